What follows belongs to an exercise in optimizing a design on an open flow for small area; a production flow would make more cautious choices. Only simulation tests tie the RTL to the original design; equivalence was not proved. Runs are listed by start time; runs that overlapped did not see each other's results, and the first one shown may already differ from the original design. The series may have gaps, and a smaller design here may also do less where the tests do not look. Power is estimated from default activity; no workload was simulated.

### flow/design.v
`timescale 1ns / 1ps
`default_nettype none
package mepg_pkg;
	localparam logic [2:0] S_IDLE  = 3'd0;   
	localparam logic [2:0] S_START = 3'd1;   
	localparam logic [2:0] S_INIT  = 3'd2;   
	localparam logic [2:0] S_RC    = 3'd3;   
	localparam logic [2:0] S_ZERO  = 3'd4;   
	localparam logic [2:0] S_PRES  = 3'd5;   
	localparam logic [2:0] S_WADV  = 3'd6;   
	localparam logic [2:0] S_ADV   = 3'd7;   
endpackage
`default_nettype wire
`timescale 1ns / 1ps
`default_nettype none
module mepg_ctrl (
	input  wire         clk,
	input  wire         en,
	input  wire         init,
	input  wire         cin,
	input  wire         ld,
	input  wire         ld_a,
	input  wire         b,
	input  wire         zero,
	output logic        din,
	output logic [12:0] q
);
	logic s;
	mepg_datapath u_add (
		.clk  (clk),
		.init (init),
		.cin  (cin),
		.a    (ld ? ld_a : q[0]),
		.b    (b),
		.s    (s)
	);
	assign din = s & ~zero;
	always_ff @(posedge clk) begin
		if (en) begin
			q <= {din, q[12:1]};
		end
	end
endmodule
`default_nettype wire
`timescale 1ns / 1ps
`default_nettype none
module mepg_datapath (
	input  wire  clk,
	input  wire  init,
	input  wire  cin,
	input  wire  a,
	input  wire  b,
	output logic s
);
	logic cq, ci;
	assign ci = init ? cin : cq;
	assign s  = a ^ b ^ ci;
	always_ff @(posedge clk) begin
		cq <= (a & b) | (a & ci) | (b & ci);
	end
endmodule
`default_nettype wire
`timescale 1ns / 1ps
`default_nettype none
import mepg_pkg::*;
module midpoint_ellipse_point_generator_unit
#(
	parameter int RADIUS_BITS = 10,
	parameter int COORD_BITS  = 12
) (
	input  wire                          clk,
	input  wire                          arst_n,
	input  wire                          psel,
	input  wire                          penable,
	input  wire                          pwrite,
	input  wire  [2:0]                   paddr,
	input  wire  [31:0]                  pwdata,
	output logic [31:0]                  prdata,
	output logic                         pready,
	input  wire                          item_valid,
	output logic                         item_ready,
	input  wire                          item_command,
	input  wire  [RADIUS_BITS-1:0]       item_radius_x,
	input  wire  [RADIUS_BITS-1:0]       item_radius_y,
	input  wire  signed [COORD_BITS-1:0] item_centre_x,
	input  wire  signed [COORD_BITS-1:0] item_centre_y,
	output logic                         result_valid,
	input  wire                          result_ready,
	output logic signed [COORD_BITS:0]   result_right_x,
	output logic signed [COORD_BITS:0]   result_left_x,
	output logic signed [COORD_BITS:0]   result_upper_y,
	output logic signed [COORD_BITS:0]   result_lower_y,
	output logic                         result_lower_valid,
	output logic                         result_visible,
	output logic                         result_done_res
);
	logic       upper_q;
	logic [7:0] skip_q;
	assign pready = 1'b1;
	always_ff @(posedge clk or negedge arst_n) begin
		if (!arst_n) begin
			upper_q <= 1'b0;
			skip_q  <= '0;
		end else if (psel && penable && pwrite) begin
			if (paddr[2]) begin
				skip_q <= pwdata[7:0];
			end else begin
				upper_q <= pwdata[0];
			end
		end
	end
	assign prdata = paddr[2] ? {24'b0, skip_q} : {31'b0, upper_q};
	logic       h;
	logic [4:0] c20;
	logic       l20, c39, c0;
	always_ff @(posedge clk or negedge arst_n) begin
		if (!arst_n) begin
			h   <= 1'b0;
			c20 <= '0;
		end else begin
			c20 <= l20 ? 5'd0 : c20 + 5'd1;
			h   <= h ^ l20;
		end
	end
	assign l20 = (c20 == 5'd19);
	assign c39 = h & l20;
	assign c0  = ~h & (c20 == 5'd0);
	logic ge1, ge2, ge9, ge10, ge11;
	logic w0, w1, w2, w9, w10, w11;    
	logic cge2, clt37, pw, pw0, pwl;
	assign ge1   = (c20 >= 5'd1);
	assign ge2   = (c20 >= 5'd2);
	assign ge9   = (c20 >= 5'd9);
	assign ge10  = (c20 >= 5'd10);
	assign ge11  = (c20 >= 5'd11);
	assign w0    = ~h;
	assign w1    = h ^ ge1;
	assign w2    = h ^ ge2;
	assign w9    = h ^ ge9;
	assign w10   = h ^ ge10;
	assign w11   = h ^ ge11;
	assign cge2  = h | ge2;
	assign clt37 = ~(h & (c20 >= 5'd17));
	assign pw    = (~h & ge9) | (h & ~ge2);       
	assign pw0   = ~h & (c20 == 5'd9);
	assign pwl   = h & (c20 == 5'd1);
	logic [4:0] idx;
	logic       rx_s, ry_s, cx_s, cy_s;
	logic [3:0] p;
	logic       rxm, rym;
	assign idx = c20 - 5'd9;
	always_comb begin
		rx_s = 1'b0;
		ry_s = 1'b0;
		cx_s = item_centre_x[COORD_BITS-1];
		cy_s = item_centre_y[COORD_BITS-1];
		if (ge9 && (idx < 5'd10)) begin
			rx_s = item_radius_x[idx[3:0]];
			ry_s = item_radius_y[idx[3:0]];
		end
		if (ge9 && (idx < 5'd11)) begin
			cx_s = item_centre_x[idx[3:0]];
			cy_s = item_centre_y[idx[3:0]];
		end
	end
	assign rxm = (p < 4'd10) ? item_radius_x[p] : 1'b0;
	assign rym = (p < 4'd10) ? item_radius_y[p] : 1'b0;
	logic [2:0] st;
	logic       live, sec;             
	logic       ge_q, dneg_q, dnz_q, nzacc, ylt0;
	logic [2:0] m_q;
	logic [7:0] n_q;
	logic in_s, in_i, in_r, in_z, in_a;
	logic is_k, is_f, is_r0, is_r1, last_k;
	logic xinc, ydec;
	assign in_s   = (st == S_START);
	assign in_i   = (st == S_INIT);
	assign in_r   = (st == S_RC);
	assign in_z   = (st == S_ZERO);
	assign in_a   = (st == S_ADV);
	assign is_k   = in_i & ~p[3];                  
	assign is_f   = in_i & p[3];                   
	assign last_k = in_i & (p[3:1] == 3'd3);
	assign is_r0  = in_r & ~p[1];
	assign is_r1  = in_r & p[1];
	assign xinc = ~sec | dneg_q | ~dnz_q;          
	assign ydec = sec | ~dneg_q;                   
	logic [19:0] ra, rb;
	logic [39:0] rsx, rsy, rd;
	logic a0, a2, a4, b0, b2, b4, sx2, sx4, sy2, sy4, ak0, ak1, ak2;
	assign a0  = ra[0]  & w0;
	assign a2  = ra[19] & w1;
	assign a4  = ra[18] & w2;
	assign b0  = rb[0]  & w0;
	assign b2  = rb[19] & w1;
	assign b4  = rb[18] & w2;
	assign sx2 = rsx[39] & ~c0;
	assign sx4 = rsx[38];
	assign sy2 = rsy[39] & ~c0;
	assign sy4 = rsy[38] & cge2;
	assign ak0 = ra[11] & w9;
	assign ak1 = ra[10] & w10;
	assign ak2 = ra[9]  & w11;
	logic x_base, x_op, x_init, x_s;
	assign x_base = in_s ? (ra[1] & ~l20 & (p != 4'd0)) : rsx[0];
	assign x_op   = in_s ? (rxm & rx_s) : (xinc & b2);
	assign x_init = in_s ? (c20 == 5'd0) : c0;
	mepg_datapath u_x (.clk(clk), .init(x_init), .cin(1'b0), .a(x_base), .b(x_op), .s(x_s));
	logic y_base, y_op, y_cin, y_s;
	assign y_base = in_s ? (rb[1] & ~l20 & (p != 4'd0)) : rsy[0];
	assign y_op   = in_s ? (rym & ry_s) : (ydec & ~a2);
	assign y_cin  = ~in_s & ydec;
	mepg_datapath u_y (.clk(clk), .init(x_init), .cin(y_cin), .a(y_base), .b(y_op), .s(y_s));
	logic d_base, o1, o2, o3, i1, i2, i3, s1, s2, s3;
	assign d_base = is_k ? (rd[3] & clt37 & (p[3:1] != 3'd0)) : (is_f ? 1'b0 : rd[0]);
	always_comb begin
		o1 = 1'b0; i1 = 1'b0;
		o2 = 1'b0; i2 = 1'b0;
		o3 = 1'b0; i3 = 1'b0;
		if (in_a) begin
			o1 = xinc ? sx4 : a4;
			o2 = xinc & b4;
			o3 = ydec & sy4;  i3 = ydec;
		end else if (is_r0) begin
			o1 = sx2;         i1 = 1'b1;
			o2 = sy2;         i2 = 1'b1;
			o3 = a0;
		end else if (is_r1) begin
			o1 = a2;
			o2 = b2;          i2 = 1'b1;
			o3 = b0;          i3 = 1'b1;
		end else if (is_k) begin
			o1 = m_q[0] & ak0;
			o2 = m_q[1] & ak1;
			o3 = m_q[2] & ak2;
		end else if (is_f) begin
			o1 = a0;
			o2 = b4;
			o3 = sy2;         i3 = 1'b1;
		end
	end
	mepg_datapath u_d1 (.clk(clk), .init(c0), .cin(i1), .a(d_base), .b(o1 ^ i1), .s(s1));
	mepg_datapath u_d2 (.clk(clk), .init(c0), .cin(i2), .a(s1),     .b(o2 ^ i2), .s(s2));
	mepg_datapath u_d3 (.clk(clk), .init(c0), .cin(i3), .a(s2),     .b(o3 ^ i3), .s(s3));
	logic ra_in, rb_in, rsx_in, rsy_in, rd_in;
	assign ra_in  = in_s ? x_s : ra[0];
	assign rb_in  = in_s ? y_s : rb[0];
	assign rd_in  = (in_a | in_r | in_i) ? s3 : rd[0];
	assign rsx_in = in_s ? (~h & ry_s) :
	                is_k ? (~last_k & rsx[3] & clt37) :
	                in_a ? x_s : rsx[0];
	assign rsy_in = last_k ? (rd[39] & ~c0) :
	                in_a ? y_s : rsy[0];
	always_ff @(posedge clk) begin
		ra  <= {ra_in, ra[19:1]};
		rb  <= {rb_in, rb[19:1]};
		rsx <= {rsx_in, rsx[39:1]};
		rsy <= {rsy_in, rsy[39:1]};
		rd  <= {rd_in, rd[39:1]};
	end
	logic g_s;
	mepg_datapath u_g (.clk(clk), .init(c0), .cin(1'b1), .a(rsx_in), .b(~rsy_in), .s(g_s));
	always_ff @(posedge clk) begin
		nzacc <= c0 ? s3 : (nzacc | s3);
		if (c39 && (in_a || in_r || in_i)) begin
			dneg_q <= s3;
			dnz_q  <= nzacc | s3;
			ge_q   <= ~g_s;
		end
		if (c39) begin
			m_q <= rsx[12:10];
		end
	end
	logic pos_en, ld;
	logic xr_d, xl_d, yu_d, yl_d, yd_s;
	assign pos_en = pw & (in_s | in_a | in_z);
	assign ld     = in_s;
	mepg_ctrl u_xr (.clk(clk), .en(pos_en), .init(pw0), .cin(~ld & xinc), .ld(ld), .ld_a(cx_s),
		.b(1'b0), .zero(in_z), .din(xr_d), .q(result_right_x));
	mepg_ctrl u_xl (.clk(clk), .en(pos_en), .init(pw0), .cin(1'b0), .ld(ld), .ld_a(cx_s),
		.b(~ld & xinc), .zero(in_z), .din(xl_d), .q(result_left_x));
	mepg_ctrl u_yu (.clk(clk), .en(pos_en), .init(pw0), .cin(1'b0), .ld(ld), .ld_a(cy_s),
		.b(ld ? ry_s : ydec), .zero(in_z), .din(yu_d), .q(result_upper_y));
	mepg_ctrl u_yl (.clk(clk), .en(pos_en), .init(pw0), .cin(ld | ydec), .ld(ld), .ld_a(cy_s),
		.b(ld & ~ry_s), .zero(in_z), .din(yl_d), .q(result_lower_y));
	mepg_datapath u_yd (.clk(clk), .init(pw0), .cin(1'b1), .a(yu_d), .b(~yl_d), .s(yd_s));
	always_ff @(posedge clk) begin
		if (pwl && pos_en) begin
			ylt0 <= yd_s;
		end
	end
	logic take_start;
	assign take_start = in_s & c39 & (p == 4'd9);
	assign item_ready = (st == S_IDLE) ? (c39 & item_command) : take_start;
	always_ff @(posedge clk or negedge arst_n) begin
		if (!arst_n) begin
			st   <= S_IDLE;
			p    <= '0;
			live <= 1'b0;
			sec  <= 1'b0;
		end else begin
			if (in_s || in_i || in_r) begin
				if (l20) begin
					p <= ((p == 4'd9) || (in_i && h && item_valid && !item_command)) ? 4'd0 : p + 4'd1;
				end
			end else begin
				p <= '0;
			end
			unique case (st)
				S_IDLE: begin
					if (c39 && item_valid) begin
						if (!item_command) begin
							st <= S_START;
						end else if (live && !sec && ge_q) begin
							st <= S_RC;
						end else if (live && !(sec && ylt0)) begin
							st <= S_PRES;
						end else begin
							st   <= S_ZERO;
							live <= 1'b0;
						end
					end
				end
				S_START: begin
					if (take_start) begin
						st   <= S_INIT;
						live <= 1'b1;
						sec  <= 1'b0;
					end
				end
				S_INIT: begin
					if (c39 && item_valid && !item_command) begin
						st <= S_START;
					end else if (c39 && (p == 4'd9)) begin
						st <= S_IDLE;
					end
				end
				S_RC: begin
					if (c39 && (p == 4'd3)) begin
						sec <= 1'b1;
						if (ylt0) begin
							st   <= S_ZERO;
							live <= 1'b0;
						end else begin
							st <= S_PRES;
						end
					end
				end
				S_ZERO: begin
					if (c39) begin
						st <= S_PRES;
					end
				end
				S_PRES: begin
					if (result_ready) begin
						st <= live ? S_WADV : S_IDLE;
					end
				end
				S_WADV, S_ADV: begin
					if (c39) begin
						if (item_valid && !item_command) begin
							st <= S_START;
						end else begin
							st <= in_a ? S_IDLE : S_ADV;
						end
					end
				end
				default: begin
					st <= S_IDLE;
				end
			endcase
		end
	end
	always_ff @(posedge clk) begin
		if (take_start || (in_r && c39 && (p == 4'd3))) begin
			n_q <= '0;
		end else if (in_a && c39 && (n_q != 8'hFF)) begin
			n_q <= n_q + 8'd1;
		end
	end
	assign result_valid       = (st == S_PRES);
	assign result_done_res    = ~live;
	assign result_visible     = live & (n_q >= skip_q);
	assign result_lower_valid = result_visible & ~upper_q;
endmodule
`default_nettype wire
### flow/config.mk
export PLATFORM = sky130hd
export DESIGN_NAME = midpoint_ellipse_point_generator_unit
export DESIGN_NICKNAME = midpoint_ellipse_point_generator_unit
export VERILOG_FILES = /design/flow/design.v
export SDC_FILE = /design/flow/constraint.sdc
export NUM_CORES = 4
export LEC_CHECK = 0
export CAP_MARGIN = 20
export CORE_MARGIN = 2
export CORE_UTILIZATION = 40
export SLEW_MARGIN = 20
### flow/constraint.sdc
create_clock -name core_clock -period 11.0 [get_ports {clk}]
set_input_delay 2.2000 -clock core_clock [delete_from_list [all_inputs] [get_ports {clk}]]
set_output_delay 2.2000 -clock core_clock [all_outputs]
set_load 0.01 [all_outputs]
### flow/run.sh
#!/bin/bash
# synth_recipe.tcl (not shown) runs the flow's synth.tcl, then flattens the netlist and writes it again
# the make line also repeats each setting of config.mk as NAME=value (left out here)
make -C /OpenROAD-flow-scripts/flow DESIGN_CONFIG=/design/flow/config.mk WORK_HOME=/design/flow/orfs CLKGATE_MAP_FILE= SYNTH_SCRIPT=/design/flow/synth_recipe.tcl finish
==> results.txt, run 1 <==
* Status: no timing/DRC/antenna violations
* Pre-Repair DR Iteration Count at 4
* Post-CTS clock slew at the launch and capture registers of the worst setup and hold paths at 60 ps
* Routability congestion estimate at 0.815
* Synthesized area at between 9000 and 10000 um^2
* Chip Width at 157 um
* Type of the worst setup path: in2out
* Number of max-slew violations in the final report at 0
* Starting density of the core at 40.9%
* Placement-stage worst setup slack at 5080 ps
* Average wire per standard cell at 15.4 um
* DP Wirelength at 12600 um
* Area growth from synthesis to layout at 25.9%
* Setup repair after global routing missed its margin: false
* Setup TNS Final at 0 ps
* Area of placed instances at 10800 um^2
* First-pass GRT wire length at a little under 30000 um
* Fraction of post-synthesis cell area in the top cell type by area at 38.7%
* Number of antenna violations at the first check in global routing at 0
* Worst-case clock buffer depth at 3
* Post-cts hold buffer count at 0
* Post-route DRC violation count at 0
* Count of cell types in the netlist at 70
* CTS Root Cell: clkbuf_16
* Syn Inst Count at between 700 and 800
* TritonCTS clock tree: done
* Number of nets with antenna violations after detailed routing at 0
* NumNets Final at a little under 1000
* Normalized max-slew margin at between 40 and 50%
* Power, Total at 2.40 mW
* Skew-Pair Late Insertion Delay at 540 ps
* Internal power of the cells at 1.77 mW
* Final setup viols at 0
* Inserted Clock Buffers at 27
* Count of boundary I/O pins at 177
* Maximum fanout count along the critical path at 10
* Max VDD drop at 0.000143 V
* Antenna diode instance count at 0
* Fraction of final layout cells with drive strength greater than 1 at 11.5%
* Slew at the pin closest to its max-slew limit at 797 ps
* Clock net sink count at approximately 260
* Switching power share of the total at 26.3%
* Power density cells at 205 nW/um^2
* Via count of the first global-routing pass at 5462
* Most used flip-flop cell after synthesis: dfxtp_1
* Vias after detailed routing at 5623
* Avg Cell Area, Syn at 12.7 um^2
* Arrival time at the worst endpoint at 3690 ps
* Overall routing resource usage at between 10% and 20%
* Number of rows in the core area at 55
* Cells resized by post-CTS repair at 0
* Total overflow reported by the global router at 0
* Finished Cell Area at about 12000 um^2
* Maximum clock rate at approximately 0.17 GHz
* Ys async rst share at 9.13%
* Number of max-cap violations at 0
* Worst hold path type: reg2reg
* Top cells by area, synth: dfxtp_1 (39%), edfxtp_1 (19%), dfrtp_1 (6.5%)
* Area used by multi-input combinational logic at 2990 um^2
* Part of the power in registers at 46.1%
* Number of synthesized flops with an enable pin at just under 60
* Total count of hold-check failures in the final report at 0
* Total Die Area at between 20000 and 25000 um^2
* Cell types with the highest counts after synthesis: dfxtp_1 (180), edfxtp_1 (59), nand2_1 (48)
* Maximum number of pins on one net before global-route repair at 54
* Synth Register Bits at around 260
* Share of total power in combinational logic at 14.4%
* Required time reported for the critical path endpoint at 8800 ps
* Leak pwr at roughly 4.6 nW
* Vertical extent of the die at 157 um
* Synthesis warning total at 3
* Setup bufs post-CTS at 0
* Element type at the critical path end: primary output
* Buffers added on ports at 125
* Cell with the most instances after synthesis: dfxtp_1
* Register area at 5980 um^2
* Sequential cell area fraction in the yosys report at between 60% and 70%
* Maximum clock skew at final layout at 14.6 ps
* Number of DRC markers after the initial detailed-route iteration at 389
* Area of the placeable core at 22800 um^2
* Net Sw Power at 631 uW
* Period Utilization, post-route at 53.5%
* Final Routed Wirelength at ~18000 um
* Filler cells at 1997
* CP Launch Type: primary input
* Largest area contributor in the netlist: dfxtp_1
* Proportion of power drawn by the clock network at 39.5%
* Post-route setup slack at about 5100 ps
* Vias/cell at 4.71
* Min Tclk post-route at 5890 ps
* H-tree depth at 1
## registers in the layout (all words and copies together), names as in the netlist, 3 cells and up
signal / cells
c20: 5
m_q: 3
n_q: 8
p: 4
ra: 20
rb: 20
rd: 40
rsx: 40
rsy: 40
skip_q: 8
st: 3
u_xl.q: 13
u_xr.q: 13
u_yl.q: 13
u_yu.q: 13
## power groups by stage
stage	Clock (mW)	Combinational, mW	Sequential [mW]
after global routing	1.02	0.388	1.11
after floorplan	0	0.250	1.12
final	0.947	0.346	1.11
after detailed placement	0	0.347	1.13
after global placement	0	0.345	1.13
after CTS	0.979	0.350	1.11
## area by class of cell
class                           instances  share of cell area, %
Clock inverter                         13                   1.09
Sequential cell                       263                   51.0
Clock buffer                           36                   7.13
Multi-Input combinational cell        412                   25.5
Tap cell                              313                   3.34
Inverter                               28                  0.897
Timing Repair Buffer                  130                   11.0
## path summary, 6_finish.rpt
check	start	end	slack, ps	cells past startpoint
worst max-delay path	paddr[2]	prdata[0]	5110	3
worst min-delay path	rd[2]$_DFF_P_	rd[1]$_DFF_P_	320	0
worst max register to register	c20[1]$_DFF_PN0_	dnz_q$_DFFE_PP_	6440	12
worst min register to register	rd[2]$_DFF_P_	rd[1]$_DFF_P_	320	0
max in group asynchronous	arst_n	c20[1]$_DFF_PN0_	8720	2
min in group asynchronous	arst_n	h$_DFF_PN0_	2020	2
## worst max-delay path, stage by stage
cell and delay, ps:
clkdlybuf4s50_1 640, mux2_2 370, clkdlybuf4s50_1 480
## cells by family after synthesis
family,Yosys count,synth area share (%)
multiplexers,40,6.40
AO/OA/AOI/OAI,116,7.97
XOR/XNOR,16,1.51
AND/OR/NAND/NOR,185,10.3
buffers and inverters,83,4.72
flip-flops,263,64.2
adder cells (fa/ha/maj),30,4.84
other,2,0.0807
## metrics by stage
| stage | std cells | utilization, % | hold slack (ps) |
|---|---|---|---|
| after floorplan | 758 | - | 310 |
| after global placement | 1146 | 47.2 | 310 |
| after detailed placement | 1146 | 47.2 | 312 |
| after CTS | 1195 | 51.4 | 323 |
| after global routing | 1195 | 51.4 | 324 |
| final | 1195 | 51.4 | 317 |
## layout by cell type, fill, tap and decap left out, types with 5 or more instances in the layout
cell               n
dfxtp_1          180
clkdlybuf4s50_1  125
edfxtp_1          59
nand2_1           48
nor2_1            45
a21oi_1           32
clkbuf_16         32
o21ai_0           25
conb_1            25
dfrtp_1           24
inv_1             23
ha_1              20
mux2_2            15
mux4_2            14
nand3_1           13
nand2b_1          13
and2_1            12
xnor2_1           10
mux2i_1           10
fa_1              10
o21ai_1            9
nor3_1             9
nor2b_1            8
a21o_1             7
a31oi_1            7
xor2_1             6
inv_2              5
nand4_1            5
and3_1             5
clkinv_2           5
buf_4              5
## per-layer routing
| metal | part of all wire, % | vias up | global-route usage, % | wire, um |
|---|---|---|---|---|
| met3 | 5.3 | 30 | 3.07 | 967 |
| met1 | 47 | 2670 | 21.3 | 8540 |
| met4 | 2.3 | 0 | 4.24 | 426 |
| li1 | - | 2770 | - | - |
| met2 | 46 | 153 | 22.9 | 8430 |
| met5 | 0 | - | 0 | 0 |
==> run 2: changes to the inputs <==
==> flow/flow/run.sh (new file) <==
#!/bin/bash
# Standard ORFS layout with smaller port buffers, a lighter clock tree and one
# tie cell per polarity. Each tool's output is in standard.log and orfs/logs.
export BUFFER_PORTS_ARGS="-buffer_cell sky130_fd_sc_hd__buf_1"
export CTS_ARGS="-sink_clustering_enable -repair_clock_nets -buf_list sky130_fd_sc_hd__clkbuf_8 -sink_clustering_size 24 -sink_clustering_max_diameter 60 -dont_use_dummy_load"
export SKIP_REPAIR_TIE_FANOUT=1
bash standard.sh > standard.log 2>&1
==> flow/standard.sh (new file) <==
#!/bin/bash
# synth_recipe.tcl (not shown) runs the flow's synth.tcl, then flattens the netlist and writes it again
# the make line also repeats each setting of config.mk as NAME=value (left out here)
make -C /OpenROAD-flow-scripts/flow DESIGN_CONFIG=/design/flow/config.mk WORK_HOME=/design/flow/orfs CLKGATE_MAP_FILE= SYNTH_SCRIPT=/design/flow/synth_recipe.tcl "${@:-finish}"
removed: flow/run.sh
==> run 2 against run 1 <==
Effect of this change: synthesized cell count stayed put; count of clock-buffer cells in the layout fell by 17; first-iteration DRC count is 12% higher; critical path type unchanged.
==> results.txt, run 2 <==
* CTS Root Cell: clkbuf_8
* CP Launch Type: primary input
* Layout Utilization at 44.5% (-6.9 points)
* Fraction of post-synthesis cell area in the top cell type by area at 38.7% (unchanged)
* Cell with the largest stage delay on the worst path: mux2_2
* Number of synthesized flops with an enable pin at 59 (unchanged)
* Worst-case clock buffer depth at 3 (unchanged)
* Chip Width at 157 um (unchanged)
* CP cell instances: buf_1 > mux2_2 > buf_1
* Number of max-cap violations at 0 (unchanged)
* NumNets Final at 947 (-3.3%)
* Critical path's largest stage delay at 380 ps (-260 ps)
* Starting density of the core at 40.9% (unchanged)
* Ys async rst share at 9.13% (unchanged)
* Area of the placeable core at 22800 um^2 (unchanged)
* Total count of hold-check failures in the final report at 0 (unchanged)
* Most used flip-flop cell after synthesis: dfxtp_1
* Power, Total at 1.87 mW (-22%)
* Maximum number of pins on one net before global-route repair at 54 (unchanged)
* Status: no timing/DRC/antenna violations
* Synthesis warning total at 3 (unchanged)
* Slew at the pin closest to its max-slew limit at 884 ps (+87.2 ps)
* Power density cells at 184 nW/um^2 (-10%)
* Count of boundary I/O pins at 177 (unchanged)
* Number of antenna violations at the first check in global routing at 0 (unchanged)
* Most frequent cells in the layout: dfxtp_1 (180), buf_1 (125), edfxtp_1 (59), nand2_1 (48), nor2_1 (45)
* Period Utilization, post-route at 47.4% (-6.1 points)
* Syn Inst Count at 735 (unchanged)
* Final Routed Wirelength at 18000 um (-2.2%)
* Maximum clock skew at final layout at 49.5 ps (+34.9 ps)
* Final setup viols at 0 (unchanged)
* Normalized max-slew margin at 41.1% (-5.8 points)
* H-tree depth at 1 (unchanged)
* Post-CTS clock slew at the launch and capture registers of the worst setup and hold paths at 120 ps (+60 ps)
* Arrival time at the worst endpoint at 3020 ps (-670 ps)
* Vias after detailed routing at 5554 (-1.2%)
* Endpoint of the worst hold-timing path: rsy[35]$_DFF_P_
* Overall routing resource usage at 14.3% (-0.59 points)
* Leak pwr at 3.82 nW (-17%)
* Clock net sink count at 263 (unchanged)
* Post-route DRC violation count at 0 (unchanged)
* Setup TNS Final at 0 ps (unchanged)
* Sequential cell area fraction in the yosys report at 64.2% (unchanged)
* Vertical extent of the die at 157 um (unchanged)
* Average wire per standard cell at 15.7 um (+2.4%)
* Buffers added on ports at 125 (unchanged)
* Maximum clock rate at 0.192 GHz (+13%)
* Count of buffering cells on the critical path with inverters included at 2 (unchanged)
* Synth Register Bits at 263 (unchanged)
* Fraction of final layout cells with drive strength greater than 1 at 8.70% (-2.8 points)
* Cells resized by post-CTS repair at 0 (unchanged)
* Total Die Area at 24500 um^2 (unchanged)
* Synthesized area at 9310 um^2 (unchanged)
* Largest area contributor in the netlist: dfxtp_1
* Min Tclk post-route at 5220 ps (-667 ps)
* Top cells by area, synth: dfxtp_1 (39%), edfxtp_1 (19%), dfrtp_1 (6.5%)
* Area growth from synthesis to layout at 8.91%
* Maximum fanout count along the critical path at 10 (unchanged)
* Vias/cell at 4.87 (+3.4%)
* Post-cts hold buffer count at 0 (unchanged)
* Critical R2R Capture: dnz_q$_DFFE_PP_
* Number of cells on the worst hold path at 0 (unchanged)
* Count of cell types in the netlist at 70 (unchanged)
* Worst Min Path Start: rsy[36]$_DFF_P_
* Filler cells at 2142 (+7.3%)
* TritonCTS clock tree: done
* Number of DRC markers after the initial detailed-route iteration at 437 (+12%)
* Max VDD drop at 0.000112 V (-22%)
* Required time reported for the critical path endpoint at 8800 ps (about the same)
* Type of the worst setup path: in2out
* Avg Cell Area, Syn at 12.7 um^2 (unchanged)
* First-pass GRT wire length at 27700 um (-5.0%)
* Worst hold path type: reg2reg
* Setup repair after global routing missed its margin: false
* Total overflow reported by the global router at 0 (unchanged)
* Reg2Reg Launch Point: c20[1]$_DFF_PN0_
* Registers with the most flip-flops: rd: 40 flops, rsx: 40 flops, rsy: 40 flops
* Element type at the critical path end: primary output
* Setup bufs post-CTS at 0 (unchanged)
* Number of nets with antenna violations after detailed routing at 0 (unchanged)
* Number of rows in the core area at 55 (unchanged)
* Via count of the first global-routing pass at 5142 (-5.9%)
* Inserted Clock Buffers at 19 (-30%)
* Antenna diode instance count at 0 (unchanged)
* Pre-Repair DR Iteration Count at 5 (+1)
* Skew-Pair Late Insertion Delay at 530 ps (about the same)
* Cell types with the highest counts after synthesis: dfxtp_1 (180), edfxtp_1 (59), nand2_1 (48)
* DP Wirelength at 12500 um (-0.74%)
* Number of max-slew violations in the final report at 0 (unchanged)
* Routability congestion estimate at 0.814 (-0.22%)
* Internal reg-to-reg setup slack at 6410 ps (-30 ps)
* Commonest non-fill, non-tap cell in the layout: dfxtp_1
* Most numerous cell on the critical path: buf_1
* Delay-heaviest family, CP: buffers and inverters
* Cell with the most instances after synthesis: dfxtp_1
* Reg2Reg Depth at 12 (unchanged)
## run 2: cell type report
class | instances | area [um^2] | share of cell area [%]
clock buffers | 19 | 262 | 2.58
well taps | 313 | 392 | 3.86
inverters | 28 | 105 | 1.04
repair buffers | 129 | 499 | 4.92
multi-input cells | 389 | 2910 | 28.7
flip-flops and latches | 263 | 5980 | 58.9
## run 2: logic make-up after synthesis
group,Yosys count,share of synthesized area (%)
flops,263,64.2
simple gates,185,10.3
compound gates,116,7.97
buf+inv,83,4.72
mux,40,6.40
fa+ha+maj,30,4.84
xor+xnor,16,1.51
other cells,2,0.0807
## run 2: report_power, final
part	switching [mW]	internal (mW)	total, mW
logic	0.212	0.112	0.324
clock network	0.277	0.156	0.433
registers	0.0377	1.07	1.11
total	0.527	1.34	1.87
## run 2: how the worst max path moves through the flow
stage,startpoint,to,slack [ps],cells after the start
2_1_floorplan,paddr[2],prdata[0],6020,2
3_3_place_gp,item_radius_x[3],ge_q$_DFFE_PP_,5650,12
3_5_place_dp,item_radius_x[3],ge_q$_DFFE_PP_,5630,12
4_1_cts,c20[0]$_DFF_PN0_,item_ready,5670,8
5_1_grt,c20[0]$_DFF_PN0_,item_ready,5470,8
6_report,paddr[2],prdata[0],5780,3
## run 2: stage by stage
step	instance area (um^2)	hold WS [ps]	std cells	worst slack (ps)
floorplan	9310	310	735	6020
global placement	9880	310	1122	5650
detailed placement	9880	312	1122	5630
CTS	10100	301	1141	5670
global route	10100	297	1141	5470
finish	10100	302	1141	5780
## run 2: metal layers
metal  vias to the layer above  wire [um]  part of all wire (%)  track usage [%]
li1                       2708          -                     -                -
met4                         0        403                   2.2             4.41
met2                       153       8150                    45             22.0
met3                        27       1030                   5.8             2.77
met1                      2666       8370                    47             20.4
met5                         -          0                     0                0
## run 2: worst register-to-register path, stage by stage, from the launching register on
cell	delay, ps
dfrtp_1	560
inv_1	190
ha_1	240
or4_4	460
nor3_2	150
xnor2_1	220
and2_1	240
a21oi_1	80
o31ai_1	300
fa_1	500
fa_1	520
fa_1	550
or2_2	310
==> run 3: changes to the inputs <==
==> flow/flow/run.sh (replaced) <==
#!/bin/bash
# Standard ORFS layout with smaller port buffers, a lighter clock tree and one
# tie cell per polarity. Each tool's output is in standard.log and orfs/logs.
export BUFFER_PORTS_ARGS="-buffer_cell sky130_fd_sc_hd__buf_1"
export CTS_ARGS="-sink_clustering_enable -repair_clock_nets -buf_list sky130_fd_sc_hd__clkbuf_4 -sink_clustering_size 10 -sink_clustering_max_diameter 30 -dont_use_dummy_load"
export SKIP_REPAIR_TIE_FANOUT=1
bash standard.sh > standard.log 2>&1
==> run 3 against run 2 <==
Effect of this change: area after synthesis unchanged; worst setup slack worse by 130 ps; non-clock buffer count stayed put; clock skew rose by 28 ps; via count rose by 3.2%; critical path depth is 5 higher; sequential share of layout area decreased by 0.47 points; global-route usage increased by 0.32 points; critical path type is now reg2out; highest routed layer unchanged.
==> results.txt, run 3 <==
* TritonCTS clock tree: done
* Element type at the critical path end: primary output
* First-pass GRT wire length at 28100 um (+1.5%)
* Chip Width at 157 um (unchanged)
* Cell types with the highest counts after synthesis: dfxtp_1 (180), edfxtp_1 (59), nand2_1 (48)
* Type of the worst setup path: reg2out
* Top cells by area, synth: dfxtp_1 (39%), edfxtp_1 (19%), dfrtp_1 (6.5%)
* Count of boundary I/O pins at 177 (unchanged)
* Fraction of final layout cells with drive strength greater than 1 at 11.5% (+2.8 points)
* Most frequent cells in the layout: dfxtp_1 (180), buf_1 (125), edfxtp_1 (59), nand2_1 (48)
* Final Routed Wirelength at 18100 um (+0.88%)
* Registers with the most flip-flops: rd: 40 flops, rsx: 40 flops, rsy: 40 flops
* H-tree depth at 2 (+1)
* Final setup viols at 0 (unchanged)
* Arrival time at the worst endpoint at 3150 ps (+130 ps)
* Normalized max-slew margin at 40.1% (-0.98 points)
* Number of antenna violations at the first check in global routing at 1 (+1)
* Maximum fanout count along the critical path at 24 (+14)
* Synth Register Bits at 263 (unchanged)
* Vertical extent of the die at 157 um (unchanged)
* Count of cell types in the netlist at 70 (unchanged)
* Worst-case clock buffer depth at 3 (unchanged)
* Overall routing resource usage at 14.6% (+0.32 points)
* Number of synthesized flops with an enable pin at 59 (unchanged)
* Total count of hold-check failures in the final report at 0 (unchanged)
* Number of nets with antenna violations after detailed routing at 0 (unchanged)
* Post-cts hold buffer count at 0 (unchanged)
* Fraction of post-synthesis cell area in the top cell type by area at 38.7% (unchanged)
* Setup bufs post-CTS at 0 (unchanged)
* Placement-stage worst setup slack at 5630 ps (unchanged)
* CP Launch Type: flip-flop
* Min Tclk post-route at 5350 ps (+128 ps)
* Avg Cell Area, Syn at 12.7 um^2 (unchanged)
* Ys async rst share at 9.13% (unchanged)
* CTS Root Cell: clkbuf_4
* Number of max-cap violations at 0 (unchanged)
* Finished Cell Area at 10200 um^2 (+0.80%)
* Synthesis warning total at 3 (unchanged)
* Sequential cell area fraction in the yosys report at 64.2% (unchanged)
* Routability congestion estimate at 0.814 (unchanged)
* Synthesized area at 9310 um^2 (unchanged)
* Commonest non-fill, non-tap cell in the layout: dfxtp_1
* Number of DRC markers after the initial detailed-route iteration at 338 (-23%)
* Max VDD drop at 0.0000931 V (-17%)
* Area of placed instances at 9880 um^2 (unchanged)
* Starting density of the core at 40.9% (unchanged)
* Area of the placeable core at 22800 um^2 (unchanged)
* Status: no timing/DRC/antenna violations
* Setup TNS Final at 0 ps (unchanged)
* Most used flip-flop cell after synthesis: dfxtp_1
* Post-route setup slack at 5650 ps (-128 ps)
* Cell with the most instances after synthesis: dfxtp_1
* Area growth from synthesis to layout at 9.78%
* Power, Total at 1.91 mW (+2.3%)
* Power density cells at 187 nW/um^2 (+1.5%)
* Cells resized by post-CTS repair at 0 (unchanged)
* Required time reported for the critical path endpoint at 8800 ps (about the same)
* Vias after detailed routing at 5729 (+3.2%)
* Skew-Pair Late Insertion Delay at 650 ps (+120 ps)
* Total overflow reported by the global router at 0 (unchanged)
* Post-CTS clock slew at the launch and capture registers of the worst setup and hold paths at 100 ps (-20 ps)
* Number of max-slew violations in the final report at 0 (unchanged)
* Maximum clock skew at final layout at 77.8 ps (+28.3 ps)
* Slew at the pin closest to its max-slew limit at 898 ps (+14.7 ps)
* Post-route DRC violation count at 0 (unchanged)
* Total Die Area at 24500 um^2 (unchanged)
* Buffers added on ports at 125 (unchanged)
* Worst hold path type: reg2reg
* Leak pwr at 3.89 nW (+1.8%)
* Number of rows in the core area at 55 (unchanged)
* Pre-Repair DR Iteration Count at 5 (unchanged)
* Inserted Clock Buffers at 45 (+26)
* Vias/cell at 4.90 (+0.68%)
* Syn Inst Count at 735 (unchanged)
* Average wire per standard cell at 15.5 um (-1.5%)
* NumNets Final at 973 (+2.7%)
* Via count of the first global-routing pass at 5379 (+4.6%)
* Clock net sink count at 263 (unchanged)
* Maximum number of pins on one net before global-route repair at 54 (unchanged)
* Setup repair after global routing missed its margin: false
* DP Wirelength at 12500 um (unchanged)
* Filler cells at 2154 (+0.56%)
* Period Utilization, post-route at 48.6% (+1.2 points)
* Largest area contributor in the netlist: dfxtp_1
* Maximum clock rate at 0.187 GHz (-2.4%)
run 3: power breakdown:
group	total, mW	internal [mW]	switching [mW]	leakage, nW
logic	0.324	0.111	0.212	1.37
clock network	0.475	0.187	0.289	0.207
registers	1.11	1.07	0.0379	2.32
run 3: metrics by stage:
stage                     utilization [%]  hold WS (ps)  std cells
after floorplan                         -           310        735
after global placement               43.4           310       1122
after detailed placement             43.4           312       1122
after CTS                            44.9           253       1167
after global routing                 44.9           262       1169
final                                44.9           256       1169
run 3: critical path: stages (launching register included):
cell,delay (ps)
dfrtp_1,330
buf_4,320
ha_1,310
nand3_1,170
inv_2,160
ha_1,410
inv_1,200
nor4_1,430
buf_1,200
run 3: logic make-up (layout without fill, tap and decap cells):
group                      Yosys count  count (layout)  synth area share [%]
other                                2               4                0.0807
xor gates and xnor gates            16              16                  1.51
buffers and inverters               83             202                  4.72
and+or+nand+nor                    185             185                  10.3
adders and majority gates           30              30                  4.84
muxes                               40              40                  6.40
AOI/OAI and AO/OA                  116             116                  7.97
DFF                                263             263                  64.2
run 3: worst paths after layout:
path | start | to | slack (ps) | cells past startpoint
max | c20[0]$_DFF_PN0_ | item_ready | 5650 | 8
min | rsx[13]$_DFF_P_ | rsx[12]$_DFF_P_ | 260 | 0
max reg2reg | c20[1]$_DFF_PN0_ | dnz_q$_DFFE_PP_ | 6440 | 12
min reg2reg | rsx[13]$_DFF_P_ | rsx[12]$_DFF_P_ | 260 | 0
max in group asynchronous | arst_n | skip_q[2]$_DFFE_PN0P_ | 9110 | 2
min in group asynchronous | arst_n | st[1]$_DFFE_PN0P_ | 1560 | 2
run 3: final cells by class:
type	count	area (um^2)	share of cell area, %
well taps	313	392	3.83
clock buffers	45	338	3.31
flip-flops and latches	263	5980	58.5
repair buffers	129	499	4.88
inverters	28	105	1.03
multi-input cells	389	2910	28.4
diodes	2	5.00	0.0490
run 3: metal layers:
| layer | global-route usage [%] | up-vias | share of wire, % | wire length [um] |
|---|---|---|---|---|
| met5 | 0 | - | 0 | 0 |
| met3 | 3.88 | 39 | 6.0 | 1080 |
| met4 | 5.64 | 0 | 2.4 | 442 |
| met1 | 20.0 | 2732 | 46 | 8300 |
| met2 | 22.2 | 181 | 46 | 8290 |
| li1 | - | 2777 | - | - |
==> run 4: changes to the inputs <==
--- a/flow/design.v
+++ b/flow/design.v
@@ -113,16 +113,17 @@
 	logic       h;
-	logic [4:0] c20;
-	logic       l20, c39, c0;
+	logic [4:0] q;
+	logic       l20, c39, c0, q11;
 	always_ff @(posedge clk or negedge arst_n) begin
 		if (!arst_n) begin
-			h   <= 1'b0;
-			c20 <= '0;
+			h <= 1'b0;
+			q <= 5'd11;
 		end else begin
-			c20 <= l20 ? 5'd0 : c20 + 5'd1;
-			h   <= h ^ l20;
+			q <= (q == 5'd19) ? 5'd0 : q + 5'd1;
+			h <= h ^ l20;
 		end
 	end
-	assign l20 = (c20 == 5'd19);
+	assign l20 = (q == 5'd10);                    
+	assign q11 = (q == 5'd11);                    
 	assign c39 = h & l20;
-	assign c0  = ~h & (c20 == 5'd0);
+	assign c0  = ~h & q11;
 	logic ge1, ge2, ge9, ge10, ge11;
@@ -130,7 +131,7 @@
 	logic cge2, clt37, pw, pw0, pwl;
-	assign ge1   = (c20 >= 5'd1);
-	assign ge2   = (c20 >= 5'd2);
-	assign ge9   = (c20 >= 5'd9);
-	assign ge10  = (c20 >= 5'd10);
-	assign ge11  = (c20 >= 5'd11);
+	assign ge9   = (q <= 5'd10);                  
+	assign ge10  = ge9 & (q != 5'd0);
+	assign ge11  = ge10 & (q != 5'd1);
+	assign ge1   = ~q11;
+	assign ge2   = ~q11 & (q != 5'd12);
 	assign w0    = ~h;
@@ -142,7 +143,6 @@
 	assign cge2  = h | ge2;
-	assign clt37 = ~(h & (c20 >= 5'd17));
+	assign clt37 = ~(h & (q >= 5'd8) & ge9);      
 	assign pw    = (~h & ge9) | (h & ~ge2);       
-	assign pw0   = ~h & (c20 == 5'd9);
-	assign pwl   = h & (c20 == 5'd1);
-	logic [4:0] idx;
+	assign pw0   = ~h & (q == 5'd0);
+	assign pwl   = h & (q == 5'd12);
 	logic       rx_s, ry_s, cx_s, cy_s;
@@ -150,3 +150,2 @@
 	logic       rxm, rym;
-	assign idx = c20 - 5'd9;
 	always_comb begin
@@ -156,9 +155,9 @@
 		cy_s = item_centre_y[COORD_BITS-1];
-		if (ge9 && (idx < 5'd10)) begin
-			rx_s = item_radius_x[idx[3:0]];
-			ry_s = item_radius_y[idx[3:0]];
+		if (q < 5'd10) begin
+			rx_s = item_radius_x[q[3:0]];
+			ry_s = item_radius_y[q[3:0]];
 		end
-		if (ge9 && (idx < 5'd11)) begin
-			cx_s = item_centre_x[idx[3:0]];
-			cy_s = item_centre_y[idx[3:0]];
+		if (q < 5'd11) begin
+			cx_s = item_centre_x[q[3:0]];
+			cy_s = item_centre_y[q[3:0]];
 		end
@@ -169,3 +168,3 @@
 	logic       live, sec;             
-	logic       ge_q, dneg_q, dnz_q, nzacc, ylt0;
+	logic       ge_q, dneg_q, ylt0;
 	logic [2:0] m_q;
@@ -185,3 +184,3 @@
 	assign is_r1  = in_r & p[1];
-	assign xinc = ~sec | dneg_q | ~dnz_q;          
+	assign xinc = ~sec | dneg_q;                   
 	assign ydec = sec | ~dneg_q;                   
@@ -206,3 +205,3 @@
 	assign x_op   = in_s ? (rxm & rx_s) : (xinc & b2);
-	assign x_init = in_s ? (c20 == 5'd0) : c0;
+	assign x_init = in_s ? q11 : c0;
 	mepg_datapath u_x (.clk(clk), .init(x_init), .cin(1'b0), .a(x_base), .b(x_op), .s(x_s));
@@ -230,3 +229,3 @@
 			o2 = b2;          i2 = 1'b1;
-			o3 = b0;          i3 = 1'b1;
+			o3 = b0;          i3 = 1'b1;    
 		end else if (is_k) begin
@@ -243,3 +242,3 @@
 	mepg_datapath u_d2 (.clk(clk), .init(c0), .cin(i2), .a(s1),     .b(o2 ^ i2), .s(s2));
-	mepg_datapath u_d3 (.clk(clk), .init(c0), .cin(i3), .a(s2),     .b(o3 ^ i3), .s(s3));
+	mepg_datapath u_d3 (.clk(clk), .init(c0), .cin(i3 & ~is_r1), .a(s2),     .b(o3 ^ i3), .s(s3));
 	logic ra_in, rb_in, rsx_in, rsy_in, rd_in;
@@ -263,6 +262,4 @@
 	always_ff @(posedge clk) begin
-		nzacc <= c0 ? s3 : (nzacc | s3);
 		if (c39 && (in_a || in_r || in_i)) begin
 			dneg_q <= s3;
-			dnz_q  <= nzacc | s3;
 			ge_q   <= ~g_s;
@@ -297,3 +294,2 @@
 			st   <= S_IDLE;
-			p    <= '0;
 			live <= 1'b0;
@@ -301,9 +297,2 @@
 		end else begin
-			if (in_s || in_i || in_r) begin
-				if (l20) begin
-					p <= ((p == 4'd9) || (in_i && h && item_valid && !item_command)) ? 4'd0 : p + 4'd1;
-				end
-			end else begin
-				p <= '0;
-			end
 			unique case (st)
@@ -372,2 +361,11 @@
 		end
+	end
+	always_ff @(posedge clk) begin
+		if (in_s || in_i || in_r) begin
+			if (l20) begin
+				p <= ((p == 4'd9) || (in_i && h && item_valid && !item_command)) ? 4'd0 : p + 4'd1;
+			end
+		end else begin
+			p <= '0;
+		end
 	end
==> flow/flow/run.sh (replaced) <==
#!/bin/bash
# Standard ORFS layout with smaller port buffers, a lighter clock tree and one
# tie cell per polarity. Each tool's output is in standard.log and orfs/logs.
export BUFFER_PORTS_ARGS="-buffer_cell sky130_fd_sc_hd__buf_1"
export CTS_ARGS="-sink_clustering_enable -repair_clock_nets -buf_list sky130_fd_sc_hd__clkbuf_8 -sink_clustering_size 20 -sink_clustering_max_diameter 50 -dont_use_dummy_load"
export SKIP_REPAIR_TIE_FANOUT=1
bash standard.sh > standard.log 2>&1
==> run 4 against run 3 <==
Effect of this change: sequential share of layout area grew 0.91 points; final cell count shrank 6.8%; critical path depth shrank 2; area after synthesis shrank 2.3%; first-iteration DRC count grew 6.5%; clock skew shrank 8.2 ps; still clean.
==> results.txt, run 4 <==
* Status: no timing/DRC/antenna violations
* Period Utilization, post-route at 46.8% (-1.8 points)
* Most frequent cells in the layout: dfxtp_1 (183), buf_1 (125), edfxtp_1 (58), nor2_1 (49), nand2_1 (48)
* Syn Inst Count at 700 (-4.8%)
* Critical path's largest stage delay at 770 ps (+340 ps)
* Inserted Clock Buffers at 24 (-47%)
* Sequential cell area fraction in the yosys report at 64.9% (+0.76 points)
* Worst hold path type: reg2reg
* Net Sw Power at 724 uW (+34%)
* Vertical extent of the die at 155 um (-1.1%)
* Post-route DRC violation count at 0 (unchanged)
* Maximum number of pins on one net before global-route repair at 53 (-1.9%)
* Arrival time at the worst endpoint at 2950 ps (-200 ps)
* CP cell instances: nand2_1 > nor4_4 > ha_1 > nand2_1 > nor2_1 > buf_1
* Setup bufs post-CTS at 0 (unchanged)
* Share of total power in combinational logic at 22.0% (+5.0 points)
* Worst-case hold slack at 271 ps (+14.9 ps)
* Type of the worst setup path: reg2out
* First-pass GRT wire length at 27100 um (-3.7%)
* Fraction of final layout cells with drive strength greater than 1 at 9.08% (-2.4 points)
* Number of synthesized flops with an enable pin at 58 (-1.7%)
* Cells resized by post-CTS repair at 0 (unchanged)
* Count of boundary I/O pins at 177 (unchanged)
* Chip Width at 155 um (-1.1%)
* Number of max-slew violations in the final report at 0 (unchanged)
* Pre-Repair DR Iteration Count at 5 (unchanged)
* Normalized max-slew margin at 44.3% (+4.2 points)
* Min Tclk post-route at 5150 ps (-196 ps)
* Buffers added on ports at 125 (unchanged)
* DP Wirelength at 11800 um (-5.7%)
* Area growth from synthesis to layout at 9.38%
* Number of rows in the core area at 55 (unchanged)
* Fraction of post-synthesis cell area in the top cell type by area at 40.3% (+1.6 points)
* Maximum clock rate at 0.194 GHz (+3.8%)
* Total Die Area at 24000 um^2 (-2.2%)
* Antenna diode instance count at 0 (-2)
* Final setup viols at 0 (unchanged)
* Average wire per standard cell at 15.6 um (+0.77%)
* Max VDD drop at 0.000101 V (+8.8%)
* Setup repair after global routing missed its margin: false
* Cell types with the highest counts after synthesis: dfxtp_1 (183), edfxtp_1 (58), nor2_1 (50)
* Overall routing resource usage at 14.1% (-0.53 points)
* Ys async rst share at 7.66% (-1.5 points)
* Switching power share of the total at 30.9% (+2.6 points)
* TritonCTS clock tree: done
* Clock net sink count at 261 (-0.76%)
* Registers with the most flip-flops: rd: 40 flops, rsx: 40 flops, rsy: 40 flops
* Cell with the largest stage delay on the worst path: dfstp_2
* Area of the placeable core at 22500 um^2 (-1.2%)
* Internal power of the cells at 1.62 mW (+18%)
* Total overflow reported by the global router at 0 (unchanged)
* Number of DRC markers after the initial detailed-route iteration at 360 (+6.5%)
* Most used flip-flop cell after synthesis: dfxtp_1
* Post-cts hold buffer count at 0 (unchanged)
* CP Launch Type: flip-flop
* Synth Register Bits at 261 (-0.76%)
* Maximum fanout count along the critical path at 16 (-33%)
* Number of max-cap violations at 0 (unchanged)
* Via count of the first global-routing pass at 5197 (-3.4%)
* Cell with the most instances after synthesis: dfxtp_1
* Total count of hold-check failures in the final report at 0 (unchanged)
* Vias/cell at 4.91 (+0.21%)
* Required time reported for the critical path endpoint at 8800 ps (about the same)
* Leak pwr at 3.76 nW (-3.5%)
* CTS Root Cell: clkbuf_8
* Avg Cell Area, Syn at 13.0 um^2 (+2.6%)
* H-tree depth at 1 (-1)
* Setup TNS Final at 0 ps (unchanged)
* Largest area contributor in the netlist: dfxtp_1
* Synthesis warning total at 3 (unchanged)
* Part of the power in registers at 57.9% (-0.2 points)
* Synthesized area at 9100 um^2 (-2.3%)
* Commonest non-fill, non-tap cell in the layout: dfxtp_1
* Starting density of the core at 40.4% (-0.44 points)
* Internal reg-to-reg setup slack at 6540 ps (+100 ps)
* Worst-case clock buffer depth at 3 (unchanged)
* Routability congestion estimate at 0.842 (+3.6%)
* Filler cells at 2082 (-3.3%)
* Maximum clock skew at final layout at 69.6 ps (-8.24 ps)
* Most numerous cell on the critical path: nand2_1
* Post-CTS clock slew at the launch and capture registers of the worst setup and hold paths at 110 ps (about the same)
* Skew-Pair Late Insertion Delay at 560 ps (-90 ps)
* Power density cells at 236 nW/um^2 (+26%)
* Final Routed Wirelength at 17000 um (-6.1%)
* Element type at the critical path end: primary output
* Slew at the pin closest to its max-slew limit at 834 ps (-64.5 ps)
* Count of cell types in the netlist at 76 (+8.6%)
* Vias after detailed routing at 5348 (-6.7%)
* Number of nets with antenna violations after detailed routing at 0 (unchanged)
* NumNets Final at 922 (-5.2%)
* Proportion of power drawn by the clock network at 20.1% (-4.8 points)
* Top cells by area, synth: dfxtp_1 (40%), edfxtp_1 (19%), dfrtp_1 (4.7%)
* Number of antenna violations at the first check in global routing at 0 (-1)
-- run 4: power by group through the flow --
stage / Clock (mW) / Combinational [mW] / Sequential (mW)
after global routing: 0.533 / 0.573 / 1.38
after detailed placement: 0 / 0.520 / 1.38
after global placement: 0 / 0.517 / 1.37
final: 0.472 / 0.515 / 1.36
after floorplan: 0 / 0.295 / 1.40
after CTS: 0.496 / 0.524 / 1.36
-- run 4: worst paths after layout --
| check | startpoint | endpoint | depth (start not counted) |
|---|---|---|---|
| worst max-delay path | q[1]$_DFF_PN1_ | item_ready | 6 |
| min in group asynchronous | arst_n | st[1]$_DFFE_PN0P_ | 2 |
| worst max register to register | q[0]$_DFF_PN1_ | rd[39]$_DFF_P_ | 12 |
| worst min-delay path | rd[16]$_DFF_P_ | rd[15]$_DFF_P_ | 0 |
| worst min register to register | rd[16]$_DFF_P_ | rd[15]$_DFF_P_ | 0 |
| max in group asynchronous | arst_n | q[3]$_DFF_PN1_ | 2 |
-- run 4: per-layer routing --
layer | vias to the layer above | GRT usage [%] | part of all wire (%) | wire (um)
met3 | 23 | 2.24 | 5.5 | 935
met5 | - | 0 | 0 | 0
met2 | 121 | 23.4 | 47 | 7960
met1 | 2603 | 19.2 | 46 | 7830
li1 | 2601 | - | - | -
met4 | 0 | 3.84 | 1.7 | 281
-- run 4: critical path: cells and delay by family, from the launching register on --
kind                       cells  cell delay (ps)
DFF                            1              770
and+or+nand+nor                4              890
buffers and inverters          1              170
adders and majority gates      1              610
-- run 4: cell families after synthesis --
family,share of synthesized area [%]
XOR/XNOR,1.35
adder cells (fa/ha/maj),4.81
flip-flops,64.9
buffers and inverters,4.90
multiplexers,6.33
AO/OA/AOI/OAI,7.62
other,0.0825
AND/OR/NAND/NOR,9.97
-- run 4: final cells by class --
class	count	area, um^2	share of cell area (%)
Tap cell	285	357	3.58
Timing Repair Buffer	129	499	5.02
Multi-Input combinational cell	362	2750	27.6
Inverter	28	105	1.06
Sequential cell	261	5910	59.4
Clock buffer	24	330	3.32
-- run 4: through the flow --
step	power (mW)	cells	utilization, %	instance area [um^2]	setup slack [ps]
finish	2.34	1089	44.2	9950	5850
global route	2.49	1089	44.2	9950	5630
CTS	2.38	1089	44.2	9950	5760
detailed placement	1.90	1065	42.8	9620	5760
global placement	1.89	1065	42.8	9620	5810
floorplan	1.69	700	-	9100	6150
==> run 5: changes to the inputs <==
==> flow/flow/run.sh (replaced) <==
#!/bin/bash
# Standard ORFS layout with smaller port buffers, a lighter clock tree and one
# tie cell per polarity. Each tool's output is in standard.log and orfs/logs.
export BUFFER_PORTS_ARGS="-buffer_cell sky130_fd_sc_hd__buf_1"
export CTS_ARGS="-sink_clustering_enable -repair_clock_nets -buf_list {sky130_fd_sc_hd__clkbuf_4 sky130_fd_sc_hd__clkbuf_8} -dont_use_dummy_load"
export SKIP_REPAIR_TIE_FANOUT=1
bash standard.sh > standard.log 2>&1
==> run 5 against run 4 <==
Effect of this change: area after synthesis stayed put; highest routed layer unchanged; sequential share of layout area is 1.4 points lower; largest power group unchanged; cell area is 2.5% higher; clock power is 38% higher; largest cell class unchanged; register-to-register slack worse by 20 ps.
==> results.txt, run 5 <==
* Number of DRC markers after the initial detailed-route iteration at 341 (-5.3%)
* Layout Utilization at 45.3% (+1.1 points)
* First-pass GRT wire length at 27900 um (+2.9%)
* Type of the worst setup path: reg2out
* TritonCTS clock tree: done
* Power, Total at 2.53 mW (+7.9%)
* Leak pwr at 3.88 nW (+3.4%)
* Cell with the most instances after synthesis: dfxtp_1
* Critical path's largest stage delay at 760 ps (about the same)
* Cell with the largest stage delay on the worst path: dfstp_2
* Fraction of post-synthesis cell area in the top cell type by area at 40.3% (unchanged)
* Finished Cell Area at 10200 um^2 (+2.5%)
* Total overflow reported by the global router at 0 (unchanged)
* Overall routing resource usage at 14.7% (+0.59 points)
* Area growth from synthesis to layout at 12.1%
* Arrival time at the worst endpoint at 2930 ps (-20 ps)
* Most used flip-flop cell after synthesis: dfxtp_1
* Maximum fanout count along the critical path at 16 (unchanged)
* Count of placed standard cells including taps at 1065 (unchanged)
* Most frequent cells in the layout: dfxtp_1 (183), buf_1 (125), edfxtp_1 (58), nor2_1 (49), nand2_1 (48)
* Cell types with the highest counts after synthesis: dfxtp_1 (183), edfxtp_1 (58), nor2_1 (50)
* Chip Width at 155 um (unchanged)
* Internal power of the cells at 1.76 mW (+8.9%)
* Power density cells at 248 nW/um^2 (+5.3%)
* Setup repair after global routing missed its margin: false
* Routability congestion estimate at 0.842 (unchanged)
* Post-cts hold buffer count at 0 (unchanged)
* NumNets Final at 940 (+2.0%)
* Synthesis warning total at 3 (unchanged)
* H-tree depth at 2 (+1)
* Setup TNS Final at 0 ps (unchanged)
* Delay-heaviest family, CP: simple AND/OR/NAND/NOR gates
* Skew-Pair Late Insertion Delay at 530 ps (-30 ps)
* Number of nets with antenna violations after detailed routing at 0 (unchanged)
* Starting density of the core at 40.4% (unchanged)
* Vias after detailed routing at 5427 (+1.5%)
* Count of buffering cells on the critical path with inverters included at 1 (unchanged)
* Pre-Repair DR Iteration Count at 5 (unchanged)
* Element type at the critical path end: primary output
* Period Utilization, post-route at 46.6% (-0.19 points)
* Normalized max-slew margin at 44.1% (-0.26 points)
* Final Routed Wirelength at 17400 um (+2.3%)
* Registers with the most flip-flops: rd: 40 flops, rsx: 40 flops, rsy: 40 flops
* Synth Register Bits at 261 (unchanged)
* DP Wirelength at 11800 um (unchanged)
* Part of the power in registers at 53.8% (-4.1 points)
* Top cells by area, synth: dfxtp_1 (40%), edfxtp_1 (19%), dfrtp_1 (4.7%)
* CTS Root Cell: clkbuf_8
* Maximum number of pins on one net before global-route repair at 53 (unchanged)
* Area of placed instances at 9620 um^2 (unchanged)
* Maximum clock rate at 0.195 GHz (+0.41%)
* Buffers added on ports at 125 (unchanged)
* Number of rows in the core area at 55 (unchanged)
* Synthesized area at 9100 um^2 (unchanged)
* Antenna diode instance count at 0 (unchanged)
* Vertical extent of the die at 155 um (unchanged)
* Number of max-slew violations in the final report at 0 (unchanged)
* Avg Cell Area, Syn at 13.0 um^2 (unchanged)
* Number of max-cap violations at 0 (unchanged)
* Required time reported for the critical path endpoint at 8800 ps (about the same)
* Net Sw Power at 765 uW (+5.6%)
* Status: no timing/DRC/antenna violations
* Total Die Area at 24000 um^2 (unchanged)
* Clock net sink count at 261 (unchanged)
* Number of antenna violations at the first check in global routing at 0 (unchanged)
* Worst-case clock buffer depth at 3 (unchanged)
* Slew at the pin closest to its max-slew limit at 839 ps (+4.98 ps)
* Total count of hold-check failures in the final report at 0 (unchanged)
* Count of boundary I/O pins at 177 (unchanged)
* Vias/cell at 4.90 (-0.17%)
* Maximum clock skew at final layout at 23.2 ps (-46.4 ps)
* Inserted Clock Buffers at 42 (+75%)
* Sequential cell area fraction in the yosys report at 64.9% (unchanged)
* Fraction of final layout cells with drive strength greater than 1 at 11.1% (+2.0 points)
* Most numerous cell on the critical path: nand2_1
* CP cell instances: nand2_1 > nor4_4 > ha_1 > nand2_1 > nor2_1 > buf_1
* Largest area contributor in the netlist: dfxtp_1
* Worst hold path type: reg2reg
* Min Tclk post-route at 5130 ps (-20.9 ps)
* Number of synthesized flops with an enable pin at 58 (unchanged)
* Area of the placeable core at 22500 um^2 (unchanged)
* Final setup viols at 0 (unchanged)
* Cells resized by post-CTS repair at 0 (unchanged)
* Max VDD drop at 0.000106 V (+4.4%)
* Share of total power in combinational logic at 20.4% (-1.6 points)
* Via count of the first global-routing pass at 5407 (+4.0%)
* Switching power share of the total at 30.2% (-0.65 points)
* Commonest non-fill, non-tap cell in the layout: dfxtp_1
* Post-CTS clock slew at the launch and capture registers of the worst setup and hold paths at 50 ps (-60 ps)
* Proportion of power drawn by the clock network at 25.8% (+5.7 points)
* Count of cell types in the netlist at 76 (unchanged)
* CP Launch Type: flip-flop
* Post-route DRC violation count at 0 (unchanged)
* Average wire per standard cell at 15.7 um (+0.60%)
* Syn Inst Count at 700 (unchanged)
* Non-Filler Instances at 1107 (+1.7%)
* Ys async rst share at 7.66% (unchanged)
* Setup bufs post-CTS at 0 (unchanged)
run 5: cell counts after synthesis:
Identical to the previous run, type by type.
run 5: worst reg2reg max path, delay by kind of cell, from the launching register on:
kind	cells	cell delay (ps)
compound gates	3	480
simple gates	2	280
flops	1	940
fa+ha+maj	5	2230
buf+inv	1	190
mux	1	280
run 5: final cells by class:
cell class              instances  area, um^2
fillers                      2071       12300
well taps                     285         357
multi-input cells             362        2750
clock buffers                  42         578
flip-flops and latches        261        5910
inverters                      28         105
repair buffers                129         499
run 5: cells by family (layout without fill, tap and decap cells):
group	count (synthesis)	after routing	share of synthesized area, %
xor+xnor	14	14	1.35
flops	261	261	64.9
buf+inv	77	199	4.90
fa+ha+maj	29	29	4.81
mux	41	41	6.33
simple gates	177	177	9.97
other cells	2	2	0.0825
compound gates	99	99	7.62
run 5: metrics by stage:
stage               hold WS, ps  setup slack [ps]
detailed placement          312              5760
CTS                         314              5760
finish                      309              5870
global route                318              5640
floorplan                   310              6150
global placement            310              5810
run 5: worst paths after layout:
path,endpoint,slack [ps],cells past startpoint,from
setup / recovery,item_ready,5870,6,q[1]$_DFF_PN1_
hold / removal,rd[15]$_DFF_P_,310,0,rd[16]$_DFF_P_
setup reg to reg,rd[39]$_DFF_P_,6520,12,q[0]$_DFF_PN1_
hold reg to reg,rd[15]$_DFF_P_,310,0,rd[16]$_DFF_P_
max in group asynchronous,q[0]$_DFF_PN1_,9050,2,arst_n
min in group asynchronous,skip_q[2]$_DFFE_PN0P_,1640,2,arst_n
run 5: metal layers:
metal	global-route usage, %	vias up	part of all wire (%)
met3	2.83	28	5.6
met4	6.31	0	2.2
met5	0	-	0
met1	19.3	2615	45
li1	-	2638	-
met2	23.7	146	47
run 5: power groups by stage:
stage	Sequential, mW	Combinational, mW	Clock, mW
after floorplan	1.40	0.295	0
after global placement	1.37	0.517	0
after detailed placement	1.38	0.520	0
after CTS	1.36	0.524	0.684
after global routing	1.38	0.572	0.724
final	1.36	0.516	0.653
==> run 6: changes to the inputs <==
--- a/flow/design.v
+++ b/flow/design.v
@@ -295,3 +295,2 @@
 			live <= 1'b0;
-			sec  <= 1'b0;
 		end else begin
@@ -316,3 +315,2 @@
 						live <= 1'b1;
-						sec  <= 1'b0;
 					end
@@ -328,3 +326,2 @@
 					if (c39 && (p == 4'd3)) begin
-						sec <= 1'b1;
 						if (ylt0) begin
@@ -363,2 +360,9 @@
 	always_ff @(posedge clk) begin
+		if (take_start) begin
+			sec <= 1'b0;
+		end else if (in_r && c39 && (p == 4'd3)) begin
+			sec <= 1'b1;
+		end
+	end
+	always_ff @(posedge clk) begin
 		if (in_s || in_i || in_r) begin
@@ -372,7 +376,4 @@
 	always_ff @(posedge clk) begin
-		if (take_start || (in_r && c39 && (p == 4'd3))) begin
-			n_q <= '0;
-		end else if (in_a && c39 && (n_q != 8'hFF)) begin
-			n_q <= n_q + 8'd1;
-		end
+		n_q <= (take_start || (in_r && c39 && (p == 4'd3))) ? 8'd0 :
+		        n_q + {7'd0, in_a & c39 & ~(&n_q)};
 	end
@@ -380,2 +381,4 @@
 	assign result_done_res    = ~live;
+	logic [8:0] n_diff;
+	assign n_diff = '0;
 	assign result_visible     = live & (n_q >= skip_q);
==> flow/flow/run.sh (replaced) <==
#!/bin/bash
# The standard ORFS layout (standard.sh) with these changes:
#  - synthesis maps the logic with an area-oriented ABC script (flow/abc_area.script);
#    everything else in synthesis, the registers included, is as standard;
#  - ports are buffered with sky130_fd_sc_hd__buf_1;
#  - the clock tree uses clkbuf_8 with sinks clustered, and no dummy loads;
#  - one tie cell per polarity.
# make's output goes to standard.log; each ORFS step logs under orfs/logs.
set -euo pipefail
HERE=$(pwd)
{
  echo "proc abc {args} { set i [lsearch \$args -script]; if {\$i >= 0} { lset args [expr {\$i+1}] $HERE/flow/abc_area.script }; yosys abc {*}\$args }"
  cat synth_recipe.tcl
} > synth_recipe_area.tcl
export BUFFER_PORTS_ARGS="-buffer_cell sky130_fd_sc_hd__buf_1"
export CTS_ARGS="-sink_clustering_enable -repair_clock_nets -buf_list sky130_fd_sc_hd__clkbuf_8 -sink_clustering_size 20 -sink_clustering_max_diameter 50 -dont_use_dummy_load"
export SKIP_REPAIR_TIE_FANOUT=1
bash standard.sh SYNTH_SCRIPT=$HERE/synth_recipe_area.tcl finish > standard.log 2>&1
==> flow/flow/abc_area.script (new file) <==
strash
dc2
dch -f
amap
topo
dnsize -c
==> run 6 against run 5 <==
Effect of this change: worst hold slack lost 42 ps; still clean; register-to-register slack lost 890 ps; cell area shrank 6.5%; die area shrank 5.8%; sequential power is essentially flat; critical path depth grew 4; power shrank 9.8%; combinational power shrank 12%; critical path type unchanged.
==> results.txt, run 6 <==
* Status: no timing/DRC/antenna violations
* Required time reported for the critical path endpoint at 8800 ps (about the same)
* Reg2Reg Launch Point: q[1]$_DFF_PN1_
* Critical path's largest stage delay at 600 ps (-160 ps)
* Registers with the most flip-flops: rd: 40 flops, rsx: 40 flops, rsy: 40 flops
* Via count of the first global-routing pass at 5130 (-5.1%)
* Vias after detailed routing at 5389 (-0.70%)
* Buffers added on ports at 125 (unchanged)
* Arrival time at the worst endpoint at 3730 ps (+800 ps)
* Area of placed instances at 9210 um^2 (-4.3%)
* Setup bufs post-CTS at 0 (unchanged)
* Post-cts hold buffer count at 0 (unchanged)
* Element type at the critical path end: primary output
* Min Tclk post-route at 5930 ps (+796 ps)
* CTS Root Cell: clkbuf_8
* Slew at the pin closest to its max-slew limit at 928 ps (+89.0 ps)
* Largest area contributor in the netlist: dfxtp_1
* CP Launch Type: flip-flop
* Delay-heaviest family, CP: simple AND/OR/NAND/NOR gates
* TritonCTS clock tree: done
* Number of synthesized flops with an enable pin at 58 (unchanged)
* Mux share of post-synthesis cell area at 0% (-6.3 points)
* Worst hold path type: reg2reg
* Final setup viols at 0 (unchanged)
* Cells resized by post-CTS repair at 0 (unchanged)
* Avg Cell Area, Syn at 12.1 um^2 (-6.7%)
* Most frequent cells in the layout: dfxtp_1 (184), buf_1 (125), nor2_1 (81), clkinv_1 (67), edfxtp_1 (58)
* Number of rows in the core area at 53 (-3.6%)
* Number of nets with antenna violations after detailed routing at 0 (unchanged)
* Total Die Area at 22600 um^2 (-5.8%)
* Post-route DRC violation count at 0 (unchanged)
* Power density cells at 239 nW/um^2 (-3.6%)
* Count of cell types in the netlist at 45 (-41%)
* Antenna diode instance count at 0 (unchanged)
* Most used flip-flop cell after synthesis: dfxtp_1
* CP cell instances: clkinv_1 > nor2_1 > clkinv_1 > nor3_1 > ha_1 > clkinv_1 > nor2_1 > nand2_1 > nand2_1 > buf_1
* H-tree depth at 1 (-1)
* Reg2Reg Depth at 16 (+4)
* Filler cells at 1967 (-5.0%)
* Commonest non-fill, non-tap cell in the layout: dfxtp_1
* Max VDD drop at 0.000110 V (+3.6%)
* Basic-gate share of the synthesized area counting and, or, nand and nor cells at 9.21% (-0.76 points)
* Worst-case clock buffer depth at 3 (unchanged)
* Cell with the most instances after synthesis: dfxtp_1
* Final Routed Wirelength at 16300 um (-6.1%)
* Setup repair after global routing missed its margin: false
* Number of DRC markers after the initial detailed-route iteration at 329 (-3.5%)
* Synth Register Bits at 261 (unchanged)
* Worst Min Path Start: rsy[12]$_DFF_P_
* Endpoint of the worst hold-timing path: rsy[11]$_DFF_P_
* Main combinational cell family by area after synthesis: compound AO/OA/AOI/OAI gates
* Share of the synthesized area in compound gates (AO/OA/AOI/OAI) at 11.3% (+3.7 points)
* Internal reg-to-reg setup slack at 5630 ps (-890 ps)
* Sequential cell area fraction in the yosys report at 69.0% (+4.0 points)
* Average wire per standard cell at 14.7 um (-6.2%)
* Skew-Pair Late Insertion Delay at 560 ps (+30 ps)
* Starting density of the core at 40.7% (+0.29 points)
* Maximum number of pins on one net before global-route repair at 54 (+1.9%)
* Number of max-cap violations at 0 (unchanged)
* Count of placed standard cells including taps at 1084 (+1.8%)
* NumNets Final at 952 (+1.3%)
* Maximum clock rate at 0.169 GHz (-13%)
* Xor and xnor area share after synthesis at 0% (-1.3 points)
* Inserted Clock Buffers at 24 (-43%)
* Pre-Repair DR Iteration Count at 5 (unchanged)
* Type of the worst setup path: reg2out
* Routability congestion estimate at 0.875 (+3.9%)
* Vias/cell at 4.86 (-0.79%)
* Vertical extent of the die at 150 um (-2.9%)
* Period Utilization, post-route at 53.9% (+7.2 points)
* Setup TNS Final at 0 ps (unchanged)
* Critical R2R Capture: rd[39]$_DFF_P_
* Count of buffering cells on the critical path with inverters included at 4 (+3)
* Clock net sink count at 261 (unchanged)
* Cell types with the highest counts after synthesis: dfxtp_1 (184), nor2_1 (81), clkinv_1 (67)
* Overall routing resource usage at 14.2% (-0.48 points)
* Finished Cell Area at 9540 um^2 (-6.5%)
* Number of antenna violations at the first check in global routing at 1 (+1)
* Total count of hold-check failures in the final report at 0 (unchanged)
* Post-route setup slack at 5070 ps (-796 ps)
* Syn Inst Count at 706 (+0.86%)
* Top cells by area, synth: dfxtp_1 (43%), edfxtp_1 (20%), dfrtp_1 (4.7%)
* Area growth from synthesis to layout at 11.4%
* Non-Filler Instances at 1108 (+0.090%)
* Cell with the largest stage delay on the worst path: dfstp_2
* Most numerous cell on the critical path: clkinv_1
* Chip Width at 150 um (-2.9%)
* First-pass GRT wire length at 25700 um (-7.9%)
* Number of cells on the worst hold path at 0 (unchanged)
* Placement-stage worst setup slack at 5480 ps (-280 ps)
* Area of the placeable core at 21000 um^2 (-6.6%)
* Normalized max-slew margin at 37.4% (-6.7 points)
* Fraction of final layout cells with drive strength greater than 1 at 3.72% (-7.3 points)
* Maximum clock skew at final layout at 98.0 ps (+74.8 ps)
* Post-CTS clock slew at the launch and capture registers of the worst setup and hold paths at 100 ps (+50 ps)
* Number of max-slew violations in the final report at 0 (unchanged)
* Fraction of post-synthesis cell area in the top cell type by area at 43.0% (+2.8 points)
* Synthesis warning total at 3 (unchanged)
* DP Wirelength at 11700 um (-1.2%)
* Post-synthesis adder-cell area fraction at 5.26% (+0.45 points)
* Ys async rst share at 7.28% (-0.38 points)
* Total overflow reported by the global router at 0 (unchanged)
* Synthesized area at 8560 um^2 (-5.9%)
* Leak pwr at 3.53 nW (-9.1%)
* Maximum fanout count along the critical path at 8 (-8)
* Count of boundary I/O pins at 177 (unchanged)
## run 6: cell count changes in the layout (fill, tap and decap cells not counted), sizes merged, moves of 12 or more
cell    previous run  this run
xnor2             12         0
inv               27         0
nor3               9        22
clkinv             1        67
mux2              16         0
mux2i             14         0
nor2              50        81
clkbuf            42        24
a22oi              0        18
o22ai              2        22
## run 6: cells by family (layout without fill, tap and decap cells)
| group | count (synthesis) | in the layout |
|---|---|---|
| AOI/OAI and AO/OA | 141 | 141 |
| other | 2 | 2 |
| buffers and inverters | 92 | 219 |
| and+or+nand+nor | 180 | 180 |
| adders and majority gates | 30 | 30 |
| DFF | 261 | 261 |
## run 6: worst max-delay path by stage
stage                           from        endpoint  slack (ps)  cells after the start
floorplan           item_radius_x[2]  ge_q$_DFFE_PP_        6050                     11
global placement    item_radius_x[7]  ge_q$_DFFE_PP_        5460                     13
detailed placement  item_radius_x[7]  ge_q$_DFFE_PP_        5480                     13
CTS                   q[1]$_DFF_PN1_      item_ready        5000                     10
global route          q[1]$_DFF_PN1_      item_ready        4660                     10
finish                q[1]$_DFF_PN1_      item_ready        5070                     10
## run 6: power breakdown
part           internal (mW)  total [mW]  switching [mW]
Combinational          0.136       0.452           0.315
Sequential              1.27        1.36          0.0887
Clock                  0.194       0.472           0.278
## run 6: area by class of cell
type,instances,area [um^2],share of cell area [%]
clock buffer,24,330,3.46
inverter,67,251,2.64
multi-input combinational,353,2220,23.3
sequential,261,5900,61.9
tap,275,344,3.61
timing repair buffer,128,492,5.15
## run 6: through the flow
step                utilization, %  hold slack [ps]  power [mW]
floorplan                        -              310        1.64
global placement              43.8              310        1.83
detailed placement            43.8              312        1.84
CTS                           45.4              265        2.32
global route                  45.4              266        2.42
finish                        45.4              267        2.28
## run 6: routing by layer
| layer | vias to the layer above | wire length (um) | track usage [%] |
|---|---|---|---|
| li1 | 2687 | - | - |
| met1 | 2534 | 7870 | 20.2 |
| met2 | 135 | 7130 | 21.8 |
| met3 | 33 | 921 | 2.64 |
| met4 | 0 | 406 | 4.76 |
| met5 | - | 0 | 0 |
==> run 7: changes to the inputs <==
--- a/flow/design.v
+++ b/flow/design.v
@@ -7,3 +7,3 @@
 	localparam logic [2:0] S_RC    = 3'd3;   
-	localparam logic [2:0] S_ZERO  = 3'd4;   
+	localparam logic [2:0] S_PREP  = 3'd4;   
 	localparam logic [2:0] S_PRES  = 3'd5;   
@@ -128,2 +128,6 @@
 	assign c0  = ~h & q11;
+	logic c32, cge32, cge33;
+	assign c32   = h & (q == 5'd3);
+	assign cge32 = h & (q >= 5'd3) & (q <= 5'd10);
+	assign cge33 = cge32 & ~c32;
 	logic ge1, ge2, ge9, ge10, ge11;
@@ -168,5 +172,4 @@
 	logic       live, sec;             
-	logic       ge_q, dneg_q, ylt0;
+	logic       dneg_q, ylt0, sat_q, vis_q, vc_q;
 	logic [2:0] m_q;
-	logic [7:0] n_q;
 	logic in_s, in_i, in_r, in_z, in_a;
@@ -177,3 +180,3 @@
 	assign in_r   = (st == S_RC);
-	assign in_z   = (st == S_ZERO);
+	assign in_z   = (st == S_PREP) & ~live;
 	assign in_a   = (st == S_ADV);
@@ -195,4 +198,4 @@
 	assign b4  = rb[18] & w2;
-	assign sx2 = rsx[39] & ~c0;
-	assign sx4 = rsx[38];
+	assign sx2 = rsx[39] & ~c0 & ~cge33;
+	assign sx4 = rsx[38] & cge2 & ~cge33;
 	assign sy2 = rsy[39] & ~c0;
@@ -204,3 +207,3 @@
 	assign x_base = in_s ? (ra[1] & ~l20 & (p != 4'd0)) : rsx[0];
-	assign x_op   = in_s ? (rxm & rx_s) : (xinc & b2);
+	assign x_op   = in_s ? (rxm & rx_s) : ((xinc & b2) | (in_a & c32));    
 	assign x_init = in_s ? q11 : c0;
@@ -249,3 +252,3 @@
 	                is_k ? (~last_k & rsx[3] & clt37) :
-	                in_a ? x_s : rsx[0];
+	                in_a ? x_s : (rsx[0] & ~(in_r & cge32));           
 	assign rsy_in = last_k ? (rd[39] & ~c0) :
@@ -260,3 +263,3 @@
 	logic g_s;
-	mepg_datapath u_g (.clk(clk), .init(c0), .cin(1'b1), .a(rsx_in), .b(~rsy_in), .s(g_s));
+	mepg_datapath u_g (.clk(clk), .init(c0), .cin(1'b1), .a(rsx_in & ~cge32), .b(~rsy_in), .s(g_s));
 	always_ff @(posedge clk) begin
@@ -264,3 +267,2 @@
 			dneg_q <= s3;
-			ge_q   <= ~g_s;
 		end
@@ -301,9 +303,9 @@
 							st <= S_START;
-						end else if (live && !sec && ge_q) begin
-							st <= S_RC;
-						end else if (live && !(sec && ylt0)) begin
-							st <= S_PRES;
+						end else if (live && !sec && !g_s) begin
+							st <= S_RC;                    
 						end else begin
-							st   <= S_ZERO;
-							live <= 1'b0;
+							st <= S_PREP;
+							if (sec && ylt0) begin
+								live <= 1'b0;
+							end
 						end
@@ -326,7 +328,5 @@
 					if (c39 && (p == 4'd3)) begin
+						st <= S_PREP;
 						if (ylt0) begin
-							st   <= S_ZERO;
 							live <= 1'b0;
-						end else begin
-							st <= S_PRES;
 						end
@@ -334,3 +334,3 @@
 				end
-				S_ZERO: begin
+				S_PREP: begin
 					if (c39) begin
@@ -375,5 +375,27 @@
 	end
+	logic sk_s, v_ci, v_co;
+	always_comb begin
+		unique case (q)
+			5'd3:    sk_s = skip_q[0];
+			5'd4:    sk_s = skip_q[1];
+			5'd5:    sk_s = skip_q[2];
+			5'd6:    sk_s = skip_q[3];
+			5'd7:    sk_s = skip_q[4];
+			5'd8:    sk_s = skip_q[5];
+			5'd9:    sk_s = skip_q[6];
+			default: sk_s = skip_q[7];
+		endcase
+	end
+	assign v_ci = c32 ? 1'b1 : vc_q;
+	assign v_co = (rsx[0] & ~sk_s) | (rsx[0] & v_ci) | (~sk_s & v_ci);
 	always_ff @(posedge clk) begin
-		n_q <= (take_start || (in_r && c39 && (p == 4'd3))) ? 8'd0 :
-		        n_q + {7'd0, in_a & c39 & ~(&n_q)};
+		vc_q <= v_co;
+		if (take_start || (in_r && c39 && (p == 4'd3))) begin
+			sat_q <= 1'b0;
+		end else if (in_a && c39 && rsx[0] && !x_s) begin
+			sat_q <= 1'b1;                         
+		end
+		if ((st == S_PREP) && c39) begin
+			vis_q <= v_co;
+		end
 	end
@@ -383,3 +405,3 @@
 	assign n_diff = '0;
-	assign result_visible     = live & (n_q >= skip_q);
+	assign result_visible     = live & (sat_q | vis_q);
 	assign result_lower_valid = result_visible & ~upper_q;
==> run 7 against run 6 <==
Effect of this change: global-route usage grew 1.1 points; register-to-register slack lost 350 ps; clock skew shrank 32 ps; final cell count shrank 2.6%; synthesized cell count shrank 3.1%; fmax shrank 3.9%; die area shrank 2.7%; via count grew 1.4%; critical endpoint unchanged.
==> results.txt, run 7 <==
* Status: no timing/DRC/antenna violations
* Synthesis warning total at 3 (unchanged)
* Setup TNS Final at 0 ps (unchanged)
* Number of max-slew violations in the final report at 0 (unchanged)
* Ys async rst share at 7.45% (+0.17 points)
* Filler cells at 1893 (-3.8%)
* Count of boundary I/O pins at 177 (unchanged)
* Clock net sink count at 255 (-2.3%)
* Vertical extent of the die at 148 um (-1.3%)
* Buffers added on ports at 125 (unchanged)
* CTS Root Cell: clkbuf_8
* Via count of the first global-routing pass at 5195 (+1.3%)
* Worst-case clock buffer depth at 3 (unchanged)
* Final Routed Wirelength at 17100 um (+4.6%)
* Maximum clock skew at final layout at 66.0 ps (-32.0 ps)
* Fraction of post-synthesis cell area in the top cell type by area at 42.8% (-0.23 points)
* Worst hold path type: reg2reg
* Number of antenna violations at the first check in global routing at 0 (-1)
* Post-cts hold buffer count at 0 (unchanged)
* Finished Cell Area at 9290 um^2 (-2.6%)
* Inserted Clock Buffers at 23 (-4.2%)
* Vias after detailed routing at 5466 (+1.4%)
* Total Die Area at 22000 um^2 (-2.7%)
* Number of nets with antenna violations after detailed routing at 0 (unchanged)
* Overall routing resource usage at 15.2% (+1.1 points)
* Period Utilization, post-route at 56.1% (+2.2 points)
* Routability congestion estimate at 0.871 (-0.50%)
* Max VDD drop at 0.000151 V (+38%)
* Power density cells at 245 nW/um^2 (+2.6%)
* Fraction of final layout cells with drive strength greater than 1 at 3.83% (+0.11 points)
* Required time reported for the critical path endpoint at 8800 ps (about the same)
* Total overflow reported by the global router at 0 (unchanged)
* Maximum clock rate at 0.162 GHz (-3.9%)
* Maximum number of pins on one net before global-route repair at 53 (-1.9%)
* Most used flip-flop cell after synthesis: dfxtp_1
* Post-CTS clock slew at the launch and capture registers of the worst setup and hold paths at 100 ps (about the same)
* Registers with the most flip-flops: rd: 40 flops, rsx: 40 flops, rsy: 40 flops
* First-pass GRT wire length at 26900 um (+5.0%)
* Chip Width at 148 um (-1.3%)
* Arrival time at the worst endpoint at 3970 ps (+240 ps)
* Skew-Pair Late Insertion Delay at 530 ps (-30 ps)
* Area of placed instances at 8970 um^2 (-2.6%)
* Leak pwr at 3.34 nW (-5.4%)
* Setup repair after global routing missed its margin: false
* Synthesized area at 8330 um^2 (-2.7%)
* NumNets Final at 919 (-3.5%)
* Largest area contributor in the netlist: dfxtp_1
* Normalized max-slew margin at 35.7% (-1.7 points)
* Slew at the pin closest to its max-slew limit at 957 ps (+29.5 ps)
* Placement-stage worst setup slack at 5070 ps (-413 ps)
* Post-route setup slack at 4830 ps (-243 ps)
* DP Wirelength at 12300 um (+5.3%)
* Average wire per standard cell at 15.8 um (+7.4%)
* Cell with the most instances after synthesis: dfxtp_1
* Cell types with the highest counts after synthesis: dfxtp_1 (178), nor2_1 (78), clkinv_1 (69)
* Starting density of the core at 40.9% (+0.16 points)
* Sequential cell area fraction in the yosys report at 69.5% (+0.50 points)
* Number of rows in the core area at 52 (-1.9%)
* Vias/cell at 5.07 (+4.2%)
* Register area at 5780 um^2 (-2.0%)
* Most frequent cells in the layout: dfxtp_1 (178), buf_1 (124), nor2_1 (78), clkinv_1 (69), edfxtp_1 (58)
* H-tree depth at 1 (unchanged)
* Count of cell types in the netlist at 48 (+6.7%)
* Antenna diode instance count at 0 (unchanged)
* Number of synthesized flops with an enable pin at 58 (unchanged)
* Syn Inst Count at 684 (-3.1%)
* Pre-Repair DR Iteration Count at 4 (-1)
* Area of the placeable core at 20400 um^2 (-3.1%)
* Final setup viols at 0 (unchanged)
* Number of max-cap violations at 0 (unchanged)
* Number of DRC markers after the initial detailed-route iteration at 330 (+0.30%)
* TritonCTS clock tree: done
* Avg Cell Area, Syn at 12.2 um^2 (+0.40%)
* Cells resized by post-CTS repair at 0 (unchanged)
* Commonest non-fill, non-tap cell in the layout: dfxtp_1
* Area growth from synthesis to layout at 11.6%
* Setup bufs post-CTS at 0 (unchanged)
* Element type at the critical path end: primary output
* Total count of hold-check failures in the final report at 0 (unchanged)
* Maximum fanout count along the critical path at 9 (+1)
* Synth Register Bits at 255 (-2.3%)
* Area used by multi-input combinational logic at 2110 um^2 (-5.0%)
* Type of the worst setup path: reg2out
* Post-route DRC violation count at 0 (unchanged)
* Top cells by area, synth: dfxtp_1 (43%), edfxtp_1 (21%), dfrtp_1 (4.8%)
* CP Launch Type: flip-flop
* Min Tclk post-route at 6170 ps (+243 ps)
run 7: power breakdown:
| part | switching [mW] | internal, mW | leakage [nW] |
|---|---|---|---|
| registers | 0.0972 | 1.26 | 2.24 |
| clock network | 0.267 | 0.187 | 0.165 |
| logic | 0.324 | 0.144 | 0.928 |
| total | 0.688 | 1.59 | 3.34 |
run 7: per-layer routing:
metal | vias to the layer above | GRT usage [%] | part of all wire [%]
met5 | - | 0 | 0
met4 | 0 | 4.33 | 1.9
met3 | 26 | 2.98 | 7.0
met2 | 194 | 23.2 | 43
met1 | 2608 | 22.3 | 48
li1 | 2638 | - | -
run 7: worst max-delay path, cell delays in order, from the launching register on:
cell	delay (ps)
dfstp_2	630
clkinv_1	280
nor2_1	270
clkinv_1	210
nor4_2	630
ha_1	520
nand4_1	240
nor2_1	250
clkinv_1	140
o31ai_1	100
buf_1	190
run 7: worst paths after layout:
check | slack [ps] | cells past startpoint | end | start
hold reg to reg | 250 | 0 | rd[16]$_DFF_P_ | rd[17]$_DFF_P_
setup reg to reg | 5280 | 18 | rd[39]$_DFF_P_ | q[1]$_DFF_PN1_
max in group asynchronous | 9000 | 1 | q[3]$_DFF_PN1_ | arst_n
min in group asynchronous | 1650 | 1 | skip_q[4]$_DFFE_PN0P_ | arst_n
setup / recovery | 4830 | 10 | item_ready | q[1]$_DFF_PN1_
hold / removal | 250 | 0 | rd[16]$_DFF_P_ | rd[17]$_DFF_P_
run 7: kinds of logic (layout without fill, tap and decap cells):
kind of cell    count (synthesis)  count (layout)  share of synthesized area (%)
flops                         255             255                           69.5
other cells                     2               2                         0.0902
compound gates                146             146                           12.1
simple gates                  166             166                           8.91
buf+inv                        94             219                           5.36
fa+ha+maj                      21              21                           4.06
run 7: through the flow:
stage / hold WS, ps / utilization [%] / total power, mW / std cells
finish: 246 / 45.6 / 2.28 / 1079
global route: 242 / 45.6 / 2.42 / 1079
CTS: 247 / 45.6 / 2.31 / 1079
detailed placement: 312 / 44.1 / 1.85 / 1056
global placement: 310 / 44.0 / 1.85 / 1056
floorplan: 310 / - / 1.65 / 684
run 7: area by class of cell:
type	count	share of cell area [%]
Multi-Input combinational cell	335	22.7
Inverter	69	2.79
Tap cell	270	3.64
Timing Repair Buffer	127	5.23
Sequential cell	255	62.3
Clock buffer	23	3.41
==> run 8: changes to the inputs <==
--- a/flow/flow/run.sh
+++ b/flow/flow/run.sh
@@ -15,3 +15,3 @@
 export BUFFER_PORTS_ARGS="-buffer_cell sky130_fd_sc_hd__buf_1"
-export CTS_ARGS="-sink_clustering_enable -repair_clock_nets -buf_list sky130_fd_sc_hd__clkbuf_8 -sink_clustering_size 20 -sink_clustering_max_diameter 50 -dont_use_dummy_load"
+export CTS_ARGS="-sink_clustering_enable -repair_clock_nets -buf_list sky130_fd_sc_hd__clkbuf_16 -sink_clustering_size 30 -sink_clustering_max_diameter 50 -dont_use_dummy_load"
 export SKIP_REPAIR_TIE_FANOUT=1
==> run 8 against run 7 <==
Effect of this change: fmax grew 0.74%; count of clock-buffer cells in the layout fell by 2; clock skew is 10 ps lower; combinational power hardly changed; synthesized cell count unchanged; non-clock buffer count did not move; sequential share of layout area shrank 1.4 points; sequential power about the same; largest power group unchanged; clock power is 37% higher.
==> results.txt, run 8 <==
* Fraction of final layout cells with drive strength greater than 1 at 3.59% (-0.24 points)
* Worst-case clock buffer depth at 3 (unchanged)
* TritonCTS clock tree: done
* Average wire per standard cell at 15.9 um (+0.44%)
* Most numerous cell on the critical path: clkinv_1
* Status: no timing/DRC/antenna violations
* Sequential cell area fraction in the yosys report at 69.5% (unchanged)
* Max VDD drop at 0.000152 V (+0.74%)
* Min Tclk post-route at 6120 ps (-45.3 ps)
* Overall routing resource usage at 15.2% (about the same)
* H-tree depth at 1 (unchanged)
* Finished Cell Area at 9500 um^2 (+2.2%)
* Number of DRC markers after the initial detailed-route iteration at 318 (-3.6%)
* Synthesized area at 8330 um^2 (unchanged)
* Buffers added on ports at 125 (unchanged)
* Post-route setup slack at 4880 ps (+45.3 ps)
* First-pass GRT wire length at 26900 um (about the same)
* Area of placed instances at 8970 um^2 (unchanged)
* Antenna diode instance count at 0 (unchanged)
* Vias after detailed routing at 5440 (-0.48%)
* Commonest non-fill, non-tap cell in the layout: dfxtp_1
* CTS Root Cell: clkbuf_16
* Type of the worst setup path: reg2out
* Final Routed Wirelength at 17100 um (+0.25%)
* Total count of hold-check failures in the final report at 0 (unchanged)
* Cell types with the highest counts after synthesis: dfxtp_1 (178), nor2_1 (78), clkinv_1 (69)
* Cell with the most instances after synthesis: dfxtp_1
* Number of max-cap violations at 0 (unchanged)
* Clock net sink count at 255 (unchanged)
* Number of rows in the core area at 52 (unchanged)
* Vertical extent of the die at 148 um (unchanged)
* Setup bufs post-CTS at 0 (unchanged)
* Skew-Pair Late Insertion Delay at 510 ps (-20 ps)
* Syn Inst Count at 684 (unchanged)
* Normalized max-slew margin at 38.0% (+2.3 points)
* Avg Cell Area, Syn at 12.2 um^2 (unchanged)
* Number of nets with antenna violations after detailed routing at 0 (unchanged)
* Routability congestion estimate at 0.871 (unchanged)
* Count of placed standard cells including taps at 1056 (unchanged)
* Ys async rst share at 7.45% (unchanged)
* Synthesis warning total at 3 (unchanged)
* Setup repair after global routing missed its margin: false
* Cell with the largest stage delay on the worst path: dfstp_2
* Post-cts hold buffer count at 0 (unchanged)
* Via count of the first global-routing pass at 5161 (-0.65%)
* CP cell instances: clkinv_1 > nor2_1 > clkinv_1 > nor4_2 > ha_1 > nand4_1 > nor2_1 > clkinv_1 > o31ai_1 > buf_1
* Arrival time at the worst endpoint at 3920 ps (-50 ps)
* Count of boundary I/O pins at 177 (unchanged)
* Post-CTS clock slew at the launch and capture registers of the worst setup and hold paths at 90 ps (about the same)
* Most used flip-flop cell after synthesis: dfxtp_1
* Total overflow reported by the global router at 0 (unchanged)
* Area of the placeable core at 20400 um^2 (unchanged)
* Count of buffering cells on the critical path with inverters included at 4 (unchanged)
* Registers with the most flip-flops: rd: 40 flops, rsx: 40 flops, rsy: 40 flops
* Non-Filler Instances at 1077 (-0.19%)
* Maximum clock skew at final layout at 55.6 ps (-10.4 ps)
* Period Utilization, post-route at 55.7% (-0.41 points)
* Maximum fanout count along the critical path at 9 (unchanged)
* Synth Register Bits at 255 (unchanged)
* Power density cells at 258 nW/um^2 (+5.1%)
* Maximum clock rate at 0.163 GHz (+0.74%)
* Top cells by area, synth: dfxtp_1 (43%), edfxtp_1 (21%), dfrtp_1 (4.8%)
* Vias/cell at 5.05 (-0.29%)
* Setup TNS Final at 0 ps (unchanged)
* Maximum number of pins on one net before global-route repair at 53 (unchanged)
* CP Launch Type: flip-flop
* Post-route DRC violation count at 0 (unchanged)
* Number of synthesized flops with an enable pin at 58 (unchanged)
* Critical path's largest stage delay at 630 ps (about the same)
* Inserted Clock Buffers at 21 (-8.7%)
* Count of cell types in the netlist at 48 (unchanged)
* Number of max-slew violations in the final report at 0 (unchanged)
* Most frequent cells in the layout: dfxtp_1 (178), buf_1 (124), nor2_1 (78), clkinv_1 (69), edfxtp_1 (58)
* Number of antenna violations at the first check in global routing at 0 (unchanged)
* Fraction of post-synthesis cell area in the top cell type by area at 42.8% (unchanged)
* Placement-stage worst setup slack at 5070 ps (unchanged)
* Required time reported for the critical path endpoint at 8800 ps (about the same)
* Worst hold path type: reg2reg
* Total Die Area at 22000 um^2 (unchanged)
* Element type at the critical path end: primary output
* Starting density of the core at 40.9% (unchanged)
* Delay-heaviest family, CP: simple AND/OR/NAND/NOR gates
* Leak pwr at 3.43 nW (+2.8%)
* DP Wirelength at 12300 um (unchanged)
* Cells resized by post-CTS repair at 0 (unchanged)
* Final setup viols at 0 (unchanged)
* Largest area contributor in the netlist: dfxtp_1
* Layout Utilization at 46.6% (+1.0 points)
* Slew at the pin closest to its max-slew limit at 923 ps (-34.0 ps)
* Chip Width at 148 um (unchanged)
* Area growth from synthesis to layout at 14.1%
* Pre-Repair DR Iteration Count at 4 (unchanged)
* NumNets Final at 917 (-0.22%)
run 8: logic make-up (layout without fill, tap and decap cells):
family | after synthesis | in the layout | synth area share, %
flops | 255 | 255 | 69.5
simple gates | 166 | 166 | 8.91
compound gates | 146 | 146 | 12.1
buf+inv | 94 | 217 | 5.36
fa+ha+maj | 21 | 21 | 4.06
other cells | 2 | 2 | 0.0902
run 8: layout make-up:
cell class | instances | area (um^2)
fillers | 1875 | 10900
flip-flops and latches | 255 | 5780
multi-input cells | 335 | 2110
clock buffers | 21 | 526
repair buffers | 127 | 485
well taps | 270 | 338
inverters | 69 | 259
run 8: where the power goes:
group | switching (mW) | internal [mW] | leakage, nW | total, mW
registers | 0.0955 | 1.26 | 2.24 | 1.36
logic | 0.326 | 0.145 | 0.928 | 0.471
clock network | 0.287 | 0.336 | 0.259 | 0.623
run 8: final timing paths:
kind                                start                    end  slack, ps  depth (start not counted)
max                        q[1]$_DFF_PN1_             item_ready       4880                         10
min                        rsy[1]$_DFF_P_         rsy[0]$_DFF_P_        280                          0
max reg2reg                q[1]$_DFF_PN1_         rd[39]$_DFF_P_       5270                         18
min reg2reg                rsy[1]$_DFF_P_         rsy[0]$_DFF_P_        280                          0
max in group asynchronous          arst_n         q[0]$_DFF_PN1_       8980                          1
min in group asynchronous          arst_n  skip_q[4]$_DFFE_PN0P_       1670                          1
run 8: metal layers:
layer,GRT usage [%],vias up,share of wire [%],wire length [um]
met2,23.3,175,44,7470
met5,0,-,0,0
met1,22.2,2604,48,8230
li1,-,2637,-,-
met3,3.13,24,6.6,1140
met4,4.29,0,1.7,293
run 8: stage by stage:
step / total power, mW / hold WS [ps]
finish: 2.45 / 282
global route: 2.59 / 292
CTS: 2.48 / 283
detailed placement: 1.85 / 312
global placement: 1.85 / 310
floorplan: 1.65 / 310
==> run 9: changes to the inputs <==
--- a/flow/flow/run.sh
+++ b/flow/flow/run.sh
@@ -15,3 +15,3 @@
 export BUFFER_PORTS_ARGS="-buffer_cell sky130_fd_sc_hd__buf_1"
-export CTS_ARGS="-sink_clustering_enable -repair_clock_nets -buf_list sky130_fd_sc_hd__clkbuf_16 -sink_clustering_size 30 -sink_clustering_max_diameter 50 -dont_use_dummy_load"
+export CTS_ARGS="-sink_clustering_enable -repair_clock_nets -buf_list sky130_fd_sc_hd__clkbuf_8 -sink_clustering_size 25 -sink_clustering_max_diameter 40 -dont_use_dummy_load"
 export SKIP_REPAIR_TIE_FANOUT=1
==> run 9 against run 8 <==
Effect of this change: still clean on timing, DRC and antenna; flip-flop and latch count is the same; largest power group unchanged; non-clock buffer count is the same; worst setup slack lost 70 ps; critical endpoint unchanged.
==> results.txt, run 9 <==
* Filler cells at 1897 (+1.2%)
* Cell types with the highest counts after synthesis: dfxtp_1 (178), nor2_1 (78), clkinv_1 (69)
* Number of nets with antenna violations after detailed routing at 0 (unchanged)
* Maximum clock rate at 0.161 GHz (-1.1%)
* Clock net sink count at 255 (unchanged)
* Number of antenna violations at the first check in global routing at 0 (unchanged)
* Fraction of post-synthesis cell area in the top cell type by area at 42.8% (unchanged)
* Maximum number of pins on one net before global-route repair at 53 (unchanged)
* Cells resized by post-CTS repair at 0 (unchanged)
* Area growth from synthesis to layout at 12.2%
* Synth Register Bits at 255 (unchanged)
* Post-CTS clock slew at the launch and capture registers of the worst setup and hold paths at 120 ps (+30 ps)
* Internal power of the cells at 1.62 mW (-6.9%)
* Area of placed instances at 8970 um^2 (unchanged)
* Overall routing resource usage at 15.3% (about the same)
* Setup TNS Final at 0 ps (unchanged)
* Synthesis warning total at 3 (unchanged)
* Buffers added on ports at 125 (unchanged)
* Arrival time at the worst endpoint at 3990 ps (+70 ps)
* Status: no timing/DRC/antenna violations
* Number of cells on the worst hold path at 0 (unchanged)
* Commonest non-fill, non-tap cell in the layout: dfxtp_1
* Most frequent cells in the layout: dfxtp_1 (178), buf_1 (124), nor2_1 (78), clkinv_1 (69), edfxtp_1 (58)
* Period Utilization, post-route at 56.3% (+0.63 points)
* Type of the worst setup path: reg2out
* Slew at the pin closest to its max-slew limit at 989 ps (+66.0 ps)
* Syn Inst Count at 684 (unchanged)
* Reg2Reg Depth at 18 (unchanged)
* Ys async rst share at 7.45% (unchanged)
* Vertical extent of the die at 148 um (unchanged)
* Switching power share of the total at 30.0% (+1.1 points)
* Worst-case clock buffer depth at 3 (unchanged)
* Avg Cell Area, Syn at 12.2 um^2 (unchanged)
* Final Routed Wirelength at 17100 um (about the same)
* Net Sw Power at 696 uW (-1.8%)
* Share of total power in combinational logic at 20.3% (+1.1 points)
* Count of cell types in the netlist at 48 (unchanged)
* Normalized max-slew margin at 33.5% (-4.4 points)
* Min Tclk post-route at 6190 ps (+69.8 ps)
* Finished Cell Area at 9350 um^2 (-1.6%)
* Count of boundary I/O pins at 177 (unchanged)
* Pre-Repair DR Iteration Count at 4 (unchanged)
* Vias after detailed routing at 5492 (+0.96%)
* NumNets Final at 923 (+0.65%)
* Number of max-slew violations in the final report at 0 (unchanged)
* CP Launch Type: flip-flop
* Max VDD drop at 0.000152 V (+0.24%)
* Routability congestion estimate at 0.871 (unchanged)
* H-tree depth at 1 (unchanged)
* Number of rows in the core area at 52 (unchanged)
* Total count of hold-check failures in the final report at 0 (unchanged)
* Maximum clock skew at final layout at 87.6 ps (+31.9 ps)
* Post-route DRC violation count at 0 (unchanged)
* Synthesized area at 8330 um^2 (unchanged)
* Layout Utilization at 45.9% (-0.76 points)
* Most used flip-flop cell after synthesis: dfxtp_1
* Average wire per standard cell at 15.8 um (-0.52%)
* Vias/cell at 5.07 (+0.40%)
* First-pass GRT wire length at 27000 um (+0.31%)
* Setup repair after global routing missed its margin: false
* Sequential cell area fraction in the yosys report at 69.5% (unchanged)
* Inserted Clock Buffers at 27 (+29%)
* Element type at the critical path end: primary output
* Proportion of power drawn by the clock network at 21.2% (-4.2 points)
* Number of max-cap violations at 0 (unchanged)
* Leak pwr at 3.37 nW (-1.9%)
* Power, Total at 2.32 mW (-5.4%)
* Cell with the most instances after synthesis: dfxtp_1
* TritonCTS clock tree: done
* Chip Width at 148 um (unchanged)
* Via count of the first global-routing pass at 5194 (+0.64%)
* Largest area contributor in the netlist: dfxtp_1
* Number of synthesized flops with an enable pin at 58 (unchanged)
* CTS Root Cell: clkbuf_8
* Worst-case hold slack at 272 ps (-9.79 ps)
* Maximum fanout count along the critical path at 9 (unchanged)
* Number of DRC markers after the initial detailed-route iteration at 345 (+8.5%)
* Skew-Pair Late Insertion Delay at 550 ps (+40 ps)
* DP Wirelength at 12300 um (unchanged)
* Antenna diode instance count at 0 (unchanged)
* Total Die Area at 22000 um^2 (unchanged)
* Registers with the most flip-flops: rd: 40 flops, rsx: 40 flops, rsy: 40 flops
* Setup bufs post-CTS at 0 (unchanged)
* Fraction of final layout cells with drive strength greater than 1 at 4.31% (+0.71 points)
* Post-cts hold buffer count at 0 (unchanged)
* Final setup viols at 0 (unchanged)
* Part of the power in registers at 58.5% (+3.1 points)
* Total overflow reported by the global router at 0 (unchanged)
* Area of the placeable core at 20400 um^2 (unchanged)
* Power density cells at 248 nW/um^2 (-3.8%)
* Worst hold path type: reg2reg
* Required time reported for the critical path endpoint at 8800 ps (about the same)
* Starting density of the core at 40.9% (unchanged)
* Top cells by area, synth: dfxtp_1 (43%), edfxtp_1 (21%), dfrtp_1 (4.8%)
run 9: cell counts after synthesis:
Identical to the previous run, type by type.
run 9: worst paths after layout:
check	from	to	slack, ps
min in group asynchronous	arst_n	skip_q[7]$_DFFE_PN0P_	1620
worst max-delay path	q[1]$_DFF_PN1_	item_ready	4810
worst max register to register	q[1]$_DFF_PN1_	rd[39]$_DFF_P_	5230
worst min register to register	rd[33]$_DFF_P_	rd[32]$_DFF_P_	270
max in group asynchronous	arst_n	st[1]$_DFFE_PN0P_	8990
worst min-delay path	rd[33]$_DFF_P_	rd[32]$_DFF_P_	270
run 9: cells by family after synthesis:
group	synth area share, %
compound gates	12.1
buf+inv	5.36
other cells	0.0902
flops	69.5
simple gates	8.91
fa+ha+maj	4.06
run 9: metrics by stage:
step | setup WS, ps | std cells
floorplan | 5000 | 684
global placement | 4860 | 1056
detailed placement | 5070 | 1056
CTS | 4770 | 1083
global route | 4430 | 1083
finish | 4810 | 1083
run 9: per-layer routing:
layer,track usage (%),up-vias,wire length [um]
met5,0,-,0
met4,4.81,0,405
met3,3.01,34,1240
met2,23.2,207,7320
met1,22.1,2613,8170
li1,-,2638,-
run 9: critical path, cell delays in order (launching register included):
cell and delay (ps):
dfstp_2 630, clkinv_1 280, nor2_1 270, clkinv_1 210
nor4_2 630, ha_1 520, nand4_1 230, nor2_1 250
clkinv_1 140, o31ai_1 100, buf_1 190
run 9: cell type report:
type / instances / area (um^2) / share of cell area (%)
multi-input cells: 335 / 2110 / 22.5
clock buffers: 27 / 372 / 3.98
well taps: 270 / 338 / 3.61
repair buffers: 127 / 485 / 5.19
inverters: 69 / 259 / 2.77
flip-flops and latches: 255 / 5780 / 61.9
run 9: power by group through the flow:
stage,clock network [mW],logic (mW),registers (mW)
global placement,0,0.475,1.37
detailed placement,0,0.473,1.38
global route,0.551,0.524,1.38
floorplan,0,0.239,1.41
CTS,0.514,0.474,1.36
finish,0.492,0.470,1.36
==> run 10: changes to the inputs <==
--- a/flow/design.v
+++ b/flow/design.v
@@ -173,3 +173,3 @@
 	logic       dneg_q, ylt0, sat_q, vis_q, vc_q;
-	logic [2:0] m_q;
+	logic [2:0] m_d;
 	logic in_s, in_i, in_r, in_z, in_a;
@@ -234,5 +234,5 @@
 		end else if (is_k) begin
-			o1 = m_q[0] & ak0;
-			o2 = m_q[1] & ak1;
-			o3 = m_q[2] & ak2;
+			o1 = m_d[0] & ak0;
+			o2 = m_d[1] & ak1;
+			o3 = m_d[2] & ak2;
 		end else if (is_f) begin
@@ -250,4 +250,3 @@
 	assign rd_in  = (in_a | in_r | in_i) ? s3 : rd[0];
-	assign rsx_in = in_s ? (~h & ry_s) :
-	                is_k ? (~last_k & rsx[3] & clt37) :
+	assign rsx_in = (in_s | is_k) ? 1'b0 :
 	                in_a ? x_s : (rsx[0] & ~(in_r & cge32));           
@@ -268,14 +267,21 @@
 		end
-		if (c39) begin
-			m_q <= rsx[12:10];
-		end
 	end
-	logic pos_en, ld;
+	logic pos_en, xpos_en, ld;
 	logic xr_d, xl_d, yu_d, yl_d, yd_s;
-	assign pos_en = pw & (in_s | in_a | in_z);
-	assign ld     = in_s;
-	mepg_ctrl u_xr (.clk(clk), .en(pos_en), .init(pw0), .cin(~ld & xinc), .ld(ld), .ld_a(cx_s),
+	assign pos_en  = pw & (in_s | in_a | in_z);
+	assign xpos_en = pos_en | (pw & is_f);
+	assign ld      = in_s;
+	always_comb begin
+		unique case (p[2:1])
+			2'd0:    m_d = result_left_x[2:0];
+			2'd1:    m_d = result_left_x[5:3];
+			2'd2:    m_d = result_left_x[8:6];
+			default: m_d = {2'b0, result_left_x[9]};
+		endcase
+	end
+	mepg_ctrl u_xr (.clk(clk), .en(xpos_en), .init(pw0), .cin(in_a & xinc), .ld(ld), .ld_a(cx_s),
 		.b(1'b0), .zero(in_z), .din(xr_d), .q(result_right_x));
-	mepg_ctrl u_xl (.clk(clk), .en(pos_en), .init(pw0), .cin(1'b0), .ld(ld), .ld_a(cx_s),
-		.b(~ld & xinc), .zero(in_z), .din(xl_d), .q(result_left_x));
+	mepg_ctrl u_xl (.clk(clk), .en(xpos_en), .init(pw0), .cin(1'b0), .ld(ld | is_f),
+		.ld_a(ld ? ry_s : result_right_x[0]),
+		.b(in_a & xinc), .zero(in_z), .din(xl_d), .q(result_left_x));
 	mepg_ctrl u_yu (.clk(clk), .en(pos_en), .init(pw0), .cin(1'b0), .ld(ld), .ld_a(cy_s),
--- a/flow/flow/run.sh
+++ b/flow/flow/run.sh
@@ -15,3 +15,3 @@
 export BUFFER_PORTS_ARGS="-buffer_cell sky130_fd_sc_hd__buf_1"
-export CTS_ARGS="-sink_clustering_enable -repair_clock_nets -buf_list sky130_fd_sc_hd__clkbuf_8 -sink_clustering_size 25 -sink_clustering_max_diameter 40 -dont_use_dummy_load"
+export CTS_ARGS="-sink_clustering_enable -repair_clock_nets -buf_list sky130_fd_sc_hd__clkbuf_8 -sink_clustering_size 20 -sink_clustering_max_diameter 50 -dont_use_dummy_load"
 export SKIP_REPAIR_TIE_FANOUT=1
==> run 10 against run 9 <==
Effect of this change: still clean on timing, DRC and antenna; combinational power rose by 17%; area after synthesis down 1.4%; cell area decreased by 2.2%; die area is 1.4% lower; final cell count shrank 0.65%; count of clock-buffer cells in the layout down 7; synthesized cell count down 0.15%; fmax shrank 1.0%; global-route usage rose by 0.36 points; first-iteration DRC count up 7.0%; largest cell class unchanged; highest routed layer unchanged.
==> results.txt, run 10 <==
* Worst hold path type: reg2reg
* Maximum clock skew at final layout at 71.5 ps (-16.1 ps)
* Reg2Reg Launch Point: q[1]$_DFF_PN1_
* Maximum fanout count along the critical path at 8 (-1)
* Number of antenna violations at the first check in global routing at 0 (unchanged)
* Vertical extent of the die at 147 um (-0.70%)
* Worst-case hold slack at 310 ps (+37.9 ps)
* Net Sw Power at 742 uW (+6.7%)
* Area of placed instances at 8860 um^2 (-1.3%)
* Clock net sink count at 252 (-1.2%)
* Count of cell types in the netlist at 50 (+4.2%)
* Syn Inst Count at 683 (-0.15%)
* Period Utilization, post-route at 56.9% (+0.57 points)
* CTS Root Cell: clkbuf_8
* Chip Width at 147 um (-0.70%)
* Synthesized area at 8210 um^2 (-1.4%)
* Avg Cell Area, Syn at 12.0 um^2 (-1.3%)
* Fraction of post-synthesis cell area in the top cell type by area at 43.4% (+0.62 points)
* First-pass GRT wire length at 27200 um (+0.56%)
* Total overflow reported by the global router at 0 (unchanged)
* CP Launch Type: flip-flop
* Max VDD drop at 0.000144 V (-5.2%)
* Setup bufs post-CTS at 0 (unchanged)
* Number of max-slew violations in the final report at 0 (unchanged)
* Number of rows in the core area at 52 (unchanged)
* Largest area contributor in the netlist: dfxtp_1
* Post-cts hold buffer count at 0 (unchanged)
* Final setup viols at 0 (unchanged)
* Registers with the most flip-flops: rd: 40 flops, rsx: 40 flops, rsy: 40 flops
* TritonCTS clock tree: done
* Cell with the largest stage delay on the worst path: dfstp_2
* Delay-heaviest family, CP: simple AND/OR/NAND/NOR gates
* Filler cells at 1932 (+1.8%)
* Maximum number of pins on one net before global-route repair at 29 (-45%)
* Slew at the pin closest to its max-slew limit at 1020 ps (+26.1 ps)
* Normalized max-slew margin at 31.8% (-1.8 points)
* Arrival time at the worst endpoint at 6700 ps (+2710 ps)
* Post-CTS clock slew at the launch and capture registers of the worst setup and hold paths at 100 ps (-20 ps)
* Type of the worst setup path: reg2reg
* DP Wirelength at 12600 um (+2.1%)
* Via count of the first global-routing pass at 5212 (+0.35%)
* Cell types with the highest counts after synthesis: dfxtp_1 (178), nor2_1 (79), clkinv_1 (69)
* Most frequent cells in the layout: dfxtp_1 (178), buf_1 (124), nor2_1 (79), clkinv_1 (69), edfxtp_1 (55)
* Cell with the most instances after synthesis: dfxtp_1
* Starting density of the core at 40.7% (-0.19 points)
* Total count of hold-check failures in the final report at 0 (unchanged)
* Number of DRC markers after the initial detailed-route iteration at 369 (+7.0%)
* Cells resized by post-CTS repair at 0 (unchanged)
* Element type at the critical path end: flip-flop
* Synthesis warning total at 3 (unchanged)
* Maximum clock rate at 0.160 GHz (-1.0%)
* Area growth from synthesis to layout at 11.3%
* Internal power of the cells at 1.58 mW (-2.4%)
* Synth Register Bits at 252 (-1.2%)
* Power, Total at 2.33 mW (+0.31%)
* Layout Utilization at 45.3% (-0.59 points)
* Count of buffering cells on the critical path with inverters included at 5 (+1)
* Routability congestion estimate at 0.945 (+8.5%)
* Ys async rst share at 7.54% (+0.089 points)
* Final Routed Wirelength at 17300 um (+1.2%)
* Inserted Clock Buffers at 20 (-26%)
* Finished Cell Area at 9140 um^2 (-2.2%)
* Setup TNS Final at 0 ps (unchanged)
* Fraction of final layout cells with drive strength greater than 1 at 3.60% (-0.71 points)
* Top cells by area, synth: dfxtp_1 (43%), edfxtp_1 (20%), dfrtp_1 (4.9%)
* Part of the power in registers at 58.0% (-0.5 points)
* Status: no timing/DRC/antenna violations
* Most used flip-flop cell after synthesis: dfxtp_1
* Crit. Startpoint: q[1]$_DFF_PN1_
* Proportion of power drawn by the clock network at 18.4% (-2.8 points)
* H-tree depth at 1 (unchanged)
* Vias/cell at 4.98 (-1.8%)
* Skew-Pair Late Insertion Delay at 540 ps (about the same)
* Average wire per standard cell at 16.1 um (+1.8%)
* Critical path's largest stage delay at 650 ps (+20 ps)
* NumNets Final at 916 (-0.76%)
* Most numerous cell on the critical path: clkinv_1
* Antenna diode instance count at 0 (unchanged)
* Overall routing resource usage at 15.6% (+0.36 points)
* Count of boundary I/O pins at 177 (unchanged)
* Sequential cell area fraction in the yosys report at 69.4% (-0.092 points)
* Leak pwr at 3.33 nW (-1.2%)
* Worst-case clock buffer depth at 3 (unchanged)
* Number of nets with antenna violations after detailed routing at 0 (unchanged)
* Share of total power in combinational logic at 23.6% (+3.3 points)
* Pre-Repair DR Iteration Count at 5 (+1)
* Power density cells at 254 nW/um^2 (+2.6%)
* Min Tclk post-route at 6260 ps (+62.4 ps)
* Switching power share of the total at 31.9% (+1.9 points)
* Setup repair after global routing missed its margin: false
* Commonest non-fill, non-tap cell in the layout: dfxtp_1
* Required time reported for the critical path endpoint at 11440 ps (+2640 ps)
* Worst Min Path Start: rd[19]$_DFF_P_
* Number of synthesized flops with an enable pin at 55 (-5.2%)
* Buffers added on ports at 125 (unchanged)
* Number of max-cap violations at 0 (unchanged)
* Total Die Area at 21700 um^2 (-1.4%)
* Vias after detailed routing at 5357 (-2.5%)
* CP cell instances: clkinv_1 > nor2_1 > clkinv_1 > nor4_1 > clkinv_1 > nand2_1 > clkinv_1 > nor2_1 > clkinv_1 > a41oi_1 > nand2b_1 > nand3_1 > nand2_1 > o311ai_0 > a32o_1 > o21ai_0 > fa_1 > fa_1 > fa_1 > nor2_1 > a21oi_1
* Area of the placeable core at 20200 um^2 (-0.96%)
* Post-route DRC violation count at 0 (unchanged)
## run 10: worst reg2reg max path: cells and delay by family (launching register included)
| kind | cells | cell delay [ps] |
|---|---|---|
| AOI/OAI and AO/OA | 5 | 890 |
| and+or+nand+nor | 8 | 1880 |
| adders and majority gates | 3 | 1620 |
| buffers and inverters | 5 | 1190 |
| DFF | 1 | 650 |
## run 10: metrics by stage
step,setup WS (ps),std cells
2_1_floorplan,5770,683
3_3_place_gp,4810,1056
3_5_place_dp,4860,1056
4_1_cts,4830,1076
5_1_grt,4270,1076
6_report,4740,1076
## run 10: kinds of logic after synthesis
family	synth area share, %
flip-flops	69.4
AND/OR/NAND/NOR	9.02
AO/OA/AOI/OAI	12.0
buffers and inverters	5.44
adder cells (fa/ha/maj)	4.12
other	0.0915
## run 10: metal layers
metal | track usage, % | routed length (um)
met5 | 0 | 0
met4 | 4.66 | 416
met3 | 3.20 | 1270
met2 | 23.8 | 7680
met1 | 22.6 | 7960
## run 10: cell type report
cell class	count	area, um^2	share of cell area, %
inverters	69	259	2.83
multi-input cells	337	2080	22.7
clock buffers	20	275	3.01
flip-flops and latches	252	5690	62.3
well taps	270	338	3.70
repair buffers	128	493	5.40
## run 10: worst paths after layout
check | to | cells past startpoint | slack, ps
hold / removal | rd[18]$_DFF_P_ | 0 | 310
setup reg to reg | rd[39]$_DFF_P_ | 21 | 4740
setup / recovery | rd[39]$_DFF_P_ | 21 | 4740
max in group asynchronous | q[3]$_DFF_PN1_ | 1 | 8980
min in group asynchronous | upper_q$_DFFE_PN0P_ | 1 | 1630
hold reg to reg | rd[18]$_DFF_P_ | 0 | 310
## run 10: power groups by stage
| stage | Clock, mW | Sequential [mW] | Combinational [mW] |
|---|---|---|---|
| global route | 0.479 | 1.38 | 0.613 |
| floorplan | 0 | 1.39 | 0.294 |
| detailed placement | 0 | 1.37 | 0.551 |
| CTS | 0.445 | 1.35 | 0.555 |
| finish | 0.427 | 1.35 | 0.549 |
| global placement | 0 | 1.37 | 0.550 |
==> run 11: changes to the inputs <==
--- a/flow/flow/run.sh
+++ b/flow/flow/run.sh
@@ -15,3 +15,3 @@
 export BUFFER_PORTS_ARGS="-buffer_cell sky130_fd_sc_hd__buf_1"
-export CTS_ARGS="-sink_clustering_enable -repair_clock_nets -buf_list sky130_fd_sc_hd__clkbuf_8 -sink_clustering_size 20 -sink_clustering_max_diameter 50 -dont_use_dummy_load"
+export CTS_ARGS="-sink_clustering_enable -repair_clock_nets -buf_list sky130_fd_sc_hd__clkbuf_8 -sink_clustering_size 22 -sink_clustering_max_diameter 35 -dont_use_dummy_load"
 export SKIP_REPAIR_TIE_FANOUT=1
--- a/flow/config.mk
+++ b/flow/config.mk
@@ -9,3 +9,4 @@
 export CORE_MARGIN = 2
-export CORE_UTILIZATION = 40
+export CORE_UTILIZATION = 60
+export PLACE_DENSITY = 0.7
 export SLEW_MARGIN = 20
==> run 11 against run 10 <==
Effect of this change: cell area down 0.38%; register-to-register slack better by 140 ps; global-route usage up 8.8 points; final cell count down 8.2%; still clean; area after synthesis unchanged; combinational power up 1%.
==> results.txt, run 11 <==
* Status: no timing/DRC/antenna violations
* Starting density of the core at 61.7% (+21 points)
* Setup repair after global routing missed its margin: false
* Leak pwr at 3.37 nW (+1.3%)
* Proportion of power drawn by the clock network at 20.1% (+1.7 points)
* Antenna diode instance count at 0 (unchanged)
* Element type at the critical path end: flip-flop
* Synthesis warning total at 3 (unchanged)
* Total Die Area at 14600 um^2 (-33%)
* Cells resized by post-CTS repair at 0 (unchanged)
* Cell with the most instances after synthesis: dfxtp_1
* Register area at 5690 um^2 (unchanged)
* Top cells by area, synth: dfxtp_1 (43%), edfxtp_1 (20%), dfrtp_1 (4.9%)
* Area growth from synthesis to layout at 10.9%
* NumNets Final at 922 (+0.66%)
* CTS Root Cell: clkbuf_8
* Chip Width at 121 um (-18%)
* Count of cell types in the netlist at 50 (unchanged)
* Most frequent cells in the layout: dfxtp_1 (178), buf_1 (124), nor2_1 (79), clkinv_1 (69), edfxtp_1 (55)
* Number of max-cap violations at 0 (unchanged)
* Overall routing resource usage at 24.4% (+8.8 points)
* Via count of the first global-routing pass at 5363 (+2.9%)
* Average wire per standard cell at 18.1 um (+12%)
* Maximum clock skew at final layout at 111 ps (+39.2 ps)
* Ys async rst share at 7.54% (unchanged)
* Filler cells at 1006 (-48%)
* Area used by multi-input combinational logic at 2080 um^2 (unchanged)
* Worst hold path type: reg2reg
* Most used flip-flop cell after synthesis: dfxtp_1
* Share of total power in combinational logic at 23.3% (-0.3 points)
* Post-CTS clock slew at the launch and capture registers of the worst setup and hold paths at 120 ps (+20 ps)
* Sequential cell area fraction in the yosys report at 69.4% (unchanged)
* Internal reg-to-reg setup slack at 4880 ps (+140 ps)
* Maximum fanout count along the critical path at 8 (unchanged)
* Commonest non-fill, non-tap cell in the layout: dfxtp_1
* Synthesized area at 8210 um^2 (unchanged)
* Arrival time at the worst endpoint at 6320 ps (-380 ps)
* Number of nets with antenna violations after detailed routing at 0 (unchanged)
* Fraction of post-synthesis cell area in the top cell type by area at 43.4% (unchanged)
* Part of the power in registers at 56.6% (-1.4 points)
* Number of rows in the core area at 42 (-19%)
* TritonCTS clock tree: done
* Synth Register Bits at 252 (unchanged)
* Clock net sink count at 252 (unchanged)
* Count of placed standard cells including taps at 962 (-8.9%)
* Net Sw Power at 759 uW (+2.3%)
* Setup bufs post-CTS at 0 (unchanged)
* Inserted Clock Buffers at 26 (+30%)
* Max VDD drop at 0.000217 V (+51%)
* Registers with the most flip-flops: rd: 40 flops, rsx: 40 flops, rsy: 40 flops
* Vias/cell at 5.61 (+13%)
* DP Wirelength at 12600 um (+0.48%)
* Final setup viols at 0 (unchanged)
* Slew at the pin closest to its max-slew limit at 874 ps (-141 ps)
* Largest area contributor in the netlist: dfxtp_1
* Count of boundary I/O pins at 177 (unchanged)
* Vertical extent of the die at 121 um (-18%)
* Power density cells at 263 nW/um^2 (+3.2%)
* Min Tclk post-route at 6120 ps (-135 ps)
* Total count of hold-check failures in the final report at 0 (unchanged)
* Maximum number of pins on one net before global-route repair at 29 (unchanged)
* Pre-Repair DR Iteration Count at 5 (unchanged)
* Area of the placeable core at 13300 um^2 (-34%)
* Vias after detailed routing at 5543 (+3.5%)
* Avg Cell Area, Syn at 12.0 um^2 (unchanged)
* Fraction of final layout cells with drive strength greater than 1 at 4.31% (+0.71 points)
* Period Utilization, post-route at 55.6% (-1.2 points)
* Maximum clock rate at 0.163 GHz (+2.2%)
* Skew-Pair Late Insertion Delay at 570 ps (+30 ps)
* CP Launch Type: flip-flop
* Cell types with the highest counts after synthesis: dfxtp_1 (178), nor2_1 (79), clkinv_1 (69)
* Post-cts hold buffer count at 0 (unchanged)
* Post-route DRC violation count at 0 (unchanged)
* Switching power share of the total at 31.8% (-0.16 points)
* Number of DRC markers after the initial detailed-route iteration at 449 (+22%)
* Buffers added on ports at 125 (unchanged)
* First-pass GRT wire length at 28000 um (+2.9%)
* Internal power of the cells at 1.63 mW (+3.1%)
* Non-Filler Instances at 988 (-8.2%)
* Number of synthesized flops with an enable pin at 55 (unchanged)
* Required time reported for the critical path endpoint at 11200 ps (-240 ps)
* Syn Inst Count at 683 (unchanged)
* Normalized max-slew margin at 41.3% (+9.5 points)
* Number of max-slew violations in the final report at 0 (unchanged)
* Routability congestion estimate at 0.894 (-5.4%)
* Worst-case clock buffer depth at 3 (unchanged)
* Setup TNS Final at 0 ps (unchanged)
* Final Routed Wirelength at 17900 um (+3.1%)
* Total overflow reported by the global router at 0 (unchanged)
* H-tree depth at 1 (unchanged)
* Type of the worst setup path: reg2reg
* Number of antenna violations at the first check in global routing at 0 (unchanged)
-- run 11: cell types whose count changed in the layout (fill, tap and decap cells not counted) --
cell	delta
clkbuf_8	+6
-- run 11: logic make-up after synthesis --
| family | after synthesis | share of synthesized area, % |
|---|---|---|
| flops | 252 | 69.4 |
| buf+inv | 94 | 5.44 |
| fa+ha+maj | 21 | 4.12 |
| simple gates | 172 | 9.02 |
| compound gates | 142 | 12.0 |
| other cells | 2 | 0.0915 |
-- run 11: layout make-up --
cell class                 count  share of cell area, %
timing repair buffer         128                   5.42
sequential                   252                   62.6
clock buffer                  26                   3.93
inverter                      69                   2.85
multi-input combinational    337                   22.8
tap                          176                   2.42
-- run 11: per-layer routing --
layer	global-route usage [%]	part of all wire (%)
met5	0	0
met4	7.49	2.6
met3	4.75	6.8
met2	38.5	46
met1	34.3	45
-- run 11: worst paths after layout --
| kind | cells after the start | end | start |
|---|---|---|---|
| max | 19 | dneg_q$_DFFE_PP_ | q[1]$_DFF_PN1_ |
| min | 0 | rsx[36]$_DFF_P_ | rsx[37]$_DFF_P_ |
| max reg2reg | 19 | dneg_q$_DFFE_PP_ | q[1]$_DFF_PN1_ |
| min reg2reg | 0 | rsx[36]$_DFF_P_ | rsx[37]$_DFF_P_ |
| max in group asynchronous | 1 | q[0]$_DFF_PN1_ | arst_n |
| min in group asynchronous | 1 | st[2]$_DFFE_PN0P_ | arst_n |
-- run 11: worst max-delay path, stage by stage (launching register included) --
cell and delay, ps:
dfstp_2 620, clkinv_1 260, nor2_1 490, clkinv_1 200, nor4_1 490, clkinv_1 340, nand2_1 310, clkinv_1 170
nor2_1 230, clkinv_1 140, a41oi_1 350, nand2b_1 140, nand3_1 110, nand2_1 70, o311ai_0 90, a32o_1 170
o21ai_0 110, fa_1 510, fa_1 530, fa_1 510
-- run 11: per-stage QoR --
step | hold slack [ps] | util (%) | setup slack [ps] | instance area [um^2] | power (mW)
after floorplan | 310 | - | 5770 | 8210 | 1.69
after global placement | 311 | 65.8 | 4890 | 8740 | 1.90
after detailed placement | 312 | 65.8 | 4840 | 8740 | 1.92
after CTS | 267 | 68.4 | 4840 | 9100 | 2.41
after global routing | 259 | 68.5 | 4320 | 9100 | 2.52
final | 265 | 68.5 | 4880 | 9100 | 2.39
-- run 11: power groups by stage --
stage / clock network, mW / logic (mW) / registers (mW)
floorplan: 0 / 0.294 / 1.39
finish: 0.480 / 0.557 / 1.35
detailed placement: 0 / 0.551 / 1.37
global placement: 0 / 0.541 / 1.36
CTS: 0.495 / 0.557 / 1.35
global route: 0.524 / 0.623 / 1.38
==> run 12: changes to the inputs <==
--- a/flow/flow/run.sh
+++ b/flow/flow/run.sh
@@ -15,3 +15,3 @@
 export BUFFER_PORTS_ARGS="-buffer_cell sky130_fd_sc_hd__buf_1"
-export CTS_ARGS="-sink_clustering_enable -repair_clock_nets -buf_list sky130_fd_sc_hd__clkbuf_8 -sink_clustering_size 22 -sink_clustering_max_diameter 35 -dont_use_dummy_load"
+export CTS_ARGS="-sink_clustering_enable -repair_clock_nets -buf_list sky130_fd_sc_hd__clkbuf_8 -sink_clustering_size 20 -sink_clustering_max_diameter 60 -dont_use_dummy_load"
 export SKIP_REPAIR_TIE_FANOUT=1
--- a/flow/config.mk
+++ b/flow/config.mk
@@ -9,4 +9,3 @@
 export CORE_MARGIN = 2
-export CORE_UTILIZATION = 60
-export PLACE_DENSITY = 0.7
+export CORE_UTILIZATION = 40
 export SLEW_MARGIN = 20
==> run 12 against run 11 <==
Effect of this change: flip-flop and latch count unchanged; clock power shrank 17%; sequential power hardly changed; critical path depth increased by 2; highest routed layer unchanged; largest cell class unchanged; fmax shrank 2.5%; largest power group unchanged; via count shrank 3.1%; cell area about the same.
==> results.txt, run 12 <==
* Status: no timing/DRC/antenna violations
* Setup repair after global routing missed its margin: false
* Vias/cell at 5.00 (-11%)
* Inserted Clock Buffers at 17 (-35%)
* Endpoint of the worst hold-timing path: rsx[4]$_DFF_P_
* Via count of the first global-routing pass at 5203 (-3.0%)
* Synthesis warning total at 3 (unchanged)
* Fraction of final layout cells with drive strength greater than 1 at 3.24% (-1.1 points)
* Most used flip-flop cell after synthesis: dfxtp_1
* Routability congestion estimate at 0.945 (+5.7%)
* Worst-case clock buffer depth at 3 (unchanged)
* First-pass GRT wire length at 27200 um (-2.7%)
* Sequential cell area fraction in the yosys report at 69.4% (unchanged)
* Maximum number of pins on one net before global-route repair at 29 (unchanged)
* Clock net sink count at 252 (unchanged)
* Cell types with the highest counts after synthesis: dfxtp_1 (178), nor2_1 (79), clkinv_1 (69)
* Total Die Area at 21700 um^2 (+48%)
* Ys async rst share at 7.54% (unchanged)
* Number of cells on the worst hold path at 0 (unchanged)
* Total overflow reported by the global router at 0 (unchanged)
* Cell with the most instances after synthesis: dfxtp_1
* Final Routed Wirelength at 17300 um (-3.4%)
* Required time reported for the critical path endpoint at 11440 ps (+240 ps)
* Commonest non-fill, non-tap cell in the layout: dfxtp_1
* Normalized max-slew margin at 34.9% (-6.4 points)
* Setup TNS Final at 0 ps (unchanged)
* CTS Root Cell: clkbuf_8
* Area of the placeable core at 20200 um^2 (+52%)
* Chip Width at 147 um (+22%)
* Leak pwr at 3.30 nW (-1.9%)
* Cells resized by post-CTS repair at 0 (unchanged)
* Synthesized area at 8210 um^2 (unchanged)
* Arrival time at the worst endpoint at 6720 ps (+400 ps)
* Total count of hold-check failures in the final report at 0 (unchanged)
* Starting density of the core at 40.7% (-21 points)
* Number of antenna violations at the first check in global routing at 0 (unchanged)
* Number of max-slew violations in the final report at 0 (unchanged)
* Antenna diode instance count at 0 (unchanged)
* Post-CTS clock slew at the launch and capture registers of the worst setup and hold paths at 110 ps (about the same)
* Power, Total at 2.29 mW (-4.2%)
* Top cells by area, synth: dfxtp_1 (43%), edfxtp_1 (20%), dfrtp_1 (4.9%)
* NumNets Final at 913 (-0.98%)
* Period Utilization, post-route at 57.1% (+1.4 points)
* Number of synthesized flops with an enable pin at 55 (unchanged)
* Average wire per standard cell at 16.1 um (-11%)
* Synth Register Bits at 252 (unchanged)
* Maximum clock rate at 0.159 GHz (-2.5%)
* CP Launch Type: flip-flop
* Critical R2R Capture: rd[39]$_DFF_P_
* Reg2Reg Depth at 21 (+2)
* Count of placed standard cells including taps at 1056 (+9.8%)
* Power density cells at 252 nW/um^2 (-4.1%)
* Slew at the pin closest to its max-slew limit at 970 ps (+95.8 ps)
* Non-Filler Instances at 1073 (+8.6%)
* Internal reg-to-reg setup slack at 4720 ps (-160 ps)
* Buffers added on ports at 125 (unchanged)
* H-tree depth at 1 (unchanged)
* Pre-Repair DR Iteration Count at 7 (+2)
* Finished Cell Area at 9090 um^2 (about the same)
* Min Tclk post-route at 6280 ps (+155 ps)
* Area of placed instances at 8860 um^2 (+1.3%)
* Worst Min Path Start: rsx[5]$_DFF_P_
* Largest area contributor in the netlist: dfxtp_1
* Number of rows in the core area at 52 (+24%)
* Maximum fanout count along the critical path at 8 (unchanged)
* Vias after detailed routing at 5369 (-3.1%)
* Element type at the critical path end: flip-flop
* DP Wirelength at 12600 um (-0.48%)
* Count of cell types in the netlist at 50 (unchanged)
* Max VDD drop at 0.000145 V (-33%)
* Most frequent cells in the layout: dfxtp_1 (178), buf_1 (124), nor2_1 (79), clkinv_1 (69), edfxtp_1 (55)
* Fraction of post-synthesis cell area in the top cell type by area at 43.4% (unchanged)
* Vertical extent of the die at 147 um (+22%)
* Type of the worst setup path: reg2reg
* Number of max-cap violations at 0 (unchanged)
* Number of nets with antenna violations after detailed routing at 0 (unchanged)
* Post-cts hold buffer count at 0 (unchanged)
* Maximum clock skew at final layout at 49.3 ps (-61.3 ps)
* Setup bufs post-CTS at 0 (unchanged)
* Avg Cell Area, Syn at 12.0 um^2 (unchanged)
* Final setup viols at 0 (unchanged)
* Number of DRC markers after the initial detailed-route iteration at 395 (-12%)
* TritonCTS clock tree: done
* Area growth from synthesis to layout at 10.8% (about the same)
* Overall routing resource usage at 15.7% (-8.7 points)
* Post-route DRC violation count at 0 (unchanged)
* Count of boundary I/O pins at 177 (unchanged)
* Worst hold path type: reg2reg
* Skew-Pair Late Insertion Delay at 510 ps (-60 ps)
* Reg2Reg Launch Point: q[1]$_DFF_PN1_
* Syn Inst Count at 683 (unchanged)
* Registers with the most flip-flops: rd: 40 flops, rsx: 40 flops, rsy: 40 flops
[run 12: cell counts after synthesis]
No cell type changed its count.
[run 12: metrics by stage]
| step | utilization (%) | worst slack, ps | hold WS [ps] |
|---|---|---|---|
| final | 45.1 | 4720 | 329 |
| after global routing | 45.1 | 4240 | 337 |
| after CTS | 45.1 | 4790 | 327 |
| after detailed placement | 43.9 | 4860 | 312 |
| after global placement | 43.9 | 4810 | 310 |
| after floorplan | - | 5770 | 310 |
[run 12: per-layer routing]
layer  vias to the layer above  GRT usage, %  part of all wire, %
li1                       2614             -                    -
met1                      2557          22.7                   47
met2                       168          23.8                   45
met3                        30          2.95                  6.3
met4                         0          5.05                  2.3
met5                         -             0                    0
[run 12: worst max-delay path by stage]
stage,cells past startpoint,endpoint,from
after floorplan,16,st[0]$_DFFE_PN0P_,item_radius_y[2]
after global placement,21,rd[39]$_DFF_P_,q[1]$_DFF_PN1_
after detailed placement,21,rd[39]$_DFF_P_,q[1]$_DFF_PN1_
after CTS,10,item_ready,q[1]$_DFF_PN1_
after global routing,21,rd[39]$_DFF_P_,q[1]$_DFF_PN1_
final,21,rd[39]$_DFF_P_,q[1]$_DFF_PN1_
[run 12: cells by family after synthesis]
kind of cell,count (synthesis),share of synthesized area [%]
flops,252,69.4
simple gates,172,9.02
compound gates,142,12.0
buf+inv,94,5.44
fa+ha+maj,21,4.12
other cells,2,0.0915
[run 12: final cells by class]
type | count | area [um^2]
well taps | 270 | 338
fillers | 1946 | 11100
inverters | 69 | 259
multi-input cells | 337 | 2080
flip-flops and latches | 252 | 5690
clock buffers | 17 | 234
repair buffers | 128 | 493
[run 12: critical path, cell delays in order (launching register included)]
cell	delay [ps]
dfstp_2	660
clkinv_1	280
nor2_1	490
clkinv_1	220
nor4_1	510
clkinv_1	360
nand2_1	310
clkinv_1	170
nor2_1	190
clkinv_1	160
a41oi_1	370
nand2b_1	140
nand3_1	110
nand2_1	70
o311ai_0	90
a32o_1	170
o21ai_0	130
fa_1	520
fa_1	520
fa_1	570
nor2_1	50
a21oi_1	110
[run 12: report_power, final]
part / internal (mW) / switching [mW] / leakage, nW
logic: 0.177 / 0.369 / 0.969
registers: 1.24 / 0.107 / 2.21
clock network: 0.141 / 0.256 / 0.122
==> run 13: changes to the inputs <==
--- a/flow/flow/run.sh
+++ b/flow/flow/run.sh
@@ -15,3 +15,3 @@
 export BUFFER_PORTS_ARGS="-buffer_cell sky130_fd_sc_hd__buf_1"
-export CTS_ARGS="-sink_clustering_enable -repair_clock_nets -buf_list sky130_fd_sc_hd__clkbuf_8 -sink_clustering_size 20 -sink_clustering_max_diameter 60 -dont_use_dummy_load"
+export CTS_ARGS="-sink_clustering_enable -repair_clock_nets -buf_list sky130_fd_sc_hd__clkbuf_8 -sink_clustering_size 18 -sink_clustering_max_diameter 70 -dont_use_dummy_load"
 export SKIP_REPAIR_TIE_FANOUT=1
==> run 13 against run 12 <==
Effect of this change: critical path type unchanged; wire length is essentially flat; first-iteration DRC count shrank 2.8%; largest cell class unchanged; flip-flop and latch count is the same; largest power group unchanged; die area stayed put; power hardly changed; still clean; clock power hardly changed; critical path depth unchanged; register-to-register slack about the same; combinational power hardly changed; worst setup slack improved by 13 ps; clock skew shrank 17 ps.
==> results.txt, run 13 <==
* Fraction of final layout cells with drive strength greater than 1 at 3.24% (unchanged)
* Number of rows in the core area at 52 (unchanged)
* Synth Register Bits at 252 (unchanged)
* Cell types with the highest counts after synthesis: dfxtp_1 (178), nor2_1 (79), clkinv_1 (69)
* Area of the placeable core at 20200 um^2 (unchanged)
* Area growth from synthesis to layout at 10.8% (unchanged)
* Cells resized by post-CTS repair at 0 (unchanged)
* Final Routed Wirelength at 17300 um (about the same)
* Total count of hold-check failures in the final report at 0 (unchanged)
* Number of antenna violations at the first check in global routing at 0 (unchanged)
* Post-cts hold buffer count at 0 (unchanged)
* Routability congestion estimate at 0.945 (unchanged)
* Total Die Area at 21700 um^2 (unchanged)
* Starting density of the core at 40.7% (unchanged)
* Layout Utilization at 45.1% (unchanged)
* Required time reported for the critical path endpoint at 11450 ps (about the same)
* Min Tclk post-route at 6260 ps (-12.6 ps)
* Filler cells at 1938 (-0.41%)
* First-pass GRT wire length at 27100 um (-0.20%)
* Maximum number of pins on one net before global-route repair at 29 (unchanged)
* Average wire per standard cell at 16.1 um (about the same)
* Vertical extent of the die at 147 um (unchanged)
* CTS Root Cell: clkbuf_8
* Register area at 5690 um^2 (unchanged)
* Count of boundary I/O pins at 177 (unchanged)
* Number of synthesized flops with an enable pin at 55 (unchanged)
* Maximum clock skew at final layout at 32.7 ps (-16.6 ps)
* Number of DRC markers after the initial detailed-route iteration at 384 (-2.8%)
* Normalized max-slew margin at 34.4% (-0.40 points)
* Max VDD drop at 0.000147 V (+1.2%)
* Skew-Pair Late Insertion Delay at 520 ps (about the same)
* Setup repair after global routing missed its margin: false
* Maximum clock rate at 0.160 GHz (+0.20%)
* Element type at the critical path end: flip-flop
* Cell with the most instances after synthesis: dfxtp_1
* Maximum fanout count along the critical path at 8 (unchanged)
* Status: no timing/DRC/antenna violations
* Commonest non-fill, non-tap cell in the layout: dfxtp_1
* Post-route setup slack at 4740 ps (+12.6 ps)
* Inserted Clock Buffers at 17 (unchanged)
* NumNets Final at 913 (unchanged)
* Setup TNS Final at 0 ps (unchanged)
* Leak pwr at 3.30 nW (unchanged)
* DP Wirelength at 12600 um (unchanged)
* Gr busiest metal: met2
* Power density cells at 252 nW/um^2 (about the same)
* Most used flip-flop cell after synthesis: dfxtp_1
* Period Utilization, post-route at 56.9% (-0.11 points)
* Type of the worst setup path: reg2reg
* Pre-Repair DR Iteration Count at 5 (-2)
* Final setup viols at 0 (unchanged)
* Placement-stage worst setup slack at 4860 ps (unchanged)
* Synthesis warning total at 3 (unchanged)
* Vias/cell at 4.99 (-0.19%)
* Worst hold path type: reg2reg
* Post-route DRC violation count at 0 (unchanged)
* Count of cell types in the netlist at 50 (unchanged)
* Most frequent cells in the layout: dfxtp_1 (178), buf_1 (124), nor2_1 (79), clkinv_1 (69), edfxtp_1 (55)
* Syn Inst Count at 683 (unchanged)
* Top cells by area, synth: dfxtp_1 (43%), edfxtp_1 (20%), dfrtp_1 (4.9%)
* Synthesized area at 8210 um^2 (unchanged)
* CP Launch Type: flip-flop
* Arrival time at the worst endpoint at 6720 ps (about the same)
* Worst-case clock buffer depth at 3 (unchanged)
* Fraction of post-synthesis cell area in the top cell type by area at 43.4% (unchanged)
* Area used by multi-input combinational logic at 2080 um^2 (unchanged)
* TritonCTS clock tree: done
* Post-CTS clock slew at the launch and capture registers of the worst setup and hold paths at 110 ps (about the same)
* Avg Cell Area, Syn at 12.0 um^2 (unchanged)
* Slew at the pin closest to its max-slew limit at 976 ps (+5.97 ps)
* Vias after detailed routing at 5359 (-0.19%)
* Met2 usage at 23.7% (-0.093 points)
* Worst-case hold slack at 317 ps (-12.3 ps)
* H-tree depth at 1 (unchanged)
* Finished Cell Area at 9090 um^2 (unchanged)
* Registers with the most flip-flops: rd: 40 flops, rsx: 40 flops, rsy: 40 flops
* Overall routing resource usage at 15.6% (-0.021 points)
* Clock net sink count at 252 (unchanged)
* GRT met3 Usage at 3.17% (+0.22 points)
* GR Layer Usage met1 at 22.6% (-0.15 points)
* Number of max-slew violations in the final report at 0 (unchanged)
* Chip Width at 147 um (unchanged)
* Setup bufs post-CTS at 0 (unchanged)
* Via count of the first global-routing pass at 5166 (-0.71%)
* Ys async rst share at 7.54% (unchanged)
* Number of max-cap violations at 0 (unchanged)
* Largest area contributor in the netlist: dfxtp_1
* Sequential cell area fraction in the yosys report at 69.4% (unchanged)
* Area of placed instances at 8860 um^2 (unchanged)
* Antenna diode instance count at 0 (unchanged)
* Total overflow reported by the global router at 0 (unchanged)
* Number of nets with antenna violations after detailed routing at 0 (unchanged)
* Buffers added on ports at 125 (unchanged)
[run 13: cell counts after synthesis]
No cell type changed its count.
[run 13: logic make-up after synthesis]
family,share of synthesized area [%]
simple gates,9.02
flops,69.4
other cells,0.0915
fa+ha+maj,4.12
buf+inv,5.44
compound gates,12.0
[run 13: layout make-up]
type,count,share of cell area (%)
clock buffer,17,2.57
sequential,252,62.6
timing repair buffer,128,5.42
multi-input combinational,337,22.8
inverter,69,2.85
tap,270,3.71
[run 13: layer usage]
metal,vias up,routed length [um]
li1,2617,-
met1,2538,8010
met2,169,7670
met3,35,1070
met4,0,507
met5,-,0
[run 13: worst paths after layout]
| path | start | endpoint | slack, ps | depth (start not counted) |
|---|---|---|---|---|
| min | rd[5]$_DFF_P_ | rd[4]$_DFF_P_ | 320 | 0 |
| min in group asynchronous | arst_n | st[0]$_DFFE_PN0P_ | 1630 | 1 |
| max in group asynchronous | arst_n | q[1]$_DFF_PN1_ | 9000 | 1 |
| min reg2reg | rd[5]$_DFF_P_ | rd[4]$_DFF_P_ | 320 | 0 |
| max reg2reg | q[1]$_DFF_PN1_ | rd[39]$_DFF_P_ | 4740 | 21 |
| max | q[1]$_DFF_PN1_ | rd[39]$_DFF_P_ | 4740 | 21 |
[run 13: through the flow]
| step | power [mW] | cells |
|---|---|---|
| 3_5_place_dp | 1.92 | 1056 |
| 3_3_place_gp | 1.92 | 1056 |
| 4_1_cts | 2.32 | 1073 |
| 2_1_floorplan | 1.69 | 683 |
| 5_1_grt | 2.44 | 1073 |
| 6_report | 2.29 | 1073 |
[run 13: worst max-delay path, stage by stage (launching register included)]
cell and delay, ps:
dfstp_2 660, clkinv_1 280, nor2_1 480, clkinv_1 220, nor4_1 500, clkinv_1 350
nand2_1 310, clkinv_1 170, nor2_1 190, clkinv_1 160, a41oi_1 370, nand2b_1 140
nand3_1 110, nand2_1 70, o311ai_0 90, a32o_1 170, o21ai_0 130, fa_1 530
fa_1 520, fa_1 570, nor2_1 50, a21oi_1 110
[run 13: report_power, final]
| group | internal (mW) | switching [mW] | total, mW |
|---|---|---|---|
| sequential | 1.24 | 0.107 | 1.35 |
| combinational | 0.178 | 0.369 | 0.547 |
| clock | 0.140 | 0.256 | 0.396 |
==> run 14: changes to the inputs <==
--- a/flow/design.v
+++ b/flow/design.v
@@ -172,3 +172,3 @@
 	logic       live, sec;             
-	logic       dneg_q, ylt0, sat_q, vis_q, vc_q;
+	logic       dneg_q, ylt0, sat_q, vis_q, vc_q;    
 	logic [2:0] m_d;
@@ -409,4 +409,2 @@
 	assign result_done_res    = ~live;
-	logic [8:0] n_diff;
-	assign n_diff = '0;
 	assign result_visible     = live & (sat_q | vis_q);
--- a/flow/flow/run.sh
+++ b/flow/flow/run.sh
@@ -15,3 +15,3 @@
 export BUFFER_PORTS_ARGS="-buffer_cell sky130_fd_sc_hd__buf_1"
-export CTS_ARGS="-sink_clustering_enable -repair_clock_nets -buf_list sky130_fd_sc_hd__clkbuf_8 -sink_clustering_size 18 -sink_clustering_max_diameter 70 -dont_use_dummy_load"
+export CTS_ARGS="-sink_clustering_enable -repair_clock_nets -buf_list sky130_fd_sc_hd__clkbuf_8 -sink_clustering_size 20 -sink_clustering_max_diameter 60 -dont_use_dummy_load"
 export SKIP_REPAIR_TIE_FANOUT=1
==> run 14 against run 13 <==
Effect of this change: still clean on timing, DRC and antenna; cell area did not move; critical path depth did not move; power hardly changed; fmax decreased by 0.20%; non-clock buffer count is the same; sequential power is essentially flat; synthesized cell count is the same; worst setup slack worse by 13 ps; highest routed layer unchanged.
==> results.txt, run 14 <==
* Chip Width at 147 um (unchanged)
* Post-CTS clock slew at the launch and capture registers of the worst setup and hold paths at 110 ps (about the same)
* Maximum fanout count along the critical path at 8 (unchanged)
* CP cell instances: clkinv_1 > nor2_1 > clkinv_1 > nor4_1 > clkinv_1 > nand2_1 > clkinv_1 > nor2_1 > clkinv_1 > a41oi_1 > nand2b_1 > nand3_1 > nand2_1 > o311ai_0 > a32o_1 > o21ai_0 > fa_1 > fa_1 > fa_1 > nor2_1 > a21oi_1
* Inserted Clock Buffers at 17 (unchanged)
* Cell with the most instances after synthesis: dfxtp_1
* Cells resized by post-CTS repair at 0 (unchanged)
* Final Routed Wirelength at 17300 um (about the same)
* Count of cell types in the netlist at 50 (unchanged)
* Starting density of the core at 40.7% (unchanged)
* Post-route DRC violation count at 0 (unchanged)
* H-tree depth at 1 (unchanged)
* Placement-stage worst setup slack at 4860 ps (unchanged)
* Delay-heaviest family, CP: simple AND/OR/NAND/NOR gates
* Count of buffering cells on the critical path with inverters included at 5 (unchanged)
* Registers with the most flip-flops: rd: 40 flops, rsx: 40 flops, rsy: 40 flops
* Antenna diode instance count at 0 (unchanged)
* Via count of the first global-routing pass at 5203 (+0.72%)
* Total count of hold-check failures in the final report at 0 (unchanged)
* Arrival time at the worst endpoint at 6720 ps (about the same)
* Skew-Pair Late Insertion Delay at 510 ps (about the same)
* Reg2Reg Launch Point: q[1]$_DFF_PN1_
* Number of DRC markers after the initial detailed-route iteration at 395 (+2.9%)
* Worst-case clock buffer depth at 3 (unchanged)
* Number of synthesized flops with an enable pin at 55 (unchanged)
* Vias after detailed routing at 5369 (+0.19%)
* Vertical extent of the die at 147 um (unchanged)
* Maximum clock rate at 0.159 GHz (-0.20%)
* Area of the placeable core at 20200 um^2 (unchanged)
* DP Wirelength at 12600 um (unchanged)
* Buffers added on ports at 125 (unchanged)
* Leak pwr at 3.30 nW (unchanged)
* Synthesized area at 8210 um^2 (unchanged)
* Clock net sink count at 252 (unchanged)
* Number of max-cap violations at 0 (unchanged)
* Capture point of the worst path: rd[39]$_DFF_P_
* Synthesis warning total at 3 (unchanged)
* Worst hold path type: reg2reg
* Most used flip-flop cell after synthesis: dfxtp_1
* CP Launch Type: flip-flop
* Status: no timing/DRC/antenna violations
* Number of nets with antenna violations after detailed routing at 0 (unchanged)
* Fraction of final layout cells with drive strength greater than 1 at 3.24% (unchanged)
* Count of boundary I/O pins at 177 (unchanged)
* Power density cells at 252 nW/um^2 (about the same)
* Setup TNS Final at 0 ps (unchanged)
* Crit. Startpoint: q[1]$_DFF_PN1_
* Total Die Area at 21700 um^2 (unchanged)
* Vias/cell at 5.00 (+0.19%)
* Pre-Repair DR Iteration Count at 7 (+2)
* Setup bufs post-CTS at 0 (unchanged)
* Slew at the pin closest to its max-slew limit at 970 ps (-5.97 ps)
* Overall routing resource usage at 15.7% (+0.021 points)
* Ys async rst share at 7.54% (unchanged)
* Fraction of post-synthesis cell area in the top cell type by area at 43.4% (unchanged)
* Cell types with the highest counts after synthesis: dfxtp_1 (178), nor2_1 (79), clkinv_1 (69)
* Routability congestion estimate at 0.945 (unchanged)
* Min Tclk post-route at 6280 ps (+12.6 ps)
* Number of max-slew violations in the final report at 0 (unchanged)
* Logic depth of the worst path, buffers included at 21 (unchanged)
* Commonest non-fill, non-tap cell in the layout: dfxtp_1
* Area growth from synthesis to layout at 10.8% (unchanged)
* Internal reg-to-reg setup slack at 4720 ps (about the same)
* Most frequent cells in the layout: dfxtp_1 (178), buf_1 (124), nor2_1 (79), clkinv_1 (69), edfxtp_1 (55)
* Maximum number of pins on one net before global-route repair at 29 (unchanged)
* Final setup viols at 0 (unchanged)
* Post-route setup slack at 4720 ps (-12.6 ps)
* Sequential cell area fraction in the yosys report at 69.4% (unchanged)
* Max VDD drop at 0.000145 V (-1.2%)
* Largest area contributor in the netlist: dfxtp_1
* First-pass GRT wire length at 27200 um (+0.20%)
* Total overflow reported by the global router at 0 (unchanged)
* Post-cts hold buffer count at 0 (unchanged)
* Average wire per standard cell at 16.1 um (about the same)
* Maximum clock skew at final layout at 49.3 ps (+16.6 ps)
* Number of antenna violations at the first check in global routing at 0 (unchanged)
* TritonCTS clock tree: done
* Most numerous cell on the critical path: clkinv_1
* Avg Cell Area, Syn at 12.0 um^2 (unchanged)
* Top cells by area, synth: dfxtp_1 (43%), edfxtp_1 (20%), dfrtp_1 (4.9%)
* Element type at the critical path end: flip-flop
* Normalized max-slew margin at 34.9% (+0.40 points)
* Cell with the largest stage delay on the worst path: dfstp_2
* CTS Root Cell: clkbuf_8
* Filler cells at 1946 (+0.41%)
* Period Utilization, post-route at 57.1% (+0.11 points)
* Synth Register Bits at 252 (unchanged)
* Worst-case hold slack at 329 ps (+12.3 ps)
* Required time reported for the critical path endpoint at 11440 ps (about the same)
* Syn Inst Count at 683 (unchanged)
* Type of the worst setup path: reg2reg
* NumNets Final at 913 (unchanged)
* Reg2Reg Depth at 21 (unchanged)
* Critical R2R Capture: rd[39]$_DFF_P_
* Critical path's largest stage delay at 660 ps (about the same)
* Number of rows in the core area at 52 (unchanged)
* Setup repair after global routing missed its margin: false
==> run 14: cell counts after synthesis <==
No cell type changed its count.
==> run 14: cell type report <==
cell class / instances / area, um^2 / share of cell area (%)
inverters: 69 / 259 / 2.85
repair buffers: 128 / 493 / 5.42
well taps: 270 / 338 / 3.71
clock buffers: 17 / 234 / 2.57
multi-input cells: 337 / 2080 / 22.8
flip-flops and latches: 252 / 5690 / 62.6
==> run 14: worst min path at each step <==
stage              startpoint  depth (start not counted)             end
2_1_floorplan  ra[12]$_DFF_P_                          0  ra[11]$_DFF_P_
3_3_place_gp    rd[4]$_DFF_P_                          0   rd[3]$_DFF_P_
3_5_place_dp   rsx[7]$_DFF_P_                          0  rsx[6]$_DFF_P_
4_1_cts         rd[8]$_DFF_P_                          0   rd[7]$_DFF_P_
5_1_grt        rsx[5]$_DFF_P_                          0  rsx[4]$_DFF_P_
6_report       rsx[5]$_DFF_P_                          0  rsx[4]$_DFF_P_
==> run 14: stage by stage <==
| stage | area, um^2 | utilization, % | std cells | power, mW |
|---|---|---|---|---|
| 2_1_floorplan | 8210 | - | 683 | 1.69 |
| 3_3_place_gp | 8860 | 43.9 | 1056 | 1.92 |
| 3_5_place_dp | 8860 | 43.9 | 1056 | 1.92 |
| 4_1_cts | 9090 | 45.1 | 1073 | 2.32 |
| 5_1_grt | 9090 | 45.1 | 1073 | 2.44 |
| 6_report | 9090 | 45.1 | 1073 | 2.29 |
==> run 14: per-layer routing <==
layer  GRT usage [%]  up-vias  routed length [um]
li1                -     2614                   -
met3            2.95       30                1080
met4            5.05        0                 404
met2            23.8      168                7740
met1            22.7     2557                8030
met5               0        -                   0
==> run 14: cells by family after synthesis <==
group,count (synthesis),share of synthesized area [%]
flip-flops,252,69.4
AND/OR/NAND/NOR,172,9.02
AO/OA/AOI/OAI,142,12.0
buffers and inverters,94,5.44
adder cells (fa/ha/maj),21,4.12
other,2,0.0915
==> run 14: worst register-to-register path, delay by kind of cell, from the launching register on <==
kind                       cells  cell delay, ps
buffers and inverters          5            1190
DFF                            1             660
AOI/OAI and AO/OA              5             870
adders and majority gates      3            1620
and+or+nand+nor                8            1870
==> run 14: power breakdown <==
part           switching (mW)  internal (mW)
Combinational           0.369          0.177
Sequential              0.107           1.24
Clock                   0.256          0.141
Total                   0.733           1.56
==> run 15: changes to the inputs <==
--- a/flow/design.v
+++ b/flow/design.v
@@ -152,3 +152,4 @@
 	logic       rx_s, ry_s, cx_s, cy_s;
-	logic [3:0] p;
+	logic [2:0] pp;                    
+	logic [3:0] p;                     
 	logic       rxm, rym;
@@ -168,2 +169,3 @@
 	end
+	assign p   = {pp, h};
 	assign rxm = (p < 4'd10) ? item_radius_x[p] : 1'b0;
@@ -182,7 +184,7 @@
 	assign in_a   = (st == S_ADV);
-	assign is_k   = in_i & ~p[3];                  
-	assign is_f   = in_i & p[3];                   
-	assign last_k = in_i & (p[3:1] == 3'd3);
-	assign is_r0  = in_r & ~p[1];
-	assign is_r1  = in_r & p[1];
+	assign is_k   = in_i & ~pp[2];                 
+	assign is_f   = in_i & pp[2];                  
+	assign last_k = in_i & (pp == 3'd3);
+	assign is_r0  = in_r & ~pp[0];
+	assign is_r1  = in_r & pp[0];
 	assign xinc = ~sec | dneg_q;                   
@@ -216,3 +218,3 @@
 	logic d_base, o1, o2, o3, i1, i2, i3, s1, s2, s3;
-	assign d_base = is_k ? (rd[3] & clt37 & (p[3:1] != 3'd0)) : (is_f ? 1'b0 : rd[0]);
+	assign d_base = is_k ? (rd[3] & clt37 & (pp != 3'd0)) : (is_f ? 1'b0 : rd[0]);
 	always_comb begin
@@ -274,3 +276,3 @@
 	always_comb begin
-		unique case (p[2:1])
+		unique case (pp[1:0])
 			2'd0:    m_d = result_left_x[2:0];
@@ -297,3 +299,3 @@
 	logic take_start;
-	assign take_start = in_s & c39 & (p == 4'd9);
+	assign take_start = in_s & c39 & (pp == 3'd4);
 	assign item_ready = (st == S_IDLE) ? (c39 & item_command) : take_start;
@@ -328,3 +330,3 @@
 						st <= S_START;
-					end else if (c39 && (p == 4'd9)) begin
+					end else if (c39 && (pp == 3'd4)) begin
 						st <= S_IDLE;
@@ -333,3 +335,3 @@
 				S_RC: begin
-					if (c39 && (p == 4'd3)) begin
+					if (c39 && (pp == 3'd1)) begin
 						st <= S_PREP;
@@ -368,3 +370,3 @@
 			sec <= 1'b0;
-		end else if (in_r && c39 && (p == 4'd3)) begin
+		end else if (in_r && c39 && (pp == 3'd1)) begin
 			sec <= 1'b1;
@@ -374,7 +376,7 @@
 		if (in_s || in_i || in_r) begin
-			if (l20) begin
-				p <= ((p == 4'd9) || (in_i && h && item_valid && !item_command)) ? 4'd0 : p + 4'd1;
+			if (c39) begin
+				pp <= ((pp == 3'd4) || (in_i && item_valid && !item_command)) ? 3'd0 : pp + 3'd1;
 			end
 		end else begin
-			p <= '0;
+			pp <= '0;
 		end
@@ -398,3 +400,3 @@
 		vc_q <= v_co;
-		if (take_start || (in_r && c39 && (p == 4'd3))) begin
+		if (take_start || (in_r && c39 && (pp == 3'd1))) begin
 			sat_q <= 1'b0;
==> flow/flow/abc_area.script (replaced) <==
strash
dc2
dch -f
amap
strash
dch -f
amap
topo
dnsize -c
==> run 15 against run 14 <==
Effect of this change: power increased by 1.8%; critical path type is now reg2out; count of clock-buffer cells in the layout up 2; via count decreased by 1.7%; final cell count shrank 0.84%; critical path depth shrank 11; cell area shrank 0.11%; sequential power barely moved; clock skew fell by 1.8 ps; first-iteration DRC count rose by 6.6%; largest power group unchanged; synthesized cell count shrank 1.5%; non-clock buffer count shrank 1; clock power up 5.5%.
==> results.txt, run 15 <==
* Status: no timing/DRC/antenna violations
* Post-cts hold buffer count at 0 (unchanged)
* Total count of hold-check failures in the final report at 0 (unchanged)
* Fraction of post-synthesis cell area in the top cell type by area at 43.4% (-0.059 points)
* Post-CTS clock slew at the launch and capture registers of the worst setup and hold paths at 110 ps (about the same)
* Inserted Clock Buffers at 19 (+2)
* Worst-case clock buffer depth at 3 (unchanged)
* Layout Utilization at 45.0% (-0.050 points)
* Type of the worst setup path: reg2out
* Number of max-slew violations in the final report at 0 (unchanged)
* Number of nets with antenna violations after detailed routing at 0 (unchanged)
* Met2 usage at 24.4% (+0.56 points)
* CP Launch Type: flip-flop
* Via count of the first global-routing pass at 5019 (-3.5%)
* Number of cells on the worst hold path at 0 (unchanged)
* Vertical extent of the die at 147 um (-0.21%)
* Syn Inst Count at 673 (-1.5%)
* Maximum fanout count along the critical path at 8 (unchanged)
* First-pass GRT wire length at 26900 um (-1.2%)
* Vias/cell at 4.96 (-0.90%)
* Most frequent cells in the layout: dfxtp_1 (177), buf_1 (124), nor2_1 (74), clkinv_1 (70), edfxtp_1 (55)
* Internal power of the cells at 1.58 mW (+1.7%)
* Leak pwr at 3.30 nW (-0.10%)
* Endpoint of the worst hold-timing path: rsy[18]$_DFF_P_
* Largest area contributor in the netlist: dfxtp_1
* Area of placed instances at 8820 um^2 (-0.42%)
* Maximum clock rate at 0.161 GHz (+0.86%)
* Commonest non-fill, non-tap cell in the layout: dfxtp_1
* Top cells by area, synth: dfxtp_1 (43%), edfxtp_1 (20%), dfrtp_1 (4.9%)
* CTS Root Cell: clkbuf_8
* Number of antenna violations at the first check in global routing at 0 (unchanged)
* Filler cells at 1901 (-2.3%)
* Pre-Repair DR Iteration Count at 6 (-1)
* TritonCTS clock tree: done
* Basic-gate share of the synthesized area counting and, or, nand and nor cells at 8.05% (-0.97 points)
* Critical R2R Capture: st[0]$_DFFE_PN0P_
* Synthesis warning total at 3 (unchanged)
* Xor and xnor area share after synthesis at 0% (unchanged)
* Cell types with the highest counts after synthesis: dfxtp_1 (177), nor2_1 (74), clkinv_1 (70)
* Total Die Area at 21600 um^2 (-0.41%)
* Count of cell types in the netlist at 45 (-10%)
* Crit. Startpoint: q[1]$_DFF_PN1_
* Skew-Pair Late Insertion Delay at 530 ps (+20 ps)
* Number of DRC markers after the initial detailed-route iteration at 421 (+6.6%)
* Buffers added on ports at 125 (unchanged)
* GR Layer Usage met1 at 22.2% (-0.51 points)
* Overall routing resource usage at 15.5% (-0.16 points)
* NumNets Final at 906 (-0.77%)
* Share of total power in combinational logic at 24.0% (about the same)
* Final setup viols at 0 (unchanged)
* Synth Register Bits at 251 (-0.40%)
* Min Tclk post-route at 6220 ps (-53.4 ps)
* Routability congestion estimate at 0.907 (-4.1%)
* Net Sw Power at 746 uW (+1.9%)
* Maximum number of pins on one net before global-route repair at 29 (unchanged)
* Period Utilization, post-route at 56.6% (-0.49 points)
* Setup bufs post-CTS at 0 (unchanged)
* Avg Cell Area, Syn at 12.1 um^2 (+1.1%)
* Chip Width at 147 um (-0.21%)
* Final Routed Wirelength at 17000 um (-1.5%)
* Setup TNS Final at 0 ps (unchanged)
* Internal reg-to-reg setup slack at 5680 ps (+960 ps)
* Area of the placeable core at 20200 um^2 (unchanged)
* Cell with the most instances after synthesis: dfxtp_1
* Post-route DRC violation count at 0 (unchanged)
* Mux share of post-synthesis cell area at 0% (unchanged)
* Reg2Reg Launch Point: q[0]$_DFF_PN1_
* Total overflow reported by the global router at 0 (unchanged)
* Maximum clock skew at final layout at 47.5 ps (-1.85 ps)
* Clock net sink count at 251 (-0.40%)
* Registers with the most flip-flops: rd: 40 flops, rsx: 40 flops, rsy: 40 flops
* Synthesized area at 8170 um^2 (-0.43%)
* Main combinational cell family by area after synthesis: compound AO/OA/AOI/OAI gates
* Reg2Reg Depth at 17 (-19%)
* H-tree depth at 1 (unchanged)
* Proportion of power drawn by the clock network at 18.0% (+0.7 points)
* Share of the synthesized area in compound gates (AO/OA/AOI/OAI) at 12.5% (+0.53 points)
* Average wire per standard cell at 16.0 um (-0.68%)
* DP Wirelength at 12200 um (-3.2%)
* Sequential cell area fraction in the yosys report at 69.4% (about the same)
* Vias after detailed routing at 5276 (-1.7%)
* Max VDD drop at 0.000130 V (-11%)
* Gr busiest metal: met2
* Cells resized by post-CTS repair at 0 (unchanged)
* Power density cells at 257 nW/um^2 (+1.9%)
* Ys async rst share at 7.57% (+0.030 points)
* Antenna diode instance count at 0 (unchanged)
* Placement-stage worst setup slack at 5040 ps (+184 ps)
* Arrival time at the worst endpoint at 4020 ps (-2700 ps)
* Area growth from synthesis to layout at 11.2%
* Finished Cell Area at 9080 um^2 (-0.11%)
* Most used flip-flop cell after synthesis: dfxtp_1
* Worst hold path type: reg2reg
* Slew at the pin closest to its max-slew limit at 912 ps (-58.1 ps)
* Worst Min Path Start: rsy[19]$_DFF_P_
* Element type at the critical path end: primary output
* Worst-case hold slack at 280 ps (-49.8 ps)
* Part of the power in registers at 58.0% (-0.8 points)
* Post-synthesis adder-cell area fraction at 4.44% (+0.32 points)
* Normalized max-slew margin at 39.1% (+4.2 points)
* GRT met3 Usage at 2.73% (-0.22 points)
* Setup repair after global routing missed its margin: false
* Starting density of the core at 40.5% (-0.17 points)
* Number of max-cap violations at 0 (unchanged)
* Switching power share of the total at 32.0% (+0.047 points)
* Number of synthesized flops with an enable pin at 55 (unchanged)
* Required time reported for the critical path endpoint at 8800 ps (-2640 ps)
* Post-route setup slack at 4780 ps (+53.4 ps)
* Fraction of final layout cells with drive strength greater than 1 at 3.40% (+0.16 points)
* Number of rows in the core area at 52 (unchanged)
* Count of boundary I/O pins at 177 (unchanged)
## run 15: cell count changes after synthesis, sizes merged, moves of 4 or more
cell    before  now
a21oi       23   31
nand3       16    8
o221ai       6   12
a221oi       1    6
nor2        79   74
o32ai        2    7
a222oi       8    4
## run 15: cell type report
cell class | instances | area [um^2] | share of cell area, %
Tap cell | 270 | 338 | 3.72
Multi-Input combinational cell | 327 | 2060 | 22.7
Sequential cell | 251 | 5670 | 62.5
Inverter | 70 | 263 | 2.89
Clock buffer | 19 | 262 | 2.88
Timing Repair Buffer | 127 | 485 | 5.34
## run 15: cell families (layout without fill, tap and decap cells)
family          Yosys count  after routing
compound gates          149            149
fa+ha+maj                23             23
buf+inv                  95            216
flops                   251            251
other cells               2              2
simple gates            153            153
## run 15: worst max-delay path by stage
stage,to,slack [ps],depth (start not counted)
2_1_floorplan,st[0]$_DFFE_PN0P_,5660,16
3_3_place_gp,st[0]$_DFFE_PN0P_,4980,18
3_5_place_dp,st[0]$_DFFE_PN0P_,5040,18
4_1_cts,item_ready,4850,10
5_1_grt,item_ready,4460,10
6_report,item_ready,4780,10
## run 15: per-stage QoR
step,instances,power (mW)
floorplan,673,1.70
global placement,1045,1.93
detailed placement,1045,1.94
CTS,1064,2.36
global route,1064,2.48
finish,1064,2.33
## run 15: layer usage
layer	up-vias	wire (um)
li1	2579	-
met1	2482	7960
met5	-	0
met2	181	7540
met3	34	1020
met4	0	488
## run 15: power groups by stage
stage	Combinational (mW)	Sequential, mW	Clock, mW
5_1_grt	0.626	1.38	0.470
3_5_place_dp	0.563	1.38	0
2_1_floorplan	0.299	1.40	0
3_3_place_gp	0.563	1.37	0
6_report	0.560	1.35	0.419
4_1_cts	0.567	1.36	0.437
## run 15: worst max-delay path, stage by stage (launching register included)
cell	delay, ps
dfstp_2	620
clkinv_1	270
nor2_1	460
clkinv_1	180
nor4_1	430
ha_1	450
clkinv_1	340
nor2_1	300
nand2_1	150
o31ai_1	120
buf_1	190
==> run 16: changes to the inputs <==
==> flow/flow/abc_area.script (replaced) <==
strash
dc2
dch -f
amap
topo
dnsize -c
==> run 16 against run 15 <==
Effect of this change: global-route usage down 0.29 points; count of clock-buffer cells in the layout down 1; utilization up 0.13 points; combinational power up 7.3%; cell area up 0.29%; final cell count up 1.0%; fmax up 4.7%; area after synthesis up 0.37%; largest power group unchanged; wire length down 0.69%; critical endpoint unchanged.
==> results.txt, run 16 <==
* Status: no timing/DRC/antenna violations
* NumNets Final at 917 (+1.2%)
* Sequential cell area fraction in the yosys report at 69.2% (-0.25 points)
* Top cells by area, synth: dfxtp_1 (43%), edfxtp_1 (20%), dfrtp_1 (4.9%)
* Number of antenna violations at the first check in global routing at 0 (unchanged)
* First-pass GRT wire length at 26400 um (-1.7%)
* Period Utilization, post-route at 54.0% (-2.5 points)
* Final Routed Wirelength at 16900 um (-0.69%)
* Arrival time at the worst endpoint at 3740 ps (-280 ps)
* Skew-Pair Late Insertion Delay at 520 ps (about the same)
* Worst-case clock buffer depth at 3 (unchanged)
* Setup repair after global routing missed its margin: false
* Synth Register Bits at 251 (unchanged)
* Type of the worst setup path: reg2out
* Overall routing resource usage at 15.2% (-0.29 points)
* Number of DRC markers after the initial detailed-route iteration at 300 (-29%)
* Post-cts hold buffer count at 0 (unchanged)
* Layout Utilization at 45.2% (+0.13 points)
* Endpoint of the worst hold-timing path: ra[2]$_DFF_P_
* Syn Inst Count at 683 (+1.5%)
* Reg2Reg Depth at 18 (+1)
* Fraction of post-synthesis cell area in the top cell type by area at 43.2% (-0.16 points)
* H-tree depth at 1 (unchanged)
* Total Die Area at 21700 um^2 (+0.36%)
* Routability congestion estimate at 0.921 (+1.6%)
* Routed wl met2 at 6900 um (-8.4%)
* Number of cells on the worst hold path at 0 (unchanged)
* Normalized max-slew margin at 46.1% (+7.0 points)
* Most used flip-flop cell after synthesis: dfxtp_1
* Power density cells at 260 nW/um^2 (+1.5%)
* Met3 routed wirelength at 1240 um (+22%)
* Vias after detailed routing at 5398 (+2.3%)
* Area growth from synthesis to layout at 11.1% (about the same)
* Most frequent cells in the layout: dfxtp_1 (177), buf_1 (125), nor2_1 (82), clkinv_1 (72), edfxtp_1 (55)
* Vertical extent of the die at 147 um (+0.18%)
* Starting density of the core at 40.7% (+0.15 points)
* Worst Min Path Start: ra[3]$_DFF_P_
* Pre-Repair DR Iteration Count at 5 (-1)
* Leak pwr at 3.33 nW (+0.80%)
* Cell types with the highest counts after synthesis: dfxtp_1 (177), nor2_1 (82), clkinv_1 (72)
* Count of boundary I/O pins at 177 (unchanged)
* Maximum number of pins on one net before global-route repair at 29 (unchanged)
* Number of synthesized flops with an enable pin at 55 (unchanged)
* Internal reg-to-reg setup slack at 5830 ps (+150 ps)
* Largest area contributor in the netlist: dfxtp_1
* Area of the placeable core at 20200 um^2 (unchanged)
* Registers with the most flip-flops: rd: 40 flops, rsx: 40 flops, rsy: 40 flops
* CP Launch Type: flip-flop
* Critical R2R Capture: st[0]$_DFFE_PN0P_
* Metal-1 WL at 8150 um (+2.5%)
* Cell with the most instances after synthesis: dfxtp_1
* Number of max-cap violations at 0 (unchanged)
* Number of max-slew violations in the final report at 0 (unchanged)
* Total overflow reported by the global router at 0 (unchanged)
* Post-route DRC violation count at 0 (unchanged)
* Maximum fanout count along the critical path at 9 (+1)
* Count of cell types in the netlist at 47 (+4.4%)
* CTS Root Cell: clkbuf_8
* Setup bufs post-CTS at 0 (unchanged)
* Vias/cell at 5.02 (+1.3%)
* Inserted Clock Buffers at 18 (-1)
* Synthesized area at 8200 um^2 (+0.37%)
* Via count of the first global-routing pass at 4924 (-1.9%)
* Min Tclk post-route at 5940 ps (-280 ps)
* Clock net sink count at 251 (unchanged)
* DP Wirelength at 12000 um (-0.98%)
* Filler cells at 1929 (+1.5%)
* Max VDD drop at 0.000115 V (-11%)
* Avg Cell Area, Syn at 12.0 um^2 (-1.1%)
* Chip Width at 147 um (+0.18%)
* Cells resized by post-CTS repair at 0 (unchanged)
* Slew at the pin closest to its max-slew limit at 802 ps (-110 ps)
* Maximum clock rate at 0.168 GHz (+4.7%)
* Required time reported for the critical path endpoint at 8800 ps (about the same)
* Fraction of final layout cells with drive strength greater than 1 at 3.35% (-0.046 points)
* Average wire per standard cell at 15.7 um (-1.7%)
* Setup TNS Final at 0 ps (unchanged)
* Post-CTS clock slew at the launch and capture registers of the worst setup and hold paths at 110 ps (about the same)
* Antenna diode instance count at 0 (unchanged)
* Ys async rst share at 7.57% (unchanged)
* Top layer used by detailed routing: met4
* TritonCTS clock tree: done
* Number of nets with antenna violations after detailed routing at 0 (unchanged)
* Total count of hold-check failures in the final report at 0 (unchanged)
* Maximum clock skew at final layout at 41.5 ps (-6.02 ps)
* Reg2Reg Launch Point: q[0]$_DFF_PN1_
* Buffers added on ports at 125 (unchanged)
* Final setup viols at 0 (unchanged)
* Worst hold path type: reg2reg
* Element type at the critical path end: primary output
* Commonest non-fill, non-tap cell in the layout: dfxtp_1
* Number of rows in the core area at 52 (unchanged)
* Synthesis warning total at 3 (unchanged)
==> run 16: changes by cell type in the layout (fill, tap and decap cells not counted), moves of 3 or more <==
cell       before  now
o22ai_1        19   12
o21ai_0        22   31
a2111oi_0       1    4
nor2_1         74   82
o32a_1          1    5
a22oi_1         7   15
o32ai_1         7    3
nand2_1        35   38
a21oi_1        30   23
a311oi_1        3    0
o221ai_1       12    8
==> run 16: kinds of logic after synthesis <==
logic type | synth area share, %
other | 0.0916
AND/OR/NAND/NOR | 8.28
buffers and inverters | 5.58
flip-flops | 69.2
adder cells (fa/ha/maj) | 4.42
AO/OA/AOI/OAI | 12.4
==> run 16: layout make-up <==
class	instances	area, um^2	share of cell area [%]
Sequential cell	251	5670	62.3
Timing Repair Buffer	129	503	5.52
Clock buffer	18	248	2.72
Inverter	72	270	2.97
Multi-Input combinational cell	335	2080	22.8
Tap cell	270	338	3.71
==> run 16: routing by layer <==
metal / track usage [%] / vias to the layer above
met5: 0 / -
met1: 22.7 / 2557
li1: - / 2609
met2: 22.2 / 197
met3: 2.98 / 35
met4: 5.24 / 0
==> run 16: worst max-delay path: stages (launching register included) <==
cell and delay [ps]:
dfstp_2 640, clkinv_1 260, nor2_1 450, clkinv_1 250, nor3_1 310, ha_1 450
clkinv_1 290, o31ai_1 410, buf_1 200
==> run 16: stage by stage <==
step | std cells | worst slack [ps] | hold slack (ps) | cell area, um^2 | total power, mW
after floorplan | 683 | 5690 | 310 | 8200 | 1.74
after global placement | 1056 | 5100 | 310 | 8850 | 1.98
after detailed placement | 1057 | 5150 | 312 | 8860 | 2.00
after CTS | 1075 | 5150 | 307 | 9110 | 2.41
after global routing | 1075 | 4910 | 312 | 9110 | 2.53
final | 1075 | 5060 | 304 | 9110 | 2.37
==> run 16: worst max path at each step <==
stage	startpoint	endpoint	slack (ps)	depth (start not counted)
after floorplan	item_radius_x[6]	st[0]$_DFFE_PN0P_	5690	16
after global placement	item_radius_x[6]	st[0]$_DFFE_PN0P_	5100	17
after detailed placement	item_radius_x[6]	st[0]$_DFFE_PN0P_	5150	17
after CTS	q[1]$_DFF_PN1_	item_ready	5150	8
after global routing	q[1]$_DFF_PN1_	item_ready	4910	8
final	q[1]$_DFF_PN1_	item_ready	5060	8
==> run 16: report_power, final <==
part / leakage, nW / internal, mW / switching (mW) / total (mW)
combinational: 1.00 / 0.199 / 0.402 / 0.601
sequential: 2.20 / 1.26 / 0.108 / 1.37
clock: 0.129 / 0.148 / 0.257 / 0.405
total: 3.33 / 1.60 / 0.767 / 2.37
==> run 17: changes to the inputs <==
--- a/flow/flow/run.sh
+++ b/flow/flow/run.sh
@@ -15,3 +15,3 @@
 export BUFFER_PORTS_ARGS="-buffer_cell sky130_fd_sc_hd__buf_1"
-export CTS_ARGS="-sink_clustering_enable -repair_clock_nets -buf_list sky130_fd_sc_hd__clkbuf_8 -sink_clustering_size 20 -sink_clustering_max_diameter 60 -dont_use_dummy_load"
+export CTS_ARGS="-sink_clustering_enable -repair_clock_nets -buf_list sky130_fd_sc_hd__clkbuf_8 -sink_clustering_size 22 -sink_clustering_max_diameter 60 -dont_use_dummy_load"
 export SKIP_REPAIR_TIE_FANOUT=1
==> flow/flow/abc_area.script (replaced) <==
strash
dc2
dch -f
amap
strash
dch -f
amap
topo
dnsize -c
==> run 17 against run 16 <==
Effect of this change: wire length grew 0.54%; die area down 0.36%; clock skew up 17 ps; critical path depth up 2; clock power hardly changed; non-clock buffer count down 2; via count decreased by 2.7%; critical path type unchanged; largest power group unchanged.
==> results.txt, run 17 <==
* Status: no timing/DRC/antenna violations
* Non-Filler Instances at 1063 (-1.1%)
* Layout Utilization at 45.0% (-0.20 points)
* Required time reported for the critical path endpoint at 8800 ps (about the same)
* Number of cells on the worst hold path at 0 (unchanged)
* First-pass GRT wire length at 26900 um (+2.1%)
* Maximum clock rate at 0.162 GHz (-4.0%)
* Starting density of the core at 40.5% (-0.15 points)
* Placement-stage worst setup slack at 5040 ps (-108 ps)
* Synth Register Bits at 251 (unchanged)
* Commonest non-fill, non-tap cell in the layout: dfxtp_1
* Top cells by area, synth: dfxtp_1 (43%), edfxtp_1 (20%), dfrtp_1 (4.9%)
* Setup bufs post-CTS at 0 (unchanged)
* Part of the power in registers at 58.3% (+0.7 points)
* Final setup viols at 0 (unchanged)
* Total Die Area at 21600 um^2 (-0.36%)
* Synthesis warning total at 3 (unchanged)
* Final Routed Wirelength at 17000 um (+0.54%)
* TritonCTS clock tree: done
* Maximum fanout count along the critical path at 8 (-1)
* Cells resized by post-CTS repair at 0 (unchanged)
* Vias after detailed routing at 5254 (-2.7%)
* Worst hold path type: reg2reg
* Number of antenna violations at the first check in global routing at 0 (unchanged)
* Type of the worst setup path: reg2out
* Skew-Pair Late Insertion Delay at 520 ps (about the same)
* Chip Width at 147 um (-0.18%)
* Synthesized area at 8170 um^2 (-0.37%)
* Ys async rst share at 7.57% (unchanged)
* Vias/cell at 4.94 (-1.6%)
* Number of synthesized flops with an enable pin at 55 (unchanged)
* Registers with the most flip-flops: rd: 40 flops, rsx: 40 flops, rsy: 40 flops
* Worst-case clock buffer depth at 3 (unchanged)
* Most used flip-flop cell after synthesis: dfxtp_1
* Buffers added on ports at 125 (unchanged)
* Xor and xnor area share after synthesis at 0% (unchanged)
* Proportion of power drawn by the clock network at 17.6% (+0.5 points)
* Share of total power in combinational logic at 24.1% (-1.2 points)
* Area of placed instances at 8820 um^2 (-0.47%)
* CP Launch Type: flip-flop
* Reg2Reg Depth at 17 (-1)
* Pre-Repair DR Iteration Count at 5 (unchanged)
* Post-CTS clock slew at the launch and capture registers of the worst setup and hold paths at 120 ps (about the same)
* Period Utilization, post-route at 56.3% (+2.3 points)
* Element type at the critical path end: primary output
* DP Wirelength at 12200 um (+0.99%)
* Post-route setup slack at 4810 ps (-249 ps)
* Normalized max-slew margin at 38.8% (-7.4 points)
* Number of max-cap violations at 0 (unchanged)
* Area growth from synthesis to layout at 11.0% (about the same)
* Area of the placeable core at 20200 um^2 (unchanged)
* Vertical extent of the die at 147 um (-0.18%)
* Inserted Clock Buffers at 18 (unchanged)
* Switching power share of the total at 32.0% (-0.37 points)
* Routability congestion estimate at 0.907 (-1.5%)
* Worst-case hold slack at 289 ps (-14.4 ps)
* Number of DRC markers after the initial detailed-route iteration at 453 (+51%)
* CP cell instances: clkinv_1 > nor2_1 > clkinv_1 > nor4_1 > ha_1 > clkinv_1 > nor2_1 > nand2_1 > o31ai_1 > buf_1
* Count of boundary I/O pins at 177 (unchanged)
* Power density cells at 256 nW/um^2 (-1.8%)
* Via count of the first global-routing pass at 5014 (+1.8%)
* Most frequent cells in the layout: dfxtp_1 (177), buf_1 (124), nor2_1 (74), clkinv_1 (70), edfxtp_1 (55)
* Setup TNS Final at 0 ps (unchanged)
* Finished Cell Area at 9070 um^2 (-0.44%)
* Net Sw Power at 741 uW (-3.4%)
* NumNets Final at 905 (-1.3%)
* Count of placed standard cells including taps at 1045 (-1.1%)
* CTS Root Cell: clkbuf_8
* Cell with the most instances after synthesis: dfxtp_1
* Number of rows in the core area at 52 (unchanged)
* Power, Total at 2.32 mW (-2.3%)
* Clock net sink count at 251 (unchanged)
* Critical path's largest stage delay at 620 ps (-20 ps)
* Count of cell types in the netlist at 45 (-4.3%)
* Avg Cell Area, Syn at 12.1 um^2 (+1.1%)
* Average wire per standard cell at 16.0 um (+1.7%)
* Max VDD drop at 0.000130 V (+13%)
* Min Tclk post-route at 6190 ps (+249 ps)
* Maximum number of pins on one net before global-route repair at 29 (unchanged)
* Post-cts hold buffer count at 0 (unchanged)
* Internal power of the cells at 1.58 mW (-1.7%)
* Fraction of final layout cells with drive strength greater than 1 at 3.28% (-0.075 points)
* Share of the synthesized area in compound gates (AO/OA/AOI/OAI) at 12.5% (+0.030 points)
* Leak pwr at 3.29 nW (-1.0%)
* Largest area contributor in the netlist: dfxtp_1
* Slew at the pin closest to its max-slew limit at 916 ps (+115 ps)
* Syn Inst Count at 673 (-1.5%)
* Total count of hold-check failures in the final report at 0 (unchanged)
* Basic-gate share of the synthesized area counting and, or, nand and nor cells at 8.05% (-0.23 points)
* Total overflow reported by the global router at 0 (unchanged)
* Most numerous cell on the critical path: clkinv_1
* Overall routing resource usage at 15.5% (+0.30 points)
* Main combinational cell family by area after synthesis: compound AO/OA/AOI/OAI gates
* Arrival time at the worst endpoint at 3990 ps (+250 ps)
* Post-synthesis adder-cell area fraction at 4.44% (+0.016 points)
* Fraction of post-synthesis cell area in the top cell type by area at 43.4% (+0.16 points)
* Post-route DRC violation count at 0 (unchanged)
* Number of max-slew violations in the final report at 0 (unchanged)
* Cell with the largest stage delay on the worst path: dfstp_2
* H-tree depth at 1 (unchanged)
* Maximum clock skew at final layout at 58.6 ps (+17.1 ps)
* Mux share of post-synthesis cell area at 0% (unchanged)
* Number of nets with antenna violations after detailed routing at 0 (unchanged)
* Antenna diode instance count at 0 (unchanged)
* Sequential cell area fraction in the yosys report at 69.4% (+0.25 points)
* Cell types with the highest counts after synthesis: dfxtp_1 (177), nor2_1 (74), clkinv_1 (70)
* Setup repair after global routing missed its margin: false
-- run 17: cell count changes in the layout (fill, tap and decap cells not counted), sizes merged, moves of 4 or more --
cell,delta
o21ai,-9
a22oi,-8
nor2,-8
a21oi,+7
o22ai,+7
o221ai,+4
o32a,-4
o32ai,+4
-- run 17: final cells by class --
| class | count | area (um^2) |
|---|---|---|
| clock buffer | 18 | 248 |
| fill | 1901 | 11100 |
| inverter | 70 | 263 |
| multi-input combinational | 327 | 2060 |
| sequential | 251 | 5670 |
| tap | 270 | 338 |
| timing repair buffer | 127 | 485 |
-- run 17: critical path, delay by kind of cell (launching register included) --
| kind | cells | cell delay (ps) |
|---|---|---|
| adder cells (fa/ha/maj) | 1 | 450 |
| flip-flops | 1 | 620 |
| buffers and inverters | 4 | 990 |
| AND/OR/NAND/NOR | 4 | 1340 |
| AO/OA/AOI/OAI | 1 | 120 |
-- run 17: power by group through the flow --
stage | Clock, mW | Sequential [mW] | Combinational [mW]
floorplan | 0 | 1.40 | 0.299
global placement | 0 | 1.37 | 0.563
detailed placement | 0 | 1.38 | 0.563
CTS | 0.430 | 1.36 | 0.567
global route | 0.465 | 1.38 | 0.626
finish | 0.407 | 1.35 | 0.559
-- run 17: cells by family (layout without fill, tap and decap cells) --
logic type / count (synthesis) / count (layout)
buffers and inverters: 95 / 215
adders and majority gates: 23 / 23
other: 2 / 2
DFF: 251 / 251
and+or+nand+nor: 153 / 153
AOI/OAI and AO/OA: 149 / 149
-- run 17: metal layers --
metal / share of wire (%) / track usage (%) / wire (um)
met1: 46 / 22.3 / 7800
met2: 44 / 24.3 / 7530
met3: 7.4 / 2.95 / 1250
met4: 2.3 / 4.18 / 393
met5: 0 / 0 / 0
-- run 17: worst paths after layout --
| path | slack [ps] | end | startpoint |
|---|---|---|---|
| max in group asynchronous | 8960 | q[0]$_DFF_PN1_ | arst_n |
| min | 290 | rd[22]$_DFF_P_ | rd[23]$_DFF_P_ |
| max reg2reg | 5690 | st[0]$_DFFE_PN0P_ | q[0]$_DFF_PN1_ |
| min reg2reg | 290 | rd[22]$_DFF_P_ | rd[23]$_DFF_P_ |
| min in group asynchronous | 1650 | skip_q[6]$_DFFE_PN0P_ | arst_n |
| max | 4810 | item_ready | q[1]$_DFF_PN1_ |
==> run 18: changes to the inputs <==
--- a/flow/flow/run.sh
+++ b/flow/flow/run.sh
@@ -15,3 +15,3 @@
 export BUFFER_PORTS_ARGS="-buffer_cell sky130_fd_sc_hd__buf_1"
-export CTS_ARGS="-sink_clustering_enable -repair_clock_nets -buf_list sky130_fd_sc_hd__clkbuf_8 -sink_clustering_size 22 -sink_clustering_max_diameter 60 -dont_use_dummy_load"
+export CTS_ARGS="-sink_clustering_enable -repair_clock_nets -buf_list sky130_fd_sc_hd__clkbuf_8 -sink_clustering_size 20 -sink_clustering_max_diameter 70 -dont_use_dummy_load"
 export SKIP_REPAIR_TIE_FANOUT=1
==> run 18 against run 17 <==
Effect of this change: still clean; power shrank 0.30%; first-iteration DRC count fell by 10%; register-to-register slack got worse by 20 ps; clock skew is 7.0 ps higher; global-route usage about the same; largest cell class unchanged.
==> results.txt, run 18 <==
* Maximum number of pins on one net before global-route repair at 29 (unchanged)
* Sequential cell area fraction in the yosys report at 69.4% (unchanged)
* Internal reg-to-reg setup slack at 5670 ps (-20 ps)
* Cell types with the highest counts after synthesis: dfxtp_1 (177), nor2_1 (74), clkinv_1 (70)
* Final setup viols at 0 (unchanged)
* Non-Filler Instances at 1062 (-0.094%)
* Capture point of the worst path: item_ready
* Number of synthesized flops with an enable pin at 55 (unchanged)
* Clock net sink count at 251 (unchanged)
* Syn Inst Count at 673 (unchanged)
* Cell with the most instances after synthesis: dfxtp_1
* Share of total power in combinational logic at 24.3% (+0.2 points)
* Commonest non-fill, non-tap cell in the layout: dfxtp_1
* Synthesized area at 8170 um^2 (unchanged)
* Avg Cell Area, Syn at 12.1 um^2 (unchanged)
* Antenna diode instance count at 0 (unchanged)
* Share of the synthesized area in compound gates (AO/OA/AOI/OAI) at 12.5% (unchanged)
* Status: no timing/DRC/antenna violations
* H-tree depth at 1 (unchanged)
* Maximum clock skew at final layout at 65.6 ps (+7.03 ps)
* DP Wirelength at 12200 um (unchanged)
* Buffers added on ports at 125 (unchanged)
* Leak pwr at 3.29 nW (-0.22%)
* Normalized max-slew margin at 37.5% (-1.3 points)
* Via count of the first global-routing pass at 4994 (-0.40%)
* Fraction of post-synthesis cell area in the top cell type by area at 43.4% (unchanged)
* Number of max-cap violations at 0 (unchanged)
* Setup TNS Final at 0 ps (unchanged)
* First-pass GRT wire length at 26800 um (-0.43%)
* Proportion of power drawn by the clock network at 17.2% (-0.4 points)
* Largest area contributor in the netlist: dfxtp_1
* Post-route DRC violation count at 0 (unchanged)
* NumNets Final at 904 (-0.11%)
* Type of the worst setup path: reg2out
* Count of placed standard cells including taps at 1045 (unchanged)
* Basic-gate share of the synthesized area counting and, or, nand and nor cells at 8.05% (unchanged)
* Top cells by area, synth: dfxtp_1 (43%), edfxtp_1 (20%), dfrtp_1 (4.9%)
* CTS Root Cell: clkbuf_8
* Slew at the pin closest to its max-slew limit at 935 ps (+18.9 ps)
* CP Launch Type: flip-flop
* Maximum fanout count along the critical path at 8 (unchanged)
* Number of antenna violations at the first check in global routing at 0 (unchanged)
* Min Tclk post-route at 6180 ps (-7.88 ps)
* Synthesis warning total at 3 (unchanged)
* Cells resized by post-CTS repair at 0 (unchanged)
* Skew-Pair Late Insertion Delay at 530 ps (about the same)
* Worst hold path type: reg2reg
* Power density cells at 255 nW/um^2 (-0.15%)
* Worst-case clock buffer depth at 3 (unchanged)
* TritonCTS clock tree: done
* Total Die Area at 21600 um^2 (unchanged)
* Setup bufs post-CTS at 0 (unchanged)
* Final Routed Wirelength at 16900 um (-0.24%)
* Post-CTS clock slew at the launch and capture registers of the worst setup and hold paths at 110 ps (about the same)
* Part of the power in registers at 58.5% (+0.2 points)
* Period Utilization, post-route at 56.2% (-0.072 points)
* Total overflow reported by the global router at 0 (unchanged)
* Chip Width at 147 um (unchanged)
* Number of max-slew violations in the final report at 0 (unchanged)
* Maximum clock rate at 0.162 GHz (+0.13%)
* Overall routing resource usage at 15.5% (-0.047 points)
* Fraction of final layout cells with drive strength greater than 1 at 3.16% (-0.12 points)
* Area of the placeable core at 20200 um^2 (unchanged)
* Number of nets with antenna violations after detailed routing at 0 (unchanged)
* Count of boundary I/O pins at 177 (unchanged)
* Arrival time at the worst endpoint at 3980 ps (about the same)
* Required time reported for the critical path endpoint at 8800 ps (about the same)
* Main combinational cell family by area after synthesis: compound AO/OA/AOI/OAI gates
* Inserted Clock Buffers at 17 (-1)
* Net Sw Power at 742 uW (+0.13%)
* Worst Min Path Start: rsy[26]$_DFF_P_
* Registers with the most flip-flops: rd: 40 flops, rsx: 40 flops, rsy: 40 flops
* Crit. Startpoint: q[1]$_DFF_PN1_
* Element type at the critical path end: primary output
* Routability congestion estimate at 0.907 (unchanged)
* Reg2Reg Depth at 17 (unchanged)
* Switching power share of the total at 32.1% (+0.14 points)
* Vertical extent of the die at 147 um (unchanged)
* Starting density of the core at 40.5% (unchanged)
* Number of DRC markers after the initial detailed-route iteration at 406 (-10%)
* Filler cells at 1899 (-0.11%)
* Max VDD drop at 0.0000837 V (-36%)
* Post-synthesis adder-cell area fraction at 4.44% (unchanged)
* Average wire per standard cell at 15.9 um (-0.15%)
* Total count of hold-check failures in the final report at 0 (unchanged)
* Vias/cell at 4.98 (+0.76%)
* Most frequent cells in the layout: dfxtp_1 (177), buf_1 (124), nor2_1 (74), clkinv_1 (70), edfxtp_1 (55)
* Vias after detailed routing at 5289 (+0.67%)
* Post-cts hold buffer count at 0 (unchanged)
* Synth Register Bits at 251 (unchanged)
* Reg2Reg Launch Point: q[0]$_DFF_PN1_
* Critical R2R Capture: st[0]$_DFFE_PN0P_
* Setup repair after global routing missed its margin: false
* Mux share of post-synthesis cell area at 0% (unchanged)
* Internal power of the cells at 1.57 mW (-0.50%)
* Count of cell types in the netlist at 45 (unchanged)
* Area growth from synthesis to layout at 10.8%
* Pre-Repair DR Iteration Count at 5 (unchanged)
* Number of rows in the core area at 52 (unchanged)
* Most used flip-flop cell after synthesis: dfxtp_1
* Ys async rst share at 7.57% (unchanged)
* Xor and xnor area share after synthesis at 0% (unchanged)
-- run 18: cell counts after synthesis --
Identical to the previous run, type by type.
-- run 18: metal layers --
| layer | share of wire (%) | global-route usage [%] |
|---|---|---|
| met1 | 46 | 22.1 |
| met2 | 45 | 24.7 |
| met3 | 6.0 | 2.52 |
| met4 | 2.3 | 4.23 |
| met5 | 0 | 0 |
-- run 18: cell type report --
| cell class | instances | area [um^2] | share of cell area [%] |
|---|---|---|---|
| clock buffer | 17 | 234 | 2.58 |
| inverter | 70 | 263 | 2.90 |
| multi-input combinational | 327 | 2060 | 22.8 |
| sequential | 251 | 5670 | 62.6 |
| tap | 270 | 338 | 3.73 |
| timing repair buffer | 127 | 485 | 5.36 |
-- run 18: worst min path at each step --
stage                                 end  cells after the start
after floorplan            ra[11]$_DFF_P_                      0
after CTS                 rsy[25]$_DFF_P_                      0
after global placement     ra[13]$_DFF_P_                      0
after detailed placement  rsy[21]$_DFF_P_                      0
final                     rsy[25]$_DFF_P_                      0
after global routing      rsy[25]$_DFF_P_                      0
-- run 18: per-stage QoR --
step	utilization (%)	power, mW	setup WS (ps)	hold slack, ps	cell area [um^2]
6_report	44.9	2.31	4820	272	9060
5_1_grt	44.9	2.46	4460	267	9060
4_1_cts	44.9	2.34	4850	272	9060
3_5_place_dp	43.7	1.94	5040	312	8820
3_3_place_gp	43.7	1.93	4980	310	8820
2_1_floorplan	-	1.70	5660	310	8170
-- run 18: kinds of logic after synthesis --
kind of cell    Yosys count
flops                   251
simple gates            153
compound gates          149
fa+ha+maj                23
buf+inv                  95
other cells               2
-- run 18: power by group through the flow --
| stage | clock (mW) | sequential (mW) | combinational (mW) |
|---|---|---|---|
| after floorplan | 0 | 1.40 | 0.299 |
| after global placement | 0 | 1.37 | 0.563 |
| after detailed placement | 0 | 1.38 | 0.563 |
| after CTS | 0.418 | 1.36 | 0.567 |
| after global routing | 0.448 | 1.38 | 0.626 |
| final | 0.398 | 1.35 | 0.562 |
-- run 18: critical path, cell delays in order (launching register included) --
cell      delay, ps
dfstp_2         630
clkinv_1        270
nor2_1          460
clkinv_1        180
nor4_1          430
ha_1            450
clkinv_1        340
nor2_1          300
nand2_1         150
o31ai_1         120
buf_1           190

what the ideal ports hide:
How much do the figures lean on ideal ports? The routed layouts below were timed once more, with nothing changed but the port constraints. Step 1, drivers: a clkbuf_16 drives clk and a buf_2 each remaining input, both assumed. Step 2 also shifts input and output timing later by t, the mid clock arrival at the registers, as if the neighbouring blocks saw the same clock. a / b / c = ideal ports / drivers / drivers and shift; a / b = the first two.
run	t (ns)	setup slack, ns	worst register clock-pin slew, ns
run 1	0.579	5.114 / 5.088 / 5.088	0.07 / 0.07
run 2	0.548	5.781 / 5.758 / 5.642	0.12 / 0.12
run 3	0.646	5.653 / 5.616 / 5.631	0.10 / 0.10
run 4	0.567	5.849 / 5.806 / 5.819	0.11 / 0.11
run 5	0.552	5.870 / 5.829 / 5.790	0.06 / 0.06
run 6	0.548	5.074 / 5.037 / 5.432	0.11 / 0.11
run 7	0.528	4.831 / 4.796 / 4.973	0.11 / 0.11
run 8	0.518	4.876 / 4.840 / 4.941	0.10 / 0.10
run 9	0.544	4.807 / 4.772 / 4.929	0.12 / 0.12
run 10	0.545	4.744 / 4.744 / 4.744	0.11 / 0.11
run 11	0.564	4.879 / 4.879 / 4.879	0.12 / 0.12
run 12	0.528	4.724 / 4.724 / 4.724	0.11 / 0.11
run 13	0.550	4.737 / 4.732 / 4.737	0.12 / 0.12
run 14	0.528	4.724 / 4.724 / 4.724	0.11 / 0.11
run 15	0.538	4.777 / 4.744 / 4.995	0.11 / 0.11
run 16	0.540	5.058 / 5.020 / 5.117	0.11 / 0.11
run 17	0.524	4.809 / 4.776 / 4.990	0.12 / 0.12
run 18	0.535	4.817 / 4.780 / 4.964	0.12 / 0.12
After both steps setup and hold are still met in every run listed. The setup slack of run 2, which loses most, moves by -0.023 ns with the drivers and by -0.139 ns with both steps.
